From an optimization exercise on the open Yosys and OpenROAD flow, aimed at small area, a short achievable clock period and few clock cycles; shortcuts taken in it are not production practice.
At most, simulation tests tie the RTL to the original design; equivalence was not proved.
Order is by start time. A run may have started before the one above it ended, and the first run may already hold edits.
Some runs may be left out. An edit can pass the tests and still lose a function that they never use.
For runs 1 to 4, 6, 7, 11 to 14 and 17, only the layout was checked, not whether the RTL still works.

--- design.v ---
`default_nettype none
package md_pkg;
	localparam int unsigned DATA_W = 32;
	localparam int unsigned EXT_W  = DATA_W + 1;
	localparam int unsigned ADD_W  = DATA_W + 2;
	localparam int unsigned CNT_W  = 5;
	typedef logic [DATA_W-1:0] data_t;
	typedef logic [EXT_W-1:0]  ext_t;
	typedef logic [ADD_W-1:0]  add_t;
	typedef logic [CNT_W-1:0]  cnt_t;
	localparam cnt_t CNT_START = cnt_t'(31);
	typedef enum logic [1:0] {
		MD_OP_MULL = 2'd0,
		MD_OP_MULH = 2'd1,
		MD_OP_DIV  = 2'd2,
		MD_OP_REM  = 2'd3
	} md_op_e;
	typedef enum logic [2:0] {
		MD_IDLE        = 3'd0,
		MD_ABS_A       = 3'd1,
		MD_ABS_B       = 3'd2,
		MD_COMP        = 3'd3,
		MD_LAST        = 3'd4,
		MD_CHANGE_SIGN = 3'd5,
		MD_FINISH      = 3'd6
	} md_state_e;
endpackage
`default_nettype wire
`timescale 1ns/1ps
`default_nettype none
module md_ctrl (
	input  logic           clk_i,
	input  logic           rst_ni,
	input  logic           mult_en_i,
	input  logic           div_en_i,
	input  md_pkg::md_op_e operator_i,
	output md_pkg::md_state_e ctrl_state_o,
	output md_pkg::cnt_t      ctrl_count_o,
	output md_pkg::md_op_e    ctrl_op_o,
	output logic              ctrl_en_o,
	input  logic              b_rest_zero_i,
	input  logic              divisor_zero_i,
	output logic           valid_o
);
	md_pkg::md_state_e state_q;
	md_pkg::md_state_e state_d;
	md_pkg::cnt_t      count_q;
	md_pkg::cnt_t      count_d;
	logic              en;
	logic              is_mult;
	assign en = mult_en_i | div_en_i;
	assign is_mult = (operator_i == md_pkg::MD_OP_MULL) |
			(operator_i == md_pkg::MD_OP_MULH);
	assign ctrl_state_o = state_q;
	assign ctrl_count_o = count_q;
	assign ctrl_op_o    = operator_i;
	assign ctrl_en_o    = en;
	always_comb begin
		state_d = state_q;
		count_d = count_q;
		if (en) begin
			case (state_q)
				md_pkg::MD_IDLE: begin
					count_d = md_pkg::CNT_START;
					case (operator_i)
						md_pkg::MD_OP_MULL: begin
							state_d = b_rest_zero_i ? md_pkg::MD_LAST : md_pkg::MD_COMP;
						end
						md_pkg::MD_OP_MULH: begin
							state_d = md_pkg::MD_COMP;
						end
						default: begin
							state_d = divisor_zero_i ? md_pkg::MD_FINISH : md_pkg::MD_ABS_A;
						end
					endcase
				end
				md_pkg::MD_ABS_A: begin
					state_d = md_pkg::MD_ABS_B;
				end
				md_pkg::MD_ABS_B: begin
					state_d = md_pkg::MD_COMP;
				end
				md_pkg::MD_COMP: begin
					count_d = count_q - md_pkg::cnt_t'(1);
					if ((count_q == md_pkg::cnt_t'(1)) ||
							((operator_i == md_pkg::MD_OP_MULL) && b_rest_zero_i)) begin
						state_d = md_pkg::MD_LAST;
					end else begin
						state_d = md_pkg::MD_COMP;
					end
				end
				md_pkg::MD_LAST: begin
					state_d = is_mult ? md_pkg::MD_IDLE : md_pkg::MD_CHANGE_SIGN;
				end
				md_pkg::MD_CHANGE_SIGN: begin
					state_d = md_pkg::MD_FINISH;
				end
				md_pkg::MD_FINISH: begin
					state_d = md_pkg::MD_IDLE;
				end
				default: begin
					state_d = md_pkg::MD_IDLE;
				end
			endcase
		end
	end
	always_ff @(posedge clk_i or negedge rst_ni) begin
		if (!rst_ni) begin
			state_q <= md_pkg::MD_IDLE;
			count_q <= '0;
		end else begin
			state_q <= state_d;
			count_q <= count_d;
		end
	end
	assign valid_o = en & ((state_q == md_pkg::MD_FINISH) |
			((state_q == md_pkg::MD_LAST) & is_mult));
endmodule
`default_nettype wire
`timescale 1ns/1ps
`default_nettype none
module md_datapath (
	input  logic          clk_i,
	input  logic          rst_ni,
	input  logic [1:0]    signed_mode_i,
	input  md_pkg::data_t op_a_i,
	input  md_pkg::data_t op_b_i,
	input  logic          div_en_i,
	input  md_pkg::md_state_e ctrl_state_i,
	input  md_pkg::cnt_t  ctrl_count_i,
	input  md_pkg::md_op_e ctrl_op_i,
	input  logic          ctrl_en_i,
	output logic          b_rest_zero_o,
	output logic          divisor_zero_o,
	output md_pkg::ext_t  add_accum_o,
	output md_pkg::ext_t  add_a_shift_o,
	output md_pkg::ext_t  add_b_shift_o,
	input  md_pkg::add_t  add_sum_ext_i,
	input  md_pkg::data_t add_sum_i,
	output md_pkg::data_t result_o
);
	md_pkg::ext_t  accum_q;
	md_pkg::ext_t  accum_d;
	md_pkg::ext_t  a_shift_q;
	md_pkg::ext_t  a_shift_d;
	md_pkg::ext_t  b_shift_q;
	md_pkg::ext_t  b_shift_d;
	md_pkg::data_t numer_q;
	md_pkg::data_t numer_d;
	logic          sign_a;
	logic          sign_b;
	md_pkg::ext_t  a_ext;
	md_pkg::ext_t  b_ext;
	md_pkg::ext_t  res_l;
	md_pkg::ext_t  res_h;
	md_pkg::ext_t  one_shift;
	md_pkg::ext_t  next_rem;
	md_pkg::ext_t  next_quot;
	md_pkg::cnt_t  count_m1;
	logic          is_ge;
	assign sign_a = op_a_i[31] & signed_mode_i[0];
	assign sign_b = op_b_i[31] & signed_mode_i[1];
	assign a_ext  = {sign_a, op_a_i};
	assign b_ext  = {sign_b, op_b_i};
	assign res_l = add_sum_ext_i[32:0];
	assign res_h = add_sum_ext_i[33:1];
	assign count_m1  = ctrl_count_i - md_pkg::cnt_t'(1);
	assign one_shift = md_pkg::ext_t'(1) << ctrl_count_i;
	assign is_ge = ((accum_q[31] ^ b_shift_q[31]) == 1'b0) ? (res_h[31] == 1'b0) : accum_q[31];
	assign next_rem  = is_ge ? res_h : accum_q;
	assign next_quot = is_ge ? (a_shift_q | one_shift) : a_shift_q;
	assign b_rest_zero_o = (ctrl_state_i == md_pkg::MD_IDLE) ? (b_ext[32:1] == '0) :
			(b_shift_q[32:1] == '0);
	assign divisor_zero_o = (op_b_i == '0);
	always_comb begin
		accum_d   = accum_q;
		a_shift_d = a_shift_q;
		b_shift_d = b_shift_q;
		numer_d   = numer_q;
		if (ctrl_en_i) begin
			case (ctrl_state_i)
				md_pkg::MD_IDLE: begin
					case (ctrl_op_i)
						md_pkg::MD_OP_MULL: begin
							a_shift_d = a_ext << 1;
							accum_d   = {~(a_ext[32] & op_b_i[0]), a_ext[31:0] & {32{op_b_i[0]}}};
							b_shift_d = b_ext >> 1;
						end
						md_pkg::MD_OP_MULH: begin
							a_shift_d = a_ext;
							accum_d   = {1'b1, ~(a_ext[32] & op_b_i[0]),
									a_ext[31:1] & {31{op_b_i[0]}}};
							b_shift_d = b_ext >> 1;
						end
						md_pkg::MD_OP_DIV: begin
							accum_d = '1;
						end
						default: begin
							accum_d = a_ext;
						end
					endcase
				end
				md_pkg::MD_ABS_A: begin
					a_shift_d = '0;
					numer_d   = sign_a ? add_sum_i : op_a_i;
				end
				md_pkg::MD_ABS_B: begin
					accum_d   = {32'h0, numer_q[31]};
					b_shift_d = sign_b ? {1'b0, add_sum_i} : {1'b0, op_b_i};
				end
				md_pkg::MD_COMP: begin
					case (ctrl_op_i)
						md_pkg::MD_OP_MULL: begin
							accum_d   = res_l;
							a_shift_d = a_shift_q << 1;
							b_shift_d = b_shift_q >> 1;
						end
						md_pkg::MD_OP_MULH: begin
							accum_d   = res_h;
							b_shift_d = b_shift_q >> 1;
						end
						default: begin
							accum_d   = {next_rem[31:0], numer_q[count_m1]};
							a_shift_d = next_quot;
						end
					endcase
				end
				md_pkg::MD_LAST: begin
					case (ctrl_op_i)
						md_pkg::MD_OP_DIV: accum_d = next_quot;
						md_pkg::MD_OP_REM: accum_d = {1'b0, next_rem[31:0]};
						default:           accum_d = res_l;
					endcase
				end
				md_pkg::MD_CHANGE_SIGN: begin
					if (ctrl_op_i == md_pkg::MD_OP_DIV) begin
						accum_d = (sign_a ^ sign_b) ? {1'b0, add_sum_i} : accum_q;
					end else begin
						accum_d = sign_a ? {1'b0, add_sum_i} : accum_q;
					end
				end
				default: begin
					accum_d = accum_q;
				end
			endcase
		end
	end
	always_ff @(posedge clk_i or negedge rst_ni) begin
		if (!rst_ni) begin
			accum_q   <= '0;
			a_shift_q <= '0;
			b_shift_q <= '0;
			numer_q   <= '0;
		end else begin
			accum_q   <= accum_d;
			a_shift_q <= a_shift_d;
			b_shift_q <= b_shift_d;
			numer_q   <= numer_d;
		end
	end
	assign add_accum_o   = accum_q;
	assign add_a_shift_o = a_shift_q;
	assign add_b_shift_o = b_shift_q;
	assign result_o = div_en_i ? accum_q[31:0] : res_l[31:0];
endmodule
`default_nettype wire
`timescale 1ns/1ps
`default_nettype none
module md_adder (
	input  md_pkg::data_t op_a_i,
	input  md_pkg::data_t op_b_i,
	input  md_pkg::md_state_e ctrl_state_i,
	input  md_pkg::md_op_e ctrl_op_i,
	input  md_pkg::ext_t  add_accum_i,
	input  md_pkg::ext_t  add_a_shift_i,
	input  md_pkg::ext_t  add_b_shift_i,
	output md_pkg::add_t  add_sum_ext_o,
	output md_pkg::data_t add_sum_o
);
	md_pkg::ext_t opa;
	md_pkg::ext_t opb;
	md_pkg::ext_t pp;
	md_pkg::ext_t last_pp;
	logic [31:0]  b_mask;
	assign b_mask  = {32{add_b_shift_i[0]}};
	assign pp      = {~(add_a_shift_i[32] & add_b_shift_i[0]), add_a_shift_i[31:0] & b_mask};
	assign last_pp = {(add_a_shift_i[32] & add_b_shift_i[0]), ~(add_a_shift_i[31:0] & b_mask)};
	always_comb begin
		opa = add_accum_i;
		opb = pp;
		case (ctrl_op_i)
			md_pkg::MD_OP_MULL: begin
				opb = pp;
			end
			md_pkg::MD_OP_MULH: begin
				opb = (ctrl_state_i == md_pkg::MD_LAST) ? last_pp : pp;
			end
			default: begin
				case (ctrl_state_i)
					md_pkg::MD_ABS_A: begin
						opa = {32'h0, 1'b1};
						opb = {~op_a_i, 1'b1};
					end
					md_pkg::MD_ABS_B: begin
						opa = {32'h0, 1'b1};
						opb = {~op_b_i, 1'b1};
					end
					md_pkg::MD_CHANGE_SIGN: begin
						opa = {32'h0, 1'b1};
						opb = {~add_accum_i[31:0], 1'b1};
					end
					default: begin
						opa = {add_accum_i[31:0], 1'b1};
						opb = {~add_b_shift_i[31:0], 1'b1};
					end
				endcase
			end
		endcase
	end
	assign add_sum_ext_o = md_pkg::add_t'(opa) + md_pkg::add_t'(opb);
	assign add_sum_o     = add_sum_ext_o[32:1];
endmodule
`default_nettype wire
`timescale 1ns/1ps
`default_nettype none
module md_slow_top (
	input  logic        clk_i,
	input  logic        rst_ni,
	input  logic        mult_en_i,
	input  logic        div_en_i,
	input  logic [1:0]  operator_i,
	input  logic [1:0]  signed_mode_i,
	input  logic [31:0] op_a_i,
	input  logic [31:0] op_b_i,
	output logic [31:0] result_o,
	output logic        valid_o
);
	md_pkg::md_state_e ctrl_state;
	md_pkg::cnt_t      ctrl_count;
	md_pkg::md_op_e    ctrl_op;
	logic              ctrl_en;
	logic              b_rest_zero;
	logic              divisor_zero;
	md_pkg::ext_t      add_accum;
	md_pkg::ext_t      add_a_shift;
	md_pkg::ext_t      add_b_shift;
	md_pkg::add_t      add_sum_ext;
	md_pkg::data_t     add_sum;
	md_ctrl u_ctrl (
		.clk_i          (clk_i),
		.rst_ni         (rst_ni),
		.mult_en_i      (mult_en_i),
		.div_en_i       (div_en_i),
		.operator_i     (md_pkg::md_op_e'(operator_i)),
		.ctrl_state_o   (ctrl_state),
		.ctrl_count_o   (ctrl_count),
		.ctrl_op_o      (ctrl_op),
		.ctrl_en_o      (ctrl_en),
		.b_rest_zero_i  (b_rest_zero),
		.divisor_zero_i (divisor_zero),
		.valid_o        (valid_o)
	);
	md_datapath u_datapath (
		.clk_i          (clk_i),
		.rst_ni         (rst_ni),
		.signed_mode_i  (signed_mode_i),
		.op_a_i         (op_a_i),
		.op_b_i         (op_b_i),
		.div_en_i       (div_en_i),
		.ctrl_state_i   (ctrl_state),
		.ctrl_count_i   (ctrl_count),
		.ctrl_op_i      (ctrl_op),
		.ctrl_en_i      (ctrl_en),
		.b_rest_zero_o  (b_rest_zero),
		.divisor_zero_o (divisor_zero),
		.add_accum_o    (add_accum),
		.add_a_shift_o  (add_a_shift),
		.add_b_shift_o  (add_b_shift),
		.add_sum_ext_i  (add_sum_ext),
		.add_sum_i      (add_sum),
		.result_o       (result_o)
	);
	md_adder u_adder (
		.op_a_i        (op_a_i),
		.op_b_i        (op_b_i),
		.ctrl_state_i  (ctrl_state),
		.ctrl_op_i     (ctrl_op),
		.add_accum_i   (add_accum),
		.add_a_shift_i (add_a_shift),
		.add_b_shift_i (add_b_shift),
		.add_sum_ext_o (add_sum_ext),
		.add_sum_o     (add_sum)
	);
endmodule
`default_nettype wire
--- run.sh ---
#!/bin/bash
# synth_recipe.tcl (not shown) runs the flow's synth.tcl, then flattens the netlist and writes it again
# the make line also repeats each setting of config.mk as NAME=value (left out here)
make -C /OpenROAD-flow-scripts/flow DESIGN_CONFIG=/design/flow/config.mk WORK_HOME=/design/flow/orfs CLKGATE_MAP_FILE= SYNTH_SCRIPT=/design/flow/synth_recipe.tcl finish
--- config.mk ---
export PLATFORM = sky130hd
export DESIGN_NAME = md_slow_top
export DESIGN_NICKNAME = md_slow_top
export VERILOG_FILES = /design/flow/design.v
export SDC_FILE = /design/flow/constraint.sdc
export NUM_CORES = 4
export LEC_CHECK = 0
export CAP_MARGIN = 20
export CORE_MARGIN = 2
export CORE_UTILIZATION = 35
export SETUP_SLACK_MARGIN = 0.5
export SLEW_MARGIN = 20
--- constraint.sdc ---
create_clock -name core_clock -period 8.0 [get_ports {clk_i}]
set_input_delay 1.6000 -clock core_clock [delete_from_list [all_inputs] [get_ports {clk_i}]]
set_output_delay 1.6000 -clock core_clock [all_outputs]
set_load 0.01 [all_outputs]
==> out/qor.yml, run 1 <==
status: "finished clean"
cp_max_fo: 29
io_buffers: 104
crit_required_ns: 6.40
yosysUniqueCellTypes: 88
grt-ovfl-total: 0
start_util_pct: 35.4
cts_buffer_depth: 2
async_flop_share_pct: 100
synthFlopType: "dfrtp_1"
fin_crit_sh_pct: 93.7
syn_nets: 2211
die_h_um: 210
drt_iter0_drc: 2570
gp_congestion: 1.07
ant_nets: 0
ys_seq_area_share_pct: 23.3
hold_buffers: 0
antenna_found_initial: 5
cts_num_sinks: 138
hold_path_class: "flop to flop"
tns_ns: 0
path_clk_slew_ns: 0.07
grt_pass1_vias: 17800
num-fill-cells: 4346
grt.busiest_layer: "met2"
drive_gt1_share_pct: 17.0
final_hold_viol_count: 0
yosys.area_share.simple_pct: 19.3
fin_crit_ns: 7.50
worst_slew_pin_slew_ns: 1.21
grtUsageMet3_pct: 7.39
cts_root_buf: "clkbuf_16"
nets: 2388
grt_max_degree: 93
dieArea_um2: 44000
die_x_um: 210
wl_per_cell_um: 32.3
synth_largest_area_cell: "dfrtp_1"
via_count: 19000
yosysWarnings: 3
maxCapViolCount: 0
finClkSkew_ns: 0.0102
setup_viol: 0
synth_mux_area_share_pct: 6.70
cts_tree: "built"
synth_area_per_cell_um2: 7.07
cts_max_level: 4
io-pin-count: 105
rsz0062_at_grt: "yes"
routed_wl_um: 91300
whs_ns: 0.480
numCtsBuffers: 17
drv_slew: 0
multi_input_area_um2: 11000
syn_inst: 2096
clock_latency_ns: 0.46
met1_usage_pct: 52.7
grt_usage_pct: 40.8
drt_first_pass_iters: 6
synth_top_area_share_pct: 23.3
met2_usage_pct: 62.1
synth_comb_area_leader: "compound AO/OA/AOI/OAI gates"
yosys.area_share.adder_pct: 3.68
max_freq_ghz: 0.133
drc: 0
end_kind: "output pin"
viasPerCell: 6.73
core-area_um2: 41900
synth-seq-cells: 138
synth_compound_area_share_pct: 38.1
seq_area_um2: 3450
syn-cell-area_um2: 14800
slew_headroom_pct: 19.4
path_class: "input pin to output pin"
areaGrowthSynthToFinish_pct: 26.5
grt_pass1_wl_um: 130000
synth_edf_count: 0
synth-xor-area-share_pct: 3.30
num_rows: 75
arrival_ns: 5.90
yosys-top-cells-area: "dfrtp_1 (23%), a21oi_1 (11%), nand2_1 (7.5%), o21ai_0 (6.4%), nor2_1 (5.6%)"
startpoint_type: "input pin"
dpl.hpwl_um: 67700
==> layout by cell type (no fill, tap or decap), types with 12 or more instances in the layout <==
cell type / count
nand3_1: 27
o21ai_0: 180
buf_4: 218
nand2_1: 292
nand2b_1: 12
inv_1: 25
mux2i_1: 61
mux2_2: 13
o21ai_1: 12
nor4_1: 29
xor2_1: 33
o221ai_1: 20
xnor2_1: 20
o211ai_1: 47
a31oi_1: 29
o22ai_1: 39
o21a_1: 18
o31ai_1: 27
a21oi_1: 305
ha_1: 32
nor3_1: 26
dfrtp_1: 137
clkdlybuf4s50_1: 91
a211oi_1: 44
clkbuf_16: 17
a21o_1: 18
nor2_1: 211
a221oi_1: 32
nand4_1: 12
==> cell families (layout without fill, tap and decap cells) <==
| family | Yosys count | after routing |
|---|---|---|
| flip-flops | 138 | 138 |
| multiplexers | 85 | 85 |
| AO/OA/AOI/OAI | 895 | 895 |
| buffers and inverters | 211 | 400 |
| other | 0 | 1 |
| XOR/XNOR | 55 | 55 |
| adder cells (fa/ha/maj) | 43 | 43 |
| AND/OR/NAND/NOR | 669 | 670 |
==> synthesized netlist by cell type, types with 26 or more instances <==
| library cell | instances |
|---|---|
| nand3_1 | 28 |
| nor3_1 | 26 |
| xor2_1 | 34 |
| o211ai_1 | 47 |
| o31ai_1 | 27 |
| nor4_1 | 30 |
| inv_1 | 27 |
| mux2i_1 | 61 |
| nor2_1 | 220 |
| clkbuf_1 | 147 |
| o22ai_1 | 39 |
| a21oi_1 | 314 |
| ha_1 | 42 |
| a211oi_1 | 47 |
| a31oi_1 | 30 |
| a221oi_1 | 40 |
| dfrtp_1 | 138 |
| nand2_1 | 296 |
| o21ai_0 | 190 |
==> registers in the layout (all words and copies together) (netlist names) <==
| signal | flops |
|---|---|
| u_datapath.numer_q | 32 |
| u_ctrl.state_q | 3 |
| u_datapath.a_shift_q | 33 |
| u_datapath.accum_q | 33 |
| u_datapath.b_shift_q | 32 |
| u_ctrl.count_q | 5 |
==> through the flow <==
stage | setup slack, ns | area, µm² | instances | utilization [%]
floorplan | 0.725 | 14800 | 2096 | -
global placement | -0.131 | 17500 | 2765 | 41.8
detailed placement | -0.189 | 17500 | 2766 | 41.8
CTS | 0.340 | 18400 | 2808 | 44.0
global route | 0.394 | 18700 | 2825 | 44.8
finish | 0.505 | 18700 | 2826 | 44.8
==> layer usage <==
metal	routed length (µm)	share of wire [%]	vias up
li1	-	-	8175
met4	7590	8.3	0
met1	35700	39	9170
met3	9050	9.9	326
met5	0	0	-
met2	39000	43	1334
==> area by class of cell <==
type / count / share of cell area [%]
clock inverters: 14 / 0.667
well taps: 539 / 3.60
diodes: 1 / 0.0133
inverters: 31 / 0.621
repair buffers: 337 / 15.8
multi-input cells: 1748 / 58.5
flip-flops and latches: 138 / 18.4
clock buffers: 18 / 2.34
==> worst paths after layout <==
kind	from	to	slack, ns	cells past startpoint
min	u_datapath.numer_q[11]$_DFFE_PN0P_	u_datapath.numer_q[11]$_DFFE_PN0P_	0.48	2
max in group asynchronous	rst_ni	u_datapath.a_shift_q[19]$_DFFE_PN0P_	5.40	2
min in group asynchronous	rst_ni	u_datapath.numer_q[0]$_DFFE_PN0P_	1.25	1
max	operator_i[0]	result_o[25]	0.50	17
min reg2reg	u_datapath.numer_q[11]$_DFFE_PN0P_	u_datapath.numer_q[11]$_DFFE_PN0P_	0.48	2
max reg2reg	u_ctrl.state_q[0]$_DFFE_PN0N_	u_datapath.accum_q[23]$_DFFE_PN0P_	1.37	23
==> critical path, cell delays in order <==
cell             delay (ns)
clkdlybuf4s50_1        0.44
buf_4                  0.16
ha_4                   0.19
or2_4                  0.33
buf_4                  0.20
buf_12                 0.17
o31ai_1                0.40
ha_4                   0.28
a21o_1                 0.22
a31oi_1                0.19
o21ai_1                0.14
a211oi_2               0.23
buf_4                  0.18
o21ai_0                0.12
xnor2_1                0.23
mux2_2                 0.26
clkdlybuf4s50_1        0.55
==> repair_timing <==
| item | CTS | global route |
|---|---|---|
| gates resized for setup | 57 | 53 |
| setup buffers | 8 | 16 |
| pin swaps | 8 | 22 |
| gates cloned | 2 | 1 |
| endpoints found under the setup margin | 19 | 19 |
Power of run 1 is not shown: the default activity estimate is doubtful for this run.
==> run 2, diff against run 1 <==
==> design.v (replaced) <==
`timescale 1ns/1ps
`default_nettype none
module md_slow_top (
	input  logic        clk_i,
	input  logic        rst_ni,
	input  logic        mult_en_i,
	input  logic        div_en_i,
	input  logic [1:0]  operator_i,
	input  logic [1:0]  signed_mode_i,
	input  logic [31:0] op_a_i,
	input  logic [31:0] op_b_i,
	output logic [31:0] result_o,
	output logic        valid_o
);
	localparam logic [1:0] S_IDLE = 2'd0;
	localparam logic [1:0] S_PREP = 2'd1;
	localparam logic [1:0] S_ITER = 2'd2;
	localparam logic [1:0] S_DONE = 2'd3;
	logic [1:0]  st_q, st_d;
	logic [3:0]  cnt_q, cnt_d;
	logic [35:0] r_q, r_d;      
	logic [31:0] l_q, l_d;      
	logic [32:0] d_q, d_d;      
	logic        neg_q, neg_d;  
	logic        bext_q, bext_d;  
	logic en;
	logic is_div;
	logic is_mulh;
	assign en      = mult_en_i | div_en_i;
	assign is_div  = operator_i[1];
	assign is_mulh = (operator_i == 2'd1);
	logic        sign_a, sign_b;
	logic [31:0] abs_a, abs_b;
	logic        b_zero;
	assign sign_a = op_a_i[31] & signed_mode_i[0];
	assign sign_b = op_b_i[31] & signed_mode_i[1];
	assign abs_a  = sign_a ? (~op_a_i + 32'd1) : op_a_i;
	assign abs_b  = sign_b ? (~op_b_i + 32'd1) : op_b_i;
	assign b_zero = (op_b_i == 32'd0);
	logic [31:0] a_lz_src, b_lz_src;
	logic [5:0]  a_len, b_len;
	assign a_lz_src = sign_a ? ~op_a_i : op_a_i;
	assign b_lz_src = sign_b ? ~op_b_i : op_b_i;
	function automatic logic [5:0] bitlen(input logic [31:0] x);
		logic [5:0] n;
		n = 6'd0;
		for (int i = 0; i < 32; i++) begin
			if (x[i]) n = 6'(i + 1);
		end
		bitlen = n;
	endfunction
	assign a_len = bitlen(a_lz_src) + {5'd0, sign_a};
	assign b_len = bitlen(b_lz_src);
	logic [6:0] len_diff;
	logic       q_zero;
	logic [3:0] j0;
	assign len_diff = {1'b0, a_len} - {1'b0, b_len};
	assign q_zero   = len_diff[6];
	assign j0       = (len_diff[5:1] > 5'd15) ? 4'd15 : len_diff[4:1];
	logic [3:0] c0;
	logic [31:0] b_xs;
	assign b_xs = op_b_i ^ {32{op_b_i[31]}};
	always_comb begin
		c0 = 4'd7;
		for (int c = 6; c >= 0; c--) begin
			if ((b_xs >> (4*c+3)) == 32'd0) c0 = 4'(c);
		end
	end
	logic [36:0] bx;
	logic [4:0]  chunk;
	assign bx    = {{4{bext_q}}, l_q, 1'b0};
	always_comb begin
		chunk = 5'd0;
		for (int c = 0; c < 9; c++) begin
			if (cnt_q == 4'(c)) chunk = bx[4*c +: 5];
		end
	end
	function automatic logic [35:0] booth_pp(input logic [32:0] a, input logic [2:0] b);
		logic one, two, neg;
		logic [35:0] sel;
		one = b[1] ^ b[0];
		two = (b[2] & ~b[1] & ~b[0]) | (~b[2] & b[1] & b[0]);
		neg = b[2];
		sel = one ? {{3{a[32]}}, a} : (two ? {{2{a[32]}}, a, 1'b0} : 36'd0);
		booth_pp = neg ? ~sel : sel;
	endfunction
	logic [35:0] pp_hi, pp_lo, acc_in, mul_sum;
	logic        neg_hi, neg_lo;
	assign pp_hi  = booth_pp(d_q, chunk[4:2]);
	assign pp_lo  = booth_pp(d_q, chunk[2:0]);
	assign neg_hi = chunk[4];
	assign neg_lo = chunk[2];
	assign acc_in = is_mulh ? {{4{r_q[35]}}, r_q[35:4]} : {r_q[31:0], 4'd0};
	assign mul_sum = acc_in + {pp_hi[33:0], 2'b0} + pp_lo + {33'd0, neg_hi, 1'b0, neg_lo};
	logic [33:0] t1, t2;
	logic [31:0] r1, r2;
	logic        q1, q2;
	assign t1 = {1'b0, r_q[31:0], l_q[31]} - {1'b0, d_q};
	assign q1 = ~t1[33];
	assign r1 = q1 ? t1[31:0] : {r_q[30:0], l_q[31]};
	assign t2 = {1'b0, r1, l_q[30]} - {1'b0, d_q};
	assign q2 = ~t2[33];
	assign r2 = q2 ? t2[31:0] : {r1[30:0], l_q[30]};
	logic [31:0] rot, rmask;
	logic [4:0]  rsh;
	assign rsh = {cnt_q, 1'b0};
	logic [31:0] x;
	always_comb begin
		x = {r_q[1:0], r_q[31:2]};
		if (rsh[1]) x = {x[1:0], x[31:2]};
		if (rsh[2]) x = {x[3:0], x[31:4]};
		if (rsh[3]) x = {x[7:0], x[31:8]};
		if (rsh[4]) x = {x[15:0], x[31:16]};
		rot = x;
		for (int i = 0; i < 32; i++) begin
			rmask[i] = (6'(i) < (6'd30 - {1'b0, rsh}));
		end
	end
	always_comb begin
		st_d   = st_q;
		cnt_d  = cnt_q;
		r_d    = r_q;
		l_d    = l_q;
		d_d    = d_q;
		neg_d  = neg_q;
		bext_d = bext_q;
		if (en) begin
			case (st_q)
				S_IDLE: begin
					if (!is_div) begin
						d_d    = {op_a_i[31] & signed_mode_i[0], op_a_i};
						l_d    = op_b_i;
						r_d    = '0;
						bext_d = sign_b;
						neg_d  = 1'b0;
						cnt_d  = is_mulh ? 4'd0 : c0;
						st_d   = S_ITER;
					end else begin
						d_d   = {1'b0, abs_b};
						r_d   = {4'd0, abs_a};
						l_d   = b_zero ? '1 : '0;
						neg_d = operator_i[0] ? sign_a : (sign_a ^ sign_b) & ~b_zero;
						cnt_d = j0;
						st_d  = (b_zero | q_zero) ? S_DONE : S_PREP;
					end
				end
				S_PREP: begin
					r_d  = {4'd0, rot & rmask};
					l_d  = rot & ~rmask;
					st_d = S_ITER;
				end
				S_ITER: begin
					if (!is_div) begin
						r_d = mul_sum;
						if (is_mulh) begin
							cnt_d = cnt_q + 4'd1;
							if (cnt_q == 4'd8) st_d = S_DONE;
						end else begin
							cnt_d = cnt_q - 4'd1;
							if (cnt_q == 4'd0) st_d = S_DONE;
						end
					end else begin
						r_d   = {4'd0, r2};
						l_d   = {l_q[29:0], q1, q2};
						cnt_d = cnt_q - 4'd1;
						if (cnt_q == 4'd0) st_d = S_DONE;
					end
				end
				default: begin
					st_d = S_IDLE;
				end
			endcase
		end
	end
	always_ff @(posedge clk_i or negedge rst_ni) begin
		if (!rst_ni) begin
			st_q <= S_IDLE;
		end else begin
			st_q <= st_d;
		end
	end
	always_ff @(posedge clk_i) begin
		cnt_q  <= cnt_d;
		r_q    <= r_d;
		l_q    <= l_d;
		d_q    <= d_d;
		neg_q  <= neg_d;
		bext_q <= bext_d;
	end
	logic [31:0] res_x;
	assign res_x    = (operator_i == 2'd2) ? l_q : r_q[31:0];
	assign result_o = neg_q ? (~res_x + 32'd1) : res_x;
	assign valid_o  = (st_q == S_DONE);
endmodule
`default_nettype wire
==> run 2 against run 1 <==
Against the previous run: critical path type is now flop to flop; critical path depth increased by 7; area after synthesis up 38%; cell area is 22% higher; die area is 37% higher; via count rose by 13%; largest cell class unchanged; count of clock-buffer cells in the layout fell by 8; routed wire length is 2.4% lower; final cell count increased by 25%.
==> out/qor.yml, run 2 <==
grt_pass1_wl_um: 131000  # +1.1%
cts_buffer_depth: 2  # unchanged
cts_root_buf: "clkbuf_16"
synth_top_area_share_pct: 15.7  # -7.6 points
synth_area_per_cell_um2: 7.37  # +4.3%
synthFlopType: "edfxtp_1"
largest_reg_flops: 36
cp_max_fo: 29  # unchanged
synth_largest_area_cell: "edfxtp_1"
rr_endpoint: "r_q[5]$_DFFE_PP_"
via_count: 21600  # +13%
cts_tree: "built"
layout_commonest_cell: "nor2_1"
crit_required_ns: 8.17  # +1.77 ns
dieArea_um2: 60400  # +37%
syn-cell-area_um2: 20400  # +38%
antenna_found_initial: 1  # -4
path_clk_slew_ns: 0.10  # +0.03 ns
fin_crit_ns: 7.19  # -0.309 ns
cts_num_sinks: 109  # -21%
synth.most_common_cell: "nor2_1"
io_buffers: 104  # unchanged
drt_iter0_drc: 2824  # +9.9%
n_antenna_cell: 0  # -1
worst_slew_pin_slew_ns: 1.07  # -0.139 ns
hold-path-cell-count: 2  # unchanged
nets: 3032  # +27%
grt_max_degree: 82  # -12%
numCtsBuffers: 9  # -8
routed_wl_um: 89000  # -2.4%
drc: 0  # unchanged
hold_path_class: "flop to flop"
min-delay-start: "st_q[1]$_DFFE_PN0P_"
drive_gt1_share_pct: 7.42  # -9.6 points
status: "finished clean"
max_freq_ghz: 0.139  # +4.3%
final_hold_viol_count: 0  # unchanged
areaGrowthSynthToFinish_pct: 11.6
end_kind: "flop"
syn_nets: 3033  # +37%
tns_ns: 0  # unchanged
yosys-top-cells-area: "edfxtp_1 (16%), ha_1 (9.2%), xnor2_1 (7.4%), nor2_1 (6.0%), nand2_1 (5.7%)"
rr_startpoint: "d_q[1]$_DFFE_PP_"
die_h_um: 246  # +17%
arrival_ns: 7.35  # +1.45 ns
ant_nets: 0  # unchanged
maxCapViolCount: 0  # unchanged
ys_seq_area_share_pct: 16.0  # -7.3 points
grt_usage_pct: 29.0  # -12 points
synth-seq-cells: 109  # -21%
cts_max_level: 3  # -1
wl_per_cell_um: 25.1  # -22%
drv_slew: 0  # unchanged
start_util_pct: 35.4  # about the same
final_cell_mix: "nor2_1 (325), nand2_1 (307), a21oi_1 (226)"
async_flop_share_pct: 1.83  # -98 points
dpl.hpwl_um: 71300  # +5.2%
die_x_um: 246  # +17%
grt-ovfl-total: 0  # unchanged
yosysWarnings: 1  # -2
min_to: "st_q[1]$_DFFE_PN0P_"
r2r_slack_ns: 0.81  # -0.56 ns
path_class: "flop to flop"
fin_crit_sh_pct: 89.8  # -3.9 points
syn_inst: 2772  # +32%
drt_first_pass_iters: 5  # -1
slew_headroom_pct: 28.7  # +9.3 points
rsz0062_at_grt: "no"
core-area_um2: 57700  # +38%
startpoint_type: "flop"
io-pin-count: 105  # unchanged
num_rows: 88  # +17%
grt_pass1_vias: 20200  # +14%
reg.largest.list: "r_q: 36 flops, d_q: 33 flops, l_q: 32 flops"
setup_viol: 0  # unchanged
viasPerCell: 6.09  # -9.5%
max_flop_register: "r_q"
reg2regPathDepth: 24  # +4.3%
yosysUniqueCellTypes: 95  # +8.0%
synth_edf_count: 107  # +107
gp_congestion: 0.993  # -7.2%
clock_latency_ns: 0.40  # -0.06 ns
synth_commonest_cells: "nor2_1 (328), nand2_1 (308), a21oi_1 (226), xnor2_1 (173), o21ai_0 (161)"
finClkSkew_ns: 0.0251  # +0.0148 ns
run 2: critical path, stage by stage (launching register included):
cell	delay, ns
edfxtp_1	0.55
inv_1	0.19
ha_1	0.30
nor2b_1	0.13
o21ai_0	0.25
a21boi_1	0.19
o211ai_1	0.20
o31ai_1	0.10
buf_4	0.17
o21ai_1	0.21
a21o_1	0.18
and2_4	0.28
mux2_2	0.40
ha_1	0.43
and4_1	0.31
or3b_1	0.34
or3_1	0.38
a211oi_2	0.26
nor2_1	0.18
a22oi_4	0.26
a2111oi_4	0.15
o31ai_4	0.38
buf_12	0.26
mux2_2	0.43
a221o_1	0.37
run 2: logic make-up (layout without fill, tap and decap cells):
group / after synthesis / in the layout / share of synthesized area [%]
adder cells (fa/ha/maj): 190 / 190 / 13.0
buffers and inverters: 322 / 325 / 6.24
XOR/XNOR: 251 / 252 / 10.8
AO/OA/AOI/OAI: 805 / 805 / 25.6
flip-flops: 109 / 109 / 16.0
AND/OR/NAND/NOR: 962 / 962 / 21.4
multiplexers: 133 / 133 / 7.04
run 2: timing repair:
item / CTS / global route
resized for setup: 5 / 28
cloned: 0 / 1
pin swaps: 1 / 1
setup buffers: 0 / 7
setup endpoints to repair: 13 / 36
hold buffers: 0 / 0
run 2: metal layers:
metal	wire length, µm	track usage (%)	share of wire [%]
met5	9	0	0.010
met1	40200	42.0	45
met2	37100	42.7	42
met3	7930	4.35	8.9
met4	3780	11.5	4.2
run 2: cell type report:
cell class | instances | area (µm²)
fillers | 6051 | 34900
flip-flops and latches | 109 | 3260
inverters | 117 | 443
well taps | 765 | 957
clock buffers | 10 | 229
clock inverters | 6 | 103
repair buffers | 192 | 1730
multi-input cells | 2342 | 16100
run 2: how the worst max path moves through the flow:
| stage | to | slack (ns) | from |
|---|---|---|---|
| after detailed placement | r_q[5]$_DFFE_PP_ | 0.32 | d_q[1]$_DFFE_PP_ |
| after global placement | r_q[5]$_DFFE_PP_ | 0.35 | d_q[1]$_DFFE_PP_ |
| after floorplan | r_q[35]$_DFFE_PP_ | 0.53 | cnt_q[0]$_DFFE_PP_ |
| final | r_q[5]$_DFFE_PP_ | 0.81 | d_q[1]$_DFFE_PP_ |
| after CTS | r_q[35]$_DFFE_PP_ | 0.50 | cnt_q[0]$_DFFE_PP_ |
| after global routing | r_q[29]$_DFFE_PP_ | 0.49 | cnt_q[1]$_DFFE_PP_ |
run 2: stage by stage:
| stage | area (µm²) | util (%) | instances | hold WS [ns] | worst slack [ns] |
|---|---|---|---|---|---|
| global placement | 22300 | 38.6 | 3517 | 0.522 | 0.346 |
| CTS | 22600 | 39.2 | 3533 | 0.557 | 0.502 |
| floorplan | 20400 | - | 2772 | 0.500 | 0.534 |
| global route | 22800 | 39.5 | 3541 | 0.609 | 0.491 |
| detailed placement | 22300 | 38.6 | 3517 | 0.540 | 0.315 |
| finish | 22800 | 39.5 | 3541 | 0.557 | 0.813 |
Power of run 2 is left out: the tool's default activity adds up to more than one toggle a clock period on the data nets, which glitch-free logic cannot reach.
==> run 3, diff against run 2 <==
--- a/design.v
+++ b/design.v
@@ -21,7 +21,8 @@
 	logic [35:0] r_q, r_d;      
 	logic [31:0] l_q, l_d;      
-	logic [32:0] d_q, d_d;      
+	logic [32:0] d_q;           
+	logic        dinc_q;        
+	logic [4:0]  chunk_q;       
 	logic        neg_q, neg_d;  
-	logic        bext_q, bext_d;  
 	logic en;
 	logic is_div;
@@ -31,15 +32,17 @@
 	assign is_mulh = (operator_i == 2'd1);
 	logic        sign_a, sign_b;
-	logic [31:0] abs_a, abs_b;
+	logic [31:0] xa, xb;        
+	logic [31:0] abs_a;
 	logic        b_zero;
 	assign sign_a = op_a_i[31] & signed_mode_i[0];
 	assign sign_b = op_b_i[31] & signed_mode_i[1];
-	assign abs_a  = sign_a ? (~op_a_i + 32'd1) : op_a_i;
-	assign abs_b  = sign_b ? (~op_b_i + 32'd1) : op_b_i;
+	assign xa     = op_a_i ^ {32{sign_a}};
+	assign xb     = op_b_i ^ {32{sign_b}};
+	assign abs_a  = xa + {31'd0, sign_a};
 	assign b_zero = (op_b_i == 32'd0);
-	logic [31:0] a_lz_src, b_lz_src;
-	logic [5:0]  a_len, b_len;
-	assign a_lz_src = sign_a ? ~op_a_i : op_a_i;
-	assign b_lz_src = sign_b ? ~op_b_i : op_b_i;
+	always_ff @(posedge clk_i) begin
+		d_q    <= is_div ? {1'b0, xb} : {sign_a, op_a_i};
+		dinc_q <= ~sign_b;
+	end
 	function automatic logic [5:0] bitlen(input logic [31:0] x);
 		logic [5:0] n;
@@ -50,14 +53,15 @@
 		bitlen = n;
 	endfunction
-	assign a_len = bitlen(a_lz_src) + {5'd0, sign_a};
-	assign b_len = bitlen(b_lz_src);
+	logic [5:0] a_len, b_len;
 	logic [6:0] len_diff;
 	logic       q_zero;
 	logic [3:0] j0;
+	assign a_len    = bitlen(xa) + {5'd0, sign_a};
+	assign b_len    = bitlen(xb);
 	assign len_diff = {1'b0, a_len} - {1'b0, b_len};
 	assign q_zero   = len_diff[6];
-	assign j0       = (len_diff[5:1] > 5'd15) ? 4'd15 : len_diff[4:1];
-	logic [3:0] c0;
+	assign j0       = len_diff[5] ? 4'd15 : len_diff[4:1];
 	logic [31:0] b_xs;
+	logic [3:0]  c0;
 	assign b_xs = op_b_i ^ {32{op_b_i[31]}};
 	always_comb begin
@@ -65,13 +69,4 @@
 		for (int c = 6; c >= 0; c--) begin
 			if ((b_xs >> (4*c+3)) == 32'd0) c0 = 4'(c);
-		end
-	end
-	logic [36:0] bx;
-	logic [4:0]  chunk;
-	assign bx    = {{4{bext_q}}, l_q, 1'b0};
-	always_comb begin
-		chunk = 5'd0;
-		for (int c = 0; c < 9; c++) begin
-			if (cnt_q == 4'(c)) chunk = bx[4*c +: 5];
 		end
 	end
@@ -85,19 +80,34 @@
 		booth_pp = neg ? ~sel : sel;
 	endfunction
-	logic [35:0] pp_hi, pp_lo, acc_in, mul_sum;
+	logic [35:0] pp_hi, pp_lo, acc_in, row1, cs_s, cs_c, mul_sum;
 	logic        neg_hi, neg_lo;
-	assign pp_hi  = booth_pp(d_q, chunk[4:2]);
-	assign pp_lo  = booth_pp(d_q, chunk[2:0]);
-	assign neg_hi = chunk[4];
-	assign neg_lo = chunk[2];
+	assign pp_hi  = booth_pp(d_q, chunk_q[4:2]);
+	assign pp_lo  = booth_pp(d_q, chunk_q[2:0]);
+	assign neg_hi = chunk_q[4];
+	assign neg_lo = chunk_q[2];
 	assign acc_in = is_mulh ? {{4{r_q[35]}}, r_q[35:4]} : {r_q[31:0], 4'd0};
-	assign mul_sum = acc_in + {pp_hi[33:0], 2'b0} + pp_lo + {33'd0, neg_hi, 1'b0, neg_lo};
+	assign row1   = {pp_hi[33:0], neg_hi, neg_lo};
+	assign cs_s   = acc_in ^ row1 ^ pp_lo;
+	assign cs_c   = (acc_in & row1) | (acc_in & pp_lo) | (row1 & pp_lo);
+	assign mul_sum = cs_s + {cs_c[34:0], neg_hi} + {35'd0, neg_hi};
+	logic [36:0] bx;
+	logic [4:0]  chunk_d;
+	assign bx = {{4{sign_b}}, op_b_i, 1'b0};
+	logic [3:0]  nidx;
+	always_comb begin
+		if (st_q == S_IDLE) nidx = is_mulh ? 4'd0 : c0;
+		else                nidx = is_mulh ? cnt_q + 4'd1 : cnt_q - 4'd1;
+		chunk_d = 5'd0;
+		for (int c = 0; c < 9; c++) begin
+			if (nidx == 4'(c)) chunk_d = bx[4*c +: 5];
+		end
+	end
 	logic [33:0] t1, t2;
 	logic [31:0] r1, r2;
 	logic        q1, q2;
-	assign t1 = {1'b0, r_q[31:0], l_q[31]} - {1'b0, d_q};
+	assign t1 = {1'b0, r_q[31:0], l_q[31]} + {1'b1, ~d_q} + {33'd0, dinc_q};
 	assign q1 = ~t1[33];
 	assign r1 = q1 ? t1[31:0] : {r_q[30:0], l_q[31]};
-	assign t2 = {1'b0, r1, l_q[30]} - {1'b0, d_q};
+	assign t2 = {1'b0, r1, l_q[30]} + {1'b1, ~d_q} + {33'd0, dinc_q};
 	assign q2 = ~t2[33];
 	assign r2 = q2 ? t2[31:0] : {r1[30:0], l_q[30]};
@@ -105,12 +115,10 @@
 	logic [4:0]  rsh;
 	assign rsh = {cnt_q, 1'b0};
-	logic [31:0] x;
 	always_comb begin
-		x = {r_q[1:0], r_q[31:2]};
-		if (rsh[1]) x = {x[1:0], x[31:2]};
-		if (rsh[2]) x = {x[3:0], x[31:4]};
-		if (rsh[3]) x = {x[7:0], x[31:8]};
-		if (rsh[4]) x = {x[15:0], x[31:16]};
-		rot = x;
+		rot = {r_q[1:0], r_q[31:2]};
+		if (rsh[1]) rot = {rot[1:0], rot[31:2]};
+		if (rsh[2]) rot = {rot[3:0], rot[31:4]};
+		if (rsh[3]) rot = {rot[7:0], rot[31:8]};
+		if (rsh[4]) rot = {rot[15:0], rot[31:16]};
 		for (int i = 0; i < 32; i++) begin
 			rmask[i] = (6'(i) < (6'd30 - {1'b0, rsh}));
@@ -122,22 +130,16 @@
 		r_d    = r_q;
 		l_d    = l_q;
-		d_d    = d_q;
 		neg_d  = neg_q;
-		bext_d = bext_q;
 		if (en) begin
 			case (st_q)
 				S_IDLE: begin
 					if (!is_div) begin
-						d_d    = {op_a_i[31] & signed_mode_i[0], op_a_i};
-						l_d    = op_b_i;
-						r_d    = '0;
-						bext_d = sign_b;
-						neg_d  = 1'b0;
-						cnt_d  = is_mulh ? 4'd0 : c0;
-						st_d   = S_ITER;
+						r_d   = '0;
+						neg_d = 1'b0;
+						cnt_d = is_mulh ? 4'd0 : c0;
+						st_d  = S_ITER;
 					end else begin
-						d_d   = {1'b0, abs_b};
 						r_d   = {4'd0, abs_a};
-						l_d   = b_zero ? '1 : '0;
+						l_d   = {32{b_zero}};
 						neg_d = operator_i[0] ? sign_a : (sign_a ^ sign_b) & ~b_zero;
 						cnt_d = j0;
@@ -181,10 +183,9 @@
 	end
 	always_ff @(posedge clk_i) begin
-		cnt_q  <= cnt_d;
-		r_q    <= r_d;
-		l_q    <= l_d;
-		d_q    <= d_d;
-		neg_q  <= neg_d;
-		bext_q <= bext_d;
+		cnt_q   <= cnt_d;
+		r_q     <= r_d;
+		l_q     <= l_d;
+		neg_q   <= neg_d;
+		chunk_q <= chunk_d;
 	end
 	logic [31:0] res_x;
--- a/config.mk
+++ b/config.mk
@@ -8,5 +8,5 @@
 export CAP_MARGIN = 20
 export CORE_MARGIN = 2
-export CORE_UTILIZATION = 35
-export SETUP_SLACK_MARGIN = 0.5
+export CORE_UTILIZATION = 55
+export SETUP_SLACK_MARGIN = 4.0
 export SLEW_MARGIN = 20
==> run 3 against run 2 <==
Against the previous run: core utilization rose by 32 points; critical path depth did not move; clock skew fell by 0.0046 ns; via count rose by 18%; critical path type unchanged.
==> out/qor.yml, run 3 <==
status: "finished clean"
numCtsBuffers: 17  # +8
slowest_stage: "edfxtp_1"
dieArea_um2: 40100  # -34%
synth_edf_count: 73  # -32%
syn_inst: 3001  # +8.3%
antenna_found_initial: 4  # +3
viasPerCell: 6.95  # +14%
async_flop_share_pct: 1.75  # -0.080 points
synth_largest_area_cell: "edfxtp_1"
place_ws_ns: 1.08  # +0.761 ns
cts_max_level: 4  # +1
max_freq_ghz: 0.165  # +19%
max_flop_register: "r_q"
max_stage_delay_ns: 0.63  # +0.08 ns
grt_usage_pct: 44.9  # +16 points
crit_family: "compound AO/OA/AOI/OAI gates"
hold_buffers: 0  # unchanged
yosys-top-cells-area: "edfxtp_1 (10%), ha_1 (7.0%), a21oi_1 (6.8%), xnor2_1 (5.5%), nand2_1 (5.2%)"
hold_path_class: "flop to flop"
rsz0062_at_grt: "yes"
drt_first_pass_iters: 6  # +1
crit_required_ns: 8.19  # +0.02 ns
clock_latency_ns: 0.45  # +0.05 ns
cp_max_fo: 8  # -72%
largest_reg_flops: 36  # unchanged
crit_chain: "ha_1, a21o_1, a21oi_4, o21ai_4, a21oi_4, o21ai_4, a211oi_4, buf_6, o21a_4, mux2_4, fa_2, a21o_1, a21oi_2, o21ai_2, a2111oi_4, o21ai_2, o211ai_1, buf_4, a31oi_4, o41ai_2, buf_4, xor2_1, o22ai_1, a211o_1"
synth_commonest_cells: "nand2_1 (292), a21oi_1 (289), nor2_1 (277), o21ai_0 (208), clkbuf_1 (207)"
path_clk_slew_ns: 0.06  # -0.04 ns
core-area_um2: 37800  # -35%
reg.largest.list: "r_q: 36 flops, d_q: 33 flops, l_q: 32 flops"
io_buffers: 104  # unchanged
layout_commonest_cell: "nand2_1"
synth-seq-cells: 114  # +4.6%
die_x_um: 200  # -19%
startpoint_type: "flop"
via_count: 25300  # +18%
finClkSkew_ns: 0.0205  # -0.00458 ns
drv_slew: 0  # unchanged
ys_seq_area_share_pct: 14.3  # -1.7 points
io-pin-count: 105  # unchanged
areaGrowthSynthToFinish_pct: 27.8
cts_root_buf: "clkbuf_16"
grt_pass1_wl_um: 139000  # +6.2%
drt_iter0_drc: 3864  # +37%
path_class: "flop to flop"
synth_area_per_cell_um2: 7.06  # -4.3%
synth_top_area_share_pct: 10.4  # -5.4 points
syn-cell-area_um2: 21200  # +3.6%
cts_num_sinks: 114  # +4.6%
yosysUniqueCellTypes: 93  # -2.1%
die_h_um: 200  # -19%
cts_buffer_depth: 2  # unchanged
maxCapViolCount: 0  # unchanged
syn_nets: 3231  # +6.5%
synthFlopType: "edfxtp_1"
cp.buffers_inverters: 3  # unchanged
timing.final.ws_setup_ns: 1.94  # +1.13 ns
end_kind: "flop"
drive_gt1_share_pct: 24.0  # +17 points
grt-ovfl-total: 0  # unchanged
dpl.hpwl_um: 65000  # -8.7%
slew_headroom_pct: 16.1  # -13 points
fin_crit_ns: 6.06  # -1.13 ns
num_rows: 71  # -19%
fin_crit_sh_pct: 75.7  # -14 points
cts_tree: "built"
final_cell_mix: "nand2_1 (265), nor2_1 (263), a21oi_1 (257)"
synth.most_common_cell: "nand2_1"
drc: 0  # unchanged
ant_nets: 0  # unchanged
nets: 3349  # +10%
grt_max_degree: 78  # -4.9%
routed_wl_um: 97400  # +9.4%
yosysWarnings: 1  # unchanged
final_hold_viol_count: 0  # unchanged
start_util_pct: 56.1  # +21 points
setup_viol: 0  # unchanged
arrival_ns: 6.25  # -1.10 ns
wl_per_cell_um: 26.7  # +6.3%
worst_slew_pin_slew_ns: 1.26  # +0.186 ns
tns_ns: 0  # unchanged
gp_congestion: 1.06  # +6.4%
grt_pass1_vias: 22800  # +13%
[run 3: cell types whose count changed in the layout (fill, tap and decap cells not counted), sizes merged, moves of 34 or more]
cell	delta
inv	+58
dfxtp	+39
clkdlybuf4s50	-81
o21ai	+80
o22ai	+54
o211ai	+34
a21oi	+66
xnor2	-42
nor2	-50
buf	+204
edfxtp	-34
[run 3: stage by stage]
stage	hold WS [ns]	cell area, µm²	instances	util (%)
after floorplan	0.525	22100	3001	-
after global placement	0.551	22900	3403	60.7
after detailed placement	0.566	22900	3403	60.7
after CTS	0.590	26000	3591	68.9
after global routing	0.629	27100	3643	71.7
final	0.595	27100	3644	71.7
[run 3: kinds of logic (layout without fill, tap and decap cells)]
logic type	Yosys count	after routing	share of synthesized area, %
flip-flops	114	114	14.3
XOR/XNOR	201	201	8.31
adder cells (fa/ha/maj)	185	185	12.0
multiplexers	152	152	8.53
buffers and inverters	439	566	7.95
AO/OA/AOI/OAI	1004	1005	29.5
AND/OR/NAND/NOR	906	909	19.4
other	0	1	0
[run 3: what timing repair did]
action,in CTS,in global routing
gates resized for setup,478,227
pin swaps,101,103
setup endpoints to repair,111,106
cloned,13,1
setup buffers,143,51
[run 3: layout make-up]
cell class / instances / area (µm²)
sequential: 114 / 3080
clock buffer: 26 / 564
timing repair buffer: 355 / 3400
multi-input combinational: 2452 / 18600
inverter: 177 / 698
fill: 3007 / 10700
clock inverter: 6 / 36.3
tap: 511 / 639
antenna: 1 / 2.50
timing repair inverter: 2 / 17.5
[run 3: metal layers]
layer  up-vias  GRT usage (%)  routed length [µm]
met4         6           30.9                8680
li1      11100              -                   -
met1     11800           56.5               35400
met2      1928           67.4               41000
met5         -              0                  40
met3       524           11.7               12300
[run 3: final timing paths]
check | to | cells past startpoint | startpoint | slack (ns)
max | r_q[26]$_DFFE_PP_ | 24 | r_q[1]$_DFFE_PP_ | 1.94
min | st_q[1]$_DFFE_PN0P_ | 1 | st_q[1]$_DFFE_PN0P_ | 0.59
max reg2reg | r_q[26]$_DFFE_PP_ | 24 | r_q[1]$_DFFE_PP_ | 1.94
min reg2reg | st_q[1]$_DFFE_PN0P_ | 1 | st_q[1]$_DFFE_PN0P_ | 0.59
max in group asynchronous | st_q[0]$_DFFE_PN0P_ | 1 | rst_ni | 6.52
min in group asynchronous | st_q[1]$_DFFE_PN0P_ | 1 | rst_ni | 1.34
[run 3: worst reg2reg max path, delay by kind of cell, from the launching register on]
kind | cells | cell delay (ns)
adder cells (fa/ha/maj) | 2 | 0.83
multiplexers | 1 | 0.35
AO/OA/AOI/OAI | 17 | 3.31
XOR/XNOR | 1 | 0.15
buffers and inverters | 3 | 0.53
flip-flops | 1 | 0.63
Power of run 3 is left out for the same reason.
==> run 4, diff against run 3 <==
==> design.v (replaced) <==
`timescale 1ns/1ps
`default_nettype none
module md_slow_top (
	input  logic        clk_i,
	input  logic        rst_ni,
	input  logic        mult_en_i,
	input  logic        div_en_i,
	input  logic [1:0]  operator_i,
	input  logic [1:0]  signed_mode_i,
	input  logic [31:0] op_a_i,
	input  logic [31:0] op_b_i,
	output logic [31:0] result_o,
	output logic        valid_o
);
	localparam logic [1:0] S_IDLE = 2'd0;
	localparam logic [1:0] S_PREP = 2'd1;
	localparam logic [1:0] S_ITER = 2'd2;
	localparam logic [1:0] S_DONE = 2'd3;
	logic [1:0]  st_q, st_d;
	logic [4:0]  cnt_q, cnt_d;
	logic [35:0] r_q, r_d;      
	logic [31:0] l_q, l_d;      
	logic [32:0] d_q;           
	logic [11:0] x_q, x_d;      
	logic [5:0]  bs_q, bs_d;    
	logic        inv_q, inv_d;  
	logic        inc_q, inc_d;  
	logic        sa_q;          
	logic [1:0]  op_q;          
	logic en;
	logic is_div;
	logic is_mulh;
	assign en      = mult_en_i | div_en_i;
	assign is_div  = operator_i[1];
	assign is_mulh = (operator_i == 2'd1);
	logic is_div_q, is_mulh_q;
	assign is_div_q  = op_q[1];
	assign is_mulh_q = (op_q == 2'd1);
	logic        sign_a, sign_b;
	logic [31:0] xa, xb, abs_b;
	logic        b_zero;
	assign sign_a = op_a_i[31] & signed_mode_i[0];
	assign sign_b = op_b_i[31] & signed_mode_i[1];
	assign xa     = op_a_i ^ {32{sign_a}};
	assign xb     = op_b_i ^ {32{sign_b}};
	assign abs_b  = xb + {31'd0, sign_b};
	assign b_zero = (op_b_i == 32'd0);
	always_ff @(posedge clk_i) begin
		d_q  <= is_div ? {1'b0, abs_b} : (swap ? {1'b0, op_b_i} : {sign_a, op_a_i});
		sa_q <= sign_a;
	end
	function automatic logic [5:0] bitlen(input logic [31:0] x);
		logic [31:0] v1;
		logic [15:0] v2;
		logic [7:0]  v3;
		logic [3:0]  v4;
		logic [1:0]  v5;
		logic [31:0] p1;
		logic [31:0] p2;
		logic [31:0] p3;
		logic [31:0] p4;
		logic [4:0]  p5;
		for (int i = 0; i < 16; i++) begin
			v2[i] = x[2*i+1] | x[2*i];
			p1[i] = x[2*i+1];
		end
		for (int i = 0; i < 8; i++) begin
			v3[i] = v2[2*i+1] | v2[2*i];
			p2[2*i +: 2] = v2[2*i+1] ? {1'b1, p1[2*i+1]} : {1'b0, p1[2*i]};
		end
		for (int i = 0; i < 4; i++) begin
			v4[i] = v3[2*i+1] | v3[2*i];
			p3[3*i +: 3] = v3[2*i+1] ? {1'b1, p2[4*i+2 +: 2]} : {1'b0, p2[4*i +: 2]};
		end
		for (int i = 0; i < 2; i++) begin
			v5[i] = v4[2*i+1] | v4[2*i];
			p4[4*i +: 4] = v4[2*i+1] ? {1'b1, p3[6*i+3 +: 3]} : {1'b0, p3[6*i +: 3]};
		end
		p5 = v5[1] ? {1'b1, p4[7:4]} : {1'b0, p4[3:0]};
		v1 = x;
		bitlen = (v5[1] | v5[0]) ? {1'b0, p5} + 6'd1 : 6'd0;
	endfunction
	logic [5:0] a_len, b_len;
	logic       q_zero;
	assign a_len  = bitlen(xa) + {5'd0, sign_a};
	assign b_len  = bitlen(xb);
	assign q_zero = (a_len < b_len);
	logic [31:0] a_xs, b_xs;
	logic [3:0]  c0a, c0b, c0;
	logic        swap;
	assign a_xs = op_a_i ^ {32{op_a_i[31]}};
	assign b_xs = op_b_i ^ {32{op_b_i[31]}};
	always_comb begin
		c0a = 4'd7;
		c0b = 4'd7;
		for (int c = 6; c >= 0; c--) begin
			if ((a_xs >> (4*c+3)) == 32'd0) c0a = 4'(c);
			if ((b_xs >> (4*c+3)) == 32'd0) c0b = 4'(c);
		end
	end
	assign swap = (operator_i == 2'd0) & (c0a < c0b);
	assign c0   = swap ? c0a : c0b;
	function automatic logic [2:0] booth_enc(input logic [2:0] b);
		logic one, two, neg;
		one = b[1] ^ b[0];
		two = (b[2] & ~b[1] & ~b[0]) | (~b[2] & b[1] & b[0]);
		neg = b[2];
		booth_enc = {neg, two, one};
	endfunction
	function automatic logic [35:0] booth_pp(input logic [32:0] a, input logic [2:0] s);
		logic [35:0] sel;
		sel = s[0] ? {{3{a[32]}}, a} : (s[1] ? {{2{a[32]}}, a, 1'b0} : 36'd0);
		booth_pp = s[2] ? ~sel : sel;
	endfunction
	logic [35:0] pp_hi, pp_lo, acc_in, row1, cs_s, cs_c, mul_sum;
	logic [36:0] mul_sum_x;
	logic        neg_hi;
	assign pp_hi  = booth_pp(d_q, bs_q[5:3]);
	assign pp_lo  = booth_pp(d_q, bs_q[2:0]);
	assign neg_hi = bs_q[5];
	always_comb begin
		if (st_q != S_ITER) acc_in = 36'd0;
		else if (is_div_q)  acc_in = {3'd0, r_q[31:0], l_q[31]};
		else if (is_mulh_q) acc_in = {{4{r_q[35]}}, r_q[35:4]};
		else                acc_in = {r_q[31:0], 4'd0};
	end
	assign row1      = {pp_hi[33:0], neg_hi, bs_q[2]};
	assign cs_s      = acc_in ^ row1 ^ pp_lo;
	assign cs_c      = (acc_in & row1) | (acc_in & pp_lo) | (row1 & pp_lo);
	assign mul_sum_x = {cs_s, 1'b1} + {cs_c[34:0], neg_hi, neg_hi};
	assign mul_sum   = mul_sum_x[36:1];
	logic [36:0] bx;
	logic [4:0]  chunk_d;
	logic [4:0]  nidx;
	assign bx = {{4{sign_b}}, (swap ? op_a_i : op_b_i), 1'b0};
	always_comb begin
		if (st_q == S_IDLE) nidx = is_mulh ? 5'd0 : {1'b0, c0};
		else                nidx = is_mulh_q ? cnt_q + 5'd1 : cnt_q - 5'd1;
		chunk_d = 5'd0;
		for (int c = 0; c < 9; c++) begin
			if (nidx == 5'(c)) chunk_d = bx[4*c +: 5];
		end
		if (is_div) chunk_d = 5'b11110;
		bs_d = {booth_enc(chunk_d[4:2]), booth_enc(chunk_d[2:0])};
	end
	logic        qb;
	logic [31:0] rnew;
	assign qb   = ~mul_sum[35];
	assign rnew = qb ? mul_sum[31:0] : {r_q[30:0], l_q[31]};
	logic [6:0]  len_diff;
	logic [4:0]  j0;
	logic [31:0] rot, rmask, abs_a;
	logic [4:0]  rsh;
	assign len_diff = {1'b0, x_q[11:6]} - {1'b0, x_q[5:0]};
	assign j0       = len_diff[5] ? 5'd31 : len_diff[4:0];
	assign rsh      = j0;
	assign abs_a    = r_q[31:0] + {31'd0, sa_q};
	always_comb begin
		rot = {abs_a[0], abs_a[31:1]};
		if (rsh[0]) rot = {rot[0], rot[31:1]};
		if (rsh[1]) rot = {rot[1:0], rot[31:2]};
		if (rsh[2]) rot = {rot[3:0], rot[31:4]};
		if (rsh[3]) rot = {rot[7:0], rot[31:8]};
		if (rsh[4]) rot = {rot[15:0], rot[31:16]};
		for (int i = 0; i < 32; i++) begin
			rmask[i] = (6'(i) < (6'd31 - {1'b0, rsh}));
		end
	end
	always_comb begin
		st_d  = st_q;
		cnt_d = cnt_q;
		r_d   = r_q;
		l_d   = l_q;
		x_d   = x_q;
		inv_d = inv_q;
		inc_d = inc_q;
		if (en) begin
			case (st_q)
				S_IDLE: begin
					if (!is_div) begin
						r_d   = '0;
						inv_d = 1'b0;
						inc_d = 1'b0;
						cnt_d = is_mulh ? 5'd0 : {1'b0, c0};
						st_d  = S_ITER;
					end else begin
						r_d   = {4'd0, xa};
						l_d   = {32{b_zero}};
						x_d   = {a_len, b_len};
						inv_d = operator_i[0] ? sign_a : (sign_a ^ sign_b) & ~b_zero;
						inc_d = operator_i[0] ? sign_a & ~(b_zero | q_zero) : inv_d;
						st_d  = (b_zero | q_zero) ? S_DONE : S_PREP;
					end
				end
				S_PREP: begin
					r_d   = {4'd0, rot & rmask};
					l_d   = rot & ~rmask;
					cnt_d = j0;
					st_d  = S_ITER;
				end
				S_ITER: begin
					if (!is_div_q) begin
						r_d = mul_sum;
						if (is_mulh_q) begin
							cnt_d = cnt_q + 5'd1;
							if (cnt_q == 5'd8) st_d = S_DONE;
						end else begin
							cnt_d = cnt_q - 5'd1;
							if (cnt_q == 5'd0) st_d = S_DONE;
						end
					end else begin
						r_d   = {4'd0, rnew};
						l_d   = {l_q[30:0], qb};
						cnt_d = cnt_q - 5'd1;
						if (cnt_q == 5'd0) st_d = S_DONE;
					end
				end
				default: begin
					st_d = S_IDLE;
				end
			endcase
		end
	end
	always_ff @(posedge clk_i or negedge rst_ni) begin
		if (!rst_ni) begin
			st_q <= S_IDLE;
		end else begin
			st_q <= st_d;
		end
	end
	always_ff @(posedge clk_i) begin
		cnt_q <= cnt_d;
		r_q   <= r_d;
		l_q   <= l_d;
		x_q   <= x_d;
		inv_q <= inv_d;
		inc_q <= inc_d;
		if (en && st_q == S_IDLE) op_q <= operator_i;
		if (en) bs_q <= bs_d;
	end
	logic [31:0] res_x;
	assign res_x    = (op_q == 2'd2) ? l_q : r_q[31:0];
	assign result_o = (res_x ^ {32{inv_q}}) + {31'd0, inc_q};
	assign valid_o  = (st_q == S_DONE);
endmodule
`default_nettype wire
--- a/config.mk
+++ b/config.mk
@@ -8,5 +8,5 @@
 export CAP_MARGIN = 20
 export CORE_MARGIN = 2
-export CORE_UTILIZATION = 55
+export CORE_UTILIZATION = 45
 export SETUP_SLACK_MARGIN = 4.0
 export SLEW_MARGIN = 20
==> run 4 against run 3 <==
Against the previous run: register-to-register slack better by 0.69 ns; cell area down 3.6%; global-route usage down 6.7 points; core utilization down 13 points; maximum frequency up 9.5%; largest cell class unchanged; non-clock buffer count down 25; final cell count down 6.3%.
==> out/qor.yml, run 4 <==
status: "finished clean"
cts_num_sinks: 131  # +15%
crit_required_ns: 6.40  # -1.79 ns
layout_commonest_cell: "nand2_1"
fin_crit_ns: 5.53  # -0.526 ns
ant_nets: 0  # unchanged
drt_iter0_drc: 2954  # -24%
fin_crit_sh_pct: 69.2  # -6.6 points
reg.largest.list: "r_q: 36 flops, d_q: 33 flops, l_q: 32 flops"
grt_usage_pct: 38.2  # -6.7 points
maxCapViolCount: 0  # unchanged
io_buffers: 104  # unchanged
syn_nets: 2872  # -11%
die_x_um: 216  # +7.9%
viasPerCell: 6.73  # -3.2%
cts_buffer_depth: 2  # unchanged
cts_max_level: 4  # unchanged
largest_reg_flops: 36  # unchanged
numCtsBuffers: 17  # unchanged
drv_slew: 0  # unchanged
synthFlopType: "edfxtp_1"
synth_top_area_share_pct: 14.1  # +3.7 points
slowest_stage: "edfxtp_1"
num-fill-cells: 4074  # +35%
nets: 2983  # -11%
place_ws_ns: 1.10  # +0.0258 ns
seq_area_um2: 3580  # +16%
grt-ovfl-total: 0  # unchanged
via_count: 23000  # -9.3%
cp_max_fo: 6  # -2
cts_root_buf: "clkbuf_16"
synth_edf_count: 95  # +30%
die_h_um: 216  # +7.9%
drc: 0  # unchanged
tns_ns: 0  # unchanged
synth-seq-cells: 131  # +15%
hold_buffers: 0  # unchanged
grt_pass1_vias: 20900  # -8.2%
crit_chain: "nor2b_4, buf_12, buf_6, mux2i_2, xnor2_1, ha_2, ha_4, nand2_4, or3_4, nand2b_4, a211oi_4, and3_4, o211a_4, o2111ai_4, mux2i_1, xor2_1, buf_2"
timing.final.ws_setup_ns: 2.47  # +0.526 ns
cp.buffers_inverters: 3  # unchanged
clock_latency_ns: 0.48  # +0.03 ns
slew_headroom_pct: 35.3  # +19 points
arrival_ns: 3.93  # -2.32 ns
yosysWarnings: 1  # unchanged
max_freq_ghz: 0.181  # +9.5%
startpoint_type: "flop"
end_kind: "output pin"
drive_gt1_share_pct: 25.5  # +1.5 points
crit_family: "simple AND/OR/NAND/NOR gates"
grt_pass1_wl_um: 135000  # -3.2%
critPathLaunch: "op_q[0]$_DFFE_PP_"
yosys-top-cells-area: "edfxtp_1 (14%), xnor2_1 (8.8%), mux2i_1 (6.9%), nand2_1 (5.4%), a21oi_1 (4.6%)"
rsz0062_at_grt: "yes"
gp_congestion: 0.980  # -7.3%
dieArea_um2: 46700  # +16%
setup_viol: 0  # unchanged
areaGrowthSynthToFinish_pct: 28.8
synth_area_per_cell_um2: 7.50  # +6.3%
multi_input_area_um2: 17800  # -4.5%
start_util_pct: 45.7  # -10 points
core-area_um2: 44300  # +17%
max_stage_delay_ns: 0.44  # -0.19 ns
syn-cell-area_um2: 20200  # -4.4%
final_cell_mix: "nand2_1 (263), xnor2_1 (183), buf_4 (162)"
finClkSkew_ns: 0.0141  # -0.00644 ns
min-delay-start: "l_q[4]$_DFFE_PP_"
fin_util_pct: 58.8  # -13 points
num_rows: 77  # +8.5%
grt_max_degree: 71  # -9.0%
path_class: "flop to output pin"
final_hold_viol_count: 0  # unchanged
async_flop_share_pct: 1.53  # -0.23 points
synth_largest_area_cell: "edfxtp_1"
syn_inst: 2699  # -10%
rr_startpoint: "op_q[0]$_DFFE_PP_"
antenna_found_initial: 5  # +1
synth_commonest_cells: "nand2_1 (291), xnor2_1 (204), clkbuf_1 (196), a21oi_1 (185), nor2_1 (176)"
cts_tree: "built"
routed_wl_um: 94000  # -3.5%
max_flop_register: "r_q"
io-pin-count: 105  # unchanged
dpl.hpwl_um: 66500  # +2.3%
worst_slew_pin_slew_ns: 0.960  # -0.295 ns
yosysUniqueCellTypes: 94  # +1.1%
path_clk_slew_ns: 0.06  # about the same
synth.most_common_cell: "nand2_1"
drt_first_pass_iters: 6  # unchanged
ys_seq_area_share_pct: 17.7  # +3.4 points
wl_per_cell_um: 27.5  # +2.9%
hold_path_class: "flop to flop"
whs_ns: 0.607  # +0.0127 ns
[run 4: final timing paths]
check | endpoint | slack [ns] | cells past startpoint
worst max-delay path | result_o[24] | 2.47 | 17
worst min-delay path | l_q[5]$_DFFE_PP_ | 0.61 | 2
worst max register to register | r_q[6]$_DFFE_PP_ | 2.63 | 18
worst min register to register | l_q[5]$_DFFE_PP_ | 0.61 | 2
max in group asynchronous | st_q[1]$_DFFE_PN0P_ | 6.57 | 1
min in group asynchronous | st_q[0]$_DFFE_PN0P_ | 1.30 | 1
[run 4: area by class of cell]
| type | instances | share of cell area, % |
|---|---|---|
| Clock buffer | 18 | 1.65 |
| Timing Repair inverter | 2 | 0.0528 |
| Inverter | 71 | 1.11 |
| Tap cell | 592 | 2.84 |
| Timing Repair Buffer | 330 | 11.6 |
| Clock inverter | 14 | 0.768 |
| Sequential cell | 131 | 13.7 |
| Antenna cell | 1 | 0.00960 |
| Multi-Input combinational cell | 2257 | 68.2 |
[run 4: worst min-delay path: stages (launching register included)]
cell,delay [ns]
edfxtp_1,0.36
a21oi_1,0.06
o21ai_0,0.07
[run 4: repair_timing]
item / CTS / global route
pin swaps: 94 / 96
setup buffers: 110 / 55
gates resized for setup: 578 / 246
endpoints found under the setup margin: 155 / 136
cloned: 12 / 4
endpoints found under the hold margin: 0 / 0
[run 4: layer usage]
layer | up-vias | GRT usage, % | part of all wire [%]
li1 | 10100 | - | -
met1 | 11100 | 50.9 | 40
met2 | 1471 | 58.3 | 43
met3 | 308 | 10.8 | 12
met4 | 8 | 15.4 | 5.1
met5 | - | 0 | 0.14
[run 4: per-stage QoR]
| step | area (µm²) | std cells |
|---|---|---|
| CTS | 24800 | 3355 |
| detailed placement | 22100 | 3201 |
| global route | 26100 | 3416 |
| global placement | 22100 | 3201 |
| finish | 26100 | 3416 |
| floorplan | 21300 | 2699 |
[run 4: kinds of logic (layout without fill, tap and decap cells)]
group                    after synthesis  in the layout  synth area share, %
AND/OR/NAND/NOR                      912            918                 21.9
flip-flops                           131            131                 17.7
AO/OA/AOI/OAI                        807            808                 26.8
buffers and inverters                318            435                 6.14
XOR/XNOR                             264            264                 11.5
adder cells (fa/ha/maj)              101            101                 7.54
other                                  0              1                    0
multiplexers                         166            166                 8.40
Power of run 4 is not shown: the default activity estimate is doubtful for this run.
==> run 5, diff against run 4 <==
==> design.v (replaced) <==
`timescale 1ns/1ps
`default_nettype none
module md_slow_top (
	input  logic        clk_i,
	input  logic        rst_ni,
	input  logic        mult_en_i,
	input  logic        div_en_i,
	input  logic [1:0]  operator_i,
	input  logic [1:0]  signed_mode_i,
	input  logic [31:0] op_a_i,
	input  logic [31:0] op_b_i,
	output logic [31:0] result_o,
	output logic        valid_o
);
	localparam logic [2:0] S_IDLE = 3'd0;
	localparam logic [2:0] S_PREP = 3'd1;
	localparam logic [2:0] S_ITER = 3'd2;
	localparam logic [2:0] S_DONE = 3'd3;
	localparam logic [2:0] S_FIX  = 3'd4;
	logic [2:0]  st_q, st_d;
	logic [4:0]  cnt_q, cnt_d;
	logic [35:0] r_q, r_d;      
	logic [31:0] l_q, l_d;      
	logic [32:0] d_q;           
	logic [11:0] x_q, x_d;      
	logic [6:0]  bs_q, bs_d;    
	logic [4:0]  asel_q, asel_d;  
	logic        outl_q, outl_d;  
	logic        sa_q;          
	logic        sb_q;          
	logic [1:0]  op_q;          
	logic en;
	logic is_div;
	logic is_mulh;
	assign en      = mult_en_i | div_en_i;
	assign is_div  = operator_i[1];
	assign is_mulh = (operator_i == 2'd1);
	logic is_div_q, is_mulh_q;
	assign is_div_q  = op_q[1];
	assign is_mulh_q = (op_q == 2'd1);
	logic        sign_a, sign_b;
	logic [31:0] xa, xb, abs_b;
	logic        b_zero;
	assign sign_a = op_a_i[31] & signed_mode_i[0];
	assign sign_b = op_b_i[31] & signed_mode_i[1];
	assign xa     = op_a_i ^ {32{sign_a}};
	assign xb     = op_b_i ^ {32{sign_b}};
	assign abs_b  = xb + {31'd0, sign_b};
	assign b_zero = (op_b_i == 32'd0);
	logic [31:0] a_xs, b_xs;
	logic [3:0]  c0a, c0b, c0;
	logic        swap;
	assign a_xs = op_a_i ^ {32{op_a_i[31]}};
	assign b_xs = op_b_i ^ {32{op_b_i[31]}};
	always_comb begin
		c0a = 4'd7;
		c0b = 4'd7;
		for (int c = 6; c >= 0; c--) begin
			if ((a_xs >> (4*c+3)) == 32'd0) c0a = 4'(c);
			if ((b_xs >> (4*c+3)) == 32'd0) c0b = 4'(c);
		end
	end
	assign swap = (operator_i == 2'd0) & (c0a < c0b);
	assign c0   = swap ? c0a : c0b;
	always_ff @(posedge clk_i) begin
		d_q  <= is_div ? {1'b0, abs_b} : (swap ? {1'b0, op_b_i} : {sign_a, op_a_i});
		sa_q <= sign_a;
		sb_q <= sign_b;
	end
	function automatic logic [5:0] bitlen(input logic [31:0] x);
		logic [15:0] v2;
		logic [7:0]  v3;
		logic [3:0]  v4;
		logic [1:0]  v5;
		logic [15:0] p1;
		logic [15:0] p2;
		logic [11:0] p3;
		logic [7:0]  p4;
		logic [4:0]  p5;
		for (int i = 0; i < 16; i++) begin
			v2[i] = x[2*i+1] | x[2*i];
			p1[i] = x[2*i+1];
		end
		for (int i = 0; i < 8; i++) begin
			v3[i] = v2[2*i+1] | v2[2*i];
			p2[2*i +: 2] = v2[2*i+1] ? {1'b1, p1[2*i+1]} : {1'b0, p1[2*i]};
		end
		for (int i = 0; i < 4; i++) begin
			v4[i] = v3[2*i+1] | v3[2*i];
			p3[3*i +: 3] = v3[2*i+1] ? {1'b1, p2[4*i+2 +: 2]} : {1'b0, p2[4*i +: 2]};
		end
		for (int i = 0; i < 2; i++) begin
			v5[i] = v4[2*i+1] | v4[2*i];
			p4[4*i +: 4] = v4[2*i+1] ? {1'b1, p3[6*i+3 +: 3]} : {1'b0, p3[6*i +: 3]};
		end
		p5 = v5[1] ? {1'b1, p4[7:4]} : {1'b0, p4[3:0]};
		bitlen = (v5[1] | v5[0]) ? {1'b0, p5} + 6'd1 : 6'd0;
	endfunction
	logic [5:0] a_len, b_len;
	logic       q_zero;
	assign a_len  = bitlen(xa) + {5'd0, sign_a};
	assign b_len  = bitlen(xb);
	assign q_zero = (a_len < b_len);
	function automatic logic [2:0] booth_enc(input logic [2:0] b);
		logic one, two, neg;
		one = b[1] ^ b[0];
		two = (b[2] & ~b[1] & ~b[0]) | (~b[2] & b[1] & b[0]);
		neg = b[2] & ~(b[1] & b[0]);
		booth_enc = {neg, two, one};
	endfunction
	function automatic logic [35:0] booth_pp(input logic [32:0] a, input logic [2:0] s);
		logic [35:0] sel;
		sel = s[0] ? {{3{a[32]}}, a} : (s[1] ? {{2{a[32]}}, a, 1'b0} : 36'd0);
		booth_pp = s[2] ? ~sel : sel;
	endfunction
	logic [35:0] pp_hi, pp_lo, acc_in, row1, cs_s, cs_c, mul_sum;
	logic [36:0] mul_sum_x;
	logic        neg_hi, cin;
	assign pp_hi  = booth_pp(d_q, bs_q[5:3]);
	assign pp_lo  = booth_pp(d_q, bs_q[2:0]);
	assign neg_hi = bs_q[5];
	assign cin    = bs_q[5] | bs_q[6];
	always_comb begin
		acc_in = ({36{asel_q[0]}} & {r_q[31:0], 4'd0})
		       | ({36{asel_q[1]}} & {{4{r_q[35]}}, r_q[35:4]})
		       | ({36{asel_q[2]}} & {r_q[34:0], l_q[31]})
		       | ({36{asel_q[3]}} & (r_q ^ {36{sa_q}}))
		       | ({36{asel_q[4]}} & {4'hf, ~l_q});
	end
	assign row1      = {pp_hi[33:0], neg_hi, bs_q[2]};
	assign cs_s      = acc_in ^ row1 ^ pp_lo;
	assign cs_c      = (acc_in & row1) | (acc_in & pp_lo) | (row1 & pp_lo);
	assign mul_sum_x = {cs_s, 1'b1} + {cs_c[34:0], neg_hi, cin};
	assign mul_sum   = mul_sum_x[36:1];
	logic qb, fix;
	assign qb  = ~mul_sum[35];
	assign fix = op_q[0] ? (~qb | sa_q) : (sa_q ^ sb_q);
	logic [36:0] bx;
	logic [4:0]  chunk_d;
	logic [4:0]  nidx;
	logic        plus1_d;
	assign bx = {{4{sign_b}}, (swap ? op_a_i : op_b_i), 1'b0};
	always_comb begin
		if (st_q == S_IDLE) nidx = is_mulh ? 5'd0 : {1'b0, c0};
		else                nidx = is_mulh_q ? cnt_q + 5'd1 : cnt_q - 5'd1;
		chunk_d = 5'd0;
		for (int c = 0; c < 9; c++) begin
			if (nidx == 5'(c)) chunk_d = bx[4*c +: 5];
		end
		plus1_d = 1'b0;
		if (is_div) begin
			if (st_q == S_ITER && cnt_q == 5'd0) begin
				if (op_q[0]) chunk_d = ~qb ? (sa_q ? 5'b11110 : 5'b00001) : 5'b00000;
				else         chunk_d = 5'b00000;
				plus1_d = ~op_q[0] | sa_q;
			end else begin
				chunk_d = (st_q == S_ITER && mul_sum[35]) ? 5'b00001 : 5'b11110;
			end
		end
		bs_d = {plus1_d, booth_enc(chunk_d[4:2]), booth_enc(chunk_d[2:0])};
	end
	logic [6:0]  len_diff;
	logic [4:0]  j0;
	logic [31:0] rot, rmask, abs_a;
	logic [4:0]  rsh;
	assign len_diff = {1'b0, x_q[11:6]} - {1'b0, x_q[5:0]};
	assign j0       = len_diff[5] ? 5'd31 : len_diff[4:0];
	assign rsh      = j0;
	assign abs_a    = (r_q[31:0] ^ {32{sa_q}}) + {31'd0, sa_q};
	always_comb begin
		rot = {abs_a[0], abs_a[31:1]};
		if (rsh[0]) rot = {rot[0], rot[31:1]};
		if (rsh[1]) rot = {rot[1:0], rot[31:2]};
		if (rsh[2]) rot = {rot[3:0], rot[31:4]};
		if (rsh[3]) rot = {rot[7:0], rot[31:8]};
		if (rsh[4]) rot = {rot[15:0], rot[31:16]};
		for (int i = 0; i < 32; i++) begin
			rmask[i] = (6'(i) < (6'd31 - {1'b0, rsh}));
		end
	end
	always_comb begin
		st_d   = st_q;
		cnt_d  = cnt_q;
		r_d    = r_q;
		l_d    = l_q;
		x_d    = x_q;
		outl_d = outl_q;
		if (en) begin
			case (st_q)
				S_IDLE: begin
					if (!is_div) begin
						r_d    = '0;
						outl_d = 1'b0;
						cnt_d  = is_mulh ? 5'd0 : {1'b0, c0};
						st_d   = S_ITER;
					end else begin
						r_d    = {4'd0, op_a_i};
						l_d    = {32{b_zero}};
						x_d    = {a_len, b_len};
						outl_d = ~operator_i[0];
						st_d   = (b_zero | q_zero) ? S_DONE : S_PREP;
					end
				end
				S_PREP: begin
					r_d   = {4'd0, rot & rmask};
					l_d   = rot & ~rmask;
					cnt_d = j0;
					st_d  = S_ITER;
				end
				S_ITER: begin
					r_d = mul_sum;
					if (!is_div_q) begin
						if (is_mulh_q) begin
							cnt_d = cnt_q + 5'd1;
							if (cnt_q == 5'd8) st_d = S_DONE;
						end else begin
							cnt_d = cnt_q - 5'd1;
							if (cnt_q == 5'd0) st_d = S_DONE;
						end
					end else begin
						l_d   = {l_q[30:0], qb};
						cnt_d = cnt_q - 5'd1;
						if (cnt_q == 5'd0) begin
							st_d   = fix ? S_FIX : S_DONE;
							outl_d = ~op_q[0] & ~fix;
						end
					end
				end
				S_FIX: begin
					r_d    = mul_sum;
					outl_d = 1'b0;
					st_d   = S_DONE;
				end
				default: begin
					st_d = S_IDLE;
				end
			endcase
		end
	end
	always_comb begin
		case (st_q)
			S_IDLE:  asel_d = {3'b000, is_mulh, ~is_div & ~is_mulh};
			S_PREP:  asel_d = 5'b00100;
			S_ITER:  asel_d = (is_div_q && cnt_q == 5'd0) ? (op_q[0] ? 5'b01000 : 5'b10000) : asel_q;
			default: asel_d = asel_q;
		endcase
	end
	always_ff @(posedge clk_i or negedge rst_ni) begin
		if (!rst_ni) begin
			st_q <= S_IDLE;
		end else begin
			st_q <= st_d;
		end
	end
	always_ff @(posedge clk_i) begin
		cnt_q  <= cnt_d;
		r_q    <= r_d;
		l_q    <= l_d;
		x_q    <= x_d;
		outl_q <= outl_d;
		if (en && st_q == S_IDLE) op_q <= operator_i;
		if (en) asel_q <= asel_d;
		if (en) bs_q <= bs_d;
	end
	assign result_o = outl_q ? l_q : r_q[31:0];
	assign valid_o  = (st_q == S_DONE);
endmodule
`default_nettype wire
--- a/config.mk
+++ b/config.mk
@@ -6,7 +6,8 @@
 export NUM_CORES = 4
 export LEC_CHECK = 0
+export ABC_AREA = 1
 export CAP_MARGIN = 20
 export CORE_MARGIN = 2
 export CORE_UTILIZATION = 45
-export SETUP_SLACK_MARGIN = 4.0
+export SETUP_SLACK_MARGIN = 2.5
 export SLEW_MARGIN = 20
==> run 5 against run 4 <==
Against the previous run: sequential share of layout area grew 3.6 points; critical path type is now input pin to flop; register-to-register slack improved by 0.19 ns; cell area decreased by 16%; worst setup slack gained 0.11 ns; flip-flop and latch count increased by 7; via count down 4.0%; routed wire length decreased by 8.4%; die area fell by 5.5%; non-clock buffer count fell by 158; still clean on timing, DRC and antenna; count of clock-buffer cells in the layout did not move; critical endpoint is now bs_q[0]$_DFFE_PN_; maximum frequency grew 2.1%.
==> out/qor.yml, run 5 <==
cts_num_sinks: 138  # +5.3%
largest_reg_flops: 36  # unchanged
reg.largest.list: "r_q: 36 flops, d_q: 33 flops, l_q: 32 flops"
crit_family: "simple AND/OR/NAND/NOR gates"
status: "finished clean"
grt-ovfl-total: 0  # unchanged
synth.most_common_cell: "nand2_1"
ys_seq_area_share_pct: 19.8  # +2.1 points
yosysUniqueCellTypes: 70  # -26%
cts_buffer_depth: 2  # unchanged
die_h_um: 210  # -2.8%
gp_congestion: 1.09  # +11%
nets: 3265  # +9.5%
via_count: 22100  # -4.0%
fin_crit_sh_pct: 67.7  # -1.4 points
die_x_um: 210  # -2.8%
io-pin-count: 105  # unchanged
cts_tree: "built"
critPathLaunch: "op_b_i[9]"
path_class: "input pin to flop"
final_cell_mix: "nand2_1 (567), o21ai_0 (397), inv_1 (376)"
crit_top_cell: "nand2_1"
max_freq_ghz: 0.185  # +2.1%
synth_edf_count: 100  # +5.3%
end_kind: "flop"
synthFlopType: "edfxtp_1"
grt_usage_pct: 37.8  # -0.40 points
path_clk_slew_ns: 0.07  # about the same
clock_latency_ns: 0.49  # about the same
antenna_found_initial: 6  # +1
drt_iter0_drc: 3078  # +4.2%
cts_root_buf: "clkbuf_16"
yosysWarnings: 1  # unchanged
syn_nets: 3208  # +12%
max_stage_delay_ns: 0.74  # +0.30 ns
start_util_pct: 45.6  # -0.11 points
core-area_um2: 41900  # -5.4%
setup_viol: 0  # unchanged
final_hold_viol_count: 0  # unchanged
path_depth: 24  # +7
ant_nets: 0  # unchanged
grt_pass1_vias: 19900  # -4.8%
synth_top_area_share_pct: 15.7  # +1.6 points
synth-xor-area-share_pct: 8.73  # -2.8 points
crit_required_ns: 8.22  # +1.82 ns
grt_max_degree: 82  # +15%
routed_wl_um: 86000  # -8.4%
cp_max_fo: 7  # +1
synth-seq-cells: 138  # +5.3%
fin_util_pct: 52.1  # -6.7 points
dpl.hpwl_um: 68600  # +3.1%
maxCapViolCount: 0  # unchanged
layout_commonest_cell: "nand2_1"
syn_inst: 3039  # +13%
synth_mux_area_share_pct: 0.367  # -8.0 points
areaGrowthSynthToFinish_pct: 14.4
reg2regPathDepth: 25  # +7
tns_ns: 0  # unchanged
crit_chain: "clkdlybuf4s50_1, nand3_1, o21ai_0, nand2_1, a31oi_4, ha_1, nand2_1, nand2_1, nand2_2, nand2_4, nand2_1, nand4_1, nand2_2, nor2_4, buf_4, nand3b_1, o21ai_0, nor2_1, nand4_1, nand2_1, nand3_1, a21oi_1, inv_1, ha_1"
finClkSkew_ns: 0.0172  # +0.00317 ns
grt_pass1_wl_um: 124000  # -7.8%
drc: 0  # unchanged
syn-cell-area_um2: 19100  # -5.6%
viasPerCell: 6.05  # -10%
drt_first_pass_iters: 7  # +1
worst_slew_pin_slew_ns: 0.925  # -0.0352 ns
arrival_ns: 5.64  # +1.71 ns
cp.buffers_inverters: 3  # unchanged
wl_per_cell_um: 23.6  # -14%
synth_compound_area_share_pct: 22.2  # -4.7 points
drive_gt1_share_pct: 8.91  # -17 points
rr_startpoint: "sa_q$_DFF_P_"
max_flop_register: "r_q"
rsz0062_at_grt: "yes"
io_buffers: 104  # unchanged
synth_commonest_cells: "nand2_1 (574), o21ai_0 (402), inv_1 (397), nor2_1 (293), nand3_1 (236)"
num-fill-cells: 4333  # +6.4%
min-delay-start: "l_q[9]$_DFFE_PP_"
numCtsBuffers: 17  # unchanged
dieArea_um2: 44100  # -5.5%
slew_headroom_pct: 37.7  # +2.4 points
slowest_stage: "clkdlybuf4s50_1"
fin_crit_ns: 5.42  # -0.114 ns
yosys-top-cells-area: "edfxtp_1 (16%), nand2_1 (11%), o21ai_0 (11%), inv_1 (7.8%), xor2_1 (6.6%)"
rr_endpoint: "r_q[34]$_DFFE_PP_"
drv_slew: 0  # unchanged
synth_area_per_cell_um2: 6.29  # -16%
synth_largest_area_cell: "edfxtp_1"
async_flop_share_pct: 2.17  # +0.65 points
yosys.area_share.adder_pct: 7.77  # +0.22 points
startpoint_type: "input pin"
cp-endpoint: "bs_q[0]$_DFFE_PN_"
r2r_slack_ns: 2.82  # +0.19 ns
yosys.area_share.simple_pct: 29.8  # +7.9 points
hold_path_class: "flop to flop"
cts_max_level: 4  # unchanged
synth_comb_area_leader: "simple AND/OR/NAND/NOR gates"
num_rows: 75  # -2.6%
[run 5: cell count changes in the layout (fill, tap and decap cells not counted), moves of 67 or more]
cell and delta:
nor2_1 +120, xnor2_1 -155, a22oi_1 -69, xor2_1 +84
mux2i_1 -112, clkdlybuf4s50_1 +67, nand3_1 +132, nand2_1 +304
o21ai_0 +275, buf_4 -98, inv_1 +311
[run 5: worst min path at each step]
| stage | end | slack, ns | cells after the start |
|---|---|---|---|
| 2_1_floorplan | l_q[29]$_DFFE_PP_ | 0.55 | 2 |
| 3_3_place_gp | st_q[1]$_DFFE_PN0P_ | 0.58 | 2 |
| 3_5_place_dp | st_q[1]$_DFFE_PN0P_ | 0.59 | 2 |
| 4_1_cts | st_q[1]$_DFFE_PN0P_ | 0.60 | 2 |
| 5_1_grt | l_q[17]$_DFFE_PP_ | 0.62 | 2 |
| 6_report | l_q[10]$_DFFE_PP_ | 0.61 | 2 |
[run 5: area by class of cell]
class,count,area [µm²],share of cell area [%]
Multi-Input combinational cell,2348,13600,62.0
Sequential cell,138,3780,17.3
Antenna cell,3,7.51,0.0343
Timing Repair Buffer,172,1620,7.41
Tap cell,539,674,3.09
Timing Repair inverter,5,30.0,0.137
Clock inverter,14,131,0.601
Inverter,414,1620,7.41
Clock buffer,18,429,1.96
[run 5: repair_timing]
item,in CTS,in global routing
hold buffers,0,0
resized for setup,39,108
cloned,1,6
pin swaps,1,8
setup endpoints to repair,15,19
setup buffers,1,36
[run 5: logic make-up (layout without fill, tap and decap cells)]
family,count (synthesis),count (layout)
simple gates,1290,1292
compound gates,771,771
buf+inv,555,623
xor+xnor,181,181
flops,138,138
fa+ha+maj,97,97
mux,7,7
other cells,0,3
[run 5: per-layer routing]
metal  GRT usage [%]  routed length, µm  up-vias
met4            21.9               5710        2
li1                -                  -    10300
met3            7.84               8220      260
met1            48.5              34400    10300
met5               0                  9        -
met2            59.1              37800     1234
[run 5: through the flow]
step                hold slack, ns  setup WS (ns)  cell area, µm²  std cells
CTS                          0.600           2.48           21200       3605
global route                 0.619           2.44           21800       3648
detailed placement           0.589           1.21           20500       3571
floorplan                    0.551           2.92           19100       3039
global placement             0.585           1.33           20500       3571
finish                       0.608           2.58           21900       3651
[run 5: tightest hold or removal path, stage by stage (launching register included)]
cell	delay, ns
edfxtp_1	0.37
a21oi_1	0.07
nand2_1	0.06
Testbench counts for the RTL of run 5, summed over its fixed seeds: cycles 19,363.
Power of run 5 is left out: the tool's default activity adds up to more than one toggle a clock period on the data nets, which glitch-free logic cannot reach.
==> run 6, diff against run 5 <==
--- a/design.v
+++ b/design.v
@@ -68,5 +68,5 @@
 		sb_q <= sign_b;
 	end
-	function automatic logic [5:0] bitlen(input logic [31:0] x);
+	function automatic logic [5:0] msbpos(input logic [31:0] x);
 		logic [15:0] v2;
 		logic [7:0]  v3;
@@ -95,11 +95,14 @@
 		end
 		p5 = v5[1] ? {1'b1, p4[7:4]} : {1'b0, p4[3:0]};
-		bitlen = (v5[1] | v5[0]) ? {1'b0, p5} + 6'd1 : 6'd0;
+		msbpos = {v5[1] | v5[0], p5};
 	endfunction
-	logic [5:0] a_len, b_len;
+	logic [5:0] pa, pb;
+	logic [5:0] pdiff;
 	logic       q_zero;
-	assign a_len  = bitlen(xa) + {5'd0, sign_a};
-	assign b_len  = bitlen(xb);
-	assign q_zero = (a_len < b_len);
+	assign pa     = msbpos(xa);
+	assign pb     = msbpos(xb);
+	assign pdiff  = {1'b0, pb[4:0]} - {1'b0, pa[4:0]};
+	assign q_zero = pb[5] & (~pa[5] ? ({4'd0, sign_a} <= pb[4:0]) :
+			(~pdiff[5] & (pdiff[4:0] > {4'd0, sign_a})));
 	function automatic logic [2:0] booth_enc(input logic [2:0] b);
 		logic one, two, neg;
@@ -114,11 +117,18 @@
 		booth_pp = s[2] ? ~sel : sel;
 	endfunction
+	logic [6:0]  bs;
+	always_comb begin
+		if (asel_q[2])      bs = {4'b0000, ~r_q[35], 2'b01};
+		else if (asel_q[3]) bs = {sa_q, 3'b000, r_q[35] & sa_q, 1'b0, r_q[35]};
+		else if (asel_q[4]) bs = 7'b1000000;
+		else                bs = bs_q;
+	end
 	logic [35:0] pp_hi, pp_lo, acc_in, row1, cs_s, cs_c, mul_sum;
 	logic [36:0] mul_sum_x;
 	logic        neg_hi, cin;
-	assign pp_hi  = booth_pp(d_q, bs_q[5:3]);
-	assign pp_lo  = booth_pp(d_q, bs_q[2:0]);
-	assign neg_hi = bs_q[5];
-	assign cin    = bs_q[5] | bs_q[6];
+	assign pp_hi  = booth_pp(d_q, bs[5:3]);
+	assign pp_lo  = booth_pp(d_q, bs[2:0]);
+	assign neg_hi = bs[5];
+	assign cin    = bs[5] | bs[6];
 	always_comb begin
 		acc_in = ({36{asel_q[0]}} & {r_q[31:0], 4'd0})
@@ -128,5 +138,5 @@
 		       | ({36{asel_q[4]}} & {4'hf, ~l_q});
 	end
-	assign row1      = {pp_hi[33:0], neg_hi, bs_q[2]};
+	assign row1      = {pp_hi[33:0], neg_hi, bs[2]};
 	assign cs_s      = acc_in ^ row1 ^ pp_lo;
 	assign cs_c      = (acc_in & row1) | (acc_in & pp_lo) | (row1 & pp_lo);
@@ -149,13 +159,4 @@
 		end
 		plus1_d = 1'b0;
-		if (is_div) begin
-			if (st_q == S_ITER && cnt_q == 5'd0) begin
-				if (op_q[0]) chunk_d = ~qb ? (sa_q ? 5'b11110 : 5'b00001) : 5'b00000;
-				else         chunk_d = 5'b00000;
-				plus1_d = ~op_q[0] | sa_q;
-			end else begin
-				chunk_d = (st_q == S_ITER && mul_sum[35]) ? 5'b00001 : 5'b11110;
-			end
-		end
 		bs_d = {plus1_d, booth_enc(chunk_d[4:2]), booth_enc(chunk_d[2:0])};
 	end
@@ -164,5 +165,8 @@
 	logic [31:0] rot, rmask, abs_a;
 	logic [4:0]  rsh;
-	assign len_diff = {1'b0, x_q[11:6]} - {1'b0, x_q[5:0]};
+	logic [5:0] a_len, b_len;
+	assign a_len    = (x_q[11] ? {1'b0, x_q[10:6]} + 6'd1 : 6'd0) + {5'd0, sa_q};
+	assign b_len    = x_q[5] ? {1'b0, x_q[4:0]} + 6'd1 : 6'd0;
+	assign len_diff = {1'b0, a_len} - {1'b0, b_len};
 	assign j0       = len_diff[5] ? 5'd31 : len_diff[4:0];
 	assign rsh      = j0;
@@ -197,5 +201,5 @@
 						r_d    = {4'd0, op_a_i};
 						l_d    = {32{b_zero}};
-						x_d    = {a_len, b_len};
+						x_d    = {pa, pb};
 						outl_d = ~operator_i[0];
 						st_d   = (b_zero | q_zero) ? S_DONE : S_PREP;
==> run 6 against run 5 <==
Against the previous run: still clean; worst hold slack lost 0.024 ns; maximum frequency grew 1.6%; routed wire length grew 1.2%; sequential share of layout area is essentially flat; largest cell class unchanged.
==> out/qor.yml, run 6 <==
status: "finished clean"
syn_nets: 3140  # -2.1%
syn-cell-area_um2: 19000  # -0.49%
worst_slew_pin_slew_ns: 1.18  # +0.253 ns
wl_met2_um: 38400  # +1.7%
finClkSkew_ns: 0.0181  # +0.000860 ns
yosys-top-cells-area: "edfxtp_1 (16%), nand2_1 (12%), inv_1 (8.0%), o21ai_0 (8.0%), nor2_1 (5.3%)"
arrival_ns: 5.55  # -0.09 ns
drt_iter0_drc: 2978  # -3.2%
drc: 0  # unchanged
synth_commonest_cells: "nand2_1 (608), inv_1 (407), o21ai_0 (304), nor2_1 (269), nand3_1 (189)"
gp_congestion: 1.05  # -3.8%
grt_pass1_wl_um: 127000  # +2.0%
hold-path-cell-count: 2  # unchanged
max_stage_delay_ns: 0.52  # -0.22 ns
clock_latency_ns: 0.48  # about the same
yosysWarnings: 1  # unchanged
antenna_found_initial: 5  # -1
path_clk_slew_ns: 0.07  # about the same
synth_largest_area_cell: "edfxtp_1"
crit_family: "simple AND/OR/NAND/NOR gates"
fin_crit_sh_pct: 66.7  # -1.0 points
reg2regPathDepth: 26  # +4.0%
synthFlopType: "edfxtp_1"
max_freq_ghz: 0.187  # +1.6%
whs_ns: 0.584  # -0.0236 ns
max_flop_register: "r_q"
crit_top_cell: "nand2_1"
layout_commonest_cell: "nand2_1"
core-area_um2: 41900  # -0.22%
drt_first_pass_iters: 9  # +2
startpoint_type: "input pin"
place_ws_ns: 1.08  # -0.126 ns
cts_max_level: 4  # unchanged
synth_edf_count: 99  # -1.0%
viasPerCell: 6.16  # +1.8%
synth.most_common_cell: "nand2_1"
min_to: "st_q[1]$_DFFE_PN0P_"
rsz0062_at_grt: "yes"
grt-ovfl-total: 0  # unchanged
rr_endpoint: "st_q[0]$_DFFE_PN0P_"
largest_reg_flops: 36  # unchanged
grt_pass1_vias: 20100  # +0.92%
rr_startpoint: "asel_q[4]$_DFFE_PP_"
grt_max_degree: 94  # +15%
routed_wl_um: 87100  # +1.2%
async_flop_share_pct: 2.19  # +0.016 points
dpl.hpwl_um: 69000  # +0.58%
start_util_pct: 45.4  # -0.12 points
met3_length_um: 8700  # +5.7%
cp_max_fo: 9  # +2
slowest_stage: "clkdlybuf4s50_1"
final_cell_mix: "nand2_1 (605), inv_1 (400), o21ai_0 (295)"
n_antenna_cell: 0  # -3
crit_chain: "clkdlybuf4s50_1, inv_1, nand3_1, o21ai_1, nand2_1, nor2_1, o21ai_2, ha_1, nand2_1, nand2_1, nand2_2, nand2_2, nand2_1, nand3_1, nand2_1, nand2_1, nand2_1, nor2_2, o211ai_1, nand2_1, nand3_2, ha_1"
synth_top_area_share_pct: 15.6  # -0.080 points
end_kind: "flop"
maxCapViolCount: 0  # unchanged
crit_required_ns: 8.22  # about the same
timing.final.ws_setup_ns: 2.66  # +0.0839 ns
ys_seq_area_share_pct: 19.7  # -0.060 points
synth_area_per_cell_um2: 6.41  # +2.0%
min-delay-start: "st_q[1]$_DFFE_PN0P_"
tns_ns: 0  # unchanged
nets: 3191  # -2.3%
final_hold_viol_count: 0  # unchanged
r2r_slack_ns: 2.68  # -0.14 ns
synth-seq-cells: 137  # -0.72%
cts_tree: "built"
cts_buffer_depth: 2  # unchanged
cp.buffers_inverters: 2  # -1
path_class: "input pin to flop"
die_h_um: 210  # -0.24%
num_rows: 75  # unchanged
die_x_um: 210  # -0.24%
drv_slew: 0  # unchanged
slew_headroom_pct: 21.2  # -16 points
drive_gt1_share_pct: 7.82  # -1.1 points
yosysUniqueCellTypes: 69  # -1.4%
wl_met1_um: 34100  # -0.71%
grt_usage_pct: 38.8  # +0.93 points
dieArea_um2: 43900  # -0.48%
ant_nets: 0  # unchanged
io_buffers: 104  # unchanged
cts_root_buf: "clkbuf_16"
num-fill-cells: 4277  # -1.3%
wl_per_cell_um: 24.4  # +3.5%
syn_inst: 2965  # -2.4%
via_count: 22000  # -0.47%
hold_path_class: "flop to flop"
numCtsBuffers: 17  # unchanged
areaGrowthSynthToFinish_pct: 14.3  # about the same
setup_viol: 0  # unchanged
cts_num_sinks: 137  # -0.72%
io-pin-count: 105  # unchanged
fin_crit_ns: 5.34  # -0.0839 ns
top_layer: "met4"
reg.largest.list: "r_q: 36 flops, d_q: 33 flops, l_q: 32 flops"
-- run 6: kinds of logic (layout without fill, tap and decap cells) --
| logic type | after synthesis | after routing | synth area share, % |
|---|---|---|---|
| adders and majority gates | 103 | 103 | 8.24 |
| DFF | 137 | 137 | 19.7 |
| xor gates and xnor gates | 182 | 182 | 8.90 |
| muxes | 21 | 21 | 1.11 |
| buffers and inverters | 552 | 614 | 11.4 |
| and+or+nand+nor | 1223 | 1225 | 27.9 |
| AOI/OAI and AO/OA | 747 | 747 | 22.8 |
-- run 6: metrics by stage --
| stage | cell area, µm² | utilization (%) | cells |
|---|---|---|---|
| global route | 21700 | 51.9 | 3568 |
| CTS | 21300 | 50.9 | 3552 |
| floorplan | 19000 | - | 2965 |
| detailed placement | 20400 | 48.9 | 3511 |
| finish | 21700 | 51.9 | 3568 |
| global placement | 20400 | 48.9 | 3511 |
-- run 6: worst max-delay path by stage --
stage,start,to,slack (ns),depth (start not counted)
2_1_floorplan,op_b_i[31],st_q[1]$_DFFE_PN0P_,2.81,27
3_3_place_gp,op_b_i[31],st_q[1]$_DFFE_PN0P_,1.17,28
3_5_place_dp,op_b_i[31],st_q[1]$_DFFE_PN0P_,1.08,28
4_1_cts,op_b_i[31],st_q[1]$_DFFE_PN0P_,2.48,28
5_1_grt,op_b_i[24],st_q[1]$_DFFE_PN0P_,2.43,23
6_report,op_a_i[9],bs_q[3]$_DFFE_PN_,2.66,22
-- run 6: layer usage --
layer	track usage [%]	vias to the layer above
met3	7.05	280
met4	22.5	0
met5	0	-
met2	61.6	1397
met1	49.5	10200
li1	-	10100
-- run 6: final cells by class --
| class | instances | area (µm²) | share of cell area [%] |
|---|---|---|---|
| multi-input combinational | 2278 | 13500 | 62.0 |
| sequential | 137 | 3750 | 17.3 |
| inverter | 422 | 1610 | 7.38 |
| timing repair buffer | 160 | 1590 | 7.32 |
| tap | 539 | 674 | 3.10 |
| clock buffer | 17 | 425 | 1.96 |
| clock inverter | 15 | 206 | 0.950 |
-- run 6: repair_timing --
item	in CTS	in global routing
setup buffers	8	15
gates cloned	1	1
hold endpoints to repair	0	0
gates resized for setup	38	93
hold buffers	0	0
pin swaps	3	9
setup endpoints to repair	20	49
-- run 6: worst min-delay path, stage by stage (launching register included) --
cell     delay, ns
dfrtp_1       0.42
nand2_1       0.08
nand2_1       0.06
Power of run 6 is left out for the same reason.
==> run 7, diff against run 6 <==
--- a/design.v
+++ b/design.v
@@ -118,10 +118,5 @@
 	endfunction
 	logic [6:0]  bs;
-	always_comb begin
-		if (asel_q[2])      bs = {4'b0000, ~r_q[35], 2'b01};
-		else if (asel_q[3]) bs = {sa_q, 3'b000, r_q[35] & sa_q, 1'b0, r_q[35]};
-		else if (asel_q[4]) bs = 7'b1000000;
-		else                bs = bs_q;
-	end
+	assign bs = bs_q;
 	logic [35:0] pp_hi, pp_lo, acc_in, row1, cs_s, cs_c, mul_sum;
 	logic [36:0] mul_sum_x;
@@ -145,5 +140,5 @@
 	logic qb, fix;
 	assign qb  = ~mul_sum[35];
-	assign fix = op_q[0] ? (~qb | sa_q) : (sa_q ^ sb_q);
+	assign fix = op_q[0] | (sa_q ^ sb_q);
 	logic [36:0] bx;
 	logic [4:0]  chunk_d;
@@ -160,4 +155,14 @@
 		plus1_d = 1'b0;
 		bs_d = {plus1_d, booth_enc(chunk_d[4:2]), booth_enc(chunk_d[2:0])};
+		if (is_div) begin
+			if (st_q == S_ITER && cnt_q == 5'd0) begin
+				if (op_q[0]) bs_d = {sa_q, 3'b000, mul_sum[35] & sa_q, 1'b0, mul_sum[35]};
+				else         bs_d = 7'b1000000;
+			end else if (st_q == S_ITER) begin
+				bs_d = {4'b0000, ~mul_sum[35], 2'b01};
+			end else begin
+				bs_d = 7'b0000101;
+			end
+		end
 	end
 	logic [6:0]  len_diff;
==> run 7 against run 6 <==
Against the previous run: critical path type unchanged; maximum frequency down 1.3%; non-clock buffer count down 3; first-iteration DRC count down 5.9%; area after synthesis up 1.0%; count of clock-buffer cells in the layout unchanged; cell area up 0.24%; worst setup slack worse by 0.072 ns; die area up 0.98%; worst hold slack worse by 0.0099 ns; via count up 0.21%; critical path depth up 1; critical endpoint is now st_q[1]$_DFFE_PN0P_; routed wire length down 1.2%.
==> out/qor.yml, run 7 <==
met2_usage_pct: 59.2  # -2.4 points
max_flop_register: "r_q"
synth_largest_area_cell: "edfxtp_1"
grt_max_degree: 65  # -31%
gp_congestion: 1.06  # +1.3%
max_freq_ghz: 0.185  # -1.3%
rsz0062_at_grt: "yes"
grt_pass1_wl_um: 125000  # -1.7%
worst_slew_pin_slew_ns: 1.02  # -0.159 ns
num-fill-cells: 4416  # +3.2%
wl_per_cell_um: 23.9  # -2.2%
die_x_um: 211  # +0.49%
finClkSkew_ns: 0.0113  # -0.00682 ns
path_class: "input pin to flop"
io-pin-count: 105  # unchanged
grt_usage_pct: 37.9  # -0.89 points
via_count: 22000  # +0.21%
min-delay-start: "st_q[0]$_DFFE_PN0P_"
grt.busiest_layer: "met2"
antenna_found_initial: 0  # -5
async_flop_share_pct: 2.17  # -0.016 points
ant_nets: 0  # unchanged
drt_first_pass_iters: 8  # -1
num_rows: 75  # unchanged
hold_path_class: "flop to flop"
final_cell_mix: "nand2_1 (554), inv_1 (391), o21ai_0 (375)"
cts_root_buf: "clkbuf_16"
start_util_pct: 45.7  # +0.25 points
hold_buffers: 0  # unchanged
fin_util_pct: 51.8  # -0.11 points
maxCapViolCount: 0  # unchanged
dieArea_um2: 44300  # +0.98%
ys_seq_area_share_pct: 19.7  # -0.039 points
n_antenna_cell: 0  # unchanged
cts_tree: "built"
fin_crit_sh_pct: 67.6  # +0.89 points
path_clk_slew_ns: 0.06  # about the same
cts_max_level: 4  # unchanged
syn_nets: 3181  # +1.3%
final_hold_viol_count: 0  # unchanged
r2r_slack_ns: 2.72  # +0.04 ns
synth_area_per_cell_um2: 6.39  # -0.38%
fin_crit_ns: 5.41  # +0.0715 ns
cts_num_sinks: 138  # +0.73%
routed_wl_um: 86000  # -1.2%
synth_edf_count: 100  # +1.0%
core-area_um2: 42000  # +0.45%
synth_top_area_share_pct: 15.6  # about the same
drc: 0  # unchanged
areaGrowthSynthToFinish_pct: 13.5
reg.largest.list: "r_q: 36 flops, d_q: 33 flops, l_q: 32 flops"
arrival_ns: 5.71  # +0.16 ns
syn_inst: 3006  # +1.4%
synthFlopType: "edfxtp_1"
tns_ns: 0  # unchanged
cp_max_fo: 16  # +7
die_h_um: 211  # +0.49%
end_kind: "flop"
whs_ns: 0.574  # -0.00993 ns
yosysWarnings: 1  # unchanged
layout_commonest_cell: "nand2_1"
numCtsBuffers: 17  # unchanged
yosysUniqueCellTypes: 72  # +4.3%
drive_gt1_share_pct: 7.96  # +0.13 points
grt-ovfl-total: 0  # unchanged
synth.most_common_cell: "nand2_1"
status: "finished clean"
syn-cell-area_um2: 19200  # +1.0%
startpoint_type: "input pin"
critPathLaunch: "signed_mode_i[1]"
synth-seq-cells: 138  # +0.73%
nets: 3229  # +1.2%
grtUsageMet3_pct: 5.14  # -1.9 points
largest_reg_flops: 36  # unchanged
setup_viol: 0  # unchanged
viasPerCell: 6.11  # -0.85%
drt_iter0_drc: 2801  # -5.9%
clock_latency_ns: 0.45  # -0.03 ns
rr_startpoint: "x_q[1]$_DFFE_PP_"
crit_required_ns: 8.31  # +0.09 ns
cts_buffer_depth: 2  # unchanged
met1_usage_pct: 48.8  # -0.68 points
yosys-top-cells-area: "edfxtp_1 (16%), nand2_1 (11%), o21ai_0 (9.9%), inv_1 (8.1%), xor2_1 (6.2%)"
dpl.hpwl_um: 68900  # -0.17%
slew_headroom_pct: 31.9  # +11 points
drv_slew: 0  # unchanged
io_buffers: 104  # unchanged
synth_commonest_cells: "nand2_1 (556), inv_1 (412), o21ai_0 (379), nor2_1 (272), nand3_1 (213)"
grt_pass1_vias: 20000  # -0.55%
[run 7: cell types whose count changed after synthesis, sizes merged, moves of 10 or more]
cell / before / now
nor2: 281 / 294
nand4: 41 / 59
xnor2: 64 / 31
o21ai: 329 / 408
xor2: 118 / 146
inv: 417 / 428
nand3: 192 / 218
nand2: 618 / 567
o22ai: 99 / 67
o221ai: 21 / 11
[run 7: cell type report]
class                           instances  area (µm²)  share of cell area [%]
Timing Repair inverter                  4        20.0                  0.0919
Multi-Input combinational cell       2300       13500                    62.0
Clock inverter                         15         125                   0.574
Tap cell                              539         674                    3.09
Sequential cell                       138        3780                    17.4
Inverter                              436        1690                    7.75
Timing Repair Buffer                  157        1560                    7.18
Clock buffer                           17         425                    1.95
[run 7: through the flow]
step	area, µm²	worst slack (ns)	std cells
2_1_floorplan	19200	2.73	3006
5_1_grt	21800	2.42	3606
6_report	21800	2.59	3606
4_1_cts	21300	2.46	3588
3_5_place_dp	20600	1.07	3542
3_3_place_gp	20600	1.15	3542
[run 7: worst paths after layout]
kind / end / cells past startpoint
hold / removal: st_q[0]$_DFFE_PN0P_ / 2
min in group asynchronous: st_q[1]$_DFFE_PN0P_ / 1
hold reg to reg: st_q[0]$_DFFE_PN0P_ / 2
max in group asynchronous: st_q[2]$_DFFE_PN0P_ / 1
setup reg to reg: r_q[0]$_DFFE_PP_ / 21
setup / recovery: st_q[1]$_DFFE_PN0P_ / 23
[run 7: per-layer routing]
layer / wire (µm) / share of wire (%) / vias to the layer above
li1: - / - / 10200
met1: 34200 / 40 / 10200
met2: 37900 / 44 / 1272
met3: 7150 / 8.3 / 269
met4: 6700 / 7.8 / 0
met5: 0 / 0 / -
[run 7: cells by family (layout without fill, tap and decap cells)]
logic type / after synthesis / after routing / share of synthesized area [%]
buf+inv: 570 / 629 / 11.6
fa+ha+maj: 103 / 103 / 8.16
flops: 138 / 138 / 19.7
mux: 17 / 17 / 0.886
compound gates: 781 / 781 / 22.9
simple gates: 1220 / 1222 / 28.0
xor+xnor: 177 / 177 / 8.74
[run 7: critical path, stage by stage]
cell and delay (ns):
clkdlybuf4s15_2 0.32, nand2_4 0.27, clkinv_2 0.20, nor2_1 0.06, a21oi_1 0.39, nor2_1 0.12, nand3_1 0.14, nor3_1 0.06
inv_1 0.21, nor2_1 0.10, a21oi_1 0.42, ha_1 0.37, nand2_1 0.09, nor2_1 0.04, a211oi_1 0.16, inv_1 0.08
nand2_1 0.07, o2111ai_1 0.10, o32ai_1 0.30, nand2_1 0.09, a311oi_1 0.28, o211a_1 0.17, o21ai_1 0.06
[run 7: timing repair]
item                       CTS  global route
cloned                       3             3
pin swaps                    3             5
resized for setup           48            88
setup endpoints to repair   36            23
setup buffers               11            13
Power of run 7 is left out for the same reason.
==> run 8, diff against run 7 <==
--- a/design.v
+++ b/design.v
@@ -24,5 +24,5 @@
 	logic [32:0] d_q;           
 	logic [11:0] x_q, x_d;      
-	logic [6:0]  bs_q, bs_d;    
+	logic [7:0]  bs_q, bs_d;    
 	logic [4:0]  asel_q, asel_d;  
 	logic        outl_q, outl_d;  
@@ -40,5 +40,5 @@
 	assign is_mulh_q = (op_q == 2'd1);
 	logic        sign_a, sign_b;
-	logic [31:0] xa, xb, abs_b;
+	logic [31:0] xa, xb;
 	logic        b_zero;
 	assign sign_a = op_a_i[31] & signed_mode_i[0];
@@ -46,5 +46,4 @@
 	assign xa     = op_a_i ^ {32{sign_a}};
 	assign xb     = op_b_i ^ {32{sign_b}};
-	assign abs_b  = xb + {31'd0, sign_b};
 	assign b_zero = (op_b_i == 32'd0);
 	logic [31:0] a_xs, b_xs;
@@ -64,5 +63,5 @@
 	assign c0   = swap ? c0a : c0b;
 	always_ff @(posedge clk_i) begin
-		d_q  <= is_div ? {1'b0, abs_b} : (swap ? {1'b0, op_b_i} : {sign_a, op_a_i});
+		d_q  <= is_div ? {1'b0, xb} : (swap ? {1'b0, op_b_i} : {sign_a, op_a_i});
 		sa_q <= sign_a;
 		sb_q <= sign_b;
@@ -117,13 +116,13 @@
 		booth_pp = s[2] ? ~sel : sel;
 	endfunction
-	logic [6:0]  bs;
+	logic [7:0]  bs;
 	assign bs = bs_q;
 	logic [35:0] pp_hi, pp_lo, acc_in, row1, cs_s, cs_c, mul_sum;
 	logic [36:0] mul_sum_x;
 	logic        neg_hi, cin;
-	assign pp_hi  = booth_pp(d_q, bs[5:3]);
-	assign pp_lo  = booth_pp(d_q, bs[2:0]);
-	assign neg_hi = bs[5];
-	assign cin    = bs[5] | bs[6];
+	assign pp_hi  = booth_pp(d_q, bs[6:4]);
+	assign pp_lo  = booth_pp(d_q, bs[3:1]);
+	assign neg_hi = bs[6];
+	assign cin    = bs[6] | bs[7];
 	always_comb begin
 		acc_in = ({36{asel_q[0]}} & {r_q[31:0], 4'd0})
@@ -133,5 +132,5 @@
 		       | ({36{asel_q[4]}} & {4'hf, ~l_q});
 	end
-	assign row1      = {pp_hi[33:0], neg_hi, bs[2]};
+	assign row1      = {pp_hi[33:0], neg_hi, bs[0]};
 	assign cs_s      = acc_in ^ row1 ^ pp_lo;
 	assign cs_c      = (acc_in & row1) | (acc_in & pp_lo) | (row1 & pp_lo);
@@ -154,13 +153,15 @@
 		end
 		plus1_d = 1'b0;
-		bs_d = {plus1_d, booth_enc(chunk_d[4:2]), booth_enc(chunk_d[2:0])};
+		bs_d = {plus1_d, booth_enc(chunk_d[4:2]), booth_enc(chunk_d[2:0]), 1'b0};
+		bs_d[0] = bs_d[3];
 		if (is_div) begin
 			if (st_q == S_ITER && cnt_q == 5'd0) begin
-				if (op_q[0]) bs_d = {sa_q, 3'b000, mul_sum[35] & sa_q, 1'b0, mul_sum[35]};
-				else         bs_d = 7'b1000000;
+				if (op_q[0]) bs_d = {sa_q, 3'b000, mul_sum[35] & sa_q, 1'b0, mul_sum[35],
+						mul_sum[35] & (sa_q ^ sb_q)};
+				else         bs_d = 8'b10000000;
 			end else if (st_q == S_ITER) begin
-				bs_d = {4'b0000, ~mul_sum[35], 2'b01};
+				bs_d = {4'b0000, ~mul_sum[35], 2'b01, ~mul_sum[35] ^ sb_q};
 			end else begin
-				bs_d = 7'b0000101;
+				bs_d = {4'b0000, 3'b101, ~sign_b};
 			end
 		end
==> run 8 against run 7 <==
Against the previous run: cell area shrank 4.0%; via count shrank 3.2%; flip-flop and latch count grew 1; critical endpoint is now r_q[26]$_DFFE_PP_; largest cell class unchanged; highest routed layer unchanged.
==> out/qor.yml, run 8 <==
grt_max_degree: 74  # +14%
drt_iter0_drc: 2845  # +1.6%
fin_crit_sh_pct: 66.2  # -1.4 points
cts_root_buf: "clkbuf_16"
path_clk_slew_ns: 0.07  # about the same
synth-seq-cells: 139  # +0.72%
max_flop_register: "r_q"
num-fill-cells: 4281  # -3.1%
arrival_ns: 5.49  # -0.22 ns
nets: 3149  # -2.5%
gp_congestion: 1.08  # +1.6%
finClkSkew_ns: 0.0154  # +0.00412 ns
layout_commonest_cell: "nand2_1"
num_rows: 74  # -1.3%
maxCapViolCount: 0  # unchanged
n_antenna_cell: 0  # unchanged
slowest_stage: "dfxtp_4"
rr_startpoint: "sa_q$_DFF_P_"
die_h_um: 207  # -1.6%
path_class: "flop to flop"
hold_path_class: "flop to flop"
cp_max_fo: 12  # -4
dpl.hpwl_um: 67200  # -2.4%
slew_headroom_pct: 34.1  # +2.2 points
syn-cell-area_um2: 18600  # -3.3%
rsz0062_at_grt: "no"
reg2regPathDepth: 25  # +19%
cp-endpoint: "r_q[26]$_DFFE_PP_"
drc: 0  # unchanged
clock_latency_ns: 0.45  # about the same
end_kind: "flop"
routed_wl_um: 83900  # -2.4%
drv_slew: 0  # unchanged
areaGrowthSynthToFinish_pct: 12.7
yosysUniqueCellTypes: 66  # -8.3%
grt_pass1_wl_um: 121000  # -2.6%
drive_gt1_share_pct: 6.26  # -1.7 points
io_buffers: 104  # unchanged
status: "finished clean"
crit_family: "compound AO/OA/AOI/OAI gates"
worst_slew_pin_slew_ns: 0.988  # -0.0317 ns
syn_inst: 2937  # -2.3%
antenna_found_initial: 5  # +5
async_flop_share_pct: 2.16  # -0.016 points
syn_nets: 3111  # -2.2%
ant_nets: 0  # unchanged
final_hold_viol_count: 0  # unchanged
max_stage_delay_ns: 0.59  # +0.17 ns
grt_pass1_vias: 19500  # -2.3%
synth.most_common_cell: "nand2_1"
io-pin-count: 105  # unchanged
numCtsBuffers: 17  # unchanged
rr_endpoint: "r_q[26]$_DFFE_PP_"
dieArea_um2: 42900  # -3.2%
wl_per_cell_um: 23.8  # about the same
cts_max_level: 4  # unchanged
max_freq_ghz: 0.189  # +2.1%
core-area_um2: 40700  # -3.1%
fin_crit_ns: 5.30  # -0.110 ns
setup_viol: 0  # unchanged
r2r_slack_ns: 2.70  # -0.02 ns
cts_buffer_depth: 2  # unchanged
final_cell_mix: "nand2_1 (616), o21ai_0 (398), inv_1 (391)"
synth_edf_count: 101  # +1.0%
synth_area_per_cell_um2: 6.32  # -1.0%
synth_largest_area_cell: "edfxtp_1"
cts_tree: "built"
ys_seq_area_share_pct: 20.5  # +0.83 points
start_util_pct: 45.6  # -0.098 points
cts_num_sinks: 139  # +0.72%
cp.buffers_inverters: 5  # +1
crit_required_ns: 8.19  # -0.12 ns
largest_reg_flops: 36  # unchanged
grt_usage_pct: 37.3  # -0.53 points
viasPerCell: 6.06  # -0.83%
yosysWarnings: 1  # unchanged
reg.largest.list: "r_q: 36 flops, d_q: 33 flops, l_q: 32 flops"
drt_first_pass_iters: 9  # +1
tns_ns: 0  # unchanged
via_count: 21300  # -3.2%
min-delay-start: "st_q[1]$_DFFE_PN0P_"
startpoint_type: "flop"
path_depth: 25  # +8.7%
yosys-top-cells-area: "edfxtp_1 (16%), nand2_1 (13%), o21ai_0 (11%), inv_1 (8.1%), xor2_1 (6.0%)"
synthFlopType: "edfxtp_1"
die_x_um: 207  # -1.6%
synth_top_area_share_pct: 16.3  # +0.70 points
critPathLaunch: "sa_q$_DFF_P_"
synth_commonest_cells: "nand2_1 (619), o21ai_0 (402), inv_1 (400), nor2_1 (237), nand3_1 (194)"
grt-ovfl-total: 0  # unchanged
run 8: cell count changes after synthesis, moves of 11 or more:
cell / change
inv_1: -12
nand2_1: +63
nand3_1: -19
nand4_1: -15
nor2_1: -35
o21ai_0: +23
o31ai_1: -11
xnor2_1: +16
run 8: kinds of logic after synthesis:
| family | count (synthesis) | share of synthesized area [%] |
|---|---|---|
| AND/OR/NAND/NOR | 1198 | 27.7 |
| AO/OA/AOI/OAI | 760 | 22.6 |
| buffers and inverters | 550 | 11.7 |
| XOR/XNOR | 175 | 8.37 |
| flip-flops | 139 | 20.5 |
| adder cells (fa/ha/maj) | 102 | 8.41 |
| multiplexers | 13 | 0.701 |
run 8: worst min-delay path by stage:
stage | end | slack, ns | cells past startpoint
6_report | st_q[1]$_DFFE_PN0P_ | 0.57 | 2
5_1_grt | st_q[1]$_DFFE_PN0P_ | 0.60 | 2
4_1_cts | st_q[1]$_DFFE_PN0P_ | 0.58 | 2
3_5_place_dp | st_q[1]$_DFFE_PN0P_ | 0.56 | 2
3_3_place_gp | st_q[1]$_DFFE_PN0P_ | 0.55 | 2
2_1_floorplan | st_q[1]$_DFFE_PN0P_ | 0.52 | 2
run 8: area by class of cell:
cell class / instances / area, µm² / share of cell area (%)
multi-input combinational: 2251 / 12800 / 61.2
clock inverter: 12 / 138 / 0.658
timing repair inverter: 2 / 12.5 / 0.0598
timing repair buffer: 150 / 1460 / 6.99
inverter: 414 / 1570 / 7.52
clock buffer: 20 / 457 / 2.18
sequential: 139 / 3810 / 18.2
tap: 532 / 666 / 3.18
run 8: per-layer routing:
metal	GRT usage (%)	up-vias	share of wire [%]
met1	47.7	9962	39
met3	6.90	235	9.6
met4	21.4	0	6.3
li1	-	9879	-
met5	0	-	0
met2	59.2	1246	45
run 8: repair_timing:
action | CTS | global route
setup buffers | 4 | 14
hold buffers | 0 | 0
setup endpoints to repair | 10 | 21
endpoints found under the hold margin | 0 | 0
pin swaps | 1 | 4
resized for setup | 26 | 51
gates cloned | 1 | 4
run 8: worst reg2reg max path, stage by stage, from the launching register on:
cell and delay (ns):
dfxtp_4 0.59, xor2_2 0.31, inv_1 0.18, o21ai_0 0.32
inv_1 0.12, fa_1 0.54, inv_1 0.04, ha_1 0.37
nand2_1 0.10, nand2_1 0.07, nand3_1 0.07, nand2_1 0.09
nand2_1 0.08, o211ai_1 0.13, a211o_1 0.29, a21oi_1 0.11
inv_1 0.09, a21oi_1 0.30, o21a_1 0.16, inv_1 0.05
a21oi_1 0.19, o21ai_0 0.17, o21ai_0 0.24, a21oi_1 0.15
a21oi_1 0.18, o21ai_1 0.08
run 8: metrics by stage:
step                      hold slack [ns]  area [µm²]  setup WS, ns  utilization [%]  std cells
after floorplan                     0.517       18600          3.07                -       2937
after CTS                           0.575       20600          2.45             50.6       3501
final                               0.573       20900          2.70             51.4       3520
after global routing                0.602       20900          2.49             51.4       3520
after global placement              0.551       19900          1.16             48.8       3464
after detailed placement            0.559       19900          1.02             48.8       3464
Testbench counts for the RTL of run 8, summed over its fixed seeds: cycles 19,450.
Power of run 8 is left out for the same reason.
==> run 9, diff against run 8 <==
--- a/design.v
+++ b/design.v
@@ -189,4 +189,6 @@
 		end
 	end
+	logic fix_done;
+	assign fix_done = (st_q == S_FIX) & op_q[0] & ~r_q[35] & ~sa_q;
 	always_comb begin
 		st_d   = st_q;
@@ -238,7 +240,11 @@
 				end
 				S_FIX: begin
-					r_d    = mul_sum;
 					outl_d = 1'b0;
-					st_d   = S_DONE;
+					if (fix_done) begin
+						st_d = S_IDLE;
+					end else begin
+						r_d  = mul_sum;
+						st_d = S_DONE;
+					end
 				end
 				default: begin
@@ -274,5 +280,5 @@
 	end
 	assign result_o = outl_q ? l_q : r_q[31:0];
-	assign valid_o  = (st_q == S_DONE);
+	assign valid_o  = (st_q == S_DONE) | fix_done;
 endmodule
 `default_nettype wire
==> run 9 against run 8 <==
Against the previous run: maximum frequency is 0.89% lower; worst setup slack worse by 0.048 ns; worst hold slack better by 0.018 ns; flip-flop and latch count stayed put; via count is 3.1% lower; routed wire length is 4.6% lower; register-to-register slack better by 0.13 ns; count of clock-buffer cells in the layout is 5 higher.
==> out/qor.yml, run 9 <==
status: "finished clean"
num-fill-cells: 4189  # -2.1%
setup_viol: 0  # unchanged
rsz0062_at_grt: "yes"
cts_root_buf: "clkbuf_16"
synth_edf_count: 101  # unchanged
grt_usage_pct: 37.0  # -0.39 points
synth.most_common_cell: "nand2_1"
via_count: 20700  # -3.1%
reg.largest.list: "r_q: 36 flops, d_q: 33 flops, l_q: 32 flops"
maxCapViolCount: 0  # unchanged
cts_max_level: 4  # unchanged
grt_max_degree: 72  # -2.7%
cts_buffer_depth: 2  # unchanged
tns_ns: 0  # unchanged
drc: 0  # unchanged
syn-cell-area_um2: 18400  # -0.75%
layout_commonest_cell: "nand2_1"
max_flop_register: "r_q"
multi_input_area_um2: 12800  # -0.39%
syn_inst: 2866  # -2.4%
drv_slew: 0  # unchanged
antenna_found_initial: 4  # -1
end_kind: "flop"
areaGrowthSynthToFinish_pct: 13.7
viasPerCell: 5.97  # -1.5%
ant_nets: 0  # unchanged
synth_top_area_share_pct: 16.5  # +0.12 points
synth_largest_area_cell: "edfxtp_1"
fin_crit_ns: 5.35  # +0.0477 ns
timing.final.ws_setup_ns: 2.65  # -0.0477 ns
place_ws_ns: 1.27  # +0.254 ns
num_rows: 74  # unchanged
io_buffers: 104  # unchanged
dpl.hpwl_um: 65200  # -3.0%
synth_commonest_cells: "nand2_1 (568), inv_1 (378), o21ai_0 (356), nor2_1 (219), nand3_1 (209)"
die_x_um: 206  # -0.37%
synth-xor-area-share_pct: 9.12  # +0.75 points
core-area_um2: 40600  # -0.23%
die_h_um: 206  # -0.37%
cts_tree: "built"
async_flop_share_pct: 2.16  # unchanged
worst_slew_pin_slew_ns: 1.31  # +0.326 ns
synth-seq-cells: 139  # unchanged
yosysUniqueCellTypes: 68  # +3.0%
synth_compound_area_share_pct: 22.8  # +0.16 points
drt_iter0_drc: 2329  # -18%
finClkSkew_ns: 0.0150  # -0.000380 ns
yosysWarnings: 1  # unchanged
synth_area_per_cell_um2: 6.43  # +1.7%
cp_max_fo: 6  # -6
numCtsBuffers: 17  # unchanged
io-pin-count: 105  # unchanged
grt_pass1_vias: 18500  # -5.4%
yosys-top-cells-area: "edfxtp_1 (16%), nand2_1 (12%), o21ai_0 (9.7%), inv_1 (7.7%), xor2_1 (6.4%)"
synth_mux_area_share_pct: 0.597  # -0.10 points
cts_num_sinks: 139  # unchanged
yosys.area_share.simple_pct: 26.9  # -0.83 points
start_util_pct: 45.3  # -0.24 points
slew_headroom_pct: 11.6  # -22 points
hold_path_class: "flop to flop"
final_cell_mix: "nand2_1 (565), inv_1 (364), o21ai_0 (346)"
crit_required_ns: 8.17  # -0.02 ns
yosys.area_share.adder_pct: 8.47  # +0.063 points
largest_reg_flops: 36  # unchanged
routed_wl_um: 80100  # -4.6%
syn_nets: 3040  # -2.3%
nets: 3089  # -1.9%
clock_latency_ns: 0.45  # about the same
arrival_ns: 5.51  # +0.02 ns
startpoint_type: "input pin"
grt-ovfl-total: 0  # unchanged
drive_gt1_share_pct: 7.99  # +1.7 points
synth_comb_area_leader: "simple AND/OR/NAND/NOR gates"
drt_first_pass_iters: 6  # -3
final_hold_viol_count: 0  # unchanged
fin_crit_sh_pct: 66.8  # +0.60 points
grt_pass1_wl_um: 116000  # -4.6%
gp_congestion: 1.00  # -7.0%
path_clk_slew_ns: 0.06  # about the same
dieArea_um2: 42600  # -0.73%
max_freq_ghz: 0.187  # -0.89%
seq_area_um2: 3810  # unchanged
ys_seq_area_share_pct: 20.7  # +0.15 points
synthFlopType: "edfxtp_1"
wl_per_cell_um: 23.1  # -3.0%
path_class: "input pin to flop"
==> run 9: cell types whose count changed after synthesis, moves of 6 or more <==
cell	previous run	this run
xor2_1	128	135
nand2_1	619	568
inv_1	400	378
o21ai_0	402	356
o21ai_1	27	55
nor2_1	237	219
a21oi_1	163	152
inv_2	8	15
o211ai_1	25	45
nand3_1	194	209
nor3_1	37	31
==> run 9: metal layers <==
metal,vias to the layer above,wire length [µm],track usage (%)
li1,9724,-,-
met1,9747,33000,48.0
met2,998,36100,59.3
met3,189,6810,6.72
met4,4,4080,17.2
met5,-,26,0
==> run 9: cell type report <==
cell class | instances | area share, %
Clock buffer | 25 | 2.62
Antenna cell | 3 | 0.0358
Multi-Input combinational cell | 2191 | 60.8
Inverter | 399 | 7.33
Sequential cell | 139 | 18.2
Tap cell | 532 | 3.17
Clock inverter | 7 | 0.227
Timing Repair inverter | 3 | 0.0716
Timing Repair Buffer | 164 | 7.54
==> run 9: through the flow <==
| step | instances | util (%) | hold slack (ns) | instance area (µm²) |
|---|---|---|---|---|
| after floorplan | 2866 | - | 0.535 | 18400 |
| after global placement | 3399 | 48.7 | 0.573 | 19800 |
| after detailed placement | 3399 | 48.7 | 0.579 | 19800 |
| after CTS | 3439 | 50.5 | 0.587 | 20500 |
| after global routing | 3460 | 51.6 | 0.631 | 21000 |
| final | 3463 | 51.6 | 0.591 | 21000 |
==> run 9: cells by family after synthesis <==
group           Yosys count
xor+xnor                186
simple gates           1140
fa+ha+maj               102
mux                      11
compound gates          752
flops                   139
buf+inv                 536
==> run 9: timing repair <==
item | in CTS | in global routing
hold buffers | 0 | 0
gates cloned | 2 | 1
resized for setup | 20 | 94
pin swaps | 1 | 11
setup endpoints to repair | 12 | 62
setup buffers | 6 | 20
==> run 9: worst max-delay path, cell delays in order <==
cell             delay, ns
clkdlybuf4s50_1       0.72
nand3_1               0.16
o21ai_2               0.31
nand2_1               0.14
nor2_2                0.34
ha_1                  0.31
nand2_2               0.12
nand2_4               0.10
nand2_1               0.13
nand4_1               0.11
nand2_2               0.16
nor2_4                0.06
buf_4                 0.15
nand3b_1              0.10
nand3_1               0.11
o21ai_2               0.18
nand4_4               0.14
nor2_2                0.14
inv_1                 0.07
ha_1                  0.28
inv_1                 0.05
nor2_1                0.03
==> run 9: final timing paths <==
kind,startpoint,end,slack [ns],cells after the start
max in group asynchronous,rst_ni,st_q[0]$_DFFE_PN0P_,6.47,1
max reg2reg,asel_q[1]$_DFFE_PP_,bs_q[0]$_DFFE_PN_,2.83,27
min,st_q[2]$_DFFE_PN0P_,st_q[2]$_DFFE_PN0P_,0.59,2
min reg2reg,st_q[2]$_DFFE_PN0P_,st_q[2]$_DFFE_PN0P_,0.59,2
max,op_b_i[21],bs_q[4]$_SDFFCE_PP0N_,2.65,22
min in group asynchronous,rst_ni,st_q[1]$_DFFE_PN0P_,1.36,1
Testbench counts for the RTL of run 9, summed over its fixed seeds: cycles 19,363.
Power of run 9 is left out for the same reason.
==> run 10, diff against run 9 <==
==> flow/run.sh (new file) <==
#!/bin/bash
# The standard layout, except that the port buffers are plain buf_2 cells
# instead of the delay-cell buffers that buffer_ports picks by default.
# make's full output goes to flow.log in the work folder.
set -euo pipefail
bash standard.sh "BUFFER_PORTS_ARGS=-buffer_cell sky130_fd_sc_hd__buf_2" finish > flow.log 2>&1
==> standard.sh (new file) <==
#!/bin/bash
# synth_recipe.tcl (not shown) runs the flow's synth.tcl, then flattens the netlist and writes it again
# the make line also repeats each setting of config.mk as NAME=value (left out here)
make -C /OpenROAD-flow-scripts/flow DESIGN_CONFIG=/design/flow/config.mk WORK_HOME=/design/flow/orfs CLKGATE_MAP_FILE= SYNTH_SCRIPT=/design/flow/synth_recipe.tcl "${@:-finish}"
removed: run.sh
==> run 10 against run 9 <==
Against the previous run: flip-flop and latch count unchanged; core utilization fell by 1.6 points; largest cell class unchanged; count of clock-buffer cells in the layout is 6 lower; worst setup slack improved by 0.15 ns; cell area shrank 3.0%; final cell count barely moved; highest routed layer is now met4.
==> out/qor.yml, run 10 <==
hold_buffers: 0  # unchanged
yosysUniqueCellTypes: 68  # unchanged
cts_max_level: 4  # unchanged
final_cell_mix: "nand2_1 (566), inv_1 (371), o21ai_0 (351)"
whs_ns: 0.603  # +0.0127 ns
slowest_stage: "edfxtp_1"
max_stage_delay_ns: 0.42  # -0.30 ns
status: "finished clean"
cts_buffer_depth: 2  # unchanged
start_util_pct: 45.3  # unchanged
async_flop_share_pct: 2.16  # unchanged
antenna_found_initial: 1  # -3
grt_pass1_wl_um: 116000  # +0.42%
synth_edf_count: 101  # unchanged
ys_seq_area_share_pct: 20.7  # unchanged
die_h_um: 206  # unchanged
synth-seq-cells: 139  # unchanged
nets: 3087  # -0.065%
grt-ovfl-total: 0  # unchanged
fin_crit_ns: 5.19  # -0.154 ns
ant_nets: 0  # unchanged
arrival_ns: 5.38  # -0.13 ns
drive_gt1_share_pct: 10.4  # +2.4 points
path_clk_slew_ns: 0.07  # about the same
syn-cell-area_um2: 18400  # unchanged
grt_max_degree: 72  # unchanged
yosys-top-cells-area: "edfxtp_1 (16%), nand2_1 (12%), o21ai_0 (9.7%), inv_1 (7.7%), xor2_1 (6.4%)"
drv_slew: 0  # unchanged
layout_commonest_cell: "nand2_1"
max_flop_register: "r_q"
tns_ns: 0  # unchanged
yosysWarnings: 1  # unchanged
num_rows: 74  # unchanged
gp_congestion: 1.06  # +5.8%
largest_reg_flops: 36  # unchanged
io-pin-count: 105  # unchanged
setup_viol: 0  # unchanged
multi_input_area_um2: 12700  # -0.45%
final_area_um2: 20300  # -3.0%
crit_required_ns: 8.19  # +0.02 ns
dpl.hpwl_um: 64300  # -1.4%
wl_per_cell_um: 23.2  # +0.50%
cts_num_sinks: 139  # unchanged
via_count: 20700  # +0.044%
io_buffers: 104  # unchanged
clock_latency_ns: 0.46  # about the same
crit_family: "compound AO/OA/AOI/OAI gates"
cts_root_buf: "clkbuf_16"
synth_largest_area_cell: "edfxtp_1"
grt_usage_pct: 37.0  # about the same
reg.largest.list: "r_q: 36 flops, d_q: 33 flops, l_q: 32 flops"
num-fill-cells: 4304  # +2.7%
synth_area_per_cell_um2: 6.43  # unchanged
grt_pass1_vias: 18500  # +0.043%
syn_nets: 3040  # unchanged
final_hold_viol_count: 0  # unchanged
viasPerCell: 5.97  # +0.13%
areaGrowthSynthToFinish_pct: 10.3
drt_first_pass_iters: 8  # +2
hold_path_class: "flop to flop"
max_freq_ghz: 0.193  # +3.0%
drt_iter0_drc: 2359  # +1.3%
drc: 0  # unchanged
synth_commonest_cells: "nand2_1 (568), inv_1 (378), o21ai_0 (356), nor2_1 (219), nand3_1 (209)"
synth.most_common_cell: "nand2_1"
maxCapViolCount: 0  # unchanged
finClkSkew_ns: 0.0157  # +0.000650 ns
placed_area_um2: 19300  # -2.7%
die_x_um: 206  # unchanged
cts_tree: "built"
syn_inst: 2866  # unchanged
rsz0062_at_grt: "yes"
seq_area_um2: 3810  # unchanged
synthFlopType: "edfxtp_1"
path_class: "flop to flop"
fin_util_pct: 50.0  # -1.6 points
fin_crit_sh_pct: 64.9  # -1.9 points
crit_top_cell: "a21oi_1"
synth_top_area_share_pct: 16.5  # unchanged
core-area_um2: 40600  # unchanged
end_kind: "flop"
worst_slew_pin_slew_ns: 0.960  # -0.353 ns
routed_wl_um: 80400  # +0.42%
slew_headroom_pct: 35.6  # +24 points
dieArea_um2: 42600  # unchanged
cp.buffers_inverters: 4  # unchanged
numCtsBuffers: 17  # unchanged
startpoint_type: "flop"
crit_chain: "ha_1, a21oi_1, o21ai_0, ha_1, ha_1, a21oi_1, nand2_1, a21oi_1, inv_1, a21oi_1, xor2_1, nand2_4, buf_4, inv_4, nand2_1, o21ai_0, inv_1, nand2_1, o21ai_1, mux2i_1, or2_0, o21ai_2, o211ai_1, o211ai_1"
cp_max_fo: 29  # +23
run 10: cell counts after synthesis:
Identical to the previous run, type by type.
run 10: final timing paths:
path	from	to	slack [ns]	cells after the start
min reg2reg	st_q[2]$_DFFE_PN0P_	st_q[2]$_DFFE_PN0P_	0.60	2
max	x_q[0]$_DFFE_PP_	r_q[11]$_DFFE_PP_	2.81	24
max reg2reg	x_q[0]$_DFFE_PP_	r_q[11]$_DFFE_PP_	2.81	24
max in group asynchronous	rst_ni	st_q[1]$_DFFE_PN0P_	6.93	1
min	st_q[2]$_DFFE_PN0P_	st_q[2]$_DFFE_PN0P_	0.60	2
min in group asynchronous	rst_ni	st_q[2]$_DFFE_PN0P_	0.94	1
run 10: final cells by class:
cell class                 instances  area share (%)
inverter                         399            7.54
timing repair inverter             3          0.0739
tap                              532            3.27
antenna                            2          0.0246
clock buffer                      19            2.13
timing repair buffer             160            4.94
sequential                       139            18.8
clock inverter                    13           0.825
multi-input combinational       2193            62.4
run 10: cells by family (layout without fill, tap and decap cells):
family / Yosys count / count (layout) / synth area share, %
adders and majority gates: 102 / 102 / 8.47
AOI/OAI and AO/OA: 752 / 752 / 22.8
muxes: 11 / 11 / 0.597
DFF: 139 / 139 / 20.7
and+or+nand+nor: 1140 / 1142 / 26.9
other: 0 / 2 / 0
xor gates and xnor gates: 186 / 186 / 9.12
buffers and inverters: 536 / 594 / 11.5
run 10: what timing repair did:
action,4_1_cts,5_1_grt
hold endpoints to repair,0,0
pin swaps,1,6
resized for setup,15,42
endpoints found under the setup margin,15,36
setup buffers,3,20
gates cloned,1,4
run 10: worst register-to-register path: stages (launching register included):
cell and delay (ns):
edfxtp_1 0.42, ha_1 0.25, a21oi_1 0.12, o21ai_0 0.11
ha_1 0.31, ha_1 0.36, a21oi_1 0.14, nand2_1 0.10
a21oi_1 0.13, inv_1 0.05, a21oi_1 0.23, xor2_1 0.35
nand2_4 0.25, buf_4 0.30, inv_4 0.25, nand2_1 0.09
o21ai_0 0.10, inv_1 0.08, nand2_1 0.06, o21ai_1 0.12
mux2i_1 0.27, or2_0 0.17, o21ai_2 0.12, o211ai_1 0.42
o211ai_1 0.14
run 10: routing by layer:
layer	up-vias	wire [µm]	global-route usage, %
met5	-	0	0
met2	1028	36000	59.4
met1	9719	33400	49.0
met3	191	6780	5.64
met4	0	4260	16.5
li1	9733	-	-
run 10: per-stage QoR:
stage / setup slack [ns] / std cells
after floorplan: 2.85 / 2866
after global placement: 1.65 / 3396
after detailed placement: 1.62 / 3397
after CTS: 2.43 / 3433
after global routing: 2.45 / 3458
final: 2.81 / 3460
Power of run 10 is left out for the same reason.
==> run 11, diff against run 10 <==
--- a/design.v
+++ b/design.v
@@ -18,4 +18,5 @@
 	localparam logic [2:0] S_DONE = 3'd3;
 	localparam logic [2:0] S_FIX  = 3'd4;
+	localparam logic [2:0] S_POST = 3'd5;
 	logic [2:0]  st_q, st_d;
 	logic [4:0]  cnt_q, cnt_d;
@@ -23,5 +24,5 @@
 	logic [31:0] l_q, l_d;      
 	logic [32:0] d_q;           
-	logic [11:0] x_q, x_d;      
+	logic [4:0]  x_q, x_d;      
 	logic [7:0]  bs_q, bs_d;    
 	logic [4:0]  asel_q, asel_d;  
@@ -60,8 +61,12 @@
 		end
 	end
-	assign swap = (operator_i == 2'd0) & (c0a < c0b);
+	logic [3:0] nha, nhb, nh;
+	assign nha  = ((~signed_mode_i[0] & op_a_i[31]) | (c0a == 4'd7)) ? 4'd9 : c0a + 4'd1;
+	assign nhb  = ((~signed_mode_i[1] & op_b_i[31]) | (c0b == 4'd7)) ? 4'd9 : c0b + 4'd1;
+	assign swap = (operator_i == 2'd0) ? (c0a < c0b) : (is_mulh & (nha < nhb));
 	assign c0   = swap ? c0a : c0b;
+	assign nh   = swap ? nha : nhb;
 	always_ff @(posedge clk_i) begin
-		d_q  <= is_div ? {1'b0, xb} : (swap ? {1'b0, op_b_i} : {sign_a, op_a_i});
+		d_q  <= is_div ? {1'b0, xb} : (swap ? {sign_b, op_b_i} : {sign_a, op_a_i});
 		sa_q <= sign_a;
 		sb_q <= sign_b;
@@ -104,4 +109,11 @@
 	assign q_zero = pb[5] & (~pa[5] ? ({4'd0, sign_a} <= pb[4:0]) :
 			(~pdiff[5] & (pdiff[4:0] > {4'd0, sign_a})));
+	logic [5:0] a_len, b_len;
+	logic [6:0] len_diff;
+	logic [4:0] j0_in;
+	assign a_len    = (pa[5] ? {1'b0, pa[4:0]} + 6'd1 : 6'd0) + {5'd0, sign_a};
+	assign b_len    = pb[5] ? {1'b0, pb[4:0]} + 6'd1 : 6'd0;
+	assign len_diff = {1'b0, a_len} - {1'b0, b_len};
+	assign j0_in    = len_diff[5] ? 5'd31 : len_diff[4:0];
 	function automatic logic [2:0] booth_enc(input logic [2:0] b);
 		logic one, two, neg;
@@ -144,5 +156,5 @@
 	logic [4:0]  nidx;
 	logic        plus1_d;
-	assign bx = {{4{sign_b}}, (swap ? op_a_i : op_b_i), 1'b0};
+	assign bx = swap ? {{4{sign_a}}, op_a_i, 1'b0} : {{4{sign_b}}, op_b_i, 1'b0};
 	always_comb begin
 		if (st_q == S_IDLE) nidx = is_mulh ? 5'd0 : {1'b0, c0};
@@ -167,17 +179,16 @@
 		end
 	end
-	logic [6:0]  len_diff;
 	logic [4:0]  j0;
 	logic [31:0] rot, rmask, abs_a;
 	logic [4:0]  rsh;
-	logic [5:0] a_len, b_len;
-	assign a_len    = (x_q[11] ? {1'b0, x_q[10:6]} + 6'd1 : 6'd0) + {5'd0, sa_q};
-	assign b_len    = x_q[5] ? {1'b0, x_q[4:0]} + 6'd1 : 6'd0;
-	assign len_diff = {1'b0, a_len} - {1'b0, b_len};
-	assign j0       = len_diff[5] ? 5'd31 : len_diff[4:0];
-	assign rsh      = j0;
+	assign j0       = x_q;
+	logic        post;
+	logic [31:0] rot_in;
+	assign post     = (st_q == S_POST);
+	assign rsh      = post ? {~x_q[2:0], 2'b11} : j0;
 	assign abs_a    = (r_q[31:0] ^ {32{sa_q}}) + {31'd0, sa_q};
-	always_comb begin
-		rot = {abs_a[0], abs_a[31:1]};
+	assign rot_in   = post ? r_q[35:4] : abs_a;
+	always_comb begin
+		rot = {rot_in[0], rot_in[31:1]};
 		if (rsh[0]) rot = {rot[0], rot[31:1]};
 		if (rsh[1]) rot = {rot[1:0], rot[31:2]};
@@ -204,4 +215,5 @@
 						r_d    = '0;
 						outl_d = 1'b0;
+						x_d    = {1'b0, nh};
 						cnt_d  = is_mulh ? 5'd0 : {1'b0, c0};
 						st_d   = S_ITER;
@@ -209,5 +221,5 @@
 						r_d    = {4'd0, op_a_i};
 						l_d    = {32{b_zero}};
-						x_d    = {pa, pb};
+						x_d    = j0_in;
 						outl_d = ~operator_i[0];
 						st_d   = (b_zero | q_zero) ? S_DONE : S_PREP;
@@ -225,5 +237,5 @@
 						if (is_mulh_q) begin
 							cnt_d = cnt_q + 5'd1;
-							if (cnt_q == 5'd8) st_d = S_DONE;
+							if (cnt_q + 5'd1 == x_q) st_d = (x_q == 5'd9) ? S_DONE : S_POST;
 						end else begin
 							cnt_d = cnt_q - 5'd1;
@@ -239,4 +251,8 @@
 					end
 				end
+				S_POST: begin
+					r_d  = {{4{r_q[35]}}, (rot & rmask) | (~rmask & {32{r_q[35]}})};
+					st_d = S_DONE;
+				end
 				S_FIX: begin
 					outl_d = 1'b0;
==> run 11 against run 10 <==
Against the previous run: first-iteration DRC count up 35%; die area increased by 4.3%; worst setup slack lost 0.23 ns; synthesized cell count rose by 7.0%; global-route usage increased by 2.7 points.
==> out/qor.yml, run 11 <==
setup_viol: 0  # unchanged
gp_congestion: 1.03  # -2.9%
fin_crit_ns: 5.43  # +0.235 ns
async_flop_share_pct: 2.27  # +0.11 points
num_rows: 75  # +1.4%
routed_wl_um: 90900  # +13%
cts_tree: "built"
synth_edf_count: 94  # -6.9%
die_h_um: 211  # +2.1%
start_util_pct: 45.8  # +0.42 points
drv_slew: 0  # unchanged
clock_latency_ns: 0.47  # about the same
slowest_stage: "nor4_2"
yosysUniqueCellTypes: 68  # unchanged
drc: 0  # unchanged
grt_max_degree: 66  # -8.3%
met1_usage_pct: 50.1  # +1.1 points
final_hold_viol_count: 0  # unchanged
crit_required_ns: 8.31  # +0.12 ns
cp_max_fo: 7  # -76%
grt_pass1_vias: 20500  # +11%
cts_root_buf: "clkbuf_16"
syn_inst: 3067  # +7.0%
crit_family: "simple AND/OR/NAND/NOR gates"
largest_reg_flops: 36  # unchanged
yosys-top-cells-area: "edfxtp_1 (15%), nand2_1 (12%), o21ai_0 (10%), inv_1 (8.1%), xor2_1 (6.4%)"
cts_num_sinks: 132  # -5.0%
n_antenna_cell: 0  # -2
cp.buffers_inverters: 6  # +2
drt_iter0_drc: 3196  # +35%
worst_slew_pin_slew_ns: 1.05  # +0.0906 ns
finClkSkew_ns: 0.0208  # +0.00512 ns
grtUsageMet3_pct: 5.20  # -0.44 points
max_stage_delay_ns: 0.43  # about the same
path_clk_slew_ns: 0.07  # about the same
die_x_um: 211  # +2.1%
dieArea_um2: 44400  # +4.3%
core-area_um2: 42000  # +3.4%
startpoint_type: "input pin"
arrival_ns: 5.73  # +0.35 ns
synthFlopType: "edfxtp_1"
synth_top_area_share_pct: 14.7  # -1.8 points
cts_buffer_depth: 2  # unchanged
viasPerCell: 6.12  # +2.5%
status: "finished clean"
synth_area_per_cell_um2: 6.27  # -2.4%
cts_max_level: 4  # unchanged
syn_nets: 3248  # +6.8%
dpl.hpwl_um: 71000  # +10%
rr_startpoint: "st_q[0]$_DFFE_PN0P_"
layout_commonest_cell: "nand2_1"
numCtsBuffers: 17  # unchanged
antenna_found_initial: 2  # +1
ys_seq_area_share_pct: 18.7  # -2.0 points
tns_ns: 0  # unchanged
synth_commonest_cells: "nand2_1 (631), inv_1 (414), o21ai_0 (401), nor2_1 (265), nand3_1 (193)"
end_kind: "flop"
met2_usage_pct: 64.3  # +4.8 points
wl_per_cell_um: 24.5  # +5.6%
synth_largest_area_cell: "edfxtp_1"
max_flop_register: "r_q"
min-delay-start: "st_q[2]$_DFFE_PN0P_"
synth.most_common_cell: "nand2_1"
grt_usage_pct: 39.7  # +2.7 points
yosysWarnings: 1  # unchanged
syn-cell-area_um2: 19200  # +4.4%
drive_gt1_share_pct: 14.6  # +4.2 points
areaGrowthSynthToFinish_pct: 15.0
crit_top_cell: "nor2_1"
reg.largest.list: "r_q: 36 flops, d_q: 33 flops, l_q: 32 flops"
slew_headroom_pct: 29.9  # -5.7 points
io-pin-count: 105  # unchanged
synth-seq-cells: 132  # -5.0%
path_class: "input pin to flop"
critPathLaunch: "signed_mode_i[1]"
r2r_slack_ns: 2.71  # -0.10 ns
grt_pass1_wl_um: 130000  # +12%
maxCapViolCount: 0  # unchanged
grt.busiest_layer: "met2"
max_freq_ghz: 0.184  # -4.3%
via_count: 22700  # +9.6%
hold_buffers: 0  # unchanged
rsz0062_at_grt: "yes"
fin_crit_sh_pct: 67.8  # +2.9 points
drt_first_pass_iters: 6  # -2
io_buffers: 104  # unchanged
final_cell_mix: "nand2_1 (609), inv_1 (394), o21ai_0 (385)"
whs_ns: 0.584  # -0.0196 ns
hold_path_class: "flop to flop"
ant_nets: 0  # unchanged
grt-ovfl-total: 0  # unchanged
nets: 3330  # +7.9%
[run 11: changes by cell type after synthesis, sizes merged, moves of 10 or more]
cell     change
nand2       +72
nand3       -14
clkbuf      +10
o2111ai     +13
xnor2       -14
inv         +31
a22oi       +11
nor2        +44
[run 11: kinds of logic (layout without fill, tap and decap cells)]
family,Yosys count,in the layout,share of synthesized area (%)
simple gates,1262,1266,28.7
compound gates,800,800,23.7
buf+inv,582,673,11.8
xor+xnor,180,180,8.45
flops,132,132,18.7
fa+ha+maj,109,109,8.57
mux,2,2,0.104
[run 11: metrics by stage]
| step | utilization, % | area, µm² | setup slack, ns | instances |
|---|---|---|---|---|
| 6_report | 52.6 | 22100 | 2.57 | 3701 |
| 5_1_grt | 52.6 | 22100 | 2.43 | 3701 |
| 4_1_cts | 50.5 | 21200 | 2.49 | 3659 |
| 3_5_place_dp | 48.2 | 20300 | 1.07 | 3606 |
| 3_3_place_gp | 48.2 | 20300 | 1.18 | 3606 |
| 2_1_floorplan | - | 19300 | 2.50 | 3067 |
[run 11: final cells by class]
class / count / area [µm²]
Clock buffer: 19 / 443
Clock inverter: 13 / 171
Fill cell: 4308 / 19900
Inverter: 431 / 1670
Multi-Input combinational cell: 2357 / 14100
Sequential cell: 132 / 3600
Tap cell: 539 / 674
Timing Repair Buffer: 207 / 1480
Timing Repair inverter: 3 / 17.5
[run 11: final timing paths]
kind	to	cells past startpoint
setup / recovery	x_q[2]$_DFFE_PP_	27
hold / removal	st_q[2]$_DFFE_PN0P_	2
setup reg to reg	l_q[29]$_DFFE_PP_	20
hold reg to reg	st_q[2]$_DFFE_PN0P_	2
max in group asynchronous	st_q[0]$_DFFE_PN0P_	1
min in group asynchronous	st_q[2]$_DFFE_PN0P_	1
[run 11: worst register-to-register path: stages, from the launching register on]
cell and delay, ns:
dfrtp_1 0.43, inv_1 0.13, nor2_2 0.04, buf_4 0.23, inv_1 0.52, nor2_2 0.09, buf_4 0.26, inv_2 0.07
buf_4 0.44, nand2_1 0.15, buf_4 0.23, inv_2 0.42, nor2_1 0.11, a221oi_1 0.65, nand2_1 0.17, nand3_1 0.12
o21ai_0 0.17, nand2_1 0.12, o21ai_2 0.14, o21ai_0 0.40, o21ai_0 0.13
[run 11: what timing repair did]
action                     CTS  global route
setup buffers               19            37
pin swaps                   11            51
gates cloned                 2             5
setup endpoints to repair   39            27
resized for setup           56           155
[run 11: metal layers]
metal / vias up / wire length (µm)
li1: 10500 / -
met1: 10500 / 34800
met2: 1364 / 41100
met3: 299 / 8440
met4: 0 / 6520
met5: - / 0
Power of run 11 is left out for the same reason.
==> run 12, diff against run 11 <==
--- a/design.v
+++ b/design.v
@@ -24,5 +24,5 @@
 	logic [31:0] l_q, l_d;      
 	logic [32:0] d_q;           
-	logic [4:0]  x_q, x_d;      
+	logic [11:0] x_q, x_d;      
 	logic [7:0]  bs_q, bs_d;    
 	logic [4:0]  asel_q, asel_d;  
@@ -110,10 +110,6 @@
 			(~pdiff[5] & (pdiff[4:0] > {4'd0, sign_a})));
 	logic [5:0] a_len, b_len;
-	logic [6:0] len_diff;
-	logic [4:0] j0_in;
-	assign a_len    = (pa[5] ? {1'b0, pa[4:0]} + 6'd1 : 6'd0) + {5'd0, sign_a};
-	assign b_len    = pb[5] ? {1'b0, pb[4:0]} + 6'd1 : 6'd0;
-	assign len_diff = {1'b0, a_len} - {1'b0, b_len};
-	assign j0_in    = len_diff[5] ? 5'd31 : len_diff[4:0];
+	assign a_len = (pa[5] ? {1'b0, pa[4:0]} + 6'd1 : 6'd0) + {5'd0, sign_a};
+	assign b_len = pb[5] ? {1'b0, pb[4:0]} + 6'd1 : 6'd0;
 	function automatic logic [2:0] booth_enc(input logic [2:0] b);
 		logic one, two, neg;
@@ -182,5 +178,7 @@
 	logic [31:0] rot, rmask, abs_a;
 	logic [4:0]  rsh;
-	assign j0       = x_q;
+	logic [6:0] len_diff;
+	assign len_diff = {1'b0, x_q[11:6]} - {1'b0, x_q[5:0]};
+	assign j0       = len_diff[5] ? 5'd31 : len_diff[4:0];
 	logic        post;
 	logic [31:0] rot_in;
@@ -215,5 +213,5 @@
 						r_d    = '0;
 						outl_d = 1'b0;
-						x_d    = {1'b0, nh};
+						x_d    = {8'd0, nh};
 						cnt_d  = is_mulh ? 5'd0 : {1'b0, c0};
 						st_d   = S_ITER;
@@ -221,5 +219,5 @@
 						r_d    = {4'd0, op_a_i};
 						l_d    = {32{b_zero}};
-						x_d    = j0_in;
+						x_d    = {a_len, b_len};
 						outl_d = ~operator_i[0];
 						st_d   = (b_zero | q_zero) ? S_DONE : S_PREP;
@@ -237,5 +235,5 @@
 						if (is_mulh_q) begin
 							cnt_d = cnt_q + 5'd1;
-							if (cnt_q + 5'd1 == x_q) st_d = (x_q == 5'd9) ? S_DONE : S_POST;
+							if (cnt_q[3:0] + 4'd1 == x_q[3:0]) st_d = (x_q[3:0] == 4'd9) ? S_DONE : S_POST;
 						end else begin
 							cnt_d = cnt_q - 5'd1;
==> run 12 against run 11 <==
Against the previous run: still clean; global-route usage increased by 0.71 points; critical path depth increased by 1; worst hold slack improved by 0.0017 ns; register-to-register slack improved by 0.07 ns; final cell count increased by 1.7%; worst setup slack improved by 0.027 ns; non-clock buffer count decreased by 12; count of clock-buffer cells in the layout decreased by 2; sequential share of layout area increased by 0.89 points; via count increased by 0.45%; maximum frequency increased by 0.50%; synthesized cell count increased by 0.85%.
==> out/qor.yml, run 12 <==
status: "finished clean"
fin_util_pct: 51.6  # -1.1 points
synth_top_area_share_pct: 15.4  # +0.77 points
fin_crit_ns: 5.40  # -0.0268 ns
drt_iter0_drc: 3086  # -3.4%
rr_startpoint: "sa_q$_DFF_P_"
hold_path_class: "flop to flop"
gp_congestion: 1.08  # +4.7%
synth.most_common_cell: "nand2_1"
max_flop_register: "r_q"
io_buffers: 104  # unchanged
ys_seq_area_share_pct: 19.4  # +0.69 points
hold-path-cell-count: 2  # unchanged
synth_area_per_cell_um2: 6.35  # +1.2%
grt_max_degree: 66  # unchanged
cp_max_fo: 8  # +1
async_flop_share_pct: 2.16  # -0.11 points
slew_headroom_pct: 25.3  # -4.6 points
die_h_um: 213  # +1.0%
n_antenna_cell: 0  # unchanged
met2_usage_pct: 64.3  # about the same
areaGrowthSynthToFinish_pct: 13.0
min-delay-start: "st_q[2]$_DFFE_PN0P_"
num_rows: 76  # +1.3%
reg2regPathDepth: 21  # +5.0%
fin_crit_sh_pct: 67.5  # -0.34 points
numCtsBuffers: 17  # unchanged
path_clk_slew_ns: 0.07  # about the same
hold_buffers: 0  # unchanged
grt_pass1_vias: 20700  # +0.79%
via_count: 22800  # +0.45%
setup_viol: 0  # unchanged
drt_first_pass_iters: 6  # unchanged
drc: 0  # unchanged
synth_largest_area_cell: "edfxtp_1"
routed_wl_um: 93400  # +2.8%
synth_commonest_cells: "nand2_1 (583), inv_1 (396), o21ai_0 (387), nor2_1 (278), nand3_1 (227)"
end_kind: "flop"
finClkSkew_ns: 0.0172  # -0.00361 ns
maxCapViolCount: 0  # unchanged
syn_nets: 3271  # +0.71%
cts_root_buf: "clkbuf_16"
reg.largest.list: "r_q: 36 flops, d_q: 33 flops, l_q: 32 flops"
io-pin-count: 105  # unchanged
syn-cell-area_um2: 19600  # +2.1%
rsz0062_at_grt: "yes"
dieArea_um2: 45300  # +2.1%
core-area_um2: 43100  # +2.5%
tns_ns: 0  # unchanged
critPathLaunch: "signed_mode_i[1]"
synth_edf_count: 101  # +7.4%
r2r_slack_ns: 2.78  # +0.07 ns
worst_slew_pin_slew_ns: 1.11  # +0.0631 ns
drive_gt1_share_pct: 14.3  # -0.24 points
startpoint_type: "input pin"
cts_max_level: 4  # unchanged
final_hold_viol_count: 0  # unchanged
viasPerCell: 6.05  # -1.3%
grt.busiest_layer: "met2"
yosysUniqueCellTypes: 68  # unchanged
final_cell_mix: "nand2_1 (575), o21ai_0 (382), inv_1 (375)"
antenna_found_initial: 2  # unchanged
min_to: "st_q[2]$_DFFE_PN0P_"
nets: 3345  # +0.45%
largest_reg_flops: 36  # unchanged
cts_tree: "built"
met1_usage_pct: 50.6  # +0.49 points
rr_endpoint: "r_q[31]$_DFFE_PP_"
placed_area_um2: 20500  # +1.3%
start_util_pct: 45.6  # -0.16 points
synthFlopType: "edfxtp_1"
die_x_um: 213  # +1.0%
grt-ovfl-total: 0  # unchanged
crit_required_ns: 8.37  # +0.06 ns
cts_buffer_depth: 2  # unchanged
syn_inst: 3093  # +0.85%
grtUsageMet3_pct: 6.59  # +1.4 points
clock_latency_ns: 0.50  # +0.03 ns
layout_commonest_cell: "nand2_1"
drv_slew: 0  # unchanged
cts_num_sinks: 139  # +5.3%
wl_per_cell_um: 24.8  # +1.1%
synth-seq-cells: 139  # +5.3%
final_area_um2: 22200  # +0.40%
yosys-top-cells-area: "edfxtp_1 (15%), nand2_1 (11%), o21ai_0 (9.9%), inv_1 (7.6%), xor2_1 (6.3%)"
dpl.hpwl_um: 73600  # +3.6%
max_freq_ghz: 0.185  # +0.50%
grt_pass1_wl_um: 133000  # +1.9%
num-fill-cells: 4486  # +4.1%
ant_nets: 0  # unchanged
grt_usage_pct: 40.4  # +0.71 points
arrival_ns: 5.77  # +0.04 ns
path_class: "input pin to flop"
yosysWarnings: 1  # unchanged
==> run 12: worst max path at each step <==
stage                             to  slack (ns)  depth (start not counted)
6_report         st_q[1]$_DFFE_PN0P_        2.60                         28
5_1_grt            r_q[28]$_DFFE_PP_        2.39                         27
4_1_cts        bs_q[4]$_SDFFCE_PP0N_        2.47                         28
3_5_place_dp       bs_q[1]$_DFFE_PN_        1.24                         25
3_3_place_gp       bs_q[1]$_DFFE_PN_        1.33                         26
2_1_floorplan      bs_q[1]$_DFFE_PN_        2.58                         33
==> run 12: worst max-delay path: stages <==
cell,delay (ns)
buf_2,0.15
nand2_4,0.13
buf_12,0.15
xor2_1,0.14
inv_1,0.09
nor2_2,0.15
nand2_2,0.09
inv_1,0.08
a21oi_1,0.07
o21ai_0,0.08
nand2_1,0.08
a21oi_2,0.14
nor2_2,0.07
o211ai_1,0.54
nand2_1,0.26
ha_2,0.26
fa_2,0.34
xor2_1,0.15
o211ai_1,0.11
a21oi_1,0.12
o21ai_0,0.09
nor2_1,0.09
o21ai_0,0.09
o21ai_1,0.09
nor2_1,0.07
nor3_2,0.24
o2111a_1,0.24
o21ai_1,0.06
==> run 12: cell families after synthesis <==
family | count (synthesis) | synth area share (%)
buffers and inverters | 567 | 11.5
xor gates and xnor gates | 176 | 8.00
DFF | 139 | 19.4
AOI/OAI and AO/OA | 794 | 22.6
muxes | 10 | 0.510
adders and majority gates | 106 | 8.20
and+or+nand+nor | 1301 | 29.8
==> run 12: final cells by class <==
cell class                      instances  area [µm²]  share of cell area [%]
Clock buffer                           17         425                    1.92
Sequential cell                       139        3810                    17.2
Timing Repair inverter                  7        47.5                   0.214
Multi-Input combinational cell       2389       14000                    63.1
Inverter                              418        1630                    7.35
Clock inverter                         15         125                   0.563
Tap cell                              585         732                    3.30
Timing Repair Buffer                  195        1410                    6.35
==> run 12: metrics by stage <==
stage          setup slack (ns)  std cells  hold WS (ns)
2_1_floorplan              2.58       3093         0.516
3_3_place_gp               1.33       3665         0.557
3_5_place_dp               1.24       3666         0.569
4_1_cts                    2.47       3706         0.588
5_1_grt                    2.39       3765         0.639
6_report                   2.60       3765         0.585
==> run 12: what timing repair did <==
action                                  4_1_cts  5_1_grt
hold endpoints to repair                      0        0
resized for setup                            26      149
cloned                                        4        7
setup buffers                                 4       50
endpoints found under the setup margin       24       17
pin swaps                                     7       28
==> run 12: per-layer routing <==
layer | up-vias | wire length (µm)
li1 | 10500 | -
met1 | 10600 | 36000
met4 | 2 | 7500
met5 | - | 14
met3 | 305 | 8240
met2 | 1316 | 41700
Power of run 12 is left out for the same reason.
==> run 13, diff against run 12 <==
--- a/design.v
+++ b/design.v
@@ -18,5 +18,4 @@
 	localparam logic [2:0] S_DONE = 3'd3;
 	localparam logic [2:0] S_FIX  = 3'd4;
-	localparam logic [2:0] S_POST = 3'd5;
 	logic [2:0]  st_q, st_d;
 	logic [4:0]  cnt_q, cnt_d;
@@ -24,5 +23,5 @@
 	logic [31:0] l_q, l_d;      
 	logic [32:0] d_q;           
-	logic [11:0] x_q, x_d;      
+	logic [4:0]  x_q, x_d;      
 	logic [7:0]  bs_q, bs_d;    
 	logic [4:0]  asel_q, asel_d;  
@@ -61,12 +60,8 @@
 		end
 	end
-	logic [3:0] nha, nhb, nh;
-	assign nha  = ((~signed_mode_i[0] & op_a_i[31]) | (c0a == 4'd7)) ? 4'd9 : c0a + 4'd1;
-	assign nhb  = ((~signed_mode_i[1] & op_b_i[31]) | (c0b == 4'd7)) ? 4'd9 : c0b + 4'd1;
-	assign swap = (operator_i == 2'd0) ? (c0a < c0b) : (is_mulh & (nha < nhb));
+	assign swap = (operator_i == 2'd0) & (c0a < c0b);
 	assign c0   = swap ? c0a : c0b;
-	assign nh   = swap ? nha : nhb;
 	always_ff @(posedge clk_i) begin
-		d_q  <= is_div ? {1'b0, xb} : (swap ? {sign_b, op_b_i} : {sign_a, op_a_i});
+		d_q  <= is_div ? {1'b0, xb} : (swap ? {1'b0, op_b_i} : {sign_a, op_a_i});
 		sa_q <= sign_a;
 		sb_q <= sign_b;
@@ -110,6 +105,10 @@
 			(~pdiff[5] & (pdiff[4:0] > {4'd0, sign_a})));
 	logic [5:0] a_len, b_len;
-	assign a_len = (pa[5] ? {1'b0, pa[4:0]} + 6'd1 : 6'd0) + {5'd0, sign_a};
-	assign b_len = pb[5] ? {1'b0, pb[4:0]} + 6'd1 : 6'd0;
+	logic [6:0] len_diff;
+	logic [4:0] j0_in;
+	assign a_len    = (pa[5] ? {1'b0, pa[4:0]} + 6'd1 : 6'd0) + {5'd0, sign_a};
+	assign b_len    = pb[5] ? {1'b0, pb[4:0]} + 6'd1 : 6'd0;
+	assign len_diff = {1'b0, a_len} - {1'b0, b_len};
+	assign j0_in    = len_diff[5] ? 5'd31 : len_diff[4:0];
 	function automatic logic [2:0] booth_enc(input logic [2:0] b);
 		logic one, two, neg;
@@ -152,5 +151,5 @@
 	logic [4:0]  nidx;
 	logic        plus1_d;
-	assign bx = swap ? {{4{sign_a}}, op_a_i, 1'b0} : {{4{sign_b}}, op_b_i, 1'b0};
+	assign bx = {{4{sign_b}}, (swap ? op_a_i : op_b_i), 1'b0};
 	always_comb begin
 		if (st_q == S_IDLE) nidx = is_mulh ? 5'd0 : {1'b0, c0};
@@ -178,15 +177,9 @@
 	logic [31:0] rot, rmask, abs_a;
 	logic [4:0]  rsh;
-	logic [6:0] len_diff;
-	assign len_diff = {1'b0, x_q[11:6]} - {1'b0, x_q[5:0]};
-	assign j0       = len_diff[5] ? 5'd31 : len_diff[4:0];
-	logic        post;
-	logic [31:0] rot_in;
-	assign post     = (st_q == S_POST);
-	assign rsh      = post ? {~x_q[2:0], 2'b11} : j0;
+	assign j0       = x_q;
+	assign rsh      = j0;
 	assign abs_a    = (r_q[31:0] ^ {32{sa_q}}) + {31'd0, sa_q};
-	assign rot_in   = post ? r_q[35:4] : abs_a;
-	always_comb begin
-		rot = {rot_in[0], rot_in[31:1]};
+	always_comb begin
+		rot = {abs_a[0], abs_a[31:1]};
 		if (rsh[0]) rot = {rot[0], rot[31:1]};
 		if (rsh[1]) rot = {rot[1:0], rot[31:2]};
@@ -213,5 +206,4 @@
 						r_d    = '0;
 						outl_d = 1'b0;
-						x_d    = {8'd0, nh};
 						cnt_d  = is_mulh ? 5'd0 : {1'b0, c0};
 						st_d   = S_ITER;
@@ -219,5 +211,5 @@
 						r_d    = {4'd0, op_a_i};
 						l_d    = {32{b_zero}};
-						x_d    = {a_len, b_len};
+						x_d    = j0_in;
 						outl_d = ~operator_i[0];
 						st_d   = (b_zero | q_zero) ? S_DONE : S_PREP;
@@ -235,5 +227,5 @@
 						if (is_mulh_q) begin
 							cnt_d = cnt_q + 5'd1;
-							if (cnt_q[3:0] + 4'd1 == x_q[3:0]) st_d = (x_q[3:0] == 4'd9) ? S_DONE : S_POST;
+							if (cnt_q == 5'd8) st_d = S_DONE;
 						end else begin
 							cnt_d = cnt_q - 5'd1;
@@ -249,8 +241,4 @@
 					end
 				end
-				S_POST: begin
-					r_d  = {{4{r_q[35]}}, (rot & rmask) | (~rmask & {32{r_q[35]}})};
-					st_d = S_DONE;
-				end
 				S_FIX: begin
 					outl_d = 1'b0;
==> run 13 against run 12 <==
Against the previous run: still clean on timing, DRC and antenna; sequential share of layout area is 0.26 points higher; critical path depth is 12 lower; die area is 5.1% lower; core utilization is 0.93 points lower; clock skew is 0.0081 ns lower; first-iteration DRC count is 2.6% lower; via count is 5.0% lower; critical endpoint is now l_q[23]$_DFFE_PP_.
==> out/qor.yml, run 13 <==
synthFlopType: "edfxtp_1"
r2r_slack_ns: 2.60  # -0.18 ns
largest_reg_flops: 36  # unchanged
yosysWarnings: 1  # unchanged
slowest_stage: "nor3_1"
io-pin-count: 105  # unchanged
grt_max_degree: 65  # -1.5%
yosysUniqueCellTypes: 65  # -4.4%
end_kind: "flop"
core-area_um2: 40800  # -5.2%
drv_slew: 0  # unchanged
synth_area_per_cell_um2: 6.34  # -0.17%
crit_chain: "buf_16, xnor2_1, nor2_1, inv_1, nor3_1, nand4_1, nor2_1, nand4_1, xnor2_1, o21ai_0, o21ai_1, mux2i_1, nand2_1, nand3_1, o211ai_2, o21ai_1"
max_stage_delay_ns: 0.67  # +0.13 ns
setup_viol: 0  # unchanged
path_class: "flop to flop"
grt_usage_pct: 38.7  # -1.7 points
antenna_found_initial: 3  # +1
grt_pass1_wl_um: 125000  # -6.1%
slew_headroom_pct: 31.3  # +6.0 points
grt_pass1_vias: 19500  # -5.5%
syn_nets: 3112  # -4.9%
cp-endpoint: "l_q[23]$_DFFE_PP_"
start_util_pct: 45.6  # about the same
cts_num_sinks: 132  # -5.0%
fin_crit_ns: 5.40  # +0.00473 ns
ys_seq_area_share_pct: 19.3  # -0.071 points
crit_required_ns: 8.32  # -0.05 ns
cts_tree: "built"
areaGrowthSynthToFinish_pct: 11.0
rsz0062_at_grt: "yes"
die_h_um: 207  # -2.6%
syn_inst: 2938  # -5.0%
synth_largest_area_cell: "edfxtp_1"
drt_first_pass_iters: 6  # unchanged
dp.cells: 3462  # -5.6%
syn-cell-area_um2: 18600  # -5.2%
cts_root_buf: "clkbuf_16"
io_buffers: 104  # unchanged
synth_top_area_share_pct: 15.2  # -0.29 points
num-fill-cells: 4262  # -5.0%
synth_commonest_cells: "nand2_1 (590), o21ai_0 (390), inv_1 (384), nor2_1 (230), nand3_1 (223)"
viasPerCell: 6.14  # +1.5%
cts_max_level: 4  # unchanged
clock_latency_ns: 0.47  # -0.03 ns
startpoint_type: "flop"
die_x_um: 207  # -2.6%
dpl.hpwl_um: 68700  # -6.7%
n_antenna_cell: 0  # unchanged
numCtsBuffers: 17  # unchanged
synth_edf_count: 94  # -6.9%
gp_congestion: 1.04  # -3.7%
hold_path_class: "flop to flop"
wl_per_cell_um: 24.5  # -1.4%
nets: 3155  # -5.7%
hold_buffers: 0  # unchanged
reg.largest.list: "r_q: 36 flops, d_q: 33 flops, l_q: 32 flops"
num_rows: 74  # -2.6%
finClkSkew_ns: 0.00907  # -0.00810 ns
max_freq_ghz: 0.185  # about the same
path_clk_slew_ns: 0.07  # about the same
synth-seq-cells: 132  # -5.0%
layout_commonest_cell: "nand2_1"
arrival_ns: 5.73  # -0.04 ns
dieArea_um2: 43000  # -5.1%
final_cells: 3526  # -6.3%
synth.most_common_cell: "nand2_1"
cp_max_fo: 15  # +7
rr_endpoint: "l_q[23]$_DFFE_PP_"
rr_startpoint: "sa_q$_DFF_P_"
max_flop_register: "r_q"
grt-ovfl-total: 0  # unchanged
yosys-top-cells-area: "edfxtp_1 (15%), nand2_1 (12%), o21ai_0 (10%), inv_1 (7.7%), xor2_1 (6.4%)"
drive_gt1_share_pct: 11.1  # -3.3 points
async_flop_share_pct: 2.27  # +0.11 points
cts_buffer_depth: 2  # unchanged
tns_ns: 0  # unchanged
worst_slew_pin_slew_ns: 1.03  # -0.0840 ns
ant_nets: 0  # unchanged
via_count: 21600  # -5.0%
final_hold_viol_count: 0  # unchanged
final_cell_mix: "nand2_1 (587), o21ai_0 (384), inv_1 (376)"
reg2regPathDepth: 16  # -24%
maxCapViolCount: 0  # unchanged
critPathLaunch: "sa_q$_DFF_P_"
drt_iter0_drc: 3006  # -2.6%
fin_crit_sh_pct: 67.6  # about the same
drc: 0  # unchanged
routed_wl_um: 86200  # -7.7%
status: "finished clean"
run 13: cell count changes after synthesis, moves of 8 or more:
cell,previous run,this run
o21ai_1,44,35
buf_2,39,19
xnor2_1,31,39
buf_1,10,21
nor2_1,278,230
inv_1,396,384
nand2_4,10,2
or2_2,28,15
nand2_2,23,12
a21oi_1,161,146
o31ai_1,7,17
o211ai_1,36,46
run 13: area by class of cell:
type                       instances  area, µm²  area share, %
clock inverter                    15        145          0.702
timing repair inverter             2       10.0         0.0484
tap                              532        666           3.22
inverter                         401       1540           7.43
sequential                       132       3600           17.4
multi-input combinational       2267      13300           64.1
clock buffer                      17        425           2.06
timing repair buffer             160       1040           5.01
run 13: how the worst min path moves through the flow:
stage,from,end,slack [ns],depth (start not counted)
floorplan,st_q[0]$_DFFE_PN0P_,st_q[0]$_DFFE_PN0P_,0.52,2
detailed placement,st_q[0]$_DFFE_PN0P_,st_q[0]$_DFFE_PN0P_,0.58,2
global route,l_q[11]$_DFFE_PP_,l_q[12]$_DFFE_PP_,0.63,2
global placement,st_q[0]$_DFFE_PN0P_,st_q[0]$_DFFE_PN0P_,0.56,2
CTS,st_q[2]$_DFFE_PN0P_,st_q[2]$_DFFE_PN0P_,0.60,2
finish,st_q[0]$_DFFE_PN0P_,st_q[0]$_DFFE_PN0P_,0.59,2
run 13: cell families after synthesis:
logic type	after synthesis	share of synthesized area (%)
compound gates	773	23.4
mux	7	0.376
flops	132	19.3
fa+ha+maj	102	8.38
xor+xnor	180	8.72
buf+inv	544	11.6
simple gates	1200	28.2
run 13: layer usage:
| metal | global-route usage [%] | share of wire [%] | vias up |
|---|---|---|---|
| met5 | 0 | 0.023 | - |
| met4 | 24.0 | 6.9 | 4 |
| met3 | 8.59 | 11 | 285 |
| met2 | 58.5 | 43 | 1326 |
| met1 | 50.2 | 40 | 10000 |
| li1 | - | - | 9982 |
run 13: per-stage QoR:
step,hold slack (ns),setup WS (ns),utilization (%),cell area [µm²]
2_1_floorplan,0.517,2.51,-,18600
3_3_place_gp,0.556,1.37,47.6,19400
3_5_place_dp,0.579,1.30,47.6,19400
4_1_cts,0.596,2.51,49.6,20200
5_1_grt,0.635,2.40,50.6,20700
6_report,0.593,2.60,50.6,20700
run 13: critical path: cells and delay by family (launching register included):
kind                   cells  cell delay, ns
AO/OA/AOI/OAI              4            1.02
AND/OR/NAND/NOR            7            2.07
buffers and inverters      2            0.44
multiplexers               1            0.61
XOR/XNOR                   2            0.44
flip-flops                 1            0.66
run 13: timing repair:
| action | 4_1_cts | 5_1_grt |
|---|---|---|
| resized for setup | 28 | 51 |
| endpoints found under the setup margin | 34 | 22 |
| pin swaps | 2 | 7 |
| setup buffers | 7 | 17 |
| gates cloned | 3 | 4 |
Power of run 13 is left out for the same reason.
==> run 14, diff against run 13 <==
--- a/config.mk
+++ b/config.mk
@@ -10,4 +10,4 @@
 export CORE_MARGIN = 2
 export CORE_UTILIZATION = 45
-export SETUP_SLACK_MARGIN = 2.5
+export SETUP_SLACK_MARGIN = 3.0
 export SLEW_MARGIN = 20
==> run 14 against run 13 <==
Against the previous run: worst setup slack better by 0.43 ns; highest routed layer is now met4; worst hold slack worse by 0.026 ns; maximum frequency up 8.7%; largest cell class unchanged; critical path depth up 9; count of clock-buffer cells in the layout up 2; global-route usage up 0.40 points; synthesized cell count unchanged; critical path type is now input pin to flop.
==> out/qor.yml, run 14 <==
synth_top_area_share_pct: 15.2  # unchanged
drive_gt1_share_pct: 15.8  # +4.8 points
io_buffers: 104  # unchanged
final_cell_mix: "nand2_1 (578), o21ai_0 (366), inv_1 (353)"
synthFlopType: "edfxtp_1"
synth_largest_area_cell: "edfxtp_1"
maxCapViolCount: 0  # unchanged
die_h_um: 207  # unchanged
start_util_pct: 45.6  # unchanged
yosysUniqueCellTypes: 65  # unchanged
synth-seq-cells: 132  # unchanged
grt-ovfl-total: 0  # unchanged
max_freq_ghz: 0.201  # +8.7%
dpl.hpwl_um: 68600  # -0.14%
hold_path_class: "flop to flop"
grt_max_degree: 65  # unchanged
startpoint_type: "input pin"
arrival_ns: 5.29  # -0.44 ns
largest_reg_flops: 36  # unchanged
numCtsBuffers: 17  # unchanged
multi_input_area_um2: 13700  # +3.7%
core-area_um2: 40800  # unchanged
cp_max_fo: 8  # -7
cts_buffer_depth: 2  # unchanged
path_clk_slew_ns: 0.06  # about the same
grt_pass1_wl_um: 127000  # +1.5%
slew_headroom_pct: 28.8  # -2.4 points
drt_first_pass_iters: 6  # unchanged
viasPerCell: 6.14  # about the same
gp_congestion: 1.04  # about the same
ant_nets: 0  # unchanged
rsz0062_at_grt: "yes"
num_rows: 74  # unchanged
fin_crit_ns: 4.97  # -0.434 ns
finClkSkew_ns: 0.0183  # +0.00920 ns
synth.most_common_cell: "nand2_1"
cts_root_buf: "clkbuf_16"
path_class: "input pin to flop"
yosys-top-cells-area: "edfxtp_1 (15%), nand2_1 (12%), o21ai_0 (10%), inv_1 (7.7%), xor2_1 (6.4%)"
max_flop_register: "r_q"
ys_seq_area_share_pct: 19.3  # unchanged
worst_slew_pin_slew_ns: 1.06  # +0.0297 ns
drt_iter0_drc: 2879  # -4.2%
via_count: 22000  # +1.7%
clock_latency_ns: 0.46  # about the same
async_flop_share_pct: 2.27  # unchanged
grt_pass1_vias: 19900  # +2.1%
antenna_found_initial: 3  # unchanged
nets: 3212  # +1.8%
wl_per_cell_um: 24.5  # about the same
yosysWarnings: 1  # unchanged
r2r_slack_ns: 3.19  # +0.59 ns
syn_inst: 2938  # unchanged
final_hold_viol_count: 0  # unchanged
reg.largest.list: "r_q: 36 flops, d_q: 33 flops, l_q: 32 flops"
end_kind: "flop"
syn_nets: 3112  # unchanged
seq_area_um2: 3600  # unchanged
fin_crit_sh_pct: 62.1  # -5.4 points
tns_ns: 0  # unchanged
dieArea_um2: 43000  # unchanged
drv_slew: 0  # unchanged
cts_num_sinks: 132  # unchanged
grt_usage_pct: 39.1  # +0.40 points
setup_viol: 0  # unchanged
routed_wl_um: 87700  # +1.7%
crit_required_ns: 8.32  # about the same
status: "finished clean"
cts_max_level: 4  # unchanged
cts_tree: "built"
hold_buffers: 0  # unchanged
areaGrowthSynthToFinish_pct: 17.0
synth_commonest_cells: "nand2_1 (590), o21ai_0 (390), inv_1 (384), nor2_1 (230), nand3_1 (223)"
drc: 0  # unchanged
synth_edf_count: 94  # unchanged
io-pin-count: 105  # unchanged
num-fill-cells: 4217  # -1.1%
synth_area_per_cell_um2: 6.34  # unchanged
die_x_um: 207  # unchanged
syn-cell-area_um2: 18600  # unchanged
layout_commonest_cell: "nand2_1"
-- run 14: cell counts after synthesis --
No cell type changed its count.
-- run 14: per-layer routing --
layer  track usage, %  part of all wire (%)  vias to the layer above
met2             61.2                    44                     1323
met3             7.58                    10                      284
met5                0                     0                        -
met1             50.7                    39                    10300
li1                 -                     -                    10100
met4             21.7                   6.8                        0
-- run 14: final cells by class --
type	instances	share of cell area, %
clock buffer	19	2.03
tap	532	3.05
timing repair inverter	6	0.184
sequential	132	16.5
inverter	401	7.32
timing repair buffer	213	6.99
antenna	2	0.0230
clock inverter	13	0.826
multi-input combinational	2267	63.0
-- run 14: worst max-delay path, stage by stage --
cell,delay [ns]
buf_16,0.13
nand2_8,0.12
xor2_4,0.19
inv_2,0.06
nand2_2,0.07
nor3_4,0.21
inv_2,0.08
nor4_4,0.45
nand2_4,0.13
inv_4,0.08
nand2_1,0.04
nand2_1,0.17
inv_1,0.16
ha_1,0.38
a21oi_1,0.17
o21ai_1,0.14
a21o_1,0.21
a21oi_1,0.18
a31oi_1,0.07
o21ai_1,0.17
o21ai_1,0.08
o21ai_1,0.15
nand2_1,0.06
nor2_1,0.10
o21ai_1,0.06
-- run 14: worst paths after layout --
check / start / to / cells past startpoint
setup / recovery: op_b_i[31] / st_q[1]$_DFFE_PN0P_ / 25
hold / removal: st_q[0]$_DFFE_PN0P_ / st_q[0]$_DFFE_PN0P_ / 2
hold reg to reg: st_q[0]$_DFFE_PN0P_ / st_q[0]$_DFFE_PN0P_ / 2
max in group asynchronous: rst_ni / st_q[1]$_DFFE_PN0P_ / 1
setup reg to reg: sa_q$_DFF_P_ / bs_q[0]$_DFFE_PN_ / 18
min in group asynchronous: rst_ni / st_q[2]$_DFFE_PN0P_ / 1
-- run 14: through the flow --
step                worst slack (ns)  instance area [µm²]  instances  util [%]  hold slack [ns]
CTS                             3.00                20800       3522      51.0            0.563
global route                    2.92                21800       3583      53.4            0.625
detailed placement              1.60                19500       3456      47.8            0.548
global placement                1.69                19500       3456      47.8            0.555
finish                          3.03                21800       3585      53.4            0.568
floorplan                       2.95                18800       2938         -            0.517
-- run 14: what timing repair did --
action | CTS | global route
setup endpoints to repair | 80 | 44
setup buffers | 25 | 56
endpoints found under the hold margin | 0 | 0
resized for setup | 84 | 126
cloned | 9 | 3
pin swaps | 8 | 30
-- run 14: cell families after synthesis --
family | count (synthesis) | synth area share, %
and+or+nand+nor | 1200 | 28.2
xor gates and xnor gates | 180 | 8.72
buffers and inverters | 544 | 11.6
muxes | 7 | 0.376
adders and majority gates | 102 | 8.38
AOI/OAI and AO/OA | 773 | 23.4
DFF | 132 | 19.3
Power of run 14 is left out for the same reason.
==> run 15, diff against run 14 <==
--- a/design.v
+++ b/design.v
@@ -23,5 +23,5 @@
 	logic [31:0] l_q, l_d;      
 	logic [32:0] d_q;           
-	logic [4:0]  x_q, x_d;      
+	logic [11:0] x_q, x_d;      
 	logic [7:0]  bs_q, bs_d;    
 	logic [4:0]  asel_q, asel_d;  
@@ -104,11 +104,4 @@
 	assign q_zero = pb[5] & (~pa[5] ? ({4'd0, sign_a} <= pb[4:0]) :
 			(~pdiff[5] & (pdiff[4:0] > {4'd0, sign_a})));
-	logic [5:0] a_len, b_len;
-	logic [6:0] len_diff;
-	logic [4:0] j0_in;
-	assign a_len    = (pa[5] ? {1'b0, pa[4:0]} + 6'd1 : 6'd0) + {5'd0, sign_a};
-	assign b_len    = pb[5] ? {1'b0, pb[4:0]} + 6'd1 : 6'd0;
-	assign len_diff = {1'b0, a_len} - {1'b0, b_len};
-	assign j0_in    = len_diff[5] ? 5'd31 : len_diff[4:0];
 	function automatic logic [2:0] booth_enc(input logic [2:0] b);
 		logic one, two, neg;
@@ -174,8 +167,13 @@
 		end
 	end
+	logic [6:0]  len_diff;
 	logic [4:0]  j0;
 	logic [31:0] rot, rmask, abs_a;
 	logic [4:0]  rsh;
-	assign j0       = x_q;
+	logic [5:0] a_len, b_len;
+	assign a_len    = (x_q[11] ? {1'b0, x_q[10:6]} + 6'd1 : 6'd0) + {5'd0, sa_q};
+	assign b_len    = x_q[5] ? {1'b0, x_q[4:0]} + 6'd1 : 6'd0;
+	assign len_diff = {1'b0, a_len} - {1'b0, b_len};
+	assign j0       = len_diff[5] ? 5'd31 : len_diff[4:0];
 	assign rsh      = j0;
 	assign abs_a    = (r_q[31:0] ^ {32{sa_q}}) + {31'd0, sa_q};
@@ -211,5 +209,5 @@
 						r_d    = {4'd0, op_a_i};
 						l_d    = {32{b_zero}};
-						x_d    = j0_in;
+						x_d    = {pa, pb};
 						outl_d = ~operator_i[0];
 						st_d   = (b_zero | q_zero) ? S_DONE : S_PREP;
--- a/config.mk
+++ b/config.mk
@@ -10,4 +10,4 @@
 export CORE_MARGIN = 2
 export CORE_UTILIZATION = 45
-export SETUP_SLACK_MARGIN = 3.0
+export SETUP_SLACK_MARGIN = 3.5
 export SLEW_MARGIN = 20
==> run 15 against run 14 <==
Against the previous run: still clean; cell area is 8.8% higher; first-iteration DRC count is 8.0% higher; worst setup slack worse by 0.017 ns; non-clock buffer count is 123 higher; synthesized cell count is 2.5% lower; final cell count is 1.5% higher; critical endpoint unchanged; worst hold slack better by 0.030 ns; flip-flop and latch count is 7 higher.
==> out/qor.yml, run 15 <==
crit_required_ns: 8.35  # +0.03 ns
reg.largest.list: "r_q: 36 flops, d_q: 33 flops, l_q: 32 flops"
io-pin-count: 105  # unchanged
wl_per_cell_um: 23.7  # -3.3%
syn_inst: 2866  # -2.5%
areaGrowthSynthToFinish_pct: 28.7
timing.final.ws_setup_ns: 3.01  # -0.0174 ns
max_flop_register: "r_q"
viasPerCell: 6.16  # +0.36%
hold_buffers: 0  # unchanged
num_rows: 74  # unchanged
cts_root_buf: "clkbuf_16"
worst_slew_pin_slew_ns: 0.934  # -0.126 ns
ant_nets: 0  # unchanged
startpoint_type: "input pin"
final_area_um2: 23700  # +8.8%
synth_top_area_share_pct: 16.5  # +1.3 points
grt-ovfl-total: 0  # unchanged
synth_edf_count: 101  # +7.4%
tns_ns: 0  # unchanged
cp_max_fo: 16  # +8
dieArea_um2: 42600  # -1.0%
hold_path_class: "flop to flop"
whs_ns: 0.598  # +0.0299 ns
yosysUniqueCellTypes: 68  # +4.6%
maxCapViolCount: 0  # unchanged
cts_max_level: 4  # unchanged
cts_buffer_depth: 2  # unchanged
synth-seq-cells: 139  # +5.3%
synth_commonest_cells: "nand2_1 (568), inv_1 (378), o21ai_0 (356), nor2_1 (219), nand3_1 (209)"
clock_latency_ns: 0.47  # about the same
routed_wl_um: 86100  # -1.9%
yosysWarnings: 1  # unchanged
largest_reg_flops: 36  # unchanged
grt_pass1_vias: 20100  # +0.70%
final_hold_viol_count: 0  # unchanged
synth_area_per_cell_um2: 6.43  # +1.4%
place_ws_ns: 1.80  # +0.193 ns
fin_crit_ns: 4.99  # +0.0174 ns
grt_usage_pct: 38.9  # -0.19 points
rsz0062_at_grt: "yes"
path_class: "input pin to flop"
max_freq_ghz: 0.200  # -0.35%
grt_pass1_wl_um: 123000  # -2.8%
io_buffers: 104  # unchanged
cts_tree: "built"
num-fill-cells: 3865  # -8.3%
ys_seq_area_share_pct: 20.7  # +1.3 points
cts_num_sinks: 139  # +5.3%
die_x_um: 206  # -0.52%
numCtsBuffers: 17  # unchanged
die_h_um: 206  # -0.52%
slew_headroom_pct: 37.5  # +8.7 points
path_clk_slew_ns: 0.06  # about the same
drt_iter0_drc: 3110  # +8.0%
antenna_found_initial: 4  # +1
grt_max_degree: 71  # +9.2%
final_cell_mix: "nand2_1 (521), inv_1 (346), o21ai_0 (308)"
fin_crit_sh_pct: 62.3  # +0.22 points
setup_viol: 0  # unchanged
core-area_um2: 40600  # -0.45%
async_flop_share_pct: 2.16  # -0.11 points
nets: 3267  # +1.7%
drv_slew: 0  # unchanged
placed_area_um2: 19300  # -1.1%
finClkSkew_ns: 0.0185  # +0.000208 ns
gp_congestion: 1.02  # -1.7%
layout_commonest_cell: "nand2_1"
end_kind: "flop"
synth_largest_area_cell: "edfxtp_1"
synth.most_common_cell: "nand2_1"
drc: 0  # unchanged
syn-cell-area_um2: 18400  # -1.1%
yosys-top-cells-area: "edfxtp_1 (16%), nand2_1 (12%), o21ai_0 (9.7%), inv_1 (7.7%), xor2_1 (6.4%)"
synthFlopType: "edfxtp_1"
syn_nets: 3040  # -2.3%
dpl.hpwl_um: 62800  # -8.4%
via_count: 22400  # +1.9%
status: "finished clean"
drt_first_pass_iters: 6  # unchanged
arrival_ns: 5.34  # +0.05 ns
start_util_pct: 45.3  # -0.28 points
drive_gt1_share_pct: 24.2  # +8.4 points
==> run 15: changes by cell type after synthesis, moves of 7 or more <==
cell | previous run | this run
o21ai_0 | 390 | 356
o31ai_1 | 17 | 1
inv_2 | 8 | 15
nor3_1 | 43 | 31
edfxtp_1 | 94 | 101
nand2_1 | 590 | 568
buf_1 | 21 | 10
o21ai_1 | 35 | 55
nand3_1 | 223 | 209
nand3b_1 | 1 | 9
nor2_1 | 230 | 219
==> run 15: layout make-up <==
class | count | area, µm² | area share [%]
repair buffers | 336 | 2810 | 11.8
flip-flops and latches | 139 | 3810 | 16.1
repair inverters | 6 | 55.1 | 0.232
inverters | 399 | 1630 | 6.86
clock buffers | 17 | 425 | 1.79
well taps | 532 | 666 | 2.81
diodes | 1 | 2.50 | 0.0106
clock inverters | 15 | 154 | 0.649
multi-input cells | 2194 | 14200 | 59.7
==> run 15: path summary, 6_finish.rpt <==
path | start | end | slack (ns) | cells past startpoint
max | op_a_i[31] | st_q[1]$_DFFE_PN0P_ | 3.01 | 27
min | st_q[1]$_DFFE_PN0P_ | st_q[1]$_DFFE_PN0P_ | 0.60 | 1
max reg2reg | asel_q[0]$_DFFE_PP_ | bs_q[0]$_DFFE_PN_ | 3.30 | 20
min reg2reg | st_q[1]$_DFFE_PN0P_ | st_q[1]$_DFFE_PN0P_ | 0.60 | 1
max in group asynchronous | rst_ni | st_q[1]$_DFFE_PN0P_ | 6.96 | 1
min in group asynchronous | rst_ni | st_q[0]$_DFFE_PN0P_ | 0.93 | 1
==> run 15: stage by stage <==
step	std cells	utilization [%]
after floorplan	2866	-
after global placement	3394	47.5
after detailed placement	3394	47.5
after CTS	3567	54.1
after global routing	3638	58.3
final	3639	58.3
==> run 15: routing by layer <==
metal	global-route usage [%]	routed length, µm
met4	24.6	6170
met1	49.8	33000
met5	0	36
met3	7.82	9050
met2	59.7	37800
==> run 15: cell families (layout without fill, tap and decap cells) <==
logic type / Yosys count / in the layout / synth area share, %
compound gates: 752 / 752 / 22.8
xor+xnor: 186 / 186 / 9.12
fa+ha+maj: 102 / 102 / 8.47
buf+inv: 536 / 773 / 11.5
flops: 139 / 139 / 20.7
mux: 11 / 11 / 0.597
other cells: 0 / 1 / 0
simple gates: 1140 / 1143 / 26.9
==> run 15: timing repair <==
action,CTS,global route
cloned,13,4
pin swaps,101,115
endpoints found under the setup margin,81,76
setup buffers,128,67
gates resized for setup,229,268
==> run 15: critical path: stages <==
cell and delay, ns:
buf_12 0.13, nand2_4 0.09, bufbuf_16 0.29, nor2_2 0.11, inv_1 0.07, o21ai_2 0.13, inv_1 0.06, nor2_1 0.09
inv_1 0.09, nor2_4 0.15, nand2_4 0.11, buf_4 0.15, buf_4 0.13, buf_4 0.13, nand2_1 0.06, nand2_1 0.08
ha_1 0.30, nand2_1 0.09, o21ai_1 0.09, a21o_1 0.18, a21oi_1 0.16, a31oi_1 0.08, o21ai_2 0.18, a41oi_4 0.10
o41ai_2 0.39, a21oi_1 0.11, a21o_1 0.18
Testbench counts for the RTL of run 15, summed over its fixed seeds: cycles 19,363.
Power of run 15 is left out for the same reason.
==> run 16, diff against run 15 <==
--- a/config.mk
+++ b/config.mk
@@ -10,4 +10,4 @@
 export CORE_MARGIN = 2
 export CORE_UTILIZATION = 45
-export SETUP_SLACK_MARGIN = 3.5
+export SETUP_SLACK_MARGIN = 3.0
 export SLEW_MARGIN = 20
==> run 16 against run 15 <==
Against the previous run: critical path depth decreased by 3; flip-flop and latch count unchanged; routed wire length decreased by 0.24%; sequential share of layout area increased by 1.9 points; highest routed layer unchanged; still clean.
==> out/qor.yml, run 16 <==
synth_largest_area_cell: "edfxtp_1"
placed_area_um2: 19300  # -0.20%
via_count: 21600  # -3.8%
core-area_um2: 40600  # unchanged
die_x_um: 206  # unchanged
startpoint_type: "input pin"
yosysWarnings: 1  # unchanged
routed_wl_um: 85900  # -0.24%
slew_headroom_pct: 32.8  # -4.7 points
synth-seq-cells: 139  # unchanged
cts_buffer_depth: 2  # unchanged
final_cell_mix: "nand2_1 (560), inv_1 (363), o21ai_0 (335)"
grt_pass1_wl_um: 121000  # -1.4%
numCtsBuffers: 17  # unchanged
fin_crit_sh_pct: 61.0  # -1.4 points
gp_congestion: 1.05  # +2.9%
cts_tree: "built"
drive_gt1_share_pct: 13.8  # -10 points
areaGrowthSynthToFinish_pct: 14.9
max_freq_ghz: 0.205  # +2.2%
nets: 3135  # -4.0%
maxCapViolCount: 0  # unchanged
max_stage_delay_ns: 0.41  # +0.02 ns
whs_ns: 0.603  # +0.00528 ns
yosys-top-cells-area: "edfxtp_1 (16%), nand2_1 (12%), o21ai_0 (9.7%), inv_1 (7.7%), xor2_1 (6.4%)"
hold_path_class: "flop to flop"
end_kind: "flop"
synth.most_common_cell: "nand2_1"
cp_max_fo: 33  # +17
fin_crit_ns: 4.88  # -0.109 ns
synth_edf_count: 101  # unchanged
ant_nets: 0  # unchanged
clock_latency_ns: 0.48  # about the same
synth_commonest_cells: "nand2_1 (568), inv_1 (378), o21ai_0 (356), nor2_1 (219), nand3_1 (209)"
grt_max_degree: 71  # unchanged
io-pin-count: 105  # unchanged
hold_buffers: 0  # unchanged
crit_chain: "buf_6, nand2_1, buf_8, nor2_1, inv_1, o21ai_0, inv_1, nor2_1, nand2_1, inv_1, nor2_2, nand2_1, nand3_1, ha_1, fa_1, xor2_1, o211ai_1, nor2_1, a31oi_1, o21ai_2, a41oi_4, o41ai_2, a21oi_1, a21o_1"
grt-ovfl-total: 0  # unchanged
dpl.hpwl_um: 66700  # +6.1%
cts_root_buf: "clkbuf_16"
rsz0062_at_grt: "yes"
drc: 0  # unchanged
drt_iter0_drc: 2753  # -11%
layout_commonest_cell: "nand2_1"
tns_ns: 0  # unchanged
syn_nets: 3040  # unchanged
drt_first_pass_iters: 7  # +1
final_hold_viol_count: 0  # unchanged
ys_seq_area_share_pct: 20.7  # unchanged
synth_area_per_cell_um2: 6.43  # unchanged
yosysUniqueCellTypes: 68  # unchanged
largest_reg_flops: 36  # unchanged
path_clk_slew_ns: 0.06  # about the same
synthFlopType: "edfxtp_1"
setup_viol: 0  # unchanged
dieArea_um2: 42600  # unchanged
async_flop_share_pct: 2.16  # unchanged
finClkSkew_ns: 0.0140  # -0.00445 ns
crit_family: "compound AO/OA/AOI/OAI gates"
viasPerCell: 6.15  # -0.18%
wl_per_cell_um: 24.5  # +3.5%
cp.buffers_inverters: 5  # -3
synth_top_area_share_pct: 16.5  # unchanged
io_buffers: 104  # unchanged
cts_max_level: 4  # unchanged
arrival_ns: 5.25  # -0.09 ns
grt_pass1_vias: 19200  # -4.1%
start_util_pct: 45.3  # unchanged
drv_slew: 0  # unchanged
syn_inst: 2866  # unchanged
grt_usage_pct: 38.9  # about the same
antenna_found_initial: 2  # -2
final_area_um2: 21200  # -11%
cts_num_sinks: 139  # unchanged
num_rows: 74  # unchanged
status: "finished clean"
path_class: "input pin to flop"
reg.largest.list: "r_q: 36 flops, d_q: 33 flops, l_q: 32 flops"
syn-cell-area_um2: 18400  # unchanged
die_h_um: 206  # unchanged
worst_slew_pin_slew_ns: 1.00  # +0.0710 ns
max_flop_register: "r_q"
slowest_stage: "fa_1"
crit_required_ns: 8.37  # +0.02 ns
==> run 16: cells by family after synthesis <==
logic type | after synthesis | synth area share (%)
AOI/OAI and AO/OA | 752 | 22.8
xor gates and xnor gates | 186 | 9.12
adders and majority gates | 102 | 8.47
buffers and inverters | 536 | 11.5
DFF | 139 | 20.7
muxes | 11 | 0.597
and+or+nand+nor | 1140 | 26.9
==> run 16: what timing repair did <==
action | CTS | global route
endpoints found under the setup margin | 66 | 72
pin swaps | 10 | 29
cloned | 6 | 9
setup buffers | 15 | 47
gates resized for setup | 60 | 116
==> run 16: through the flow <==
step	utilization [%]	instances	setup slack (ns)
final	52.1	3507	3.12
after global routing	52.1	3506	2.86
after global placement	47.4	3396	1.76
after CTS	49.8	3449	3.00
after detailed placement	47.4	3396	1.69
after floorplan	-	2866	3.02
==> run 16: path summary, 6_finish.rpt <==
kind,from,end,slack [ns],cells after the start
setup / recovery,op_a_i[31],st_q[1]$_DFFE_PN0P_,3.12,24
hold / removal,st_q[1]$_DFFE_PN0P_,st_q[1]$_DFFE_PN0P_,0.60,1
setup reg to reg,x_q[6]$_DFFE_PP_,r_q[24]$_DFFE_PP_,3.21,23
hold reg to reg,st_q[1]$_DFFE_PN0P_,st_q[1]$_DFFE_PN0P_,0.60,1
max in group asynchronous,rst_ni,st_q[1]$_DFFE_PN0P_,6.98,1
min in group asynchronous,rst_ni,st_q[2]$_DFFE_PN0P_,0.91,1
==> run 16: area by class of cell <==
class / instances / area, µm²
Timing Repair inverter: 5 / 30.0
Antenna cell: 1 / 2.50
Tap cell: 532 / 666
Inverter: 399 / 1550
Timing Repair Buffer: 202 / 1520
Fill cell: 4142 / 19500
Multi-Input combinational cell: 2197 / 13000
Sequential cell: 139 / 3810
Clock buffer: 17 / 425
Clock inverter: 15 / 166
==> run 16: layer usage <==
layer	GRT usage (%)	part of all wire (%)	vias to the layer above
li1	-	-	9826
met1	50.9	40	10200
met2	59.8	44	1278
met3	8.22	9.8	243
met4	21.2	6.4	2
met5	0	0.015	-
Power of run 16 is left out for the same reason.
==> run 17, diff against run 16 <==
--- a/design.v
+++ b/design.v
@@ -18,4 +18,5 @@
 	localparam logic [2:0] S_DONE = 3'd3;
 	localparam logic [2:0] S_FIX  = 3'd4;
+	localparam logic [2:0] S_POST = 3'd5;
 	logic [2:0]  st_q, st_d;
 	logic [4:0]  cnt_q, cnt_d;
@@ -23,5 +24,5 @@
 	logic [31:0] l_q, l_d;      
 	logic [32:0] d_q;           
-	logic [11:0] x_q, x_d;      
+	logic [4:0]  x_q, x_d;      
 	logic [7:0]  bs_q, bs_d;    
 	logic [4:0]  asel_q, asel_d;  
@@ -60,4 +61,6 @@
 		end
 	end
+	logic [3:0] nh;
+	assign nh   = ((~signed_mode_i[1] & op_b_i[31]) | (c0b == 4'd7)) ? 4'd9 : c0b + 4'd1;
 	assign swap = (operator_i == 2'd0) & (c0a < c0b);
 	assign c0   = swap ? c0a : c0b;
@@ -104,4 +107,11 @@
 	assign q_zero = pb[5] & (~pa[5] ? ({4'd0, sign_a} <= pb[4:0]) :
 			(~pdiff[5] & (pdiff[4:0] > {4'd0, sign_a})));
+	logic [5:0] a_len, b_len;
+	logic [6:0] len_diff;
+	logic [4:0] j0_in;
+	assign a_len    = (pa[5] ? {1'b0, pa[4:0]} + 6'd1 : 6'd0) + {5'd0, sign_a};
+	assign b_len    = pb[5] ? {1'b0, pb[4:0]} + 6'd1 : 6'd0;
+	assign len_diff = {1'b0, a_len} - {1'b0, b_len};
+	assign j0_in    = len_diff[5] ? 5'd31 : len_diff[4:0];
 	function automatic logic [2:0] booth_enc(input logic [2:0] b);
 		logic one, two, neg;
@@ -167,17 +177,16 @@
 		end
 	end
-	logic [6:0]  len_diff;
 	logic [4:0]  j0;
 	logic [31:0] rot, rmask, abs_a;
 	logic [4:0]  rsh;
-	logic [5:0] a_len, b_len;
-	assign a_len    = (x_q[11] ? {1'b0, x_q[10:6]} + 6'd1 : 6'd0) + {5'd0, sa_q};
-	assign b_len    = x_q[5] ? {1'b0, x_q[4:0]} + 6'd1 : 6'd0;
-	assign len_diff = {1'b0, a_len} - {1'b0, b_len};
-	assign j0       = len_diff[5] ? 5'd31 : len_diff[4:0];
-	assign rsh      = j0;
+	assign j0       = x_q;
+	logic        post;
+	logic [31:0] rot_in;
+	assign post     = (st_q == S_POST);
+	assign rsh      = post ? {~x_q[2:0], 2'b11} : j0;
 	assign abs_a    = (r_q[31:0] ^ {32{sa_q}}) + {31'd0, sa_q};
-	always_comb begin
-		rot = {abs_a[0], abs_a[31:1]};
+	assign rot_in   = post ? r_q[35:4] : abs_a;
+	always_comb begin
+		rot = {rot_in[0], rot_in[31:1]};
 		if (rsh[0]) rot = {rot[0], rot[31:1]};
 		if (rsh[1]) rot = {rot[1:0], rot[31:2]};
@@ -204,4 +213,5 @@
 						r_d    = '0;
 						outl_d = 1'b0;
+						x_d    = {1'b0, nh};
 						cnt_d  = is_mulh ? 5'd0 : {1'b0, c0};
 						st_d   = S_ITER;
@@ -209,5 +219,5 @@
 						r_d    = {4'd0, op_a_i};
 						l_d    = {32{b_zero}};
-						x_d    = {pa, pb};
+						x_d    = j0_in;
 						outl_d = ~operator_i[0];
 						st_d   = (b_zero | q_zero) ? S_DONE : S_PREP;
@@ -225,5 +235,5 @@
 						if (is_mulh_q) begin
 							cnt_d = cnt_q + 5'd1;
-							if (cnt_q == 5'd8) st_d = S_DONE;
+							if (cnt_q + 5'd1 == x_q) st_d = (x_q == 5'd9) ? S_DONE : S_POST;
 						end else begin
 							cnt_d = cnt_q - 5'd1;
@@ -239,4 +249,8 @@
 					end
 				end
+				S_POST: begin
+					r_d  = {{4{r_q[35]}}, (rot & rmask) | (~rmask & {32{r_q[35]}})};
+					st_d = S_DONE;
+				end
 				S_FIX: begin
 					outl_d = 1'b0;
==> run 17 against run 16 <==
Against the previous run: first-iteration DRC count up 7.4%; highest routed layer unchanged; largest cell class unchanged; still clean; count of clock-buffer cells in the layout up 1; die area up 3.3%.
==> out/qor.yml, run 17 <==
synthFlopType: "edfxtp_1"
cts_tree: "built"
drt_first_pass_iters: 6  # -1
drv_slew: 0  # unchanged
hold_path_class: "flop to flop"
grt_max_degree: 69  # -2.8%
start_util_pct: 45.5  # +0.16 points
layout_commonest_cell: "nand2_1"
synth_largest_area_cell: "edfxtp_1"
cp_max_fo: 6  # -82%
synth_commonest_cells: "nand2_1 (633), inv_1 (402), o21ai_0 (375), nor2_1 (235), nand3_1 (201)"
syn_nets: 3193  # +5.0%
final_hold_viol_count: 0  # unchanged
fin_crit_sh_pct: 64.4  # +3.4 points
synth_edf_count: 94  # -6.9%
ant_nets: 0  # unchanged
status: "finished clean"
finClkSkew_ns: 0.0129  # -0.00112 ns
io_buffers: 104  # unchanged
synth_top_area_share_pct: 14.8  # -1.6 points
num-fill-cells: 4352  # +5.1%
max_freq_ghz: 0.194  # -5.3%
cts_max_level: 4  # unchanged
slew_headroom_pct: 32.8  # about the same
cts_num_sinks: 132  # -5.0%
ys_seq_area_share_pct: 18.9  # -1.8 points
arrival_ns: 5.52  # +0.27 ns
yosysUniqueCellTypes: 63  # -7.4%
clock_latency_ns: 0.49  # about the same
synth_area_per_cell_um2: 6.31  # -1.8%
yosys-top-cells-area: "edfxtp_1 (15%), nand2_1 (12%), o21ai_0 (9.9%), inv_1 (7.9%), xor2_1 (6.2%)"
dieArea_um2: 44000  # +3.3%
worst_slew_pin_slew_ns: 1.00  # -0.00470 ns
path_clk_slew_ns: 0.07  # about the same
routed_wl_um: 93200  # +8.6%
setup_viol: 0  # unchanged
max_stage_delay_ns: 0.28  # -0.13 ns
async_flop_share_pct: 2.27  # +0.11 points
num_rows: 75  # +1.4%
largest_reg_flops: 36  # unchanged
numCtsBuffers: 17  # unchanged
synth.most_common_cell: "nand2_1"
nets: 3325  # +6.1%
antenna_found_initial: 7  # +5
drc: 0  # unchanged
wl_per_cell_um: 25.2  # +2.9%
die_h_um: 210  # +1.6%
areaGrowthSynthToFinish_pct: 18.3
grt_pass1_vias: 20700  # +7.5%
startpoint_type: "input pin"
grt-ovfl-total: 0  # unchanged
final_cell_mix: "nand2_1 (617), inv_1 (373), o21ai_0 (354)"
synth-seq-cells: 132  # -5.0%
drive_gt1_share_pct: 17.2  # +3.4 points
grt_pass1_wl_um: 132000  # +9.1%
syn_inst: 3017  # +5.3%
path_class: "input pin to flop"
maxCapViolCount: 0  # unchanged
grt_usage_pct: 41.0  # +2.1 points
drt_iter0_drc: 2956  # +7.4%
via_count: 23100  # +7.2%
fin_crit_ns: 5.15  # +0.274 ns
hold_buffers: 0  # unchanged
io-pin-count: 105  # unchanged
cts_root_buf: "clkbuf_16"
tns_ns: 0  # unchanged
die_x_um: 210  # +1.6%
syn-cell-area_um2: 19000  # +3.3%
rsz0062_at_grt: "yes"
core-area_um2: 41900  # +3.0%
viasPerCell: 6.24  # +1.5%
max_flop_register: "r_q"
end_kind: "flop"
slowest_stage: "ha_4"
cts_buffer_depth: 2  # unchanged
gp_congestion: 1.06  # +1.3%
yosysWarnings: 1  # unchanged
reg.largest.list: "r_q: 36 flops, d_q: 33 flops, l_q: 32 flops"
dpl.hpwl_um: 71600  # +7.4%
crit_required_ns: 8.37  # about the same
-- run 17: cell types whose count changed after synthesis, sizes merged, moves of 7 or more --
cell,change
nand4,+23
o2111ai,+8
a21oi,-7
or2,+15
o31ai,+7
nor2,+15
nor3,+13
nand2,+65
edfxtp,-7
inv,+15
-- run 17: per-stage QoR --
step | hold WS (ns) | instances | area, µm² | util, % | setup slack [ns]
after global routing | 0.585 | 3701 | 22500 | 53.8 | 2.73
final | 0.559 | 3703 | 22500 | 53.8 | 2.85
after global placement | 0.532 | 3545 | 19900 | 47.6 | 1.75
after CTS | 0.564 | 3632 | 21400 | 51.1 | 2.84
after floorplan | 0.497 | 3017 | 19100 | - | 2.88
after detailed placement | 0.548 | 3545 | 19900 | 47.6 | 1.63
-- run 17: cell type report --
type	instances	area, µm²	area share [%]
Clock buffer	18	439	1.95
Sequential cell	132	3600	16.0
Timing Repair Buffer	246	1850	8.23
Inverter	415	1650	7.34
Antenna cell	2	5.00	0.0222
Clock inverter	14	166	0.738
Timing Repair inverter	7	50.0	0.222
Tap cell	539	674	2.99
Multi-Input combinational cell	2330	14100	62.5
-- run 17: timing repair --
action	in CTS	in global routing
gates cloned	10	5
endpoints found under the hold margin	0	0
setup endpoints to repair	67	49
setup buffers	45	63
gates resized for setup	100	121
pin swaps	21	44
-- run 17: cell families after synthesis --
logic type,share of synthesized area (%)
adder cells (fa/ha/maj),8.33
buffers and inverters,11.7
AO/OA/AOI/OAI,22.9
AND/OR/NAND/NOR,29.2
multiplexers,0.315
flip-flops,18.9
XOR/XNOR,8.67
-- run 17: layer usage --
layer | routed length (µm) | part of all wire, % | global-route usage [%] | vias to the layer above
met5 | 23 | 0.025 | 0 | -
met4 | 7620 | 8.2 | 27.9 | 4
met3 | 9570 | 10 | 8.36 | 334
met2 | 41000 | 44 | 64.3 | 1508
met1 | 35000 | 38 | 50.8 | 10800
li1 | - | - | - | 10400
-- run 17: final timing paths --
check                                    startpoint                    to  cells past startpoint  slack [ns]
worst max-delay path                     op_b_i[31]  x_q[4]$_SDFFCE_PN0P_                     31        2.85
worst min-delay path            st_q[0]$_DFFE_PN0P_   st_q[0]$_DFFE_PN0P_                      2        0.56
worst max register to register         sa_q$_DFF_P_     bs_q[0]$_DFFE_PN_                     16        3.14
worst min register to register  st_q[0]$_DFFE_PN0P_   st_q[0]$_DFFE_PN0P_                      2        0.56
max in group asynchronous                    rst_ni   st_q[1]$_DFFE_PN0P_                      1        7.01
min in group asynchronous                    rst_ni   st_q[0]$_DFFE_PN0P_                      1        0.88
-- run 17: critical path: cells and delay by family --
family | cells | cell delay [ns]
and+or+nand+nor | 10 | 1.28
adders and majority gates | 3 | 0.63
xor gates and xnor gates | 1 | 0.18
AOI/OAI and AO/OA | 9 | 1.13
buffers and inverters | 8 | 0.69
Power of run 17 is left out for the same reason.
==> run 18, diff against run 17 <==
==> design.v: back to that of run 9 <==
--- a/config.mk
+++ b/config.mk
@@ -9,5 +9,5 @@
 export CAP_MARGIN = 20
 export CORE_MARGIN = 2
-export CORE_UTILIZATION = 45
+export CORE_UTILIZATION = 55
 export SETUP_SLACK_MARGIN = 3.0
 export SLEW_MARGIN = 20
==> run 18 against run 17 <==
Against the previous run: critical path type is now flop to flop; maximum frequency grew 4.6%; non-clock buffer count decreased by 46; final cell count fell by 7.7%.
==> out/qor.yml, run 18 <==
min_to: "st_q[1]$_DFFE_PN0P_"
drc: 0  # unchanged
fin_crit_ns: 4.93  # -0.226 ns
startpoint_type: "flop"
r2r_slack_ns: 3.07  # -0.07 ns
syn_nets: 3040  # -4.8%
synth_edf_count: 101  # +7.4%
slew_headroom_pct: 32.5  # -0.34 points
yosys-top-cells-area: "edfxtp_1 (16%), nand2_1 (12%), o21ai_0 (9.7%), inv_1 (7.7%), xor2_1 (6.4%)"
ys_seq_area_share_pct: 20.7  # +1.8 points
hold-path-cell-count: 1  # -1
antenna_found_initial: 2  # -5
synth_area_per_cell_um2: 6.43  # +1.9%
cts_root_buf: "clkbuf_16"
tns_ns: 0  # unchanged
critPathLaunch: "asel_q[0]$_DFFE_PP_"
largest_reg_flops: 36  # unchanged
nets: 3130  # -5.9%
drt_iter0_drc: 3139  # +6.2%
reg2regPathDepth: 19  # +3
clock_latency_ns: 0.45  # -0.04 ns
io-pin-count: 105  # unchanged
wl_per_cell_um: 23.4  # -7.1%
die_h_um: 187  # -11%
path_clk_slew_ns: 0.07  # about the same
gp_congestion: 1.05  # -1.6%
grt-ovfl-total: 0  # unchanged
synthFlopType: "edfxtp_1"
ant_nets: 0  # unchanged
synth_top_area_share_pct: 16.5  # +1.6 points
maxCapViolCount: 0  # unchanged
numCtsBuffers: 17  # unchanged
grt_pass1_wl_um: 115000  # -13%
dieArea_um2: 35000  # -20%
fin_crit_sh_pct: 61.6  # -2.8 points
status: "finished clean"
drive_gt1_share_pct: 14.1  # -3.0 points
final_cell_mix: "nand2_1 (558), inv_1 (358), o21ai_0 (339)"
grt_pass1_vias: 19300  # -6.8%
core-area_um2: 33300  # -20%
synth.most_common_cell: "nand2_1"
reg.largest.list: "r_q: 36 flops, d_q: 33 flops, l_q: 32 flops"
synth_commonest_cells: "nand2_1 (568), inv_1 (378), o21ai_0 (356), nor2_1 (219), nand3_1 (209)"
yosysWarnings: 1  # unchanged
grt_usage_pct: 43.0  # +2.0 points
areaGrowthSynthToFinish_pct: 14.7
drv_slew: 0  # unchanged
hold_buffers: 0  # unchanged
cts_max_level: 4  # unchanged
cp_max_fo: 16  # +10
num_rows: 67  # -11%
dpl.hpwl_um: 61000  # -15%
syn_inst: 2866  # -5.0%
start_util_pct: 55.4  # +9.9 points
place_ws_ns: 1.53  # -0.0963 ns
end_kind: "flop"
cts_buffer_depth: 2  # unchanged
timing.final.ws_setup_ns: 3.07  # +0.226 ns
rr_endpoint: "bs_q[0]$_DFFE_PN_"
drt_first_pass_iters: 7  # +1
finClkSkew_ns: 0.0129  # -0.0000588 ns
max_freq_ghz: 0.203  # +4.6%
die_x_um: 187  # -11%
cts_num_sinks: 139  # +5.3%
cts_tree: "built"
via_count: 21700  # -6.1%
max_flop_register: "r_q"
routed_wl_um: 79900  # -14%
setup_viol: 0  # unchanged
min-delay-start: "st_q[1]$_DFFE_PN0P_"
yosysUniqueCellTypes: 68  # +7.9%
async_flop_share_pct: 2.16  # -0.11 points
synth-seq-cells: 139  # +5.3%
crit_required_ns: 8.21  # -0.16 ns
grt_max_degree: 72  # +4.3%
io_buffers: 104  # unchanged
viasPerCell: 6.35  # +1.7%
rsz0062_at_grt: "yes"
synth_largest_area_cell: "edfxtp_1"
worst_slew_pin_slew_ns: 1.01  # +0.00668 ns
layout_commonest_cell: "nand2_1"
hold_path_class: "flop to flop"
path_class: "flop to flop"
arrival_ns: 5.13  # -0.39 ns
rr_startpoint: "asel_q[0]$_DFFE_PP_"
final_hold_viol_count: 0  # unchanged
syn-cell-area_um2: 18400  # -3.2%
run 18: cell types whose count changed after synthesis, moves of 8 or more:
cell,previous run,this run
nand2_1,633,568
nand3_1,201,209
nand4_1,66,42
o2111ai_1,15,7
or2_2,23,10
o21ai_1,31,55
a21oi_1,144,152
inv_2,6,15
o21ai_0,375,356
inv_1,402,378
nor2_1,235,219
run 18: cell type report:
class / count / area (µm²)
multi-input combinational: 2195 / 13000
clock inverter: 13 / 191
timing repair buffer: 200 / 1480
inverter: 399 / 1590
timing repair inverter: 4 / 22.5
clock buffer: 19 / 433
antenna: 1 / 2.50
sequential: 139 / 3810
fill: 3033 / 12100
tap: 448 / 561
run 18: cells by family after synthesis:
family          Yosys count  share of synthesized area, %
simple gates           1140                          26.9
buf+inv                 536                          11.5
xor+xnor                186                          9.12
compound gates          752                          22.8
mux                      11                         0.597
fa+ha+maj               102                          8.47
flops                   139                          20.7
run 18: metal layers:
layer  track usage, %  routed length (µm)  vias to the layer above
li1                 -                   -                     9815
met1             54.2               28800                     9853
met2             67.3               34700                     1667
met3             8.41                9900                      358
met4             28.0                6590                        2
met5                0                  11                        -
run 18: through the flow:
stage          area (µm²)  util, %  hold slack (ns)  std cells
2_1_floorplan       18400        -            0.535       2866
3_3_place_gp        19100     57.4            0.560       3306
3_5_place_dp        19100     57.4            0.571       3306
4_1_cts             20100     60.4            0.597       3353
5_1_grt             21100     63.5            0.624       3417
6_report            21100     63.5            0.599       3418
run 18: repair_timing:
action / 4_1_cts / 5_1_grt
endpoints found under the setup margin: 31 / 60
gates resized for setup: 62 / 121
setup buffers: 10 / 56
pin swaps: 8 / 36
cloned: 5 / 6
run 18: how the worst max path moves through the flow:
stage                          end  slack (ns)  cells past startpoint
2_1_floorplan  st_q[1]$_DFFE_PN0P_        3.02                     25
3_3_place_gp   st_q[1]$_DFFE_PN0P_        1.83                     26
3_5_place_dp   st_q[1]$_DFFE_PN0P_        1.53                     26
4_1_cts        st_q[1]$_DFFE_PN0P_        2.96                     21
5_1_grt        st_q[1]$_DFFE_PN0P_        2.90                     25
6_report         bs_q[0]$_DFFE_PN_        3.07                     19
run 18: critical path, stage by stage (launching register included):
cell        delay (ns)
edfxtp_1          0.58
clkinvlp_2        0.74
o22ai_1           0.37
a211oi_1          0.15
fa_1              0.58
inv_1             0.05
ha_1              0.35
nand2_1           0.15
o21a_1            0.14
inv_1             0.06
a221oi_1          0.53
o21ai_4           0.17
nand2_1           0.10
inv_1             0.07
o21ai_2           0.19
nor3_1            0.07
nor2_1            0.10
o21ai_0           0.10
nand2_1           0.10
nand2_1           0.06
Testbench counts for the RTL of run 18, summed over its fixed seeds: cycles 19,363.
Power of run 18 is left out for the same reason.
==> run 19, diff against run 18 <==
--- a/config.mk
+++ b/config.mk
@@ -9,5 +9,5 @@
 export CAP_MARGIN = 20
 export CORE_MARGIN = 2
-export CORE_UTILIZATION = 55
+export CORE_UTILIZATION = 35
 export SETUP_SLACK_MARGIN = 3.0
 export SLEW_MARGIN = 20
==> run 19 against run 18 <==
Against the previous run: cell area shrank 1.3%; critical path type is now input pin to flop; highest routed layer is now met4; sequential share of layout area increased by 0.24 points; via count is 5.2% lower; flip-flop and latch count did not move; final cell count up 6.3%.
==> out/qor.yml, run 19 <==
final_cell_mix: "nand2_1 (563), inv_1 (369), o21ai_0 (342)"
finClkSkew_ns: 0.0262  # +0.0133 ns
path_clk_slew_ns: 0.06  # about the same
drv_slew: 0  # unchanged
fin_crit_sh_pct: 59.5  # -2.1 points
path_class: "input pin to flop"
ys_seq_area_share_pct: 20.7  # unchanged
routed_wl_um: 80000  # about the same
startpoint_type: "input pin"
async_flop_share_pct: 2.16  # unchanged
cts_tree: "built"
syn-cell-area_um2: 18400  # unchanged
grt_usage_pct: 28.9  # -14 points
synth_edf_count: 101  # unchanged
slew_headroom_pct: 22.3  # -10 points
met2_usage_pct: 44.2  # -23 points
drt_first_pass_iters: 9  # +2
nets: 3105  # -0.80%
io-pin-count: 105  # unchanged
synthFlopType: "edfxtp_1"
die_x_um: 233  # +25%
n_antenna_cell: 0  # -1
grt.busiest_layer: "met2"
drc: 0  # unchanged
wl_per_cell_um: 22.0  # -5.8%
num-fill-cells: 5754  # +90%
num_rows: 84  # +25%
status: "finished clean"
synth-xor-area-share_pct: 9.12  # unchanged
dieArea_um2: 54500  # +56%
numCtsBuffers: 17  # unchanged
final_cells: 3632  # +6.3%
synth-seq-cells: 139  # unchanged
syn_inst: 2866  # unchanged
max_freq_ghz: 0.210  # +3.5%
worst_slew_pin_slew_ns: 1.16  # +0.148 ns
met1_usage_pct: 39.4  # -15 points
cts_num_sinks: 139  # unchanged
grt_pass1_wl_um: 116000  # +1.4%
syn_nets: 3040  # unchanged
cts_root_buf: "clkbuf_16"
yosysWarnings: 1  # unchanged
synth_comb_area_leader: "simple AND/OR/NAND/NOR gates"
maxCapViolCount: 0  # unchanged
antenna_found_initial: 1  # -1
synth_largest_area_cell: "edfxtp_1"
yosys.area_share.simple_pct: 26.9  # unchanged
cts_buffer_depth: 2  # unchanged
start_util_pct: 35.2  # -20 points
clock_latency_ns: 0.50  # +0.05 ns
drive_gt1_share_pct: 12.2  # -2.0 points
drt_iter0_drc: 2754  # -12%
yosys-top-cells-area: "edfxtp_1 (16%), nand2_1 (12%), o21ai_0 (9.7%), inv_1 (7.7%), xor2_1 (6.4%)"
cp_max_fo: 17  # +1
max_flop_register: "r_q"
grt_pass1_vias: 18300  # -4.9%
reg.largest.list: "r_q: 36 flops, d_q: 33 flops, l_q: 32 flops"
die_h_um: 233  # +25%
viasPerCell: 5.66  # -11%
grt-ovfl-total: 0  # unchanged
areaGrowthSynthToFinish_pct: 13.2
synth.most_common_cell: "nand2_1"
io_buffers: 104  # unchanged
rsz0062_at_grt: "no"
synth_commonest_cells: "nand2_1 (568), inv_1 (378), o21ai_0 (356), nor2_1 (219), nand3_1 (209)"
yosysUniqueCellTypes: 68  # unchanged
grtUsageMet3_pct: 5.27  # -3.1 points
dp.cells: 3551  # +7.4%
synth_compound_area_share_pct: 22.8  # unchanged
crit_required_ns: 8.20  # about the same
setup_viol: 0  # unchanged
final_hold_viol_count: 0  # unchanged
tns_ns: 0  # unchanged
gp_congestion: 1.02  # -2.3%
synth_mux_area_share_pct: 0.597  # unchanged
yosys.area_share.adder_pct: 8.47  # unchanged
layout_commonest_cell: "nand2_1"
synth_top_area_share_pct: 16.5  # unchanged
largest_reg_flops: 36  # unchanged
synth_area_per_cell_um2: 6.43  # unchanged
dpl.hpwl_um: 62700  # +2.9%
cts_max_level: 4  # unchanged
grt_max_degree: 72  # unchanged
end_kind: "flop"
core-area_um2: 52300  # +57%
fin_crit_ns: 4.76  # -0.169 ns
arrival_ns: 4.96  # -0.17 ns
hold_path_class: "flop to flop"
ant_nets: 0  # unchanged
via_count: 20600  # -5.2%
==> run 19: cell counts after synthesis <==
Identical to the previous run, type by type.
==> run 19: logic make-up after synthesis <==
group / after synthesis
XOR/XNOR: 186
AND/OR/NAND/NOR: 1140
AO/OA/AOI/OAI: 752
flip-flops: 139
buffers and inverters: 536
multiplexers: 11
adder cells (fa/ha/maj): 102
==> run 19: repair_timing <==
action	4_1_cts	5_1_grt
pin swaps	6	21
cloned	3	4
setup buffers	15	26
resized for setup	43	75
endpoints found under the hold margin	0	0
hold buffers	0	0
setup endpoints to repair	36	74
==> run 19: final cells by class <==
class,count,area (µm²),share of cell area (%)
clock buffers,17,425,2.04
well taps,688,861,4.13
clock inverters,15,118,0.564
inverters,399,1550,7.41
repair inverters,2,10.0,0.0480
flip-flops and latches,139,3810,18.3
multi-input cells,2195,12900,61.8
repair buffers,177,1190,5.71
==> run 19: worst paths after layout <==
| kind | to | start | slack [ns] | cells past startpoint |
|---|---|---|---|---|
| setup reg to reg | r_q[2]$_DFFE_PP_ | x_q[0]$_DFFE_PP_ | 3.25 | 21 |
| hold / removal | st_q[1]$_DFFE_PN0P_ | st_q[1]$_DFFE_PN0P_ | 0.60 | 1 |
| min in group asynchronous | st_q[2]$_DFFE_PN0P_ | rst_ni | 0.91 | 1 |
| setup / recovery | bs_q[4]$_SDFFCE_PP0N_ | op_b_i[31] | 3.24 | 25 |
| max in group asynchronous | st_q[1]$_DFFE_PN0P_ | rst_ni | 6.98 | 1 |
| hold reg to reg | st_q[1]$_DFFE_PN0P_ | st_q[1]$_DFFE_PN0P_ | 0.60 | 1 |
==> run 19: worst max-delay path: stages <==
cell     delay, ns
buf_12        0.15
inv_4         0.08
ha_1          0.27
inv_1         0.05
nand2_1       0.08
nor2_2        0.11
inv_1         0.10
a31oi_4       0.23
ha_1          0.27
nand2_1       0.07
nand2_1       0.08
nand2_4       0.12
nand3_1       0.10
nand4_1       0.12
nand2_2       0.11
nor2_4        0.35
nand2_1       0.19
o21ai_1       0.20
o21ai_2       0.09
nand4_2       0.11
nor2_2        0.05
inv_1         0.08
ha_1          0.23
inv_1         0.05
nor2_1        0.03
==> run 19: routing by layer <==
layer	vias up	share of wire (%)	routed length (µm)
met5	-	0	0
met1	9482	42	33400
met3	201	9.8	7860
li1	9765	-	-
met2	1117	44	34900
met4	0	4.7	3800
==> run 19: per-stage QoR <==
stage	area [µm²]	hold WS [ns]	worst slack [ns]	utilization (%)
floorplan	18400	0.535	3.02	-
global placement	19500	0.582	2.08	37.2
detailed placement	19500	0.579	1.94	37.2
CTS	20300	0.597	2.99	38.8
global route	20900	0.617	2.97	39.9
finish	20900	0.601	3.24	39.9
Power of run 19 is left out for the same reason.
==> run 20, diff against run 19 <==
--- a/config.mk
+++ b/config.mk
@@ -9,5 +9,5 @@
 export CAP_MARGIN = 20
 export CORE_MARGIN = 2
-export CORE_UTILIZATION = 35
+export CORE_UTILIZATION = 25
 export SETUP_SLACK_MARGIN = 3.0
 export SLEW_MARGIN = 20
==> run 20 against run 19 <==
Against the previous run: non-clock buffer count grew 3; die area grew 39%; final cell count increased by 7.6%; register-to-register slack improved by 0.05 ns; clock skew down 0.013 ns; still clean; largest cell class unchanged; critical endpoint is now st_q[1]$_DFFE_PN0P_; worst setup slack worse by 0.13 ns; maximum frequency decreased by 2.7%.
==> out/qor.yml, run 20 <==
arrival_ns: 5.24  # +0.28 ns
max_freq_ghz: 0.205  # -2.7%
cp_max_fo: 14  # -3
die_h_um: 276  # +18%
cts_root_buf: "clkbuf_16"
cts_max_level: 4  # unchanged
syn_inst: 2866  # unchanged
cts_tree: "built"
grt-ovfl-total: 0  # unchanged
fin_util_pct: 29.2  # -11 points
tns_ns: 0  # unchanged
cts_num_sinks: 139  # unchanged
drv_slew: 0  # unchanged
start_util_pct: 25.3  # -10 points
path_class: "input pin to flop"
synth_commonest_cells: "nand2_1 (568), inv_1 (378), o21ai_0 (356), nor2_1 (219), nand3_1 (209)"
syn_nets: 3040  # unchanged
path_depth: 25  # unchanged
synth_largest_area_cell: "edfxtp_1"
gp_congestion: 1.02  # about the same
yosys-top-cells-area: "edfxtp_1 (16%), nand2_1 (12%), o21ai_0 (9.7%), inv_1 (7.7%), xor2_1 (6.4%)"
io-pin-count: 105  # unchanged
nets: 3110  # +0.16%
numCtsBuffers: 17  # unchanged
yosysWarnings: 1  # unchanged
syn-cell-area_um2: 18400  # unchanged
max_flop_register: "r_q"
finClkSkew_ns: 0.0134  # -0.0128 ns
critPathLaunch: "op_b_i[31]"
die_x_um: 276  # +18%
max_stage_delay_ns: 0.39  # +0.04 ns
worst_slew_pin_slew_ns: 1.17  # +0.0105 ns
routed_wl_um: 81600  # +2.0%
synth-seq-cells: 139  # unchanged
antenna_found_initial: 1  # unchanged
yosysUniqueCellTypes: 68  # unchanged
reg2regPathDepth: 21  # unchanged
dieArea_um2: 75900  # +39%
grt_usage_pct: 20.8  # -8.1 points
path_clk_slew_ns: 0.06  # about the same
startpoint_type: "input pin"
synth_top_area_share_pct: 16.5  # unchanged
maxCapViolCount: 0  # unchanged
end_kind: "flop"
setup_viol: 0  # unchanged
crit_family: "compound AO/OA/AOI/OAI gates"
r2r_slack_ns: 3.30  # +0.05 ns
grt_max_degree: 65  # -9.7%
fin_crit_ns: 4.89  # +0.131 ns
rr_endpoint: "l_q[18]$_DFFE_PP_"
areaGrowthSynthToFinish_pct: 15.4
grt_pass1_vias: 18500  # +0.66%
hold_buffers: 0  # unchanged
via_count: 20700  # +0.86%
synth_area_per_cell_um2: 6.43  # unchanged
status: "finished clean"
io_buffers: 104  # unchanged
drc: 0  # unchanged
ys_seq_area_share_pct: 20.7  # unchanged
synth_edf_count: 101  # unchanged
slew_headroom_pct: 21.6  # -0.71 points
fin_crit_sh_pct: 61.1  # +1.6 points
num_rows: 99  # +18%
core-area_um2: 73000  # +39%
reg.largest.list: "r_q: 36 flops, d_q: 33 flops, l_q: 32 flops"
wl_per_cell_um: 20.9  # -5.3%
drive_gt1_share_pct: 12.6  # +0.39 points
cp-endpoint: "st_q[1]$_DFFE_PN0P_"
crit_required_ns: 8.35  # +0.15 ns
rsz0062_at_grt: "yes"
slowest_stage: "fa_1"
crit_top_cell: "nor2_1"
drt_iter0_drc: 2372  # -14%
hold_path_class: "flop to flop"
synthFlopType: "edfxtp_1"
final_hold_viol_count: 0  # unchanged
clock_latency_ns: 0.47  # -0.03 ns
drt_first_pass_iters: 7  # -2
rr_startpoint: "x_q[6]$_DFFE_PP_"
layout_commonest_cell: "nand2_1"
async_flop_share_pct: 2.16  # unchanged
largest_reg_flops: 36  # unchanged
dpl.hpwl_um: 63800  # +1.7%
place_ws_ns: 1.86  # -0.0792 ns
timing.final.ws_setup_ns: 3.11  # -0.131 ns
grt_pass1_wl_um: 118000  # +1.1%
cp.buffers_inverters: 3  # -3
cts_buffer_depth: 2  # unchanged
num-fill-cells: 8028  # +40%
final_cell_mix: "nand2_1 (562), inv_1 (364), o21ai_0 (340)"
synth.most_common_cell: "nand2_1"
ant_nets: 0  # unchanged
viasPerCell: 5.31  # -6.3%
[run 20: cell counts after synthesis]
No cell type changed its count.
[run 20: cell type report]
| class | count | area [µm²] | area share [%] |
|---|---|---|---|
| Antenna cell | 1 | 2.50 | 0.0118 |
| Clock buffer | 21 | 484 | 2.28 |
| Clock inverter | 11 | 77.6 | 0.365 |
| Inverter | 399 | 1560 | 7.32 |
| Multi-Input combinational cell | 2195 | 12900 | 60.5 |
| Sequential cell | 139 | 3810 | 17.9 |
| Tap cell | 959 | 1200 | 5.64 |
| Timing Repair Buffer | 180 | 1240 | 5.83 |
| Timing Repair inverter | 4 | 22.5 | 0.106 |
[run 20: stage by stage]
stage                     cells  hold slack (ns)  instance area (µm²)
after floorplan            2866            0.535                18400
after global placement     3820            0.568                19800
after detailed placement   3820            0.579                19800
after CTS                  3869            0.594                20500
after global routing       3908            0.637                21300
final                      3909            0.613                21300
[run 20: how the worst min path moves through the flow]
| stage | start | end | slack [ns] | cells after the start |
|---|---|---|---|---|
| final | st_q[1]$_DFFE_PN0P_ | st_q[1]$_DFFE_PN0P_ | 0.61 | 1 |
| after global placement | st_q[1]$_DFFE_PN0P_ | st_q[1]$_DFFE_PN0P_ | 0.57 | 1 |
| after global routing | st_q[1]$_DFFE_PN0P_ | st_q[1]$_DFFE_PN0P_ | 0.64 | 1 |
| after CTS | st_q[1]$_DFFE_PN0P_ | st_q[1]$_DFFE_PN0P_ | 0.59 | 1 |
| after detailed placement | st_q[1]$_DFFE_PN0P_ | st_q[1]$_DFFE_PN0P_ | 0.58 | 1 |
| after floorplan | st_q[1]$_DFFE_PN0P_ | st_q[1]$_DFFE_PN0P_ | 0.53 | 1 |
[run 20: routing by layer]
metal,up-vias,wire length (µm),global-route usage (%)
li1,9783,-,-
met1,9652,34000,27.7
met5,-,0,0
met4,0,4360,9.90
met2,1114,35500,32.2
met3,192,7710,3.96
[run 20: logic make-up after synthesis]
logic type                 synth area share, %
AOI/OAI and AO/OA                         22.8
buffers and inverters                     11.5
muxes                                    0.597
DFF                                       20.7
and+or+nand+nor                           26.9
adders and majority gates                 8.47
xor gates and xnor gates                  9.12
[run 20: timing repair]
action	CTS	global route
gates resized for setup	24	110
setup endpoints to repair	38	62
setup buffers	12	34
pin swaps	2	19
cloned	5	4
Power of run 20 is left out for the same reason.

==> what the ideal ports hide <==
The flow's constraints put no driver on any port. The routed layouts listed below were extracted and timed again, unchanged, in two steps. Step 1: set_driving_cell puts a clkbuf_16 on clk_i and a buf_2 on each other input, an assumption about the parent block. Step 2 moves the port delays by t, midway between the first and last clock arrival at a register: inputs arrive t later, outputs are due t later. That takes back most of the time a late clock gives input paths. Slacks: ideal ports / drivers / drivers and shift; pairs: ideal ports / drivers.
run	shift t [ns]	setup slack, ns	latest minus earliest clock arrival (ns)	worst data-port slew with drivers (ns)	pins driven straight from the clock port
run 1	0.515	0.505 / 0.480 / 0.480	0.010 / 0.010	0.07	1
run 2	0.448	0.813 / 0.813 / 0.743	0.025 / 0.026	0.05	1
run 3	0.501	1.940 / 1.940 / 1.940	0.020 / 0.020	0.09	1
run 4	0.534	2.467 / 2.404 / 2.339	0.014 / 0.015	0.07	1
run 5	0.538	2.580 / 2.614 / 2.076	0.017 / 0.017	0.05	1
run 6	0.518	2.664 / 2.678 / 2.175	0.019 / 0.018	0.04	1
run 7	0.511	2.593 / 2.622 / 2.111	0.011 / 0.012	0.04	1
run 8	0.496	2.702 / 2.702 / 2.251	0.016 / 0.015	0.06	1
run 9	0.504	2.655 / 2.681 / 2.177	0.015 / 0.015	0.04	1
run 10	0.508	2.808 / 2.808 / 2.351	0.018 / 0.018	0.04	1
run 11	0.518	2.573 / 2.541 / 2.023	0.021 / 0.021	0.08	1
run 12	0.544	2.600 / 2.627 / 2.084	0.017 / 0.017	0.07	1
run 13	0.524	2.596 / 2.596 / 2.169	0.009 / 0.009	0.04	1
run 14	0.512	3.030 / 2.950 / 2.438	0.019 / 0.018	0.14	1
run 15	0.521	3.012 / 3.010 / 2.489	0.020 / 0.020	0.08	1
run 16	0.532	3.121 / 3.127 / 2.594	0.014 / 0.015	0.09	1
run 17	0.543	2.847 / 2.828 / 2.285	0.014 / 0.014	0.11	1
run 18	0.504	3.073 / 3.073 / 2.658	0.013 / 0.013	0.08	1
run 19	0.538	3.242 / 3.233 / 2.695	0.026 / 0.026	0.06	1
run 20	0.522	3.111 / 3.120 / 2.598	0.014 / 0.013	0.06	1
After both steps setup and hold are still met in every run listed. The setup slack of run 14, which loses most, moves by -0.080 ns with the drivers and by -0.592 ns with both steps.
